What follows belongs to an exercise in optimizing a design on an open flow for small area, a short achievable clock period and few clock cycles per item; a production flow would make more cautious choices.
RTL that was checked went through simulation tests only; none was proved equivalent to the original.
Order is by start time. A run may have started before the one above it ended, and the first run may already hold edits.
Some runs may be left out. An edit can pass the tests and still lose a function that they never use.
For runs 3 to 6, 10, 13 to 15 and 18, only the layout was checked, not whether the RTL still works.

==> design/flow/design.v <==
package adm_pkg;
    localparam int CALIB_COUNT = 100;
    localparam int AXES      = 3;
    localparam int AXIS_W    = 2;
    localparam int SMP_W     = 16;                
    localparam int FRAC_W    = 4;                 
    localparam int SUM_W     = 26;                
    localparam int CNT_W     = $clog2(CALIB_COUNT + 1);
    localparam int OFS_W     = 21;                
    localparam int DIFF_W    = 22;                
    localparam int MAG_W     = 21;                
    localparam int SQ_W      = 2 * MAG_W;         
    localparam int DIV_NUM_W = 30;                
    localparam int DIV_STEP_W = 2;
    localparam int SQRT_STEP_W = $clog2(MAG_W);
    localparam int DIV_PART_W = DIV_NUM_W / 2;
    localparam int DIV_SHIFT  = DIV_NUM_W + $clog2(CALIB_COUNT);
    localparam int RECIP_W    = DIV_NUM_W + 1;
    localparam logic [RECIP_W-1:0] DIV_RECIP =
        RECIP_W'(((64'd1 << DIV_SHIFT) + 64'(CALIB_COUNT - 1)) / 64'(CALIB_COUNT));
    localparam int DIV_MUL_W  = DIV_PART_W + RECIP_W;    
    localparam int DIV_ACC_W  = DIV_NUM_W + RECIP_W;     
endpackage
import adm_pkg::*;
module adm_div
(
    input  logic                 clk,
    input  logic                 rst_n,
    input  logic                 start,
    input  logic [DIV_NUM_W-1:0] num,
    output logic                 done,
    output logic [DIV_NUM_W-1:0] quo
);
    localparam logic [DIV_STEP_W-1:0] STEP_LO  = DIV_STEP_W'(0);    
    localparam logic [DIV_STEP_W-1:0] STEP_HI  = DIV_STEP_W'(1);    
    localparam logic [DIV_STEP_W-1:0] STEP_SUM = DIV_STEP_W'(2);    
    logic [DIV_NUM_W-1:0]  num_reg;
    logic [DIV_MUL_W-1:0]  prod_reg;
    logic [DIV_ACC_W-1:0]  acc_reg;
    logic [DIV_STEP_W-1:0] step_reg;
    logic                  busy_reg;
    logic                  done_reg;
    logic [DIV_PART_W-1:0] part;
    always_comb
    begin
        part = (step_reg == STEP_LO) ? num_reg[DIV_PART_W-1:0]
                                     : num_reg[DIV_NUM_W-1 -: DIV_PART_W];
    end
    always_ff @(posedge clk or negedge rst_n)
    begin
        if (!rst_n)
        begin
            busy_reg <= 1'b0;
            done_reg <= 1'b0;
            step_reg <= '0;
        end
        else
        begin
            done_reg <= 1'b0;
            if (start)
            begin
                busy_reg <= 1'b1;
                step_reg <= STEP_LO;
            end
            else if (busy_reg)
            begin
                step_reg <= step_reg + 1'b1;
                if (step_reg == STEP_SUM)
                begin
                    busy_reg <= 1'b0;
                    done_reg <= 1'b1;
                end
            end
        end
    end
    always_ff @(posedge clk)
    begin
        if (start)
        begin
            num_reg <= num;
        end
        else if (busy_reg)
        begin
            case (step_reg)
                STEP_LO:
                begin
                    prod_reg <= part * DIV_RECIP;
                end
                STEP_HI:
                begin
                    acc_reg  <= DIV_ACC_W'(prod_reg);
                    prod_reg <= part * DIV_RECIP;
                end
                STEP_SUM:
                begin
                    acc_reg <= acc_reg + {prod_reg, {DIV_PART_W{1'b0}}};
                end
                default:
                begin
                end
            endcase
        end
    end
    assign done = done_reg;
    assign quo  = DIV_NUM_W'(acc_reg >> DIV_SHIFT);
endmodule
import adm_pkg::*;
module adm_isqrt
(
    input  logic              clk,
    input  logic              rst_n,
    input  logic              start,
    input  logic [SQ_W-1:0]   value,
    output logic              done,
    output logic [MAG_W-1:0]  root
);
    localparam int REM_W = MAG_W + 3;
    logic [SQ_W-1:0]        val_reg;
    logic [REM_W-1:0]       rem_reg;
    logic [MAG_W-1:0]       root_reg;
    logic [SQRT_STEP_W-1:0] step_reg;
    logic                   busy_reg;
    logic                   done_reg;
    logic [REM_W-1:0]       rem_shift;
    logic [REM_W-1:0]       trial;
    logic                   fits;
    always_comb
    begin
        rem_shift = {rem_reg[REM_W-3:0], val_reg[SQ_W-1 -: 2]};
        trial     = REM_W'({root_reg, 2'b01});
        fits      = (rem_shift >= trial);
    end
    always_ff @(posedge clk or negedge rst_n)
    begin
        if (!rst_n)
        begin
            busy_reg <= 1'b0;
            done_reg <= 1'b0;
            step_reg <= '0;
        end
        else
        begin
            done_reg <= 1'b0;
            if (start)
            begin
                busy_reg <= 1'b1;
                step_reg <= '0;
            end
            else if (busy_reg)
            begin
                step_reg <= step_reg + 1'b1;
                if (step_reg == SQRT_STEP_W'(MAG_W - 1))
                begin
                    busy_reg <= 1'b0;
                    done_reg <= 1'b1;
                end
            end
        end
    end
    always_ff @(posedge clk)
    begin
        if (start)
        begin
            val_reg  <= value;
            rem_reg  <= '0;
            root_reg <= '0;
        end
        else if (busy_reg)
        begin
            val_reg  <= {val_reg[SQ_W-3:0], 2'b00};
            rem_reg  <= fits ? (rem_shift - trial) : rem_shift;
            root_reg <= {root_reg[MAG_W-2:0], fits};
        end
    end
    assign done = done_reg;
    assign root = root_reg;
endmodule
import adm_pkg::*;
module accel_dynamic_magnitude
(
    input  logic        clk,
    input  logic        rst_n,
    input  logic        s_axis_tvalid,
    output logic        s_axis_tready,
    input  logic [47:0] s_axis_tdata,    
    output logic        m_axis_tvalid,
    input  logic        m_axis_tready,
    output logic [23:0] m_axis_tdata,    
    output logic        m_axis_tuser     
);
    localparam logic [2:0] ST_IDLE      = 3'd0;
    localparam logic [2:0] ST_DIV_START = 3'd1;
    localparam logic [2:0] ST_DIV_WAIT  = 3'd2;
    localparam logic [2:0] ST_MUL       = 3'd3;
    localparam logic [2:0] ST_ACC       = 3'd4;
    localparam logic [2:0] ST_SQRT_WAIT = 3'd5;
    localparam logic [2:0] ST_FINISH    = 3'd6;
    localparam logic [AXIS_W-1:0] LAST_AXIS = AXIS_W'(AXES - 1);
    logic [2:0]              state_reg;
    logic [AXIS_W-1:0]       axis_reg;
    logic                    calibrated_reg;
    logic [CNT_W-1:0]        count_reg;
    logic signed [SUM_W-1:0] sum_reg [AXES];
    logic signed [OFS_W-1:0] ofs_reg [AXES];
    logic [SMP_W-1:0]        smp_reg [AXES];
    logic [SQ_W-1:0]         prod_reg;
    logic [SQ_W-1:0]         acc_reg;
    logic                    res_calib_reg;
    logic [MAG_W-1:0]        res_mag_reg;
    logic                    out_valid_reg;
    logic                    out_calib_reg;
    logic [MAG_W-1:0]        out_mag_reg;
    logic                    in_accept;
    logic [SMP_W-1:0]        in_smp [AXES];
    logic [SUM_W-1:0]        sum_abs;
    logic [DIV_NUM_W-1:0]    div_num;
    logic                    div_start;
    logic                    div_done;
    logic [DIV_NUM_W-1:0]    div_quo;
    logic [OFS_W-1:0]        ofs_mag;
    logic signed [DIFF_W-1:0] diff;
    logic [MAG_W-1:0]        diff_abs;
    logic [SQ_W-1:0]         acc_sum;
    logic                    sqrt_start;
    logic                    sqrt_done;
    logic [MAG_W-1:0]        sqrt_root;
    logic                    out_free;
    assign in_smp[0] = s_axis_tdata[15:0];
    assign in_smp[1] = s_axis_tdata[31:16];
    assign in_smp[2] = s_axis_tdata[47:32];
    assign s_axis_tready = (state_reg == ST_IDLE);
    assign in_accept     = s_axis_tvalid && s_axis_tready;
    assign out_free      = !out_valid_reg || m_axis_tready;
    always_comb
    begin
        sum_abs = sum_reg[axis_reg][SUM_W-1] ? SUM_W'(-sum_reg[axis_reg])
                                             : SUM_W'(sum_reg[axis_reg]);
        div_num = {sum_abs, {FRAC_W{1'b0}}} + DIV_NUM_W'(CALIB_COUNT / 2);
        ofs_mag = div_quo[OFS_W-1:0];
    end
    assign div_start = (state_reg == ST_DIV_START);
    adm_div u_div
    (
        .clk   (clk),
        .rst_n (rst_n),
        .start (div_start),
        .num   (div_num),
        .done  (div_done),
        .quo   (div_quo)
    );
    always_comb
    begin
        diff = DIFF_W'(signed'({smp_reg[axis_reg], {FRAC_W{1'b0}}}))
             - DIFF_W'(ofs_reg[axis_reg]);
        diff_abs = diff[DIFF_W-1] ? MAG_W'(-diff) : MAG_W'(diff);
        acc_sum  = acc_reg + prod_reg;
    end
    assign sqrt_start = (state_reg == ST_ACC) && (axis_reg == LAST_AXIS);
    adm_isqrt u_isqrt
    (
        .clk   (clk),
        .rst_n (rst_n),
        .start (sqrt_start),
        .value (acc_sum),
        .done  (sqrt_done),
        .root  (sqrt_root)
    );
    always_ff @(posedge clk or negedge rst_n)
    begin
        if (!rst_n)
        begin
            state_reg      <= ST_IDLE;
            axis_reg       <= '0;
            calibrated_reg <= 1'b0;
            count_reg      <= '0;
            for (int i = 0; i < AXES; i++)
            begin
                sum_reg[i] <= '0;
                ofs_reg[i] <= '0;
            end
        end
        else
        begin
            case (state_reg)
                ST_IDLE:
                begin
                    axis_reg <= '0;
                    if (in_accept)
                    begin
                        if (!calibrated_reg)
                        begin
                            for (int i = 0; i < AXES; i++)
                            begin
                                sum_reg[i] <= sum_reg[i]
                                            + SUM_W'(signed'(in_smp[i]));
                            end
                            count_reg <= count_reg + 1'b1;
                            if (count_reg == CNT_W'(CALIB_COUNT - 1))
                            begin
                                state_reg <= ST_DIV_START;
                            end
                            else
                            begin
                                state_reg <= ST_FINISH;
                            end
                        end
                        else
                        begin
                            state_reg <= ST_MUL;
                        end
                    end
                end
                ST_DIV_START:
                begin
                    state_reg <= ST_DIV_WAIT;
                end
                ST_DIV_WAIT:
                begin
                    if (div_done)
                    begin
                        ofs_reg[axis_reg] <= sum_reg[axis_reg][SUM_W-1]
                                           ? signed'(-ofs_mag) : signed'(ofs_mag);
                        if (axis_reg == LAST_AXIS)
                        begin
                            calibrated_reg <= 1'b1;
                            state_reg      <= ST_FINISH;
                        end
                        else
                        begin
                            axis_reg  <= axis_reg + 1'b1;
                            state_reg <= ST_DIV_START;
                        end
                    end
                end
                ST_MUL:
                begin
                    state_reg <= ST_ACC;
                end
                ST_ACC:
                begin
                    if (axis_reg == LAST_AXIS)
                    begin
                        state_reg <= ST_SQRT_WAIT;
                    end
                    else
                    begin
                        axis_reg  <= axis_reg + 1'b1;
                        state_reg <= ST_MUL;
                    end
                end
                ST_SQRT_WAIT:
                begin
                    if (sqrt_done)
                    begin
                        state_reg <= ST_FINISH;
                    end
                end
                ST_FINISH:
                begin
                    if (out_free)
                    begin
                        state_reg <= ST_IDLE;
                    end
                end
                default:
                begin
                    state_reg <= ST_IDLE;
                end
            endcase
        end
    end
    always_ff @(posedge clk)
    begin
        if (in_accept)
        begin
            for (int i = 0; i < AXES; i++)
            begin
                smp_reg[i] <= in_smp[i];
            end
            acc_reg       <= '0;
            res_calib_reg <= !calibrated_reg;
            res_mag_reg   <= '0;
        end
        if (state_reg == ST_MUL)
        begin
            prod_reg <= diff_abs * diff_abs;
        end
        if (state_reg == ST_ACC)
        begin
            acc_reg <= acc_sum;
        end
        if ((state_reg == ST_SQRT_WAIT) && sqrt_done)
        begin
            res_mag_reg <= sqrt_root;
        end
    end
    always_ff @(posedge clk or negedge rst_n)
    begin
        if (!rst_n)
        begin
            out_valid_reg <= 1'b0;
        end
        else if ((state_reg == ST_FINISH) && out_free)
        begin
            out_valid_reg <= 1'b1;
        end
        else if (m_axis_tready)
        begin
            out_valid_reg <= 1'b0;
        end
    end
    always_ff @(posedge clk)
    begin
        if ((state_reg == ST_FINISH) && out_free)
        begin
            out_calib_reg <= res_calib_reg;
            out_mag_reg   <= res_mag_reg;
        end
    end
    assign m_axis_tvalid = out_valid_reg;
    assign m_axis_tdata  = 24'(out_mag_reg);
    assign m_axis_tuser  = out_calib_reg;
endmodule
==> design/flow/run.sh <==
#!/bin/bash
# synth_recipe.tcl (not shown) runs the flow's synth.tcl, then flattens the netlist and writes it again
# the make line also repeats each setting of config.mk as NAME=value (left out here)
make -C /OpenROAD-flow-scripts/flow DESIGN_CONFIG=/design/flow/config.mk WORK_HOME=/design/flow/orfs CLKGATE_MAP_FILE= SYNTH_SCRIPT=/design/flow/synth_recipe.tcl finish
==> design/flow/config.mk <==
export PLATFORM = sky130hd
export DESIGN_NAME = accel_dynamic_magnitude
export DESIGN_NICKNAME = accel_dynamic_magnitude
export VERILOG_FILES = /design/flow/design.v
export SDC_FILE = /design/flow/constraint.sdc
export NUM_CORES = 4
export LEC_CHECK = 0
export CAP_MARGIN = 20
export CORE_MARGIN = 2
export CORE_UTILIZATION = 40
export PLACE_DENSITY = 0.6
export SLEW_MARGIN = 20
==> design/flow/constraint.sdc <==
create_clock -name core_clock -period 12.0 [get_ports {clk}]
set_input_delay 2.4000 -clock core_clock [delete_from_list [all_inputs] [get_ports {clk}]]
set_output_delay 2.4000 -clock core_clock [all_outputs]
set_load 0.01 [all_outputs]
==> results of run 1 <==
critical path: cells and delay by family, from the launching register on:
kind            cells  cell delay, ps
xor+xnor            2             220
buf+inv             6             960
fa+ha+maj          10            4360
flops               1             400
simple gates        6            1880
compound gates     16            3170
routing by layer:
layer	up-vias	global-route usage, %	routed length [um]
met5	-	0	13
met2	771	32.05	58250
met4	2	4.310	2711
li1	17720	-	-
met3	171	2.073	5210
met1	17740	27.66	59580
cell families after synthesis:
logic type | count (synthesis) | share of synthesized area (%)
AND/OR/NAND/NOR | 1247 | 11.13
AO/OA/AOI/OAI | 1117 | 13.90
adder cells (fa/ha/maj) | 973 | 30.82
buffers and inverters | 889 | 6.671
flip-flops | 541 | 29.71
XOR/XNOR | 337 | 5.867
multiplexers | 90 | 1.893
other | 1 | 0.007435
synth_stat cells, types with 49 or more instances:
| cell type | count | area share [%] |
|---|---|---|
| clkbuf_1 | 122 | 0.91 |
| inv_1 | 728 | 5.4 |
| nor3_1 | 53 | 0.53 |
| mux2i_1 | 56 | 1.1 |
| nor2_1 | 407 | 3.0 |
| xor2_1 | 132 | 2.3 |
| nand3_1 | 64 | 0.64 |
| ha_1 | 524 | 13 |
| a21oi_1 | 318 | 3.2 |
| xnor2_1 | 204 | 3.5 |
| o21ai_0 | 302 | 3.0 |
| fa_1 | 449 | 18 |
| nand2_1 | 443 | 3.3 |
| dfrtp_1 | 166 | 8.2 |
| a22oi_1 | 54 | 0.80 |
| nor2b_1 | 49 | 0.61 |
| edfxtp_1 | 332 | 20 |
| a21o_1 | 126 | 1.9 |
area by class of cell:
class | instances | area (sq um) | area share [%]
Clock buffer | 73 | 1633 | 2.946
Clock inverter | 42 | 461.7 | 0.8330
Tap cell | 1650 | 2064 | 3.725
Multi-Input combinational cell | 3767 | 32170 | 58.04
Timing Repair Buffer | 147 | 1338 | 2.413
Sequential cell | 541 | 14990 | 27.04
Inverter | 739 | 2774 | 5.005
placed cells by master (no fill, tap or decap), types with 51 or more instances in the layout:
cell type,n
clkdlybuf4s50_1,74
buf_4,68
nand3_1,64
dfrtp_1,165
o21ai_0,302
edfxtp_1,332
ha_1,520
xnor2_1,204
a21oi_1,316
clkbuf_16,62
nor2_1,404
nand2_1,440
fa_1,449
a22oi_1,54
inv_1,725
a21o_1,126
xor2_1,132
mux2i_1,56
nor3_1,51
metrics by stage:
stage | utilization (%) | hold slack [ps] | setup WS [ps] | cells | cell area, sq um
after CTS | 44.17 | 420.7 | 569.8 | 6958 | 55400
after global placement | 42.50 | 402.3 | 666.2 | 6843 | 53300
after detailed placement | 42.50 | 404.5 | 646.1 | 6843 | 53300
final | 44.20 | 418.4 | 689.7 | 6959 | 55430
after floorplan | - | 400.3 | 362.3 | 5197 | 50440
after global routing | 44.20 | 432.5 | 49.03 | 6959 | 55430
worst paths after layout:
path,start,to
worst max-delay path,axis_reg[1],prod_reg[41]
min in group asynchronous,rst_n,sum_reg[2][13]
worst min register to register,res_mag_reg[3],out_mag_reg[3]
worst min-delay path,res_mag_reg[3],out_mag_reg[3]
max in group asynchronous,rst_n,u_isqrt.busy_reg
worst max register to register,axis_reg[1],prod_reg[41]
==> impl_metrics.csv, run 1 <==
group,metric,value,unit
status,status,"timing/DRC/antenna clean",
logic_synthesis,ys_types,87,
timing,fin_setup_tns,0,ps
layout,diodes,0,
floorplanning,die_w,359.1,um
logic_synthesis,syn_area,50440,sq um
logic_synthesis,syn_inst,5195,
route,ant_nets,0,
route,first_pass_iters,6,
timing,slew_viol_final,0,
critical_path,end_kind,"flip-flop",
critical_path,worstSetupStartpointType,"flip-flop",
global_route,grtUsageTotal,19.47,%
place,finalWeightedCongestion,0.9287,
critical_path,worst_path_most_repeated_cell,"fa_1",
floorplanning,fp.dieH,359.1,um
min_path,hp-class,"flip-flop to flip-flop",
critical_path,reg2reg_setup_slack,690,ps
critical_path,crit_arrival,11690,ps
critical_path,crit_type,"flip-flop to flip-flop",
critical_path,max_stage_delay,590,ps
clocking,clock_sinks,541,
clocking,postCtsSetupBuffers,0,
timing,finClkSkew,66.21,ps
logic_synthesis,ys_seq_elements,541,
logic_synthesis,async_flop_share,30.68,%
critical_path,crit_required,12380,ps
timing,min_period,11310,ps
logic_synthesis,ys_seq_area_share,29.71,%
timing,finalHoldViolations,0,
logic_synthesis,avgSynthCellArea,9.709,sq um
route,wl_per_cell,18.07,um
clocking,clockBufferDepth,3,
route,drcViolationCount,0,
clocking,hold_buffers,0,
floorplanning,core,125400,sq um
place,port_buffers,75,
route,dr_total_vias,36400,
clocking,cts_max_level,2,
timing,rsz0062_at_grt,"false",
clocking,post_cts_resized,0,
place,dp_hpwl,99380,um
layout,drive_above_1_share,5.199,%
floorplanning,floorplan.initialDensity,40.22,%
critical_path,slowest_stage,"or4_4",
clocking,cts_tree,"done",
logic_synthesis,yosys_warnings,7,
critical_path,ff2ff_path_depth,40,
min_path,hold_depth,0,
timing,maxSlewHeadroom,22.72,%
layout,largest_register_ffs,78,
route,drt_wl_total,125800,um
layout,syn2layout_area_growth,9.896,%
global_route,gr-total-overflow,0,
floorplanning,dieArea,128900,sq um
global_route,grt_pass1_vias,36810,
logic_synthesis,synth_ff_type,"edfxtp_1",
critical_path,path_max_fanout,32,
clocking,clk_pin_slew_worst_paths,70,ps
run,drv_cap,0,
global_route,grt_start_max_net_pins,96,
logic_synthesis,synth-edff-count,332,
global_route,antenna_found_initial,2,
layout,final_nets,6282,
clocking,cts_buffers,61,
floorplanning,rows,130,
floorplanning,io_pins,79,
clocking,clock_latency,680,ps
timing,tightest_slew,1151,ps
route,drt_iter0_drc,2592,
route,vias_per_cell,5.230,
timing,fin_crit_sh,94.25,%
timing,setup_violations,0,
layout,n_fill_cell,12030,
timing,fmax,88.42,MHz
clocking,cts-root-buf,"clkbuf_16",
global_route,grt_first_pass_wirelength,203100,um
Testbench counts, summed over its fixed seeds: cycles 96,008, items 3,200.
Power of run 1 is left out: the tool's default activity adds up to more than one toggle a clock period on the data nets, which glitch-free logic cannot reach.
--- run 2: outline of the changes from run 1 ---
design/flow/design.v: 423 -> 1725 lines; modules unchanged: 0
  accel_dynamic_magnitude: edited, 245 -> 1722 lines, shown in part
  removed: adm_div, adm_isqrt
  code outside the modules changed too, not shown
==> module accel_dynamic_magnitude as of run 2, first 60 of 1722 lines <==
module accel_dynamic_magnitude
(
    input  logic        clk,
    input  logic        rst_n,
    input  logic        s_axis_tvalid,
    output logic        s_axis_tready,
    input  logic [47:0] s_axis_tdata,
    output logic        m_axis_tvalid,
    input  logic        m_axis_tready,
    output logic [23:0] m_axis_tdata,
    output logic        m_axis_tuser
);
    localparam logic [22:0] ACC_INIT = 23'd3;
    localparam int CAL_N = 100;
    logic [22:0] acc [3];
    logic [4:0]  rm [3];
    logic [6:0]  cnt;
    logic [4:0]  dstep;
    logic        dividing;
    logic        calibrated;
    logic        cal_full;
    logic [20:0] q_eff [3];
    logic [3:0]  dl_reg [3];
    logic        adv;
    logic        in_accept;
    logic        skid_v, out_v, out_u, skid_u;
    logic [20:0] out_d, skid_d;
    logic [20:0] res_root;
    logic        res_valid, res_tag;
    assign adv           = !skid_v;
    assign cal_full      = (cnt == 7'(CAL_N));
    assign s_axis_tready = adv && !(cal_full && !calibrated);
    assign in_accept     = s_axis_tvalid && s_axis_tready;
    for (genvar a = 0; a < 3; a++) begin : g_q
        assign q_eff[a] = calibrated ? acc[a][20:0] : 21'd0;
    end
    always_ff @(posedge clk)
    begin
        for (int a = 0; a < 3; a++)
        begin
            dl_reg[a] <= 4'(4'd0 - acc[a][3:0]);
        end
    end
    always_ff @(posedge clk or negedge rst_n)
    begin
        if (!rst_n)
        begin
            cnt        <= '0;
            dividing   <= 1'b0;
            calibrated <= 1'b0;
            dstep      <= '0;
            for (int a = 0; a < 3; a++)
            begin
                acc[a] <= ACC_INIT;
                rm[a]  <= '0;
            end
        end
        else
        begin
            if (in_accept && !calibrated)
--- a/design/flow/config.mk
+++ b/design/flow/config.mk
@@ -6,4 +6,5 @@
 export NUM_CORES = 4
 export LEC_CHECK = 0
+export ABC_CLOCK_PERIOD_IN_PS = 5500
 export CAP_MARGIN = 20
 export CORE_MARGIN = 2
==> run 2 against run 1 <==
Flip-flop and latch count up 158. Fmax is 86% higher. Synthesized area rose by 20%. Design area up 20%. Largest cell class unchanged.
==> impl_metrics.csv, run 2 <==
group,metric,value,unit
status,status,"timing/DRC/antenna clean",
logic_synthesis,syn_inst,5968,
clocking,hold_buffers,0,
floorplanning,io_pins,79,
critical_path,ff2ff_path_depth,14,
route,drcViolationCount,0,
floorplanning,die_w,393.3,um
global_route,grt_first_pass_wirelength,243000,um
critical_path,crit_arrival,6490,ps
route,ant_nets,0,
min_path,hold_depth,0,
timing,finClkSkew,30.88,ps
route,vias_per_cell,5.210,
floorplanning,floorplan.initialDensity,40.39,%
timing,finalHoldViolations,0,
clocking,cts_max_level,3,
logic_synthesis,syn_area,60630,sq um
critical_path,crit_type,"flip-flop to flip-flop",
logic_synthesis,yosys_warnings,5,
global_route,antenna_found_initial,0,
floorplanning,dieArea,154700,sq um
route,drt_wl_total,154200,um
logic_synthesis,yosysTopAreaCell,"edfxtp_1",
min_path,hp-class,"flip-flop to flip-flop",
critical_path,crit_required,12400,ps
layout,largest_register_ffs,69,
floorplanning,core,150100,sq um
place,dp_hpwl,114700,um
layout,final_common_cell,"inv_1",
logic_synthesis,synth_top_cell_area_share,28.53,%
route,first_pass_iters,5,
place,finalWeightedCongestion,0.8758,
logic_synthesis,synth_most_common_cell,"inv_1",
global_route,grt_pass1_vias,43240,
clocking,cts_tree,"done",
route,dr_total_vias,42100,
logic_synthesis,ys_seq_elements,699,
layout,drive_above_1_share,5.359,%
layout,final_nets,7058,
timing,min_period,6088,ps
clocking,postCtsSetupBuffers,0,
timing,tightest_slew,1176,ps
timing,fin_setup_tns,0,ps
timing,fin_crit_sh,50.73,%
logic_synthesis,synth.top_cells.by_area,"edfxtp_1 (29%), fa_1 (20%), ha_1 (8.3%), inv_1 (5.2%), dfrtp_1 (4.3%)",
clocking,clock_sinks,699,
clocking,post_cts_resized,0,
timing,setup_violations,0,
timing,slew_viol_final,0,
layout,diodes,0,
clocking,clk_pin_slew_worst_paths,60,ps
timing,rsz0062_at_grt,"false",
logic_synthesis,synth-edff-count,576,
logic_synthesis,yosys-top-cells-count,"inv_1 (842), nand2_1 (633), fa_1 (603)",
floorplanning,fp.dieH,393.3,um
timing,fmax,164.3,MHz
clocking,clockBufferDepth,3,
layout,syn2layout_area_growth,9.730,%
critical_path,worstSetupStartpointType,"flip-flop",
logic_synthesis,async_flop_share,15.88,%
layout,final_area,66530,sq um
run,drv_cap,0,
clocking,cts_buffers,78,
logic_synthesis,avgSynthCellArea,10.16,sq um
floorplanning,rows,142,
clocking,cts-root-buf,"clkbuf_16",
critical_path,end_kind,"flip-flop",
critical_path,path_max_fanout,14,
global_route,gr-total-overflow,0,
logic_synthesis,synth_ff_type,"edfxtp_1",
timing,maxSlewHeadroom,21.48,%
logic_synthesis,ys_seq_area_share,33.52,%
route,drt_iter0_drc,2498,
place,port_buffers,75,
global_route,grt_start_max_net_pins,184,
layout,layout_common_cells,"inv_1 (840), nand2_1 (633), fa_1 (603)",
route,wl_per_cell,19.09,um
clocking,clock_latency,680,ps
logic_synthesis,ys_types,105,
place,place_area,63730,sq um
global_route,grtUsageTotal,19.83,%
## run 2: cell count changes in the layout (fill, tap and decap cells not counted), moves of 30 or more
cell,previous run,this run
mux2i_1,56,26
ha_1,520,403
o21ai_0,302,224
fa_1,449,603
nand2_1,440,633
nor2_1,404,330
edfxtp_1,332,576
inv_1,725,840
mux2_1,0,52
a22oi_1,54,1
dfrtp_1,165,102
and2_1,30,344
dfxtp_1,43,11
## run 2: area by class of cell
class,count,area (sq um)
fill,14240,83600
multi-input combinational,4221,36350
inverter,849,3191
clock inverter,50,671.9
clock buffer,95,2131
timing repair buffer,151,1339
sequential,699,20330
tap,2016,2522
## run 2: critical path, stage by stage (launching register included)
cell and delay [ps]:
edfxtp_1 860, clkinv_1 620, nor2_1 300, fa_1 430, inv_1 90, fa_1 440
fa_1 490, fa_1 570, inv_1 50, fa_1 470, inv_1 50, fa_1 420
fa_1 520, inv_1 50, fa_1 430
## run 2: worst paths after layout
check                               end  slack (ps)       start
max                        p2_cpa_b[24]        5910   p1_dh0[0]
min                          p9_sr15[2]         410  p8_sr13[2]
max reg2reg                p2_cpa_b[24]        5910   p1_dh0[0]
min reg2reg                  p9_sr15[2]         410  p8_sr13[2]
max in group asynchronous     acc[0][3]        8860       rst_n
min in group asynchronous      dstep[2]        1810       rst_n
## run 2: per-layer routing
metal | track usage, % | part of all wire [%] | wire length, um | vias up
li1 | - | - | - | 20060
met3 | 2.636 | 4.9 | 7553 | 258
met1 | 25.81 | 43 | 66930 | 20780
met2 | 34.27 | 49 | 75130 | 1003
met5 | 0 | 0 | 0 | -
met4 | 5.955 | 3.0 | 4622 | 0
## run 2: cells by family after synthesis
logic type                 Yosys count  share of synthesized area, %
buffers and inverters             1050                         6.597
DFF                                699                         33.52
AOI/OAI and AO/OA                 1044                         11.17
xor gates and xnor gates           312                         4.507
other                                1                      0.006185
muxes                              113                         2.045
and+or+nand+nor                   1743                         13.93
adders and majority gates         1006                         28.23
## run 2: through the flow
| stage | hold WS, ps | setup slack [ps] | util (%) | instances |
|---|---|---|---|---|
| floorplan | 400.3 | 2723 | - | 5970 |
| global placement | 400.9 | 6082 | 42.44 | 7935 |
| detailed placement | 404.5 | 5946 | 42.45 | 7936 |
| CTS | 397.7 | 5915 | 44.31 | 8081 |
| global route | 417.3 | 5524 | 44.32 | 8081 |
| finish | 405.4 | 5912 | 44.32 | 8081 |
Testbench counts for the RTL of run 2, summed over its fixed seeds: cycles 3,296, items 3,200.
Power of run 2 is left out for the same reason.
==> run 3, diff against run 2 <==
--- a/design/flow/design.v
+++ b/design/flow/design.v
@@ -102,19 +102,19 @@
         end
     end
+    logic v0, t0;
+    assign v0 = in_accept;
+    assign t0 = !calibrated;
     logic [20:0] dfull0;
-    assign dfull0 = {s_axis_tdata[15] ^ 1'b1, s_axis_tdata[14:0], 4'b0000} - q_eff[0];
+    assign dfull0 = {{s_axis_tdata[15] ^ 1'b1, s_axis_tdata[14:0]}, 4'b0000} - q_eff[0];
     logic [16:0] dh0;
     assign dh0 = dfull0[20:4];
     logic [20:0] dfull1;
-    assign dfull1 = {s_axis_tdata[31] ^ 1'b1, s_axis_tdata[30:16], 4'b0000} - q_eff[1];
+    assign dfull1 = {{s_axis_tdata[31] ^ 1'b1, s_axis_tdata[30:16]}, 4'b0000} - q_eff[1];
     logic [16:0] dh1;
     assign dh1 = dfull1[20:4];
     logic [20:0] dfull2;
-    assign dfull2 = {s_axis_tdata[47] ^ 1'b1, s_axis_tdata[46:32], 4'b0000} - q_eff[2];
+    assign dfull2 = {{s_axis_tdata[47] ^ 1'b1, s_axis_tdata[46:32]}, 4'b0000} - q_eff[2];
     logic [16:0] dh2;
     assign dh2 = dfull2[20:4];
-    logic v0, t0;
-    assign v0 = in_accept;
-    assign t0 = !calibrated;
     logic [3:0] dl0;
     assign dl0 = dl_reg[0];
==> design/flow/config.mk (replaced) <==
export PLATFORM = sky130hd
export DESIGN_NAME = accel_dynamic_magnitude
export DESIGN_NICKNAME = accel_dynamic_magnitude
export VERILOG_FILES = /design/flow/design.v
export SDC_FILE = /design/flow/constraint.sdc
export NUM_CORES = 4
export LEC_CHECK = 0
export CAP_MARGIN = 50
export CORE_MARGIN = 2
export CORE_UTILIZATION = 60
export PLACE_DENSITY = 0.7
export SETUP_SLACK_MARGIN = 5
export SLEW_MARGIN = 80
==> run 3 against run 2 <==
Flip-flop and latch count did not move. Register-to-register slack got worse by 120 ps. First-iteration DRC count is 12% higher. Cell count decreased by 7.1%. Design area grew 3.6%. Clock skew increased by 2.6 ps. Highest routed layer unchanged.
==> impl_metrics.csv, run 3 <==
group,metric,value,unit
timing,finalHoldViolations,0,
timing,fin_ws,5790,ps
layout,layout_common_cells,"inv_1 (825), nand2_1 (631), fa_1 (603)",
timing,fin_setup_tns,0,ps
global_route,grt_first_pass_wirelength,241900,um
critical_path,crit_required,12400,ps
floorplanning,dieArea,103600,sq um
logic_synthesis,ys_types,105,
logic_synthesis,synth_top_cell_area_share,28.53,%
global_route,antenna_found_initial,1,
floorplanning,core,100100,sq um
route,ant_nets,0,
logic_synthesis,yosys-top-cells-count,"inv_1 (842), nand2_1 (633), fa_1 (603)",
clocking,cts_max_level,3,
clocking,clockBufferDepth,3,
critical_path,end_kind,"flip-flop",
route,wl_per_cell,20.38,um
floorplanning,io_pins,79,
floorplanning,die_w,321.9,um
critical_path,path_max_fanout,29,
timing,slew_viol_final,0,
run,drv_cap,0,
critical_path,reg2reg_setup_slack,5790,ps
timing,whs,410.7,ps
logic_synthesis,syn_area,60630,sq um
clocking,cts-root-buf,"clkbuf_16",
layout,multi_input_area,38040,sq um
layout,drive_above_1_share,10.50,%
global_route,grtUsageTotal,29.90,%
global_route,grt_pass1_vias,44540,
logic_synthesis,async_flop_share,15.88,%
place,finalWeightedCongestion,0.9237,
clocking,cts_tree,"done",
logic_synthesis,synth_most_common_cell,"inv_1",
clocking,postCtsSetupBuffers,0,
critical_path,ff2ff_path_depth,21,
clocking,clock_sinks,699,
timing,rsz0062_at_grt,"false",
global_route,gr-total-overflow,0,
layout,n_fill_cell,7448,
status,status,"timing/DRC/antenna clean",
clocking,clk_pin_slew_worst_paths,60,ps
place,place_area,65560,sq um
place,port_buffers,75,
place,place_ws,5854,ps
timing,min_period,6210,ps
logic_synthesis,avgSynthCellArea,10.16,sq um
floorplanning,rows,116,
clocking,cts_buffers,78,
min_path,hp-class,"flip-flop to flip-flop",
logic_synthesis,synth-edff-count,576,
timing,fin_crit_sh,51.75,%
layout,largest_register_ffs,69,
clocking,clock_latency,650,ps
critical_path,worstSetupStartpointType,"flip-flop",
logic_synthesis,synth.top_cells.by_area,"edfxtp_1 (29%), fa_1 (20%), ha_1 (8.3%), inv_1 (5.2%), dfrtp_1 (4.3%)",
route,vias_per_cell,5.789,
logic_synthesis,yosys_warnings,5,
critical_path,crit_type,"flip-flop to flip-flop",
route,drcViolationCount,0,
route,drt_iter0_drc,2809,
min_path,hold_depth,0,
clocking,hold_buffers,0,
layout,final_common_cell,"inv_1",
route,drt_wl_total,153000,um
timing,setup_violations,0,
logic_synthesis,synth_ff_type,"edfxtp_1",
logic_synthesis,yosysTopAreaCell,"edfxtp_1",
clocking,post_cts_resized,0,
logic_synthesis,ys_seq_area_share,33.52,%
timing,fmax,161.0,MHz
route,first_pass_iters,6,
place,dp_hpwl,116800,um
route,dr_total_vias,43460,
critical_path,crit_arrival,6610,ps
logic_synthesis,syn_inst,5968,
floorplanning,floorplan.initialDensity,60.54,%
global_route,grt_start_max_net_pins,44,
layout,syn2layout_area_growth,13.72,%
timing,finClkSkew,33.51,ps
logic_synthesis,ys_seq_elements,699,
layout,final_area,68950,sq um
floorplanning,fp.dieH,321.9,um
layout,regArea,20350,sq um
layout,final_nets,7200,
## run 3: area by class of cell
cell class	count	share of cell area, %
tap	1298	2.355
multi-input combinational	4221	55.17
sequential	699	29.52
antenna	1	0.003629
timing repair buffer	293	4.582
clock inverter	36	0.5861
clock buffer	109	3.136
inverter	849	4.649
## run 3: worst max-delay path, cell delays in order (launching register included)
cell	delay, ps
edfxtp_1	480
inv_1	100
ha_1	260
or3_1	430
o221ai_4	290
o21a_1	290
o21ai_2	120
buf_6	220
a21oi_1	240
ha_1	340
and3b_1	240
nor2b_1	140
mux2i_1	140
nand4_1	130
a32o_1	300
a2111oi_4	380
buf_1	220
clkdlybuf4s50_1	570
o31ai_4	110
a21oi_4	280
buf_4	300
mux2_1	360
## run 3: path summary, 6_finish.rpt
path | start | end
max | p10_root17[2] | p11_rem19[10]
min | p6_sr9[8] | p7_sr11[8]
max reg2reg | p10_root17[2] | p11_rem19[10]
min reg2reg | p6_sr9[8] | p7_sr11[8]
max in group asynchronous | rst_n | acc[0][1]
min in group asynchronous | rst_n | acc[2][21]
## run 3: cell families after synthesis
group / Yosys count / share of synthesized area [%]
xor gates and xnor gates: 312 / 4.507
other: 1 / 0.006185
AOI/OAI and AO/OA: 1044 / 11.17
adders and majority gates: 1006 / 28.23
muxes: 113 / 2.045
DFF: 699 / 33.52
buffers and inverters: 1050 / 6.597
and+or+nand+nor: 1743 / 13.93
## run 3: layer usage
metal | vias up | track usage [%] | part of all wire (%)
met2 | 1385 | 50.80 | 49
met4 | 0 | 12.43 | 4.4
li1 | 20340 | - | -
met3 | 370 | 4.005 | 5.4
met5 | - | 0 | 0
met1 | 21370 | 38.73 | 41
## run 3: stage by stage
stage | util, % | std cells
3_3_place_gp | 62.71 | 7215
6_report | 68.85 | 7506
3_5_place_dp | 65.46 | 7344
4_1_cts | 68.02 | 7489
5_1_grt | 68.85 | 7505
2_1_floorplan | - | 5970
Power of run 3 is left out for the same reason.
==> run 4, diff against run 3 <==
==> design/flow/flow/run.sh (new file) <==
#!/bin/bash
set -e
export SETUP_SLACK_MARGIN=${SETUP_SLACK_MARGIN_OVERRIDE:-7.5}
bash standard.sh > standard.log 2>&1
==> design/flow/standard.sh (new file) <==
#!/bin/bash
# synth_recipe.tcl (not shown) runs the flow's synth.tcl, then flattens the netlist and writes it again
# the make line also repeats each setting of config.mk as NAME=value (left out here)
make -C /OpenROAD-flow-scripts/flow DESIGN_CONFIG=/design/flow/config.mk WORK_HOME=/design/flow/orfs CLKGATE_MAP_FILE= SYNTH_SCRIPT=/design/flow/synth_recipe.tcl "${@:-finish}"
==> design/flow/config.mk (replaced) <==
export PLATFORM = sky130hd
export DESIGN_NAME = accel_dynamic_magnitude
export DESIGN_NICKNAME = accel_dynamic_magnitude
export VERILOG_FILES = /design/flow/design.v
export SDC_FILE = /design/flow/constraint.sdc
export NUM_CORES = 4
export LEC_CHECK = 0
export CAP_MARGIN = 20
export CORE_MARGIN = 2
export CORE_UTILIZATION = 40
export PLACE_DENSITY = 0.6
export SLEW_MARGIN = 20
removed: design/flow/run.sh
==> run 4 against run 3 <==
Wire length up 8.5%. Flip-flop and latch count unchanged. Critical endpoint is now p2_cpa_b[24]. Synthesized area unchanged. Sequential share of layout area down 1.4 points. Cell count up 12%. Via count up 2.1%.
==> impl_metrics.csv, run 4 <==
group,metric,value,unit
status,status,"timing/DRC/antenna clean",
layout,multi_input_area,39220,sq um
logic_synthesis,synth_most_common_cell,"inv_1",
place,dp_hpwl,114900,um
logic_synthesis,ys_seq_area_share,33.52,%
critical_path,crit_type,"flip-flop to flip-flop",
layout,final_nets,7383,
layout,instances_no_fill,8402,
logic_synthesis,yosys_warnings,5,
timing,fin_setup_tns,0,ps
layout,diodes,0,
critical_path,r2r_end,"p2_cpa_b[24]",
logic_synthesis,avgSynthCellArea,10.16,sq um
critical_path,worstSetupStartpointType,"flip-flop",
layout,fin_util,48.16,%
global_route,grtUsageTotal,20.78,%
logic_synthesis,yosysTopAreaCell,"edfxtp_1",
layout,largest_register_ffs,69,
route,drt_wl_total,166000,um
timing,maxSlewHeadroom,28.61,%
layout,drive_above_1_share,19.84,%
global_route,gr-total-overflow,0,
route,dr_total_vias,44390,
clocking,cts_buffers,79,
route,first_pass_iters,6,
critical_path,crit_chain,"clkinvlp_4 > buf_6 > nor2_2 > fa_1 > inv_2 > fa_2 > fa_2 > fa_1 > inv_1 > fa_1 > inv_1 > fa_2 > fa_1 > inv_2 > fa_2",
route,wl_met3,8315,um
logic_synthesis,synth_top_cell_area_share,28.53,%
clocking,hold_buffers,0,
clocking,clock_latency,700,ps
global_route,grt_pass1_vias,45120,
floorplanning,rows,142,
route,drt_iter0_drc,2849,
critical_path,end_kind,"flip-flop",
floorplanning,core,150100,sq um
run,drv_cap,0,
timing,finClkSkew,47.76,ps
timing,setup_violations,0,
layout,final_area,72310,sq um
critical_path,max_stage_delay,540,ps
route,met1Wirelength,69930,um
route,vias_per_cell,5.283,
logic_synthesis,yosys-top-cells-count,"inv_1 (842), nand2_1 (633), fa_1 (603)",
critical_path,slowest_stage,"fa_1",
route,wl_met2,81280,um
global_route,antenna_found_initial,0,
global_route,grt_start_max_net_pins,193,
logic_synthesis,synth.top_cells.by_area,"edfxtp_1 (29%), fa_1 (20%), ha_1 (8.3%), inv_1 (5.2%), dfrtp_1 (4.3%)",
logic_synthesis,syn_inst,5968,
logic_synthesis,syn_area,60630,sq um
critical_path,crit_family,"adder cells",
route,ant_nets,0,
timing,fmax,194.8,MHz
min_path,hp-class,"flip-flop to flip-flop",
critical_path,crit_arrival,5530,ps
timing,min_period,5134,ps
logic_synthesis,ys_types,105,
timing,fin_crit_sh,42.78,%
floorplanning,die_w,393.3,um
place,dp.cells,7934,
min_path,min_to,"p5_sr7[22]",
floorplanning,io_pins,79,
min_path,hold_path_startpoint,"p4_sr5[22]",
clocking,cts_max_level,3,
clocking,clk_pin_slew_worst_paths,60,ps
floorplanning,floorplan.initialDensity,40.39,%
layout,n_fill_cell,13580,
critical_path,reg2reg_from,"p1_dh0[12]",
clocking,clock_sinks,699,
logic_synthesis,ys_seq_elements,699,
critical_path,reg2reg_setup_slack,6870,ps
critical_path,path_max_fanout,4,
clocking,clockBufferDepth,3,
critical_path,ff2ff_path_depth,15,
timing,tightest_slew,1071,ps
layout,final_common_cell,"inv_1",
global_route,grt_first_pass_wirelength,254000,um
place,place_area,63840,sq um
layout,syn2layout_area_growth,19.26,%
timing,slew_viol_final,0,
route,wl_per_cell,19.76,um
clocking,cts_tree,"done",
route,dr.max_layer_used,"met4",
logic_synthesis,synth_ff_type,"edfxtp_1",
place,finalWeightedCongestion,0.8679,
layout,layout_common_cells,"inv_1 (719), nand2_1 (611), edfxtp_1 (576)",
logic_synthesis,async_flop_share,15.88,%
place,port_buffers,75,
layout,regArea,20350,sq um
critical_path,crit_buf_inv,6,
critical_path,crit_required,12400,ps
floorplanning,fp.dieH,393.3,um
timing,finalHoldViolations,0,
timing,rsz0062_at_grt,"true",
route,drcViolationCount,0,
logic_synthesis,synth-edff-count,576,
clocking,cts-root-buf,"clkbuf_16",
min_path,hold_depth,0,
floorplanning,dieArea,154700,sq um
run 4: repair_timing:
action                     CTS  global route
setup endpoints to repair  183           185
pin swaps                  167           214
setup buffers              195           113
gates resized for setup    461           410
gates cloned                14             4
run 4: worst max-delay path by stage:
stage	startpoint	endpoint	slack [ps]	cells past startpoint
3_3_place_gp	s_axis_tdata[32]	p1_dh2[16]	6200	11
3_5_place_dp	p1_dh0[3]	p2_cpa_b[25]	6160	12
6_report	p1_dh0[12]	p2_cpa_b[24]	6870	15
5_1_grt	p10_root17[2]	p11_rem19[17]	6770	22
4_1_cts	p1_dh0[12]	p2_cpa_b[25]	6880	12
2_1_floorplan	skid_v	p10_rem17[0]	3070	2
run 4: cells by family (layout without fill, tap and decap cells):
kind of cell / after synthesis / count (layout) / share of synthesized area, %
compound gates: 1044 / 1044 / 11.17
xor+xnor: 312 / 312 / 4.507
fa+ha+maj: 1006 / 1006 / 28.23
buf+inv: 1050 / 1461 / 6.597
flops: 699 / 699 / 33.52
mux: 113 / 113 / 2.045
other cells: 1 / 3 / 0.006185
simple gates: 1743 / 1748 / 13.93
run 4: stage by stage:
| stage | worst slack [ps] | hold WS, ps |
|---|---|---|
| after floorplan | 3068 | 400.3 |
| after CTS | 6884 | 398.1 |
| after global routing | 6774 | 417.4 |
| after global placement | 6198 | 400.4 |
| final | 6866 | 397.5 |
| after detailed placement | 6157 | 404.5 |
run 4: layer usage:
metal	vias up	track usage (%)
met5	-	0
met4	0	7.308
met3	336	3.009
met2	1180	35.74
met1	22150	26.64
li1	20720	-
run 4: final cells by class:
type / count / area share (%)
multi-input combinational: 4226 / 54.23
clock buffer: 98 / 2.902
inverter: 849 / 4.502
sequential: 699 / 28.14
tap: 2016 / 3.488
clock inverter: 44 / 0.5762
timing repair buffer: 468 / 6.137
timing repair inverter: 2 / 0.02076
run 4: worst register-to-register path, cell delays in order (launching register included):
cell and delay, ps:
edfxtp_1 450, clkinvlp_4 300, buf_6 210, nor2_2 100, fa_1 450, inv_2 70
fa_2 430, fa_2 380, fa_1 540, inv_1 50, fa_1 470, inv_1 50
fa_2 360, fa_1 530, inv_2 40, fa_2 410
Power of run 4 is left out for the same reason.
==> run 5, diff against run 4 <==
--- a/design/flow/config.mk
+++ b/design/flow/config.mk
@@ -6,4 +6,5 @@
 export NUM_CORES = 4
 export LEC_CHECK = 0
+export ABC_AREA = 1
 export CAP_MARGIN = 20
 export CORE_MARGIN = 2
==> run 5 against run 4 <==
Clock-buffer cell count up 11. Global-route usage increased by 1.7 points. Fmax rose by 2.4%. Flip-flop and latch count unchanged. Via count up 11%. Critical endpoint unchanged. Largest cell class unchanged. Highest routed layer unchanged.
==> impl_metrics.csv, run 5 <==
group,metric,value,unit
logic_synthesis,synth_most_common_cell,"nand2_1",
timing,min_period,5013,ps
place,finalWeightedCongestion,0.9390,
layout,multi_input_area,36700,sq um
logic_synthesis,synth_ff_type,"edfxtp_1",
layout,syn2layout_area_growth,12.41,%
route,drt_iter0_drc,3744,
layout,final_nets,8547,
logic_synthesis,synth-xor-area-share,4.129,%
clocking,cts_tree,"done",
layout,n_fill_cell,15290,
clocking,cts-root-buf,"clkbuf_16",
floorplanning,die_w,400.9,um
logic_synthesis,yosysTopAreaCell,"edfxtp_1",
critical_path,worstSetupStartpointType,"flip-flop",
floorplanning,rows,145,
logic_synthesis,synth_comb_area_leader,"adder cells",
layout,regArea,20340,sq um
floorplanning,dieArea,160700,sq um
clocking,clockBufferDepth,3,
route,wl_per_cell,18.91,um
logic_synthesis,syn_inst,7342,
route,wl_met2,90140,um
logic_synthesis,ys_seq_elements,699,
route,dr_total_vias,49250,
timing,finalHoldViolations,0,
global_route,gr-total-overflow,0,
global_route,grtUsageTotal,22.53,%
logic_synthesis,syn_area,63000,sq um
route,ant_nets,0,
global_route,grt_start_max_net_pins,120,
logic_synthesis,synth-edff-count,576,
status,status,"timing/DRC/antenna clean",
logic_synthesis,synthAdderAreaFrac,27.16,%
global_route,grt_first_pass_wirelength,284800,um
floorplanning,fp.dieH,400.9,um
critical_path,crit_required,12420,ps
critical_path,path_max_fanout,7,
clocking,cts_max_level,3,
run,drv_cap,0,
timing,fin_setup_tns,0,ps
global_route,grt_pass1_vias,50730,
timing,finClkSkew,42.02,ps
clocking,clk_pin_slew_worst_paths,60,ps
floorplanning,floorplan.initialDensity,40.29,%
timing,fin_crit_sh,41.77,%
critical_path,crit_arrival,5430,ps
floorplanning,io_pins,79,
layout,largest_register_ffs,69,
route,drcViolationCount,0,
timing,fmax,199.5,MHz
place,port_buffers,75,
logic_synthesis,synth.top_cells.by_area,"edfxtp_1 (27%), fa_1 (19%), nand2_1 (11%), inv_1 (8.9%), ha_1 (8.0%)",
logic_synthesis,ys_seq_area_share,32.25,%
critical_path,crit_type,"flip-flop to flip-flop",
timing,tightest_slew,1055,ps
timing,slew_viol_final,0,
timing,setup_violations,0,
logic_synthesis,ys_types,64,
logic_synthesis,avgSynthCellArea,8.581,sq um
clocking,clock_latency,700,ps
layout,layout_common_cells,"nand2_1 (1,876), inv_1 (1,409), edfxtp_1 (576)",
layout,drive_above_1_share,9.157,%
route,first_pass_iters,5,
timing,rsz0062_at_grt,"true",
route,dr.max_layer_used,"met4",
critical_path,end_kind,"flip-flop",
global_route,antenna_found_initial,0,
min_path,hp-class,"flip-flop to flip-flop",
route,met1Wirelength,74930,um
timing,maxSlewHeadroom,29.67,%
route,vias_per_cell,5.121,
place,dp_hpwl,135100,um
logic_synthesis,synth_top_cell_area_share,27.45,%
route,drt_wl_total,181900,um
logic_synthesis,yosys_warnings,5,
logic_synthesis,yosys-top-cells-count,"nand2_1 (1,898), inv_1 (1,501), fa_1 (603)",
logic_synthesis,synth_compound_area_share,8.659,%
clocking,cts_buffers,81,
clocking,clock_sinks,699,
logic_synthesis,yosys-mux-area-fraction,0.01589,%
floorplanning,core,156400,sq um
layout,final_common_cell,"nand2_1",
logic_synthesis,synthSimpleGateAreaFrac,17.35,%
logic_synthesis,async_flop_share,15.88,%
route,wl_met3,10010,um
[run 5: cell count changes in the layout (fill, tap and decap cells not counted), moves of 94 or more]
cell,previous run,this run
nand3_1,76,241
and2_1,333,7
inv_1,719,1409
buf_4,303,123
xnor2_1,201,107
nand2_1,611,1876
a21oi_1,253,367
[run 5: kinds of logic after synthesis]
family,count (synthesis)
AOI/OAI and AO/OA,948
xor gates and xnor gates,297
adders and majority gates,1006
buffers and inverters,1721
DFF,699
muxes,1
other,1
and+or+nand+nor,2669
[run 5: layer usage]
metal,vias up,track usage (%)
li1,23450,-
met3,373,2.959
met4,0,7.832
met2,1415,39.80
met1,24010,28.25
met5,-,0
[run 5: final cells by class]
| type | count | share of cell area [%] |
|---|---|---|
| diodes | 1 | 0.003533 |
| flip-flops and latches | 699 | 28.72 |
| multi-input cells | 4925 | 51.82 |
| inverters | 1521 | 8.151 |
| well taps | 2058 | 3.636 |
| repair inverters | 2 | 0.02120 |
| clock inverters | 42 | 0.6219 |
| repair buffers | 259 | 3.798 |
| clock buffers | 109 | 3.231 |
[run 5: worst paths after layout]
check	startpoint	to	slack [ps]	cells past startpoint
max reg2reg	p1_dh0[14]	p2_cpa_b[24]	6990	15
min reg2reg	p4_sr5[4]	p5_sr7[4]	410	0
max in group asynchronous	rst_n	acc[0][2]	8840	2
min	p4_sr5[4]	p5_sr7[4]	410	0
min in group asynchronous	rst_n	cnt[2]	1800	1
max	p1_dh0[14]	p2_cpa_b[24]	6990	15
[run 5: what timing repair did]
item / 4_1_cts / 5_1_grt
setup endpoints to repair: 136 / 150
hold buffers: 0 / 0
resized for setup: 163 / 181
cloned: 8 / 3
pin swaps: 70 / 103
setup buffers: 82 / 31
[run 5: through the flow]
stage	std cells	setup slack, ps	hold WS (ps)	utilization [%]	cell area, sq um
final	9616	6987	413.3	45.29	70820
after global routing	9615	6880	414.0	45.29	70820
after CTS	9581	7010	408.1	44.87	70170
after detailed placement	9340	6574	404.5	42.28	66110
after global placement	9339	6648	400.3	42.26	66090
after floorplan	7344	7151	400.3	-	63370
[run 5: critical path, stage by stage (launching register included)]
cell and delay [ps]:
edfxtp_1 430, buf_12 170, nand2_4 50, inv_2 30
fa_1 510, inv_1 50, fa_1 490, inv_2 40
fa_1 550, inv_2 60, fa_1 580, fa_2 460
fa_2 350, fa_1 450, inv_1 80, fa_2 420
Power of run 5 is left out for the same reason.
==> run 6, diff against run 5 <==
--- a/design/flow/design.v
+++ b/design/flow/design.v
@@ -14,8 +14,7 @@
     output logic        m_axis_tuser
 );
-    localparam logic [22:0] ACC_INIT = 23'd3;
     localparam int CAL_N = 100;
-    logic [22:0] acc [3];
-    logic [4:0]  rm [3];
+    logic [27:0] cr [3];
+    logic [1:0]  ph;
     logic [6:0]  cnt;
     logic [4:0]  dstep;
@@ -23,7 +22,14 @@
     logic        calibrated;
     logic        cal_full;
+    logic        cal_busy;
+    logic        cal_step;
+    logic [27:0] pe_in, pe_out;
+    logic [15:0] u_sel;
+    logic [22:0] acc_in;
+    logic [5:0]  r2;
+    logic        ge;
     logic [20:0] q_eff [3];
     logic [3:0]  dl_reg [3];
-    logic        adv;
+    logic        adv, adv_base;
     logic        in_accept;
     logic        skid_v, out_v, out_u, skid_u;
@@ -31,10 +37,20 @@
     logic [20:0] res_root;
     logic        res_valid, res_tag;
-    assign adv           = !skid_v;
+    assign adv_base      = !skid_v;
+    assign cal_busy      = v1 && t1 && (ph != 2'd2);
+    assign adv           = adv_base && !cal_busy;
     assign cal_full      = (cnt == 7'(CAL_N));
     assign s_axis_tready = adv && !(cal_full && !calibrated);
     assign in_accept     = s_axis_tvalid && s_axis_tready;
+    assign cal_step      = dividing || (v1 && t1 && (!cal_busy || adv_base));
+    assign pe_in  = cr[2];
+    assign u_sel  = (ph == 2'd0) ? p1_dh2[15:0] : ((ph == 2'd1) ? p1_dh1[15:0] : p1_dh0[15:0]);
+    assign acc_in = (cnt == 7'd1) ? 23'd3 : pe_in[22:0];
+    assign r2     = {((dstep == 5'd0) ? 5'd0 : pe_in[27:23]), pe_in[22]};
+    assign ge     = (r2 >= 6'd25);
+    assign pe_out = dividing ? {(ge ? 5'(r2 - 6'd25) : r2[4:0]), pe_in[21:0], ge}
+                             : {pe_in[27:23], acc_in + 23'(u_sel)};
     for (genvar a = 0; a < 3; a++) begin : g_q
-        assign q_eff[a] = calibrated ? acc[a][20:0] : 21'd0;
+        assign q_eff[a] = calibrated ? cr[a][20:0] : 21'd0;
     end
     always_ff @(posedge clk)
@@ -42,5 +58,14 @@
         for (int a = 0; a < 3; a++)
         begin
-            dl_reg[a] <= 4'(4'd0 - acc[a][3:0]);
+            dl_reg[a] <= 4'(4'd0 - cr[a][3:0]);
+        end
+    end
+    always_ff @(posedge clk)
+    begin
+        if (cal_step)
+        begin
+            cr[0] <= pe_out;
+            cr[1] <= cr[0];
+            cr[2] <= cr[1];
         end
     end
@@ -50,12 +75,8 @@
         begin
             cnt        <= '0;
+            ph         <= '0;
             dividing   <= 1'b0;
             calibrated <= 1'b0;
             dstep      <= '0;
-            for (int a = 0; a < 3; a++)
-            begin
-                acc[a] <= ACC_INIT;
-                rm[a]  <= '0;
-            end
         end
         else
@@ -65,38 +86,23 @@
                 cnt <= cnt + 1'b1;
             end
+            if (cal_step)
+            begin
+                ph <= (ph == 2'd2) ? 2'd0 : ph + 1'b1;
+            end
             if (dividing)
             begin
-                for (int a = 0; a < 3; a++)
+                if (ph == 2'd2)
                 begin
-                    if ({rm[a], acc[a][22]} >= 6'd25)
+                    dstep <= dstep + 1'b1;
+                    if (dstep == 5'd24)
                     begin
-                        rm[a]  <= 5'({rm[a], acc[a][22]} - 6'd25);
-                        acc[a] <= {acc[a][21:0], 1'b1};
+                        dividing   <= 1'b0;
+                        calibrated <= 1'b1;
                     end
-                    else
-                    begin
-                        rm[a]  <= {rm[a][3:0], acc[a][22]};
-                        acc[a] <= {acc[a][21:0], 1'b0};
-                    end
-                end
-                dstep <= dstep + 1'b1;
-                if (dstep == 5'd24)
-                begin
-                    dividing   <= 1'b0;
-                    calibrated <= 1'b1;
                 end
             end
-            else if (!calibrated)
+            else if (!calibrated && cal_full && !(v1 && t1))
             begin
-                if (adv && v1 && t1)
-                begin
-                    acc[0] <= acc[0] + 23'(p1_dh0[15:0]);
-                    acc[1] <= acc[1] + 23'(p1_dh1[15:0]);
-                    acc[2] <= acc[2] + 23'(p1_dh2[15:0]);
-                end
-                if (cal_full && !(v1 && t1))
-                begin
-                    dividing <= 1'b1;
-                end
+                dividing <= 1'b1;
             end
         end
--- a/design/flow/config.mk
+++ b/design/flow/config.mk
@@ -12,2 +12,3 @@
 export PLACE_DENSITY = 0.6
 export SLEW_MARGIN = 20
+export TNS_END_PERCENT = 5
==> run 6 against run 5 <==
Still clean. Core utilization shrank 0.79 points. Critical path depth grew 1. Global-route usage shrank 0.25 points. Register-to-register slack gained 40 ps. Sequential share of layout area grew 2.1 points. Worst hold slack lost 35 ps. Non-clock buffer count shrank 51. Synthesized cell count shrank 5.0%. Synthesized area shrank 3.2%. Critical endpoint is now p2_cpa_b[30].
==> impl_metrics.csv, run 6 <==
group,metric,value,unit
critical_path,end_kind,"flip-flop",
critical_path,crit_arrival,5360,ps
critical_path,crit_required,12390,ps
critical_path,path_max_fanout,11,
critical_path,worst_path_most_repeated_cell,"fa_1",
critical_path,max_stage_delay,580,ps
route,drt_iter0_drc,3701,
timing,finClkSkew,53.61,ps
timing,fin_ws,7030,ps
logic_synthesis,ys_seq_area_share,34.08,%
timing,maxSlewHeadroom,32.03,%
clocking,cts-root-buf,"clkbuf_16",
critical_path,reg2reg_setup_slack,7030,ps
route,ant_nets,0,
logic_synthesis,async_flop_share,4.137,%
timing,fin_crit_sh,41.41,%
logic_synthesis,ys_types,63,
timing,min_period,4970,ps
floorplanning,rows,143,
global_route,antenna_found_initial,0,
place,finalWeightedCongestion,0.9350,
logic_synthesis,synth_ff_type,"edfxtp_1",
layout,final_nets,8104,
logic_synthesis,avgSynthCellArea,8.749,sq um
layout,drive_above_1_share,5.636,%
logic_synthesis,synth_most_common_cell,"nand2_1",
logic_synthesis,syn_inst,6972,
layout,diodes,0,
clocking,cts_buffers,81,
timing,setup_violations,0,
route,drt_wl_total,172600,um
floorplanning,fp.dieH,394.5,um
run,drv_cap,0,
route,drcViolationCount,0,
logic_synthesis,synth_top_cell_area_share,32.49,%
route,dr_total_vias,46280,
timing,fmax,201.2,MHz
timing,fin_setup_tns,0,ps
timing,rsz0062_at_grt,"true",
global_route,grt_start_max_net_pins,181,
layout,final_common_cell,"nand2_1",
place,port_buffers,75,
clocking,clock_sinks,701,
logic_synthesis,synth-edff-count,660,
clocking,clk_pin_slew_worst_paths,60,ps
global_route,grt_pass1_vias,47330,
floorplanning,core,151700,sq um
clocking,cts_max_level,3,
route,wl_per_cell,18.80,um
logic_synthesis,ys_seq_elements,701,
floorplanning,floorplan.initialDensity,40.20,%
place,place_ws,6408,ps
timing,tightest_slew,1020,ps
floorplanning,io_pins,79,
min_path,hp-class,"flip-flop to flip-flop",
global_route,gr-total-overflow,0,
layout,layout_common_cells,"nand2_1 (1,834), inv_1 (1,475), edfxtp_1 (660)",
layout,largest_register_ffs,84,
global_route,grt_first_pass_wirelength,268900,um
critical_path,worstSetupStartpointType,"flip-flop",
route,vias_per_cell,5.041,
logic_synthesis,syn_area,61000,sq um
clocking,clockBufferDepth,3,
timing,slew_viol_final,0,
status,status,"timing/DRC/antenna clean",
logic_synthesis,yosys-top-cells-count,"nand2_1 (1,838), inv_1 (1,483), edfxtp_1 (660)",
clocking,cts_tree,"done",
global_route,grtUsageTotal,22.28,%
floorplanning,die_w,394.5,um
critical_path,slowest_stage,"fa_1",
layout,syn2layout_area_growth,10.68,%
timing,finalHoldViolations,0,
route,first_pass_iters,5,
clocking,clock_latency,700,ps
place,dp_hpwl,130000,um
logic_synthesis,yosys_warnings,4,
floorplanning,dieArea,155600,sq um
critical_path,crit_chain,"buf_6 > buf_4 > buf_6 > nand2_1 > inv_1 > fa_1 > inv_1 > fa_1 > fa_1 > inv_1 > fa_1 > inv_1 > fa_1 > fa_1 > inv_1 > fa_1",
clocking,hold_buffers,0,
logic_synthesis,synth.top_cells.by_area,"edfxtp_1 (32%), fa_1 (20%), nand2_1 (11%), inv_1 (9.1%), ha_1 (7.5%)",
critical_path,crit_type,"flip-flop to flip-flop",
logic_synthesis,yosysTopAreaCell,"edfxtp_1",
## run 6: cell types whose count changed after synthesis, moves of 13 or more
cell | previous run | this run
nor2_1 | 332 | 308
xor2_1 | 190 | 161
edfxtp_1 | 576 | 660
dfrtp_1 | 105 | 29
inv_2 | 18 | 5
a21oi_1 | 370 | 338
o211ai_1 | 32 | 12
inv_1 | 1501 | 1483
o221ai_1 | 48 | 5
o21ai_1 | 41 | 12
nand2_1 | 1898 | 1838
ha_1 | 403 | 368
## run 6: routing by layer
layer | vias up | track usage [%] | wire (um)
met5 | - | 0 | 0
met3 | 346 | 4.013 | 12000
met4 | 0 | 8.983 | 7539
li1 | 22060 | - | -
met1 | 22300 | 29.11 | 72790
met2 | 1567 | 36.59 | 80280
## run 6: repair_timing
action | 4_1_cts | 5_1_grt
cloned | 2 | 3
pin swaps | 38 | 10
setup endpoints to repair | 288 | 155
setup buffers | 63 | 6
resized for setup | 64 | 41
## run 6: stage by stage
stage / instance area (sq um) / util, % / hold WS, ps / cells
after floorplan: 61020 / - / 387.6 / 6974
after global placement: 64010 / 42.19 / 400.3 / 8955
after detailed placement: 64010 / 42.19 / 404.5 / 8955
after CTS: 67320 / 44.37 / 370.4 / 9170
after global routing: 67510 / 44.50 / 379.2 / 9180
final: 67510 / 44.50 / 378.1 / 9180
## run 6: final timing paths
kind	from	to	cells past startpoint
max in group asynchronous	rst_n	calibrated	2
max	p1_dh0[13]	p2_cpa_b[30]	16
max reg2reg	p1_dh0[13]	p2_cpa_b[30]	16
min reg2reg	p4_sr5[24]	p5_sr7[24]	0
min in group asynchronous	rst_n	ph[0]	2
min	p4_sr5[24]	p5_sr7[24]	0
## run 6: cells by family after synthesis
group,Yosys count,share of synthesized area [%]
mux,1,0.01641
simple gates,2561,17.07
flops,701,34.08
buf+inv,1678,10.47
fa+ha+maj,969,27.27
compound gates,800,7.335
xor+xnor,261,3.748
other cells,1,0.006148
## run 6: final cells by class
type,count,area [sq um]
Clock buffer,104,2175
Clock inverter,46,437.9
Fill cell,14900,84210
Inverter,1492,5629
Multi-Input combinational cell,4597,34040
Sequential cell,701,20810
Tap cell,2030,2540
Timing Repair Buffer,208,1873
Timing Repair inverter,2,15.01
## run 6: worst max-delay path: cells and delay by family (launching register included)
| kind | cells | cell delay (ps) |
|---|---|---|
| fa+ha+maj | 7 | 3440 |
| buf+inv | 8 | 790 |
| flops | 1 | 380 |
| simple gates | 1 | 60 |
Power of run 6 is left out for the same reason.
==> run 7, diff against run 6 <==
--- a/design/flow/design.v
+++ b/design/flow/design.v
@@ -14,4 +14,27 @@
     output logic        m_axis_tuser
 );
+    logic rdy_q, rdy_n;
+    logic skid_v_n, v1_n, t1_n, cal_busy_n, calibrated_n;
+    logic [1:0] ph_n;
+    logic [6:0] cnt_n;
+    assign skid_v_n     = (m_axis_tready || !out_v) ? 1'b0 : (skid_v || (res_valid && adv));
+    assign v1_n         = adv ? in_accept : v1;
+    assign t1_n         = adv ? !calibrated : t1;
+    assign ph_n         = cal_step ? ((ph == 2'd2) ? 2'd0 : ph + 1'b1) : ph;
+    assign cal_busy_n   = v1_n && t1_n && (ph_n != 2'd2);
+    assign cnt_n        = (in_accept && !calibrated) ? cnt + 1'b1 : cnt;
+    assign calibrated_n = calibrated || (dividing && (ph == 2'd2) && (dstep == 5'd24));
+    assign rdy_n        = !skid_v_n && !cal_busy_n && !((cnt_n == 7'(CAL_N)) && !calibrated_n);
+    always_ff @(posedge clk or negedge rst_n)
+    begin
+        if (!rst_n)
+        begin
+            rdy_q <= 1'b0;
+        end
+        else
+        begin
+            rdy_q <= rdy_n;
+        end
+    end
     localparam int CAL_N = 100;
     logic [27:0] cr [3];
@@ -41,6 +64,6 @@
     assign adv           = adv_base && !cal_busy;
     assign cal_full      = (cnt == 7'(CAL_N));
-    assign s_axis_tready = adv && !(cal_full && !calibrated);
-    assign in_accept     = s_axis_tvalid && s_axis_tready;
+    assign s_axis_tready = rdy_q;
+    assign in_accept     = s_axis_tvalid && rdy_q;
     assign cal_step      = dividing || (v1 && t1 && (!cal_busy || adv_base));
     assign pe_in  = cr[2];
@@ -1383,96 +1406,256 @@
     logic fs1794, fc1795; assign fs1794 = pp688 ^ pp689 ^ pp690; assign fc1795 = (pp688 & pp689) | (pp688 & pp690) | (pp689 & pp690);
     logic fs1796, fc1797; assign fs1796 = pp691 ^ pp692 ^ pp693; assign fc1797 = (pp691 & pp692) | (pp691 & pp693) | (pp692 & pp693);
-    logic hs1798, hc1799; assign hs1798 = fs1650 ^ pp7; assign hc1799 = fs1650 & pp7;
-    logic fs1800, fc1801; assign fs1800 = fc1651 ^ pp10 ^ pp11; assign fc1801 = (fc1651 & pp10) | (fc1651 & pp11) | (pp10 & pp11);
-    logic fs1802, fc1803; assign fs1802 = fs1652 ^ pp19 ^ pp20; assign fc1803 = (fs1652 & pp19) | (fs1652 & pp20) | (pp19 & pp20);
-    logic fs1804, fc1805; assign fs1804 = fc1653 ^ fs1654 ^ hs1656; assign fc1805 = (fc1653 & fs1654) | (fc1653 & hs1656) | (fs1654 & hs1656);
-    logic fs1806, fc1807; assign fs1806 = fc1655 ^ hc1657 ^ fs1658; assign fc1807 = (fc1655 & hc1657) | (fc1655 & fs1658) | (hc1657 & fs1658);
-    logic fs1808, fc1809; assign fs1808 = fc1659 ^ fc1661 ^ fs1662; assign fc1809 = (fc1659 & fc1661) | (fc1659 & fs1662) | (fc1661 & fs1662);
-    logic fs1810, fc1811; assign fs1810 = fc1663 ^ fc1665 ^ fs1666; assign fc1811 = (fc1663 & fc1665) | (fc1663 & fs1666) | (fc1665 & fs1666);
-    logic fs1812, fc1813; assign fs1812 = fc1667 ^ fc1669 ^ fs1670; assign fc1813 = (fc1667 & fc1669) | (fc1667 & fs1670) | (fc1669 & fs1670);
-    logic fs1814, fc1815; assign fs1814 = fc1671 ^ fc1673 ^ fs1674; assign fc1815 = (fc1671 & fc1673) | (fc1671 & fs1674) | (fc1673 & fs1674);
-    logic fs1816, fc1817; assign fs1816 = fc1675 ^ fc1677 ^ fs1678; assign fc1817 = (fc1675 & fc1677) | (fc1675 & fs1678) | (fc1677 & fs1678);
-    logic fs1818, fc1819; assign fs1818 = fc1679 ^ fc1681 ^ fs1682; assign fc1819 = (fc1679 & fc1681) | (fc1679 & fs1682) | (fc1681 & fs1682);
-    logic fs1820, fc1821; assign fs1820 = fc1683 ^ fc1685 ^ fs1686; assign fc1821 = (fc1683 & fc1685) | (fc1683 & fs1686) | (fc1685 & fs1686);
-    logic fs1822, fc1823; assign fs1822 = fc1687 ^ fc1689 ^ fs1690; assign fc1823 = (fc1687 & fc1689) | (fc1687 & fs1690) | (fc1689 & fs1690);
-    logic fs1824, fc1825; assign fs1824 = fc1691 ^ fc1693 ^ fs1694; assign fc1825 = (fc1691 & fc1693) | (fc1691 & fs1694) | (fc1693 & fs1694);
-    logic fs1826, fc1827; assign fs1826 = fc1695 ^ fc1697 ^ fs1698; assign fc1827 = (fc1695 & fc1697) | (fc1695 & fs1698) | (fc1697 & fs1698);
-    logic fs1828, fc1829; assign fs1828 = fc1699 ^ fc1701 ^ fs1702; assign fc1829 = (fc1699 & fc1701) | (fc1699 & fs1702) | (fc1701 & fs1702);
-    logic fs1830, fc1831; assign fs1830 = fc1703 ^ fc1705 ^ fs1706; assign fc1831 = (fc1703 & fc1705) | (fc1703 & fs1706) | (fc1705 & fs1706);
-    logic fs1832, fc1833; assign fs1832 = fc1707 ^ fc1709 ^ fs1710; assign fc1833 = (fc1707 & fc1709) | (fc1707 & fs1710) | (fc1709 & fs1710);
-    logic fs1834, fc1835; assign fs1834 = fc1711 ^ fc1713 ^ fs1714; assign fc1835 = (fc1711 & fc1713) | (fc1711 & fs1714) | (fc1713 & fs1714);
-    logic fs1836, fc1837; assign fs1836 = fc1715 ^ fc1717 ^ fs1718; assign fc1837 = (fc1715 & fc1717) | (fc1715 & fs1718) | (fc1717 & fs1718);
-    logic fs1838, fc1839; assign fs1838 = fc1719 ^ fc1721 ^ fs1722; assign fc1839 = (fc1719 & fc1721) | (fc1719 & fs1722) | (fc1721 & fs1722);
-    logic fs1840, fc1841; assign fs1840 = fc1723 ^ fc1725 ^ fs1726; assign fc1841 = (fc1723 & fc1725) | (fc1723 & fs1726) | (fc1725 & fs1726);
-    logic fs1842, fc1843; assign fs1842 = fc1727 ^ fc1729 ^ fs1730; assign fc1843 = (fc1727 & fc1729) | (fc1727 & fs1730) | (fc1729 & fs1730);
-    logic fs1844, fc1845; assign fs1844 = fc1731 ^ fc1733 ^ fs1734; assign fc1845 = (fc1731 & fc1733) | (fc1731 & fs1734) | (fc1733 & fs1734);
-    logic fs1846, fc1847; assign fs1846 = fc1735 ^ fc1737 ^ fs1738; assign fc1847 = (fc1735 & fc1737) | (fc1735 & fs1738) | (fc1737 & fs1738);
-    logic fs1848, fc1849; assign fs1848 = fc1739 ^ fc1741 ^ fs1742; assign fc1849 = (fc1739 & fc1741) | (fc1739 & fs1742) | (fc1741 & fs1742);
-    logic fs1850, fc1851; assign fs1850 = fc1743 ^ fc1745 ^ fs1746; assign fc1851 = (fc1743 & fc1745) | (fc1743 & fs1746) | (fc1745 & fs1746);
-    logic fs1852, fc1853; assign fs1852 = fc1747 ^ fc1749 ^ fs1750; assign fc1853 = (fc1747 & fc1749) | (fc1747 & fs1750) | (fc1749 & fs1750);
-    logic fs1854, fc1855; assign fs1854 = fc1751 ^ fc1753 ^ fs1754; assign fc1855 = (fc1751 & fc1753) | (fc1751 & fs1754) | (fc1753 & fs1754);
-    logic fs1856, fc1857; assign fs1856 = fc1755 ^ fc1757 ^ fs1758; assign fc1857 = (fc1755 & fc1757) | (fc1755 & fs1758) | (fc1757 & fs1758);
-    logic fs1858, fc1859; assign fs1858 = fc1759 ^ fc1761 ^ fs1762; assign fc1859 = (fc1759 & fc1761) | (fc1759 & fs1762) | (fc1761 & fs1762);
-    logic fs1860, fc1861; assign fs1860 = fc1763 ^ fc1765 ^ fs1766; assign fc1861 = (fc1763 & fc1765) | (fc1763 & fs1766) | (fc1765 & fs1766);
-    logic fs1862, fc1863; assign fs1862 = fc1767 ^ fc1769 ^ fs1770; assign fc1863 = (fc1767 & fc1769) | (fc1767 & fs1770) | (fc1769 & fs1770);
-    logic fs1864, fc1865; assign fs1864 = fc1771 ^ fc1773 ^ fs1774; assign fc1865 = (fc1771 & fc1773) | (fc1771 & fs1774) | (fc1773 & fs1774);
-    logic fs1866, fc1867; assign fs1866 = fc1775 ^ fc1777 ^ fs1778; assign fc1867 = (fc1775 & fc1777) | (fc1775 & fs1778) | (fc1777 & fs1778);
-    logic fs1868, fc1869; assign fs1868 = fc1779 ^ fc1781 ^ fs1782; assign fc1869 = (fc1779 & fc1781) | (fc1779 & fs1782) | (fc1781 & fs1782);
-    logic fs1870, fc1871; assign fs1870 = fc1783 ^ fc1785 ^ fs1786; assign fc1871 = (fc1783 & fc1785) | (fc1783 & fs1786) | (fc1785 & fs1786);
-    logic fs1872, fc1873; assign fs1872 = fc1787 ^ fc1789 ^ fs1790; assign fc1873 = (fc1787 & fc1789) | (fc1787 & fs1790) | (fc1789 & fs1790);
-    logic fs1874, fc1875; assign fs1874 = fc1791 ^ fc1793 ^ fs1794; assign fc1875 = (fc1791 & fc1793) | (fc1791 & fs1794) | (fc1793 & fs1794);
-    logic hs1876, hc1877; assign hs1876 = fc1795 ^ fc1797; assign hc1877 = fc1795 & fc1797;
-    logic hs1878, hc1879; assign hs1878 = pp1 ^ pp2; assign hc1879 = pp1 & pp2;
-    logic hs1880, hc1881; assign hs1880 = hs1798 ^ pp8; assign hc1881 = hs1798 & pp8;
-    logic fs1882, fc1883; assign fs1882 = hc1799 ^ fs1800 ^ pp12; assign fc1883 = (hc1799 & fs1800) | (hc1799 & pp12) | (fs1800 & pp12);
-    logic fs1884, fc1885; assign fs1884 = fc1801 ^ fs1802 ^ pp21; assign fc1885 = (fc1801 & fs1802) | (fc1801 & pp21) | (fs1802 & pp21);
-    logic fs1886, fc1887; assign fs1886 = fc1803 ^ fs1804 ^ pp27; assign fc1887 = (fc1803 & fs1804) | (fc1803 & pp27) | (fs1804 & pp27);
-    logic fs1888, fc1889; assign fs1888 = fc1805 ^ fs1806 ^ fs1660; assign fc1889 = (fc1805 & fs1806) | (fc1805 & fs1660) | (fs1806 & fs1660);
-    logic fs1890, fc1891; assign fs1890 = fc1807 ^ fs1808 ^ fs1664; assign fc1891 = (fc1807 & fs1808) | (fc1807 & fs1664) | (fs1808 & fs1664);
-    logic fs1892, fc1893; assign fs1892 = fc1809 ^ fs1810 ^ fs1668; assign fc1893 = (fc1809 & fs1810) | (fc1809 & fs1668) | (fs1810 & fs1668);
-    logic fs1894, fc1895; assign fs1894 = fc1811 ^ fs1812 ^ fs1672; assign fc1895 = (fc1811 & fs1812) | (fc1811 & fs1672) | (fs1812 & fs1672);
-    logic fs1896, fc1897; assign fs1896 = fc1813 ^ fs1814 ^ fs1676; assign fc1897 = (fc1813 & fs1814) | (fc1813 & fs1676) | (fs1814 & fs1676);
-    logic fs1898, fc1899; assign fs1898 = fc1815 ^ fs1816 ^ fs1680; assign fc1899 = (fc1815 & fs1816) | (fc1815 & fs1680) | (fs1816 & fs1680);
-    logic fs1900, fc1901; assign fs1900 = fc1817 ^ fs1818 ^ fs1684; assign fc1901 = (fc1817 & fs1818) | (fc1817 & fs1684) | (fs1818 & fs1684);
-    logic fs1902, fc1903; assign fs1902 = fc1819 ^ fs1820 ^ fs1688; assign fc1903 = (fc1819 & fs1820) | (fc1819 & fs1688) | (fs1820 & fs1688);
-    logic fs1904, fc1905; assign fs1904 = fc1821 ^ fs1822 ^ fs1692; assign fc1905 = (fc1821 & fs1822) | (fc1821 & fs1692) | (fs1822 & fs1692);
-    logic fs1906, fc1907; assign fs1906 = fc1823 ^ fs1824 ^ fs1696; assign fc1907 = (fc1823 & fs1824) | (fc1823 & fs1696) | (fs1824 & fs1696);
-    logic fs1908, fc1909; assign fs1908 = fc1825 ^ fs1826 ^ fs1700; assign fc1909 = (fc1825 & fs1826) | (fc1825 & fs1700) | (fs1826 & fs1700);
-    logic fs1910, fc1911; assign fs1910 = fc1827 ^ fs1828 ^ fs1704; assign fc1911 = (fc1827 & fs1828) | (fc1827 & fs1704) | (fs1828 & fs1704);
-    logic fs1912, fc1913; assign fs1912 = fc1829 ^ fs1830 ^ fs1708; assign fc1913 = (fc1829 & fs1830) | (fc1829 & fs1708) | (fs1830 & fs1708);
-    logic fs1914, fc1915; assign fs1914 = fc1831 ^ fs1832 ^ fs1712; assign fc1915 = (fc1831 & fs1832) | (fc1831 & fs1712) | (fs1832 & fs1712);
-    logic fs1916, fc1917; assign fs1916 = fc1833 ^ fs1834 ^ fs1716; assign fc1917 = (fc1833 & fs1834) | (fc1833 & fs1716) | (fs1834 & fs1716);
-    logic fs1918, fc1919; assign fs1918 = fc1835 ^ fs1836 ^ fs1720; assign fc1919 = (fc1835 & fs1836) | (fc1835 & fs1720) | (fs1836 & fs1720);
-    logic fs1920, fc1921; assign fs1920 = fc1837 ^ fs1838 ^ fs1724; assign fc1921 = (fc1837 & fs1838) | (fc1837 & fs1724) | (fs1838 & fs1724);
-    logic fs1922, fc1923; assign fs1922 = fc1839 ^ fs1840 ^ fs1728; assign fc1923 = (fc1839 & fs1840) | (fc1839 & fs1728) | (fs1840 & fs1728);
-    logic fs1924, fc1925; assign fs1924 = fc1841 ^ fs1842 ^ fs1732; assign fc1925 = (fc1841 & fs1842) | (fc1841 & fs1732) | (fs1842 & fs1732);
-    logic fs1926, fc1927; assign fs1926 = fc1843 ^ fs1844 ^ fs1736; assign fc1927 = (fc1843 & fs1844) | (fc1843 & fs1736) | (fs1844 & fs1736);
-    logic fs1928, fc1929; assign fs1928 = fc1845 ^ fs1846 ^ fs1740; assign fc1929 = (fc1845 & fs1846) | (fc1845 & fs1740) | (fs1846 & fs1740);
-    logic fs1930, fc1931; assign fs1930 = fc1847 ^ fs1848 ^ fs1744; assign fc1931 = (fc1847 & fs1848) | (fc1847 & fs1744) | (fs1848 & fs1744);
-    logic fs1932, fc1933; assign fs1932 = fc1849 ^ fs1850 ^ fs1748; assign fc1933 = (fc1849 & fs1850) | (fc1849 & fs1748) | (fs1850 & fs1748);
-    logic fs1934, fc1935; assign fs1934 = fc1851 ^ fs1852 ^ fs1752; assign fc1935 = (fc1851 & fs1852) | (fc1851 & fs1752) | (fs1852 & fs1752);
-    logic fs1936, fc1937; assign fs1936 = fc1853 ^ fs1854 ^ fs1756; assign fc1937 = (fc1853 & fs1854) | (fc1853 & fs1756) | (fs1854 & fs1756);
-    logic fs1938, fc1939; assign fs1938 = fc1855 ^ fs1856 ^ fs1760; assign fc1939 = (fc1855 & fs1856) | (fc1855 & fs1760) | (fs1856 & fs1760);
-    logic fs1940, fc1941; assign fs1940 = fc1857 ^ fs1858 ^ fs1764; assign fc1941 = (fc1857 & fs1858) | (fc1857 & fs1764) | (fs1858 & fs1764);
-    logic fs1942, fc1943; assign fs1942 = fc1859 ^ fs1860 ^ fs1768; assign fc1943 = (fc1859 & fs1860) | (fc1859 & fs1768) | (fs1860 & fs1768);
-    logic fs1944, fc1945; assign fs1944 = fc1861 ^ fs1862 ^ fs1772; assign fc1945 = (fc1861 & fs1862) | (fc1861 & fs1772) | (fs1862 & fs1772);
-    logic fs1946, fc1947; assign fs1946 = fc1863 ^ fs1864 ^ fs1776; assign fc1947 = (fc1863 & fs1864) | (fc1863 & fs1776) | (fs1864 & fs1776);
-    logic fs1948, fc1949; assign fs1948 = fc1865 ^ fs1866 ^ fs1780; assign fc1949 = (fc1865 & fs1866) | (fc1865 & fs1780) | (fs1866 & fs1780);
-    logic fs1950, fc1951; assign fs1950 = fc1867 ^ fs1868 ^ fs1784; assign fc1951 = (fc1867 & fs1868) | (fc1867 & fs1784) | (fs1868 & fs1784);
-    logic fs1952, fc1953; assign fs1952 = fc1869 ^ fs1870 ^ fs1788; assign fc1953 = (fc1869 & fs1870) | (fc1869 & fs1788) | (fs1870 & fs1788);
-    logic fs1954, fc1955; assign fs1954 = fc1871 ^ fs1872 ^ fs1792; assign fc1955 = (fc1871 & fs1872) | (fc1871 & fs1792) | (fs1872 & fs1792);
-    logic fs1956, fc1957; assign fs1956 = fc1873 ^ fs1874 ^ fs1796; assign fc1957 = (fc1873 & fs1874) | (fc1873 & fs1796) | (fs1874 & fs1796);
-    logic fs1958, fc1959; assign fs1958 = fc1875 ^ hs1876 ^ 1'b1; assign fc1959 = (fc1875 & hs1876) | (fc1875 & 1'b1) | (hs1876 & 1'b1);
-    logic [41:0] cpa_a, cpa_b;
-    assign cpa_a = {fc1957, fc1955, fc1953, fc1951, fc1949, fc1947, fc1945, fc1943, fc1941, fc1939, fc1937, fc1935, fc1933, fc1931, fc1929, fc1927, fc1925, fc1923, fc1921, fc1919, fc1917, fc1915, fc1913, fc1911, fc1909, fc1907, fc1905, fc1903, fc1901, fc1899, fc1897, fc1895, fc1893, fc1891, fc1889, fc1887, fc1885, fc1883, hc1881, hs1880, hc1879, hs1878};
-    assign cpa_b = {fs1958, fs1956, fs1954, fs1952, fs1950, fs1948, fs1946, fs1944, fs1942, fs1940, fs1938, fs1936, fs1934, fs1932, fs1930, fs1928, fs1926, fs1924, fs1922, fs1920, fs1918, fs1916, fs1914, fs1912, fs1910, fs1908, fs1906, fs1904, fs1902, fs1900, fs1898, fs1896, fs1894, fs1892, fs1890, fs1888, fs1886, fs1884, fs1882, pp9, 1'b0, pp3};
-    logic [41:0] p2_cpa_a;
-    always_ff @(posedge clk) if (adv) p2_cpa_a <= cpa_a;
-    logic [41:0] p2_cpa_b;
-    always_ff @(posedge clk) if (adv) p2_cpa_b <= cpa_b;
+    logic [2:0] tl6c0;
+    assign tl6c0 = {pp3, pp2, pp1};
+    logic [3:0] tl6c2;
+    assign tl6c2 = {pp9, pp8, pp7, fs1650};
+    logic [3:0] tl6c3;
+    assign tl6c3 = {pp12, pp11, pp10, fc1651};
+    logic [3:0] tl6c4;
+    assign tl6c4 = {pp21, pp20, pp19, fs1652};
+    logic [3:0] tl6c5;
+    assign tl6c5 = {pp27, hs1656, fs1654, fc1653};
+    logic [3:0] tl6c6;
+    assign tl6c6 = {fs1660, fs1658, hc1657, fc1655};
+    logic [3:0] tl6c7;
+    assign tl6c7 = {fs1664, fs1662, fc1661, fc1659};
+    logic [3:0] tl6c8;
+    assign tl6c8 = {fs1668, fs1666, fc1665, fc1663};
+    logic [3:0] tl6c9;
+    assign tl6c9 = {fs1672, fs1670, fc1669, fc1667};
+    logic [3:0] tl6c10;
+    assign tl6c10 = {fs1676, fs1674, fc1673, fc1671};
+    logic [3:0] tl6c11;
+    assign tl6c11 = {fs1680, fs1678, fc1677, fc1675};
+    logic [3:0] tl6c12;
+    assign tl6c12 = {fs1684, fs1682, fc1681, fc1679};
+    logic [3:0] tl6c13;
+    assign tl6c13 = {fs1688, fs1686, fc1685, fc1683};
+    logic [3:0] tl6c14;
+    assign tl6c14 = {fs1692, fs1690, fc1689, fc1687};
+    logic [3:0] tl6c15;
+    assign tl6c15 = {fs1696, fs1694, fc1693, fc1691};
+    logic [3:0] tl6c16;
+    assign tl6c16 = {fs1700, fs1698, fc1697, fc1695};
+    logic [3:0] tl6c17;
+    assign tl6c17 = {fs1704, fs1702, fc1701, fc1699};
+    logic [3:0] tl6c18;
+    assign tl6c18 = {fs1708, fs1706, fc1705, fc1703};
+    logic [3:0] tl6c19;
+    assign tl6c19 = {fs1712, fs1710, fc1709, fc1707};
+    logic [3:0] tl6c20;
+    assign tl6c20 = {fs1716, fs1714, fc1713, fc1711};
+    logic [3:0] tl6c21;
+    assign tl6c21 = {fs1720, fs1718, fc1717, fc1715};
+    logic [3:0] tl6c22;
+    assign tl6c22 = {fs1724, fs1722, fc1721, fc1719};
+    logic [3:0] tl6c23;
+    assign tl6c23 = {fs1728, fs1726, fc1725, fc1723};
+    logic [3:0] tl6c24;
+    assign tl6c24 = {fs1732, fs1730, fc1729, fc1727};
+    logic [3:0] tl6c25;
+    assign tl6c25 = {fs1736, fs1734, fc1733, fc1731};
+    logic [3:0] tl6c26;
+    assign tl6c26 = {fs1740, fs1738, fc1737, fc1735};
+    logic [3:0] tl6c27;
+    assign tl6c27 = {fs1744, fs1742, fc1741, fc1739};
+    logic [3:0] tl6c28;
+    assign tl6c28 = {fs1748, fs1746, fc1745, fc1743};
+    logic [3:0] tl6c29;
+    assign tl6c29 = {fs1752, fs1750, fc1749, fc1747};
+    logic [3:0] tl6c30;
+    assign tl6c30 = {fs1756, fs1754, fc1753, fc1751};
+    logic [3:0] tl6c31;
+    assign tl6c31 = {fs1760, fs1758, fc1757, fc1755};
+    logic [3:0] tl6c32;
+    assign tl6c32 = {fs1764, fs1762, fc1761, fc1759};
+    logic [3:0] tl6c33;
+    assign tl6c33 = {fs1768, fs1766, fc1765, fc1763};
+    logic [3:0] tl6c34;
+    assign tl6c34 = {fs1772, fs1770, fc1769, fc1767};
+    logic [3:0] tl6c35;
+    assign tl6c35 = {fs1776, fs1774, fc1773, fc1771};
+    logic [3:0] tl6c36;
+    assign tl6c36 = {fs1780, fs1778, fc1777, fc1775};
+    logic [3:0] tl6c37;
+    assign tl6c37 = {fs1784, fs1782, fc1781, fc1779};
+    logic [3:0] tl6c38;
+    assign tl6c38 = {fs1788, fs1786, fc1785, fc1783};
+    logic [3:0] tl6c39;
+    assign tl6c39 = {fs1792, fs1790, fc1789, fc1787};
+    logic [3:0] tl6c40;
+    assign tl6c40 = {fs1796, fs1794, fc1793, fc1791};
+    logic [1:0] tl6c41;
+    assign tl6c41 = {fc1797, fc1795};
+    logic [2:0] p2_tl6c0;
+    always_ff @(posedge clk) if (adv) p2_tl6c0 <= tl6c0;
+    logic [3:0] p2_tl6c2;
+    always_ff @(posedge clk) if (adv) p2_tl6c2 <= tl6c2;
+    logic [3:0] p2_tl6c3;
+    always_ff @(posedge clk) if (adv) p2_tl6c3 <= tl6c3;
+    logic [3:0] p2_tl6c4;
+    always_ff @(posedge clk) if (adv) p2_tl6c4 <= tl6c4;
+    logic [3:0] p2_tl6c5;
+    always_ff @(posedge clk) if (adv) p2_tl6c5 <= tl6c5;
+    logic [3:0] p2_tl6c6;
+    always_ff @(posedge clk) if (adv) p2_tl6c6 <= tl6c6;
+    logic [3:0] p2_tl6c7;
+    always_ff @(posedge clk) if (adv) p2_tl6c7 <= tl6c7;
+    logic [3:0] p2_tl6c8;
+    always_ff @(posedge clk) if (adv) p2_tl6c8 <= tl6c8;
+    logic [3:0] p2_tl6c9;
+    always_ff @(posedge clk) if (adv) p2_tl6c9 <= tl6c9;
+    logic [3:0] p2_tl6c10;
+    always_ff @(posedge clk) if (adv) p2_tl6c10 <= tl6c10;
+    logic [3:0] p2_tl6c11;
+    always_ff @(posedge clk) if (adv) p2_tl6c11 <= tl6c11;
+    logic [3:0] p2_tl6c12;
+    always_ff @(posedge clk) if (adv) p2_tl6c12 <= tl6c12;
+    logic [3:0] p2_tl6c13;
+    always_ff @(posedge clk) if (adv) p2_tl6c13 <= tl6c13;
+    logic [3:0] p2_tl6c14;
+    always_ff @(posedge clk) if (adv) p2_tl6c14 <= tl6c14;
+    logic [3:0] p2_tl6c15;
+    always_ff @(posedge clk) if (adv) p2_tl6c15 <= tl6c15;
+    logic [3:0] p2_tl6c16;
+    always_ff @(posedge clk) if (adv) p2_tl6c16 <= tl6c16;
+    logic [3:0] p2_tl6c17;
+    always_ff @(posedge clk) if (adv) p2_tl6c17 <= tl6c17;
+    logic [3:0] p2_tl6c18;
+    always_ff @(posedge clk) if (adv) p2_tl6c18 <= tl6c18;
+    logic [3:0] p2_tl6c19;
+    always_ff @(posedge clk) if (adv) p2_tl6c19 <= tl6c19;
+    logic [3:0] p2_tl6c20;
+    always_ff @(posedge clk) if (adv) p2_tl6c20 <= tl6c20;
+    logic [3:0] p2_tl6c21;
+    always_ff @(posedge clk) if (adv) p2_tl6c21 <= tl6c21;
+    logic [3:0] p2_tl6c22;
+    always_ff @(posedge clk) if (adv) p2_tl6c22 <= tl6c22;
+    logic [3:0] p2_tl6c23;
+    always_ff @(posedge clk) if (adv) p2_tl6c23 <= tl6c23;
+    logic [3:0] p2_tl6c24;
+    always_ff @(posedge clk) if (adv) p2_tl6c24 <= tl6c24;
+    logic [3:0] p2_tl6c25;
+    always_ff @(posedge clk) if (adv) p2_tl6c25 <= tl6c25;
+    logic [3:0] p2_tl6c26;
+    always_ff @(posedge clk) if (adv) p2_tl6c26 <= tl6c26;
+    logic [3:0] p2_tl6c27;
+    always_ff @(posedge clk) if (adv) p2_tl6c27 <= tl6c27;
+    logic [3:0] p2_tl6c28;
+    always_ff @(posedge clk) if (adv) p2_tl6c28 <= tl6c28;
+    logic [3:0] p2_tl6c29;
+    always_ff @(posedge clk) if (adv) p2_tl6c29 <= tl6c29;
+    logic [3:0] p2_tl6c30;
+    always_ff @(posedge clk) if (adv) p2_tl6c30 <= tl6c30;
+    logic [3:0] p2_tl6c31;
+    always_ff @(posedge clk) if (adv) p2_tl6c31 <= tl6c31;
+    logic [3:0] p2_tl6c32;
+    always_ff @(posedge clk) if (adv) p2_tl6c32 <= tl6c32;
+    logic [3:0] p2_tl6c33;
+    always_ff @(posedge clk) if (adv) p2_tl6c33 <= tl6c33;
+    logic [3:0] p2_tl6c34;
+    always_ff @(posedge clk) if (adv) p2_tl6c34 <= tl6c34;
+    logic [3:0] p2_tl6c35;
+    always_ff @(posedge clk) if (adv) p2_tl6c35 <= tl6c35;
+    logic [3:0] p2_tl6c36;
+    always_ff @(posedge clk) if (adv) p2_tl6c36 <= tl6c36;
+    logic [3:0] p2_tl6c37;
+    always_ff @(posedge clk) if (adv) p2_tl6c37 <= tl6c37;
+    logic [3:0] p2_tl6c38;
+    always_ff @(posedge clk) if (adv) p2_tl6c38 <= tl6c38;
+    logic [3:0] p2_tl6c39;
+    always_ff @(posedge clk) if (adv) p2_tl6c39 <= tl6c39;
+    logic [3:0] p2_tl6c40;
+    always_ff @(posedge clk) if (adv) p2_tl6c40 <= tl6c40;
+    logic [1:0] p2_tl6c41;
+    always_ff @(posedge clk) if (adv) p2_tl6c41 <= tl6c41;
     logic v2, t2;
     always_ff @(posedge clk or negedge rst_n) if (!rst_n) v2 <= 1'b0; else if (adv) v2 <= v1;
     always_ff @(posedge clk) if (adv) t2 <= t1;
-    logic [41:0] ssum; assign ssum = p2_cpa_a + p2_cpa_b;
+    logic hs1798, hc1799; assign hs1798 = p2_tl6c2[0] ^ p2_tl6c2[1]; assign hc1799 = p2_tl6c2[0] & p2_tl6c2[1];
+    logic fs1800, fc1801; assign fs1800 = p2_tl6c3[0] ^ p2_tl6c3[1] ^ p2_tl6c3[2]; assign fc1801 = (p2_tl6c3[0] & p2_tl6c3[1]) | (p2_tl6c3[0] & p2_tl6c3[2]) | (p2_tl6c3[1] & p2_tl6c3[2]);
+    logic fs1802, fc1803; assign fs1802 = p2_tl6c4[0] ^ p2_tl6c4[1] ^ p2_tl6c4[2]; assign fc1803 = (p2_tl6c4[0] & p2_tl6c4[1]) | (p2_tl6c4[0] & p2_tl6c4[2]) | (p2_tl6c4[1] & p2_tl6c4[2]);
+    logic fs1804, fc1805; assign fs1804 = p2_tl6c5[0] ^ p2_tl6c5[1] ^ p2_tl6c5[2]; assign fc1805 = (p2_tl6c5[0] & p2_tl6c5[1]) | (p2_tl6c5[0] & p2_tl6c5[2]) | (p2_tl6c5[1] & p2_tl6c5[2]);
+    logic fs1806, fc1807; assign fs1806 = p2_tl6c6[0] ^ p2_tl6c6[1] ^ p2_tl6c6[2]; assign fc1807 = (p2_tl6c6[0] & p2_tl6c6[1]) | (p2_tl6c6[0] & p2_tl6c6[2]) | (p2_tl6c6[1] & p2_tl6c6[2]);
+    logic fs1808, fc1809; assign fs1808 = p2_tl6c7[0] ^ p2_tl6c7[1] ^ p2_tl6c7[2]; assign fc1809 = (p2_tl6c7[0] & p2_tl6c7[1]) | (p2_tl6c7[0] & p2_tl6c7[2]) | (p2_tl6c7[1] & p2_tl6c7[2]);
+    logic fs1810, fc1811; assign fs1810 = p2_tl6c8[0] ^ p2_tl6c8[1] ^ p2_tl6c8[2]; assign fc1811 = (p2_tl6c8[0] & p2_tl6c8[1]) | (p2_tl6c8[0] & p2_tl6c8[2]) | (p2_tl6c8[1] & p2_tl6c8[2]);
+    logic fs1812, fc1813; assign fs1812 = p2_tl6c9[0] ^ p2_tl6c9[1] ^ p2_tl6c9[2]; assign fc1813 = (p2_tl6c9[0] & p2_tl6c9[1]) | (p2_tl6c9[0] & p2_tl6c9[2]) | (p2_tl6c9[1] & p2_tl6c9[2]);
+    logic fs1814, fc1815; assign fs1814 = p2_tl6c10[0] ^ p2_tl6c10[1] ^ p2_tl6c10[2]; assign fc1815 = (p2_tl6c10[0] & p2_tl6c10[1]) | (p2_tl6c10[0] & p2_tl6c10[2]) | (p2_tl6c10[1] & p2_tl6c10[2]);
+    logic fs1816, fc1817; assign fs1816 = p2_tl6c11[0] ^ p2_tl6c11[1] ^ p2_tl6c11[2]; assign fc1817 = (p2_tl6c11[0] & p2_tl6c11[1]) | (p2_tl6c11[0] & p2_tl6c11[2]) | (p2_tl6c11[1] & p2_tl6c11[2]);
+    logic fs1818, fc1819; assign fs1818 = p2_tl6c12[0] ^ p2_tl6c12[1] ^ p2_tl6c12[2]; assign fc1819 = (p2_tl6c12[0] & p2_tl6c12[1]) | (p2_tl6c12[0] & p2_tl6c12[2]) | (p2_tl6c12[1] & p2_tl6c12[2]);
+    logic fs1820, fc1821; assign fs1820 = p2_tl6c13[0] ^ p2_tl6c13[1] ^ p2_tl6c13[2]; assign fc1821 = (p2_tl6c13[0] & p2_tl6c13[1]) | (p2_tl6c13[0] & p2_tl6c13[2]) | (p2_tl6c13[1] & p2_tl6c13[2]);
+    logic fs1822, fc1823; assign fs1822 = p2_tl6c14[0] ^ p2_tl6c14[1] ^ p2_tl6c14[2]; assign fc1823 = (p2_tl6c14[0] & p2_tl6c14[1]) | (p2_tl6c14[0] & p2_tl6c14[2]) | (p2_tl6c14[1] & p2_tl6c14[2]);
+    logic fs1824, fc1825; assign fs1824 = p2_tl6c15[0] ^ p2_tl6c15[1] ^ p2_tl6c15[2]; assign fc1825 = (p2_tl6c15[0] & p2_tl6c15[1]) | (p2_tl6c15[0] & p2_tl6c15[2]) | (p2_tl6c15[1] & p2_tl6c15[2]);
+    logic fs1826, fc1827; assign fs1826 = p2_tl6c16[0] ^ p2_tl6c16[1] ^ p2_tl6c16[2]; assign fc1827 = (p2_tl6c16[0] & p2_tl6c16[1]) | (p2_tl6c16[0] & p2_tl6c16[2]) | (p2_tl6c16[1] & p2_tl6c16[2]);
+    logic fs1828, fc1829; assign fs1828 = p2_tl6c17[0] ^ p2_tl6c17[1] ^ p2_tl6c17[2]; assign fc1829 = (p2_tl6c17[0] & p2_tl6c17[1]) | (p2_tl6c17[0] & p2_tl6c17[2]) | (p2_tl6c17[1] & p2_tl6c17[2]);
+    logic fs1830, fc1831; assign fs1830 = p2_tl6c18[0] ^ p2_tl6c18[1] ^ p2_tl6c18[2]; assign fc1831 = (p2_tl6c18[0] & p2_tl6c18[1]) | (p2_tl6c18[0] & p2_tl6c18[2]) | (p2_tl6c18[1] & p2_tl6c18[2]);
+    logic fs1832, fc1833; assign fs1832 = p2_tl6c19[0] ^ p2_tl6c19[1] ^ p2_tl6c19[2]; assign fc1833 = (p2_tl6c19[0] & p2_tl6c19[1]) | (p2_tl6c19[0] & p2_tl6c19[2]) | (p2_tl6c19[1] & p2_tl6c19[2]);
+    logic fs1834, fc1835; assign fs1834 = p2_tl6c20[0] ^ p2_tl6c20[1] ^ p2_tl6c20[2]; assign fc1835 = (p2_tl6c20[0] & p2_tl6c20[1]) | (p2_tl6c20[0] & p2_tl6c20[2]) | (p2_tl6c20[1] & p2_tl6c20[2]);
+    logic fs1836, fc1837; assign fs1836 = p2_tl6c21[0] ^ p2_tl6c21[1] ^ p2_tl6c21[2]; assign fc1837 = (p2_tl6c21[0] & p2_tl6c21[1]) | (p2_tl6c21[0] & p2_tl6c21[2]) | (p2_tl6c21[1] & p2_tl6c21[2]);
+    logic fs1838, fc1839; assign fs1838 = p2_tl6c22[0] ^ p2_tl6c22[1] ^ p2_tl6c22[2]; assign fc1839 = (p2_tl6c22[0] & p2_tl6c22[1]) | (p2_tl6c22[0] & p2_tl6c22[2]) | (p2_tl6c22[1] & p2_tl6c22[2]);
+    logic fs1840, fc1841; assign fs1840 = p2_tl6c23[0] ^ p2_tl6c23[1] ^ p2_tl6c23[2]; assign fc1841 = (p2_tl6c23[0] & p2_tl6c23[1]) | (p2_tl6c23[0] & p2_tl6c23[2]) | (p2_tl6c23[1] & p2_tl6c23[2]);
+    logic fs1842, fc1843; assign fs1842 = p2_tl6c24[0] ^ p2_tl6c24[1] ^ p2_tl6c24[2]; assign fc1843 = (p2_tl6c24[0] & p2_tl6c24[1]) | (p2_tl6c24[0] & p2_tl6c24[2]) | (p2_tl6c24[1] & p2_tl6c24[2]);
+    logic fs1844, fc1845; assign fs1844 = p2_tl6c25[0] ^ p2_tl6c25[1] ^ p2_tl6c25[2]; assign fc1845 = (p2_tl6c25[0] & p2_tl6c25[1]) | (p2_tl6c25[0] & p2_tl6c25[2]) | (p2_tl6c25[1] & p2_tl6c25[2]);
+    logic fs1846, fc1847; assign fs1846 = p2_tl6c26[0] ^ p2_tl6c26[1] ^ p2_tl6c26[2]; assign fc1847 = (p2_tl6c26[0] & p2_tl6c26[1]) | (p2_tl6c26[0] & p2_tl6c26[2]) | (p2_tl6c26[1] & p2_tl6c26[2]);
+    logic fs1848, fc1849; assign fs1848 = p2_tl6c27[0] ^ p2_tl6c27[1] ^ p2_tl6c27[2]; assign fc1849 = (p2_tl6c27[0] & p2_tl6c27[1]) | (p2_tl6c27[0] & p2_tl6c27[2]) | (p2_tl6c27[1] & p2_tl6c27[2]);
+    logic fs1850, fc1851; assign fs1850 = p2_tl6c28[0] ^ p2_tl6c28[1] ^ p2_tl6c28[2]; assign fc1851 = (p2_tl6c28[0] & p2_tl6c28[1]) | (p2_tl6c28[0] & p2_tl6c28[2]) | (p2_tl6c28[1] & p2_tl6c28[2]);
+    logic fs1852, fc1853; assign fs1852 = p2_tl6c29[0] ^ p2_tl6c29[1] ^ p2_tl6c29[2]; assign fc1853 = (p2_tl6c29[0] & p2_tl6c29[1]) | (p2_tl6c29[0] & p2_tl6c29[2]) | (p2_tl6c29[1] & p2_tl6c29[2]);
+    logic fs1854, fc1855; assign fs1854 = p2_tl6c30[0] ^ p2_tl6c30[1] ^ p2_tl6c30[2]; assign fc1855 = (p2_tl6c30[0] & p2_tl6c30[1]) | (p2_tl6c30[0] & p2_tl6c30[2]) | (p2_tl6c30[1] & p2_tl6c30[2]);
+    logic fs1856, fc1857; assign fs1856 = p2_tl6c31[0] ^ p2_tl6c31[1] ^ p2_tl6c31[2]; assign fc1857 = (p2_tl6c31[0] & p2_tl6c31[1]) | (p2_tl6c31[0] & p2_tl6c31[2]) | (p2_tl6c31[1] & p2_tl6c31[2]);
+    logic fs1858, fc1859; assign fs1858 = p2_tl6c32[0] ^ p2_tl6c32[1] ^ p2_tl6c32[2]; assign fc1859 = (p2_tl6c32[0] & p2_tl6c32[1]) | (p2_tl6c32[0] & p2_tl6c32[2]) | (p2_tl6c32[1] & p2_tl6c32[2]);
+    logic fs1860, fc1861; assign fs1860 = p2_tl6c33[0] ^ p2_tl6c33[1] ^ p2_tl6c33[2]; assign fc1861 = (p2_tl6c33[0] & p2_tl6c33[1]) | (p2_tl6c33[0] & p2_tl6c33[2]) | (p2_tl6c33[1] & p2_tl6c33[2]);
+    logic fs1862, fc1863; assign fs1862 = p2_tl6c34[0] ^ p2_tl6c34[1] ^ p2_tl6c34[2]; assign fc1863 = (p2_tl6c34[0] & p2_tl6c34[1]) | (p2_tl6c34[0] & p2_tl6c34[2]) | (p2_tl6c34[1] & p2_tl6c34[2]);
+    logic fs1864, fc1865; assign fs1864 = p2_tl6c35[0] ^ p2_tl6c35[1] ^ p2_tl6c35[2]; assign fc1865 = (p2_tl6c35[0] & p2_tl6c35[1]) | (p2_tl6c35[0] & p2_tl6c35[2]) | (p2_tl6c35[1] & p2_tl6c35[2]);
+    logic fs1866, fc1867; assign fs1866 = p2_tl6c36[0] ^ p2_tl6c36[1] ^ p2_tl6c36[2]; assign fc1867 = (p2_tl6c36[0] & p2_tl6c36[1]) | (p2_tl6c36[0] & p2_tl6c36[2]) | (p2_tl6c36[1] & p2_tl6c36[2]);
+    logic fs1868, fc1869; assign fs1868 = p2_tl6c37[0] ^ p2_tl6c37[1] ^ p2_tl6c37[2]; assign fc1869 = (p2_tl6c37[0] & p2_tl6c37[1]) | (p2_tl6c37[0] & p2_tl6c37[2]) | (p2_tl6c37[1] & p2_tl6c37[2]);
+    logic fs1870, fc1871; assign fs1870 = p2_tl6c38[0] ^ p2_tl6c38[1] ^ p2_tl6c38[2]; assign fc1871 = (p2_tl6c38[0] & p2_tl6c38[1]) | (p2_tl6c38[0] & p2_tl6c38[2]) | (p2_tl6c38[1] & p2_tl6c38[2]);
+    logic fs1872, fc1873; assign fs1872 = p2_tl6c39[0] ^ p2_tl6c39[1] ^ p2_tl6c39[2]; assign fc1873 = (p2_tl6c39[0] & p2_tl6c39[1]) | (p2_tl6c39[0] & p2_tl6c39[2]) | (p2_tl6c39[1] & p2_tl6c39[2]);
+    logic fs1874, fc1875; assign fs1874 = p2_tl6c40[0] ^ p2_tl6c40[1] ^ p2_tl6c40[2]; assign fc1875 = (p2_tl6c40[0] & p2_tl6c40[1]) | (p2_tl6c40[0] & p2_tl6c40[2]) | (p2_tl6c40[1] & p2_tl6c40[2]);
+    logic hs1876, hc1877; assign hs1876 = p2_tl6c41[0] ^ p2_tl6c41[1]; assign hc1877 = p2_tl6c41[0] & p2_tl6c41[1];
+    logic hs1878, hc1879; assign hs1878 = p2_tl6c0[0] ^ p2_tl6c0[1]; assign hc1879 = p2_tl6c0[0] & p2_tl6c0[1];
+    logic hs1880, hc1881; assign hs1880 = hs1798 ^ p2_tl6c2[2]; assign hc1881 = hs1798 & p2_tl6c2[2];
+    logic fs1882, fc1883; assign fs1882 = hc1799 ^ fs1800 ^ p2_tl6c3[3]; assign fc1883 = (hc1799 & fs1800) | (hc1799 & p2_tl6c3[3]) | (fs1800 & p2_tl6c3[3]);
+    logic fs1884, fc1885; assign fs1884 = fc1801 ^ fs1802 ^ p2_tl6c4[3]; assign fc1885 = (fc1801 & fs1802) | (fc1801 & p2_tl6c4[3]) | (fs1802 & p2_tl6c4[3]);
+    logic fs1886, fc1887; assign fs1886 = fc1803 ^ fs1804 ^ p2_tl6c5[3]; assign fc1887 = (fc1803 & fs1804) | (fc1803 & p2_tl6c5[3]) | (fs1804 & p2_tl6c5[3]);
+    logic fs1888, fc1889; assign fs1888 = fc1805 ^ fs1806 ^ p2_tl6c6[3]; assign fc1889 = (fc1805 & fs1806) | (fc1805 & p2_tl6c6[3]) | (fs1806 & p2_tl6c6[3]);
+    logic fs1890, fc1891; assign fs1890 = fc1807 ^ fs1808 ^ p2_tl6c7[3]; assign fc1891 = (fc1807 & fs1808) | (fc1807 & p2_tl6c7[3]) | (fs1808 & p2_tl6c7[3]);
+    logic fs1892, fc1893; assign fs1892 = fc1809 ^ fs1810 ^ p2_tl6c8[3]; assign fc1893 = (fc1809 & fs1810) | (fc1809 & p2_tl6c8[3]) | (fs1810 & p2_tl6c8[3]);
+    logic fs1894, fc1895; assign fs1894 = fc1811 ^ fs1812 ^ p2_tl6c9[3]; assign fc1895 = (fc1811 & fs1812) | (fc1811 & p2_tl6c9[3]) | (fs1812 & p2_tl6c9[3]);
+    logic fs1896, fc1897; assign fs1896 = fc1813 ^ fs1814 ^ p2_tl6c10[3]; assign fc1897 = (fc1813 & fs1814) | (fc1813 & p2_tl6c10[3]) | (fs1814 & p2_tl6c10[3]);
+    logic fs1898, fc1899; assign fs1898 = fc1815 ^ fs1816 ^ p2_tl6c11[3]; assign fc1899 = (fc1815 & fs1816) | (fc1815 & p2_tl6c11[3]) | (fs1816 & p2_tl6c11[3]);
+    logic fs1900, fc1901; assign fs1900 = fc1817 ^ fs1818 ^ p2_tl6c12[3]; assign fc1901 = (fc1817 & fs1818) | (fc1817 & p2_tl6c12[3]) | (fs1818 & p2_tl6c12[3]);
+    logic fs1902, fc1903; assign fs1902 = fc1819 ^ fs1820 ^ p2_tl6c13[3]; assign fc1903 = (fc1819 & fs1820) | (fc1819 & p2_tl6c13[3]) | (fs1820 & p2_tl6c13[3]);
+    logic fs1904, fc1905; assign fs1904 = fc1821 ^ fs1822 ^ p2_tl6c14[3]; assign fc1905 = (fc1821 & fs1822) | (fc1821 & p2_tl6c14[3]) | (fs1822 & p2_tl6c14[3]);
+    logic fs1906, fc1907; assign fs1906 = fc1823 ^ fs1824 ^ p2_tl6c15[3]; assign fc1907 = (fc1823 & fs1824) | (fc1823 & p2_tl6c15[3]) | (fs1824 & p2_tl6c15[3]);
+    logic fs1908, fc1909; assign fs1908 = fc1825 ^ fs1826 ^ p2_tl6c16[3]; assign fc1909 = (fc1825 & fs1826) | (fc1825 & p2_tl6c16[3]) | (fs1826 & p2_tl6c16[3]);
+    logic fs1910, fc1911; assign fs1910 = fc1827 ^ fs1828 ^ p2_tl6c17[3]; assign fc1911 = (fc1827 & fs1828) | (fc1827 & p2_tl6c17[3]) | (fs1828 & p2_tl6c17[3]);
+    logic fs1912, fc1913; assign fs1912 = fc1829 ^ fs1830 ^ p2_tl6c18[3]; assign fc1913 = (fc1829 & fs1830) | (fc1829 & p2_tl6c18[3]) | (fs1830 & p2_tl6c18[3]);
+    logic fs1914, fc1915; assign fs1914 = fc1831 ^ fs1832 ^ p2_tl6c19[3]; assign fc1915 = (fc1831 & fs1832) | (fc1831 & p2_tl6c19[3]) | (fs1832 & p2_tl6c19[3]);
+    logic fs1916, fc1917; assign fs1916 = fc1833 ^ fs1834 ^ p2_tl6c20[3]; assign fc1917 = (fc1833 & fs1834) | (fc1833 & p2_tl6c20[3]) | (fs1834 & p2_tl6c20[3]);
+    logic fs1918, fc1919; assign fs1918 = fc1835 ^ fs1836 ^ p2_tl6c21[3]; assign fc1919 = (fc1835 & fs1836) | (fc1835 & p2_tl6c21[3]) | (fs1836 & p2_tl6c21[3]);
+    logic fs1920, fc1921; assign fs1920 = fc1837 ^ fs1838 ^ p2_tl6c22[3]; assign fc1921 = (fc1837 & fs1838) | (fc1837 & p2_tl6c22[3]) | (fs1838 & p2_tl6c22[3]);
+    logic fs1922, fc1923; assign fs1922 = fc1839 ^ fs1840 ^ p2_tl6c23[3]; assign fc1923 = (fc1839 & fs1840) | (fc1839 & p2_tl6c23[3]) | (fs1840 & p2_tl6c23[3]);
+    logic fs1924, fc1925; assign fs1924 = fc1841 ^ fs1842 ^ p2_tl6c24[3]; assign fc1925 = (fc1841 & fs1842) | (fc1841 & p2_tl6c24[3]) | (fs1842 & p2_tl6c24[3]);
+    logic fs1926, fc1927; assign fs1926 = fc1843 ^ fs1844 ^ p2_tl6c25[3]; assign fc1927 = (fc1843 & fs1844) | (fc1843 & p2_tl6c25[3]) | (fs1844 & p2_tl6c25[3]);
+    logic fs1928, fc1929; assign fs1928 = fc1845 ^ fs1846 ^ p2_tl6c26[3]; assign fc1929 = (fc1845 & fs1846) | (fc1845 & p2_tl6c26[3]) | (fs1846 & p2_tl6c26[3]);
+    logic fs1930, fc1931; assign fs1930 = fc1847 ^ fs1848 ^ p2_tl6c27[3]; assign fc1931 = (fc1847 & fs1848) | (fc1847 & p2_tl6c27[3]) | (fs1848 & p2_tl6c27[3]);
+    logic fs1932, fc1933; assign fs1932 = fc1849 ^ fs1850 ^ p2_tl6c28[3]; assign fc1933 = (fc1849 & fs1850) | (fc1849 & p2_tl6c28[3]) | (fs1850 & p2_tl6c28[3]);
+    logic fs1934, fc1935; assign fs1934 = fc1851 ^ fs1852 ^ p2_tl6c29[3]; assign fc1935 = (fc1851 & fs1852) | (fc1851 & p2_tl6c29[3]) | (fs1852 & p2_tl6c29[3]);
+    logic fs1936, fc1937; assign fs1936 = fc1853 ^ fs1854 ^ p2_tl6c30[3]; assign fc1937 = (fc1853 & fs1854) | (fc1853 & p2_tl6c30[3]) | (fs1854 & p2_tl6c30[3]);
+    logic fs1938, fc1939; assign fs1938 = fc1855 ^ fs1856 ^ p2_tl6c31[3]; assign fc1939 = (fc1855 & fs1856) | (fc1855 & p2_tl6c31[3]) | (fs1856 & p2_tl6c31[3]);
+    logic fs1940, fc1941; assign fs1940 = fc1857 ^ fs1858 ^ p2_tl6c32[3]; assign fc1941 = (fc1857 & fs1858) | (fc1857 & p2_tl6c32[3]) | (fs1858 & p2_tl6c32[3]);
+    logic fs1942, fc1943; assign fs1942 = fc1859 ^ fs1860 ^ p2_tl6c33[3]; assign fc1943 = (fc1859 & fs1860) | (fc1859 & p2_tl6c33[3]) | (fs1860 & p2_tl6c33[3]);
+    logic fs1944, fc1945; assign fs1944 = fc1861 ^ fs1862 ^ p2_tl6c34[3]; assign fc1945 = (fc1861 & fs1862) | (fc1861 & p2_tl6c34[3]) | (fs1862 & p2_tl6c34[3]);
+    logic fs1946, fc1947; assign fs1946 = fc1863 ^ fs1864 ^ p2_tl6c35[3]; assign fc1947 = (fc1863 & fs1864) | (fc1863 & p2_tl6c35[3]) | (fs1864 & p2_tl6c35[3]);
+    logic fs1948, fc1949; assign fs1948 = fc1865 ^ fs1866 ^ p2_tl6c36[3]; assign fc1949 = (fc1865 & fs1866) | (fc1865 & p2_tl6c36[3]) | (fs1866 & p2_tl6c36[3]);
+    logic fs1950, fc1951; assign fs1950 = fc1867 ^ fs1868 ^ p2_tl6c37[3]; assign fc1951 = (fc1867 & fs1868) | (fc1867 & p2_tl6c37[3]) | (fs1868 & p2_tl6c37[3]);
+    logic fs1952, fc1953; assign fs1952 = fc1869 ^ fs1870 ^ p2_tl6c38[3]; assign fc1953 = (fc1869 & fs1870) | (fc1869 & p2_tl6c38[3]) | (fs1870 & p2_tl6c38[3]);
+    logic fs1954, fc1955; assign fs1954 = fc1871 ^ fs1872 ^ p2_tl6c39[3]; assign fc1955 = (fc1871 & fs1872) | (fc1871 & p2_tl6c39[3]) | (fs1872 & p2_tl6c39[3]);
+    logic fs1956, fc1957; assign fs1956 = fc1873 ^ fs1874 ^ p2_tl6c40[3]; assign fc1957 = (fc1873 & fs1874) | (fc1873 & p2_tl6c40[3]) | (fs1874 & p2_tl6c40[3]);
+    logic fs1958, fc1959; assign fs1958 = fc1875 ^ hs1876 ^ 1'b1; assign fc1959 = (fc1875 & hs1876) | (fc1875 & 1'b1) | (hs1876 & 1'b1);
+    logic [41:0] cpa_a, cpa_b;
+    assign cpa_a = {fc1957, fc1955, fc1953, fc1951, fc1949, fc1947, fc1945, fc1943, fc1941, fc1939, fc1937, fc1935, fc1933, fc1931, fc1929, fc1927, fc1925, fc1923, fc1921, fc1919, fc1917, fc1915, fc1913, fc1911, fc1909, fc1907, fc1905, fc1903, fc1901, fc1899, fc1897, fc1895, fc1893, fc1891, fc1889, fc1887, fc1885, fc1883, hc1881, hs1880, hc1879, hs1878};
+    assign cpa_b = {fs1958, fs1956, fs1954, fs1952, fs1950, fs1948, fs1946, fs1944, fs1942, fs1940, fs1938, fs1936, fs1934, fs1932, fs1930, fs1928, fs1926, fs1924, fs1922, fs1920, fs1918, fs1916, fs1914, fs1912, fs1910, fs1908, fs1906, fs1904, fs1902, fs1900, fs1898, fs1896, fs1894, fs1892, fs1890, fs1888, fs1886, fs1884, fs1882, p2_tl6c2[3], 1'b0, p2_tl6c0[2]};
+    logic [41:0] ssum; assign ssum = cpa_a + cpa_b;
     logic [2:0] rs0; logic [3:0] tt0;
     assign rs0 = {1'b0, ssum[41:40]};
@@ -1487,211 +1670,221 @@
     assign rem1 = tt1[4] ? rs1[2:0] : tt1[2:0];
     assign root1 = {root0, ~tt1[4]};
-    logic [4:0] rs2; logic [5:0] tt2;
-    assign rs2 = {rem1, ssum[37:36]};
-    assign tt2 = {1'b0, rs2} - {2'b00, root1, 2'b01};
-    logic [3:0] rem2; logic [2:0] root2;
-    assign rem2 = tt2[5] ? rs2[3:0] : tt2[3:0];
-    assign root2 = {root1, ~tt2[5]};
-    logic [35:0] sr2; assign sr2 = ssum[35:0];
-    logic [3:0] p3_rem2;
-    always_ff @(posedge clk) if (adv) p3_rem2 <= rem2;
-    logic [2:0] p3_root2;
-    always_ff @(posedge clk) if (adv) p3_root2 <= root2;
-    logic [35:0] p3_sr2;
-    always_ff @(posedge clk) if (adv) p3_sr2 <= sr2;
+    logic [37:0] sr1; assign sr1 = ssum[37:0];
+    logic [2:0] p3_rem1;
+    always_ff @(posedge clk) if (adv) p3_rem1 <= rem1;
+    logic [1:0] p3_root1;
+    always_ff @(posedge clk) if (adv) p3_root1 <= root1;
+    logic [37:0] p3_sr1;
+    always_ff @(posedge clk) if (adv) p3_sr1 <= sr1;
     logic v3, t3;
     always_ff @(posedge clk or negedge rst_n) if (!rst_n) v3 <= 1'b0; else if (adv) v3 <= v2;
     always_ff @(posedge clk) if (adv) t3 <= t2;
+    logic [4:0] rs2; logic [5:0] tt2;
+    assign rs2 = {p3_rem1, p3_sr1[37:36]};
+    assign tt2 = {1'b0, rs2} - {2'b00, p3_root1, 2'b01};
+    logic [3:0] rem2; logic [2:0] root2;
+    assign rem2 = tt2[5] ? rs2[3:0] : tt2[3:0];
+    assign root2 = {p3_root1, ~tt2[5]};
     logic [5:0] rs3; logic [6:0] tt3;
-    assign rs3 = {p3_rem2, p3_sr2[35:34]};
-    assign tt3 = {1'b0, rs3} - {2'b00, p3_root2, 2'b01};
+    assign rs3 = {rem2, p3_sr1[35:34]};
+    assign tt3 = {1'b0, rs3} - {2'b00, root2, 2'b01};
     logic [4:0] rem3; logic [3:0] root3;
     assign rem3 = tt3[6] ? rs3[4:0] : tt3[4:0];
-    assign root3 = {p3_root2, ~tt3[6]};
+    assign root3 = {root2, ~tt3[6]};
     logic [6:0] rs4; logic [7:0] tt4;
-    assign rs4 = {rem3, p3_sr2[33:32]};
+    assign rs4 = {rem3, p3_sr1[33:32]};
     assign tt4 = {1'b0, rs4} - {2'b00, root3, 2'b01};
     logic [5:0] rem4; logic [4:0] root4;
     assign rem4 = tt4[7] ? rs4[5:0] : tt4[5:0];
     assign root4 = {root3, ~tt4[7]};
-    logic [7:0] rs5; logic [8:0] tt5;
-    assign rs5 = {rem4, p3_sr2[31:30]};
-    assign tt5 = {1'b0, rs5} - {2'b00, root4, 2'b01};
-    logic [6:0] rem5; logic [5:0] root5;
-    assign rem5 = tt5[8] ? rs5[6:0] : tt5[6:0];
-    assign root5 = {root4, ~tt5[8]};
-    logic [29:0] sr5; assign sr5 = p3_sr2[29:0];
-    logic [6:0] p4_rem5;
-    always_ff @(posedge clk) if (adv) p4_rem5 <= rem5;
-    logic [5:0] p4_root5;
-    always_ff @(posedge clk) if (adv) p4_root5 <= root5;
-    logic [29:0] p4_sr5;
-    always_ff @(posedge clk) if (adv) p4_sr5 <= sr5;
+    logic [31:0] sr4; assign sr4 = p3_sr1[31:0];
+    logic [5:0] p4_rem4;
+    always_ff @(posedge clk) if (adv) p4_rem4 <= rem4;
+    logic [4:0] p4_root4;
+    always_ff @(posedge clk) if (adv) p4_root4 <= root4;
+    logic [31:0] p4_sr4;
+    always_ff @(posedge clk) if (adv) p4_sr4 <= sr4;
     logic v4, t4;
     always_ff @(posedge clk or negedge rst_n) if (!rst_n) v4 <= 1'b0; else if (adv) v4 <= v3;
     always_ff @(posedge clk) if (adv) t4 <= t3;
+    logic [7:0] rs5; logic [8:0] tt5;
+    assign rs5 = {p4_rem4, p4_sr4[31:30]};
+    assign tt5 = {1'b0, rs5} - {2'b00, p4_root4, 2'b01};
+    logic [6:0] rem5; logic [5:0] root5;
+    assign rem5 = tt5[8] ? rs5[6:0] : tt5[6:0];
+    assign root5 = {p4_root4, ~tt5[8]};
     logic [8:0] rs6; logic [9:0] tt6;
-    assign rs6 = {p4_rem5, p4_sr5[29:28]};
-    assign tt6 = {1'b0, rs6} - {2'b00, p4_root5, 2'b01};
+    assign rs6 = {rem5, p4_sr4[29:28]};
+    assign tt6 = {1'b0, rs6} - {2'b00, root5, 2'b01};
     logic [7:0] rem6; logic [6:0] root6;
     assign rem6 = tt6[9] ? rs6[7:0] : tt6[7:0];
-    assign root6 = {p4_root5, ~tt6[9]};
-    logic [9:0] rs7; logic [10:0] tt7;
-    assign rs7 = {rem6, p4_sr5[27:26]};
-    assign tt7 = {1'b0, rs7} - {2'b00, root6, 2'b01};
-    logic [8:0] rem7; logic [7:0] root7;
-    assign rem7 = tt7[10] ? rs7[8:0] : tt7[8:0];
-    assign root7 = {root6, ~tt7[10]};
-    logic [25:0] sr7; assign sr7 = p4_sr5[25:0];
-    logic [8:0] p5_rem7;
-    always_ff @(posedge clk) if (adv) p5_rem7 <= rem7;
-    logic [7:0] p5_root7;
-    always_ff @(posedge clk) if (adv) p5_root7 <= root7;
-    logic [25:0] p5_sr7;
-    always_ff @(posedge clk) if (adv) p5_sr7 <= sr7;
+    assign root6 = {root5, ~tt6[9]};
+    logic [27:0] sr6; assign sr6 = p4_sr4[27:0];
+    logic [7:0] p5_rem6;
+    always_ff @(posedge clk) if (adv) p5_rem6 <= rem6;
+    logic [6:0] p5_root6;
+    always_ff @(posedge clk) if (adv) p5_root6 <= root6;
+    logic [27:0] p5_sr6;
+    always_ff @(posedge clk) if (adv) p5_sr6 <= sr6;
     logic v5, t5;
     always_ff @(posedge clk or negedge rst_n) if (!rst_n) v5 <= 1'b0; else if (adv) v5 <= v4;
     always_ff @(posedge clk) if (adv) t5 <= t4;
+    logic [9:0] rs7; logic [10:0] tt7;
+    assign rs7 = {p5_rem6, p5_sr6[27:26]};
+    assign tt7 = {1'b0, rs7} - {2'b00, p5_root6, 2'b01};
+    logic [8:0] rem7; logic [7:0] root7;
+    assign rem7 = tt7[10] ? rs7[8:0] : tt7[8:0];
+    assign root7 = {p5_root6, ~tt7[10]};
     logic [10:0] rs8; logic [11:0] tt8;
-    assign rs8 = {p5_rem7, p5_sr7[25:24]};
-    assign tt8 = {1'b0, rs8} - {2'b00, p5_root7, 2'b01};
+    assign rs8 = {rem7, p5_sr6[25:24]};
+    assign tt8 = {1'b0, rs8} - {2'b00, root7, 2'b01};
     logic [9:0] rem8; logic [8:0] root8;
     assign rem8 = tt8[11] ? rs8[9:0] : tt8[9:0];
-    assign root8 = {p5_root7, ~tt8[11]};
-    logic [11:0] rs9; logic [12:0] tt9;
-    assign rs9 = {rem8, p5_sr7[23:22]};
-    assign tt9 = {1'b0, rs9} - {2'b00, root8, 2'b01};
-    logic [10:0] rem9; logic [9:0] root9;
-    assign rem9 = tt9[12] ? rs9[10:0] : tt9[10:0];
-    assign root9 = {root8, ~tt9[12]};
-    logic [21:0] sr9; assign sr9 = p5_sr7[21:0];
-    logic [10:0] p6_rem9;
-    always_ff @(posedge clk) if (adv) p6_rem9 <= rem9;
-    logic [9:0] p6_root9;
-    always_ff @(posedge clk) if (adv) p6_root9 <= root9;
-    logic [21:0] p6_sr9;
-    always_ff @(posedge clk) if (adv) p6_sr9 <= sr9;
+    assign root8 = {root7, ~tt8[11]};
+    logic [23:0] sr8; assign sr8 = p5_sr6[23:0];
+    logic [9:0] p6_rem8;
+    always_ff @(posedge clk) if (adv) p6_rem8 <= rem8;
+    logic [8:0] p6_root8;
+    always_ff @(posedge clk) if (adv) p6_root8 <= root8;
+    logic [23:0] p6_sr8;
+    always_ff @(posedge clk) if (adv) p6_sr8 <= sr8;
     logic v6, t6;
     always_ff @(posedge clk or negedge rst_n) if (!rst_n) v6 <= 1'b0; else if (adv) v6 <= v5;
     always_ff @(posedge clk) if (adv) t6 <= t5;
+    logic [11:0] rs9; logic [12:0] tt9;
+    assign rs9 = {p6_rem8, p6_sr8[23:22]};
+    assign tt9 = {1'b0, rs9} - {2'b00, p6_root8, 2'b01};
+    logic [10:0] rem9; logic [9:0] root9;
+    assign rem9 = tt9[12] ? rs9[10:0] : tt9[10:0];
+    assign root9 = {p6_root8, ~tt9[12]};
     logic [12:0] rs10; logic [13:0] tt10;
-    assign rs10 = {p6_rem9, p6_sr9[21:20]};
-    assign tt10 = {1'b0, rs10} - {2'b00, p6_root9, 2'b01};
+    assign rs10 = {rem9, p6_sr8[21:20]};
+    assign tt10 = {1'b0, rs10} - {2'b00, root9, 2'b01};
     logic [11:0] rem10; logic [10:0] root10;
     assign rem10 = tt10[13] ? rs10[11:0] : tt10[11:0];
-    assign root10 = {p6_root9, ~tt10[13]};
-    logic [13:0] rs11; logic [14:0] tt11;
-    assign rs11 = {rem10, p6_sr9[19:18]};
-    assign tt11 = {1'b0, rs11} - {2'b00, root10, 2'b01};
-    logic [12:0] rem11; logic [11:0] root11;
-    assign rem11 = tt11[14] ? rs11[12:0] : tt11[12:0];
-    assign root11 = {root10, ~tt11[14]};
-    logic [17:0] sr11; assign sr11 = p6_sr9[17:0];
-    logic [12:0] p7_rem11;
-    always_ff @(posedge clk) if (adv) p7_rem11 <= rem11;
-    logic [11:0] p7_root11;
-    always_ff @(posedge clk) if (adv) p7_root11 <= root11;
-    logic [17:0] p7_sr11;
-    always_ff @(posedge clk) if (adv) p7_sr11 <= sr11;
+    assign root10 = {root9, ~tt10[13]};
+    logic [19:0] sr10; assign sr10 = p6_sr8[19:0];
+    logic [11:0] p7_rem10;
+    always_ff @(posedge clk) if (adv) p7_rem10 <= rem10;
+    logic [10:0] p7_root10;
+    always_ff @(posedge clk) if (adv) p7_root10 <= root10;
+    logic [19:0] p7_sr10;
+    always_ff @(posedge clk) if (adv) p7_sr10 <= sr10;
     logic v7, t7;
     always_ff @(posedge clk or negedge rst_n) if (!rst_n) v7 <= 1'b0; else if (adv) v7 <= v6;
     always_ff @(posedge clk) if (adv) t7 <= t6;
+    logic [13:0] rs11; logic [14:0] tt11;
+    assign rs11 = {p7_rem10, p7_sr10[19:18]};
+    assign tt11 = {1'b0, rs11} - {2'b00, p7_root10, 2'b01};
+    logic [12:0] rem11; logic [11:0] root11;
+    assign rem11 = tt11[14] ? rs11[12:0] : tt11[12:0];
+    assign root11 = {p7_root10, ~tt11[14]};
     logic [14:0] rs12; logic [15:0] tt12;
-    assign rs12 = {p7_rem11, p7_sr11[17:16]};
-    assign tt12 = {1'b0, rs12} - {2'b00, p7_root11, 2'b01};
+    assign rs12 = {rem11, p7_sr10[17:16]};
+    assign tt12 = {1'b0, rs12} - {2'b00, root11, 2'b01};
     logic [13:0] rem12; logic [12:0] root12;
     assign rem12 = tt12[15] ? rs12[13:0] : tt12[13:0];
-    assign root12 = {p7_root11, ~tt12[15]};
-    logic [15:0] rs13; logic [16:0] tt13;
-    assign rs13 = {rem12, p7_sr11[15:14]};
-    assign tt13 = {1'b0, rs13} - {2'b00, root12, 2'b01};
-    logic [14:0] rem13; logic [13:0] root13;
-    assign rem13 = tt13[16] ? rs13[14:0] : tt13[14:0];
-    assign root13 = {root12, ~tt13[16]};
-    logic [13:0] sr13; assign sr13 = p7_sr11[13:0];
-    logic [14:0] p8_rem13;
-    always_ff @(posedge clk) if (adv) p8_rem13 <= rem13;
-    logic [13:0] p8_root13;
-    always_ff @(posedge clk) if (adv) p8_root13 <= root13;
-    logic [13:0] p8_sr13;
-    always_ff @(posedge clk) if (adv) p8_sr13 <= sr13;
+    assign root12 = {root11, ~tt12[15]};
+    logic [15:0] sr12; assign sr12 = p7_sr10[15:0];
+    logic [13:0] p8_rem12;
+    always_ff @(posedge clk) if (adv) p8_rem12 <= rem12;
+    logic [12:0] p8_root12;
+    always_ff @(posedge clk) if (adv) p8_root12 <= root12;
+    logic [15:0] p8_sr12;
+    always_ff @(posedge clk) if (adv) p8_sr12 <= sr12;
     logic v8, t8;
     always_ff @(posedge clk or negedge rst_n) if (!rst_n) v8 <= 1'b0; else if (adv) v8 <= v7;
     always_ff @(posedge clk) if (adv) t8 <= t7;
+    logic [15:0] rs13; logic [16:0] tt13;
+    assign rs13 = {p8_rem12, p8_sr12[15:14]};
+    assign tt13 = {1'b0, rs13} - {2'b00, p8_root12, 2'b01};
+    logic [14:0] rem13; logic [13:0] root13;
+    assign rem13 = tt13[16] ? rs13[14:0] : tt13[14:0];
+    assign root13 = {p8_root12, ~tt13[16]};
     logic [16:0] rs14; logic [17:0] tt14;
-    assign rs14 = {p8_rem13, p8_sr13[13:12]};
-    assign tt14 = {1'b0, rs14} - {2'b00, p8_root13, 2'b01};
+    assign rs14 = {rem13, p8_sr12[13:12]};
+    assign tt14 = {1'b0, rs14} - {2'b00, root13, 2'b01};
     logic [15:0] rem14; logic [14:0] root14;
     assign rem14 = tt14[17] ? rs14[15:0] : tt14[15:0];
-    assign root14 = {p8_root13, ~tt14[17]};
-    logic [17:0] rs15; logic [18:0] tt15;
-    assign rs15 = {rem14, p8_sr13[11:10]};
-    assign tt15 = {1'b0, rs15} - {2'b00, root14, 2'b01};
-    logic [16:0] rem15; logic [15:0] root15;
-    assign rem15 = tt15[18] ? rs15[16:0] : tt15[16:0];
-    assign root15 = {root14, ~tt15[18]};
-    logic [9:0] sr15; assign sr15 = p8_sr13[9:0];
-    logic [16:0] p9_rem15;
-    always_ff @(posedge clk) if (adv) p9_rem15 <= rem15;
-    logic [15:0] p9_root15;
-    always_ff @(posedge clk) if (adv) p9_root15 <= root15;
-    logic [9:0] p9_sr15;
-    always_ff @(posedge clk) if (adv) p9_sr15 <= sr15;
+    assign root14 = {root13, ~tt14[17]};
+    logic [11:0] sr14; assign sr14 = p8_sr12[11:0];
+    logic [15:0] p9_rem14;
+    always_ff @(posedge clk) if (adv) p9_rem14 <= rem14;
+    logic [14:0] p9_root14;
+    always_ff @(posedge clk) if (adv) p9_root14 <= root14;
+    logic [11:0] p9_sr14;
+    always_ff @(posedge clk) if (adv) p9_sr14 <= sr14;
     logic v9, t9;
     always_ff @(posedge clk or negedge rst_n) if (!rst_n) v9 <= 1'b0; else if (adv) v9 <= v8;
     always_ff @(posedge clk) if (adv) t9 <= t8;
+    logic [17:0] rs15; logic [18:0] tt15;
+    assign rs15 = {p9_rem14, p9_sr14[11:10]};
+    assign tt15 = {1'b0, rs15} - {2'b00, p9_root14, 2'b01};
+    logic [16:0] rem15; logic [15:0] root15;
+    assign rem15 = tt15[18] ? rs15[16:0] : tt15[16:0];
+    assign root15 = {p9_root14, ~tt15[18]};
     logic [18:0] rs16; logic [19:0] tt16;
-    assign rs16 = {p9_rem15, p9_sr15[9:8]};
-    assign tt16 = {1'b0, rs16} - {2'b00, p9_root15, 2'b01};
+    assign rs16 = {rem15, p9_sr14[9:8]};
+    assign tt16 = {1'b0, rs16} - {2'b00, root15, 2'b01};
     logic [17:0] rem16; logic [16:0] root16;
     assign rem16 = tt16[19] ? rs16[17:0] : tt16[17:0];
-    assign root16 = {p9_root15, ~tt16[19]};
-    logic [19:0] rs17; logic [20:0] tt17;
-    assign rs17 = {rem16, p9_sr15[7:6]};
-    assign tt17 = {1'b0, rs17} - {2'b00, root16, 2'b01};
-    logic [18:0] rem17; logic [17:0] root17;
-    assign rem17 = tt17[20] ? rs17[18:0] : tt17[18:0];
-    assign root17 = {root16, ~tt17[20]};
-    logic [5:0] sr17; assign sr17 = p9_sr15[5:0];
-    logic [18:0] p10_rem17;
-    always_ff @(posedge clk) if (adv) p10_rem17 <= rem17;
-    logic [17:0] p10_root17;
-    always_ff @(posedge clk) if (adv) p10_root17 <= root17;
-    logic [5:0] p10_sr17;
-    always_ff @(posedge clk) if (adv) p10_sr17 <= sr17;
+    assign root16 = {root15, ~tt16[19]};
+    logic [7:0] sr16; assign sr16 = p9_sr14[7:0];
+    logic [17:0] p10_rem16;
+    always_ff @(posedge clk) if (adv) p10_rem16 <= rem16;
+    logic [16:0] p10_root16;
+    always_ff @(posedge clk) if (adv) p10_root16 <= root16;
+    logic [7:0] p10_sr16;
+    always_ff @(posedge clk) if (adv) p10_sr16 <= sr16;
     logic v10, t10;
     always_ff @(posedge clk or negedge rst_n) if (!rst_n) v10 <= 1'b0; else if (adv) v10 <= v9;
     always_ff @(posedge clk) if (adv) t10 <= t9;
+    logic [19:0] rs17; logic [20:0] tt17;
+    assign rs17 = {p10_rem16, p10_sr16[7:6]};
+    assign tt17 = {1'b0, rs17} - {2'b00, p10_root16, 2'b01};
+    logic [18:0] rem17; logic [17:0] root17;
+    assign rem17 = tt17[20] ? rs17[18:0] : tt17[18:0];
+    assign root17 = {p10_root16, ~tt17[20]};
     logic [20:0] rs18; logic [21:0] tt18;
-    assign rs18 = {p10_rem17, p10_sr17[5:4]};
-    assign tt18 = {1'b0, rs18} - {2'b00, p10_root17, 2'b01};
+    assign rs18 = {rem17, p10_sr16[5:4]};
+    assign tt18 = {1'b0, rs18} - {2'b00, root17, 2'b01};
     logic [19:0] rem18; logic [18:0] root18;
     assign rem18 = tt18[21] ? rs18[19:0] : tt18[19:0];
-    assign root18 = {p10_root17, ~tt18[21]};
-    logic [21:0] rs19; logic [22:0] tt19;
-    assign rs19 = {rem18, p10_sr17[3:2]};
-    assign tt19 = {1'b0, rs19} - {2'b00, root18, 2'b01};
-    logic [20:0] rem19; logic [19:0] root19;
-    assign rem19 = tt19[22] ? rs19[20:0] : tt19[20:0];
-    assign root19 = {root18, ~tt19[22]};
-    logic [1:0] sr19; assign sr19 = p10_sr17[1:0];
-    logic [20:0] p11_rem19;
-    always_ff @(posedge clk) if (adv) p11_rem19 <= rem19;
-    logic [19:0] p11_root19;
-    always_ff @(posedge clk) if (adv) p11_root19 <= root19;
-    logic [1:0] p11_sr19;
-    always_ff @(posedge clk) if (adv) p11_sr19 <= sr19;
+    assign root18 = {root17, ~tt18[21]};
+    logic [3:0] sr18; assign sr18 = p10_sr16[3:0];
+    logic [19:0] p11_rem18;
+    always_ff @(posedge clk) if (adv) p11_rem18 <= rem18;
+    logic [18:0] p11_root18;
+    always_ff @(posedge clk) if (adv) p11_root18 <= root18;
+    logic [3:0] p11_sr18;
+    always_ff @(posedge clk) if (adv) p11_sr18 <= sr18;
     logic v11, t11;
     always_ff @(posedge clk or negedge rst_n) if (!rst_n) v11 <= 1'b0; else if (adv) v11 <= v10;
     always_ff @(posedge clk) if (adv) t11 <= t10;
+    logic [21:0] rs19; logic [22:0] tt19;
+    assign rs19 = {p11_rem18, p11_sr18[3:2]};
+    assign tt19 = {1'b0, rs19} - {2'b00, p11_root18, 2'b01};
+    logic [20:0] rem19; logic [19:0] root19;
+    assign rem19 = tt19[22] ? rs19[20:0] : tt19[20:0];
+    assign root19 = {p11_root18, ~tt19[22]};
+    logic [1:0] sr19; assign sr19 = p11_sr18[1:0];
+    logic [20:0] p12_rem19;
+    always_ff @(posedge clk) if (adv) p12_rem19 <= rem19;
+    logic [19:0] p12_root19;
+    always_ff @(posedge clk) if (adv) p12_root19 <= root19;
+    logic [1:0] p12_sr19;
+    always_ff @(posedge clk) if (adv) p12_sr19 <= sr19;
+    logic v12, t12;
+    always_ff @(posedge clk or negedge rst_n) if (!rst_n) v12 <= 1'b0; else if (adv) v12 <= v11;
+    always_ff @(posedge clk) if (adv) t12 <= t11;
     logic [22:0] rs20; logic [23:0] tt20;
-    assign rs20 = {p11_rem19, p11_sr19[1:0]};
-    assign tt20 = {1'b0, rs20} - {2'b00, p11_root19, 2'b01};
+    assign rs20 = {p12_rem19, p12_sr19[1:0]};
+    assign tt20 = {1'b0, rs20} - {2'b00, p12_root19, 2'b01};
     logic [21:0] rem20; logic [20:0] root20;
     assign rem20 = tt20[23] ? rs20[21:0] : tt20[21:0];
-    assign root20 = {p11_root19, ~tt20[23]};
+    assign root20 = {p12_root19, ~tt20[23]};
     assign res_root = root20;
-    assign res_valid = v11;
-    assign res_tag = t11;
+    assign res_valid = v12;
+    assign res_tag = t12;
     logic take;
     assign take = m_axis_tready || !out_v;
==> design/flow/flow/run.sh (replaced) <==
#!/bin/bash
set -e
export SETUP_SLACK_MARGIN=${SETUP_SLACK_MARGIN_OVERRIDE:-7.8}
bash standard.sh > standard.log 2>&1
--- a/design/flow/config.mk
+++ b/design/flow/config.mk
@@ -9,6 +9,6 @@
 export CAP_MARGIN = 20
 export CORE_MARGIN = 2
-export CORE_UTILIZATION = 40
-export PLACE_DENSITY = 0.6
+export CORE_UTILIZATION = 50
+export PLACE_DENSITY = 0.65
 export SLEW_MARGIN = 20
 export TNS_END_PERCENT = 5
==> run 7 against run 6 <==
Synthesized cell count shrank 0.80%. Setup slack gained 680 ps. Synthesized area grew 5.2%. Critical endpoint is now p2_tl6c21[3]. Core utilization grew 11 points. Wire length shrank 1.2%. Design area grew 4.9%. Still clean on timing, DRC and antenna. Via count grew 1.7%. Fmax grew 16%.
==> impl_metrics.csv, run 7 <==
group,metric,value,unit
logic_synthesis,ys_seq_elements,825,
route,vias_per_cell,5.354,
timing,finalHoldViolations,0,
clocking,clockBufferDepth,3,
route,wl_per_cell,19.40,um
global_route,grtUsageTotal,26.33,%
logic_synthesis,avgSynthCellArea,9.279,sq um
clocking,clock_sinks,825,
critical_path,worst_path_most_repeated_cell,"fa_1",
critical_path,crit_type,"flip-flop to flip-flop",
layout,layout_common_cells,"nand2_1 (1,696), inv_1 (1,405), edfxtp_1 (781)",
floorplanning,io_pins,79,
critical_path,crit_arrival,4740,ps
timing,min_period,4292,ps
logic_synthesis,syn_area,64170,sq um
route,drt_iter0_drc,3936,
place,dp_hpwl,124800,um
global_route,gr-usage-met3,4.341,%
route,dr_total_vias,47050,
route,drt_wl_total,170500,um
layout,drive_above_1_share,5.964,%
critical_path,crit_chain,"buf_4 > nand2_1 > fa_1 > inv_1 > fa_1 > inv_1 > fa_1 > inv_1 > fa_1 > fa_1 > fa_1",
timing,setup_violations,0,
logic_synthesis,synth_top_cell_area_share,36.55,%
global_route,grt_first_pass_wirelength,267400,um
timing,slew_viol_final,0,
timing,maxSlewHeadroom,23.77,%
clocking,hold_buffers,0,
route,first_pass_iters,6,
logic_synthesis,yosysTopAreaCell,"edfxtp_1",
timing,rsz0062_at_grt,"true",
min_path,hp-class,"flip-flop to flip-flop",
global_route,gr-total-overflow,0,
critical_path,path_max_fanout,6,
logic_synthesis,yosys_warnings,4,
floorplanning,dieArea,131200,sq um
floorplanning,die_w,362.2,um
floorplanning,floorplan.initialDensity,50.32,%
layout,diodes,0,
critical_path,crit_required,12450,ps
floorplanning,core,127500,sq um
run,drv_cap,0,
floorplanning,fp.dieH,362.2,um
timing,fmax,233.0,MHz
clocking,cts-root-buf,"clkbuf_16",
layout,largest_register_ffs,84,
route,ant_nets,0,
timing,tightest_slew,1142,ps
layout,final_nets,8072,
clocking,cts_tree,"done",
logic_synthesis,async_flop_share,3.758,%
global_route,antenna_found_initial,1,
critical_path,worstSetupStartpointType,"flip-flop",
place,port_buffers,75,
timing,fin_crit_sh,35.77,%
clocking,cts_max_level,3,
place,finalWeightedCongestion,0.9257,
global_route,grt_use_met1,33.34,%
layout,syn2layout_area_growth,10.41,%
clocking,cts_buffers,94,
critical_path,max_stage_delay,590,ps
route,drcViolationCount,0,
logic_synthesis,ys_types,65,
logic_synthesis,synth_ff_type,"edfxtp_1",
floorplanning,rows,131,
critical_path,crit_family,"adder cells",
critical_path,slowest_stage,"edfxtp_1",
timing,finClkSkew,44.13,ps
layout,final_common_cell,"nand2_1",
global_route,grt_pass1_vias,48440,
timing,fin_setup_tns,0,ps
global_route,grt_start_max_net_pins,174,
global_route,grt.busiest_layer,"met2",
critical_path,crit_buf_inv,4,
clocking,clk_pin_slew_worst_paths,60,ps
logic_synthesis,syn_inst,6916,
logic_synthesis,synth.top_cells.by_area,"edfxtp_1 (37%), fa_1 (19%), nand2_1 (10%), inv_1 (8.3%), ha_1 (7.2%)",
clocking,clock_latency,720,ps
logic_synthesis,synth-edff-count,781,
status,status,"timing/DRC/antenna clean",
logic_synthesis,ys_seq_area_share,38.16,%
logic_synthesis,synth_most_common_cell,"nand2_1",
layout,n_fill_cell,11200,
global_route,met2_usage,44.92,%
logic_synthesis,yosys-top-cells-count,"nand2_1 (1,705), inv_1 (1,414), edfxtp_1 (781)",
critical_path,end_kind,"flip-flop",
==> run 7: changes by cell type after synthesis, moves of 8 or more <==
cell,before,now
a211oi_1,5,13
o21ai_2,2,17
edfxtp_1,660,781
a21oi_1,338,352
a21o_1,21,31
nand3_1,234,218
nand2_1,1838,1705
nor2_1,308,295
inv_1,1483,1414
==> run 7: per-stage QoR <==
stage / util [%] / cell area [sq um] / cells / hold slack (ps) / setup WS, ps
after floorplan: - / 64190 / 6918 / 400.3 / 7634
after global placement: 52.34 / 66740 / 8534 / 400.7 / 6863
after detailed placement: 52.34 / 66740 / 8534 / 404.5 / 6840
after CTS: 55.31 / 70530 / 8768 / 390.4 / 7626
after global routing: 55.56 / 70850 / 8788 / 400.6 / 7578
final: 55.56 / 70850 / 8788 / 400.5 / 7708
==> run 7: cell type report <==
type	count	area, sq um	area share [%]
sequential	825	24500	34.58
clock buffer	110	2412	3.405
timing repair buffer	214	1978	2.792
clock inverter	63	699.4	0.9872
multi-input combinational	4484	33750	47.64
inverter	1425	5393	7.611
timing repair inverter	5	35.03	0.04945
tap	1662	2079	2.935
==> run 7: logic make-up after synthesis <==
kind of cell	count (synthesis)	synth area share (%)
flops	825	38.16
compound gates	846	7.435
xor+xnor	265	3.617
fa+ha+maj	971	25.98
buf+inv	1611	9.583
other cells	1	0.005844
simple gates	2397	15.22
==> run 7: worst paths after layout <==
kind	slack (ps)	startpoint	endpoint	cells after the start
min reg2reg	400	cr[1][25]	cr[2][25]	0
max reg2reg	7710	p1_dh0[14]	p2_tl6c21[3]	11
min	400	cr[1][25]	cr[2][25]	0
max	7710	p1_dh0[14]	p2_tl6c21[3]	11
min in group asynchronous	2080	rst_n	dstep[4]	2
max in group asynchronous	9560	rst_n	ph[1]	2
==> run 7: timing repair <==
item                       in CTS  in global routing
gates resized for setup        56                 68
pin swaps                      17                 13
setup buffers                  53                 19
setup endpoints to repair     390                399
gates cloned                    8                  1
==> run 7: metal layers <==
layer,vias up,part of all wire [%]
met5,-,0.0076
met4,2,4.7
met3,454,6.6
met2,1612,49
met1,22830,40
li1,22160,-
Testbench counts for the RTL of run 7, summed over its fixed seeds: cycles 3,304, items 3,200.
Power of run 7 is left out for the same reason.
==> run 8, diff against run 7 <==
==> design/flow/flow/run.sh (replaced) <==
#!/bin/bash
set -e
export SETUP_SLACK_MARGIN=${SETUP_SLACK_MARGIN_OVERRIDE:-7.5}
bash standard.sh > standard.log 2>&1
--- a/design/flow/config.mk
+++ b/design/flow/config.mk
@@ -9,6 +9,5 @@
 export CAP_MARGIN = 20
 export CORE_MARGIN = 2
-export CORE_UTILIZATION = 50
-export PLACE_DENSITY = 0.65
+export CORE_UTILIZATION = 40
+export PLACE_DENSITY = 0.6
 export SLEW_MARGIN = 20
-export TNS_END_PERCENT = 5
==> run 8 against run 7 <==
Core utilization decreased by 11 points. Largest cell class unchanged. Clock skew increased by 18 ps. Still clean. Clock-buffer cell count increased by 1. Flip-flop and latch count unchanged. Synthesized cell count unchanged. Via count decreased by 1.2%. Sequential share of layout area about the same. Cell count increased by 4.3%. Wire length increased by 2.2%. First-iteration DRC count decreased by 14%.
==> impl_metrics.csv, run 8 <==
group,metric,value,unit
status,status,"timing/DRC/antenna clean",
timing,rsz0062_at_grt,"true",
clocking,clock_latency,720,ps
logic_synthesis,avgSynthCellArea,9.279,sq um
layout,layout_common_cells,"nand2_1 (1,700), inv_1 (1,407), edfxtp_1 (781)",
timing,tightest_slew,1231,ps
floorplanning,floorplan.initialDensity,40.38,%
global_route,grt_pass1_vias,47520,
logic_synthesis,synth_most_common_cell,"nand2_1",
floorplanning,core,158900,sq um
logic_synthesis,synth_ff_type,"edfxtp_1",
critical_path,end_kind,"flip-flop",
layout,instances_no_fill,9166,
timing,min_period,4319,ps
global_route,grt_start_max_net_pins,186,
route,wl_per_cell,19.01,um
logic_synthesis,synth-edff-count,781,
timing,maxSlewHeadroom,17.96,%
route,dr_total_vias,46510,
logic_synthesis,syn_inst,6916,
critical_path,path_max_fanout,6,
layout,final_nets,8043,
clocking,cts_buffers,94,
logic_synthesis,ys_types,65,
floorplanning,io_pins,79,
clocking,cts_max_level,3,
route,vias_per_cell,5.074,
global_route,antenna_found_initial,1,
place,finalWeightedCongestion,0.9193,
global_route,grtUsageTotal,21.45,%
logic_synthesis,yosys-top-cells-count,"nand2_1 (1,705), inv_1 (1,414), edfxtp_1 (781)",
critical_path,worstSetupStartpointType,"flip-flop",
timing,fin_crit_sh,35.99,%
clocking,clock_sinks,825,
clocking,clk_pin_slew_worst_paths,60,ps
place,dp_hpwl,129700,um
layout,diodes,0,
clocking,hold_buffers,0,
route,ant_nets,0,
timing,fin_setup_tns,0,ps
floorplanning,fp.dieH,404.5,um
route,first_pass_iters,6,
timing,slew_viol_final,0,
timing,fmax,231.5,MHz
logic_synthesis,ys_seq_elements,825,
place,port_buffers,75,
layout,syn2layout_area_growth,10.46,%
timing,finClkSkew,62.23,ps
route,drt_iter0_drc,3380,
floorplanning,dieArea,163600,sq um
floorplanning,die_w,404.5,um
clocking,clockBufferDepth,3,
logic_synthesis,syn_area,64170,sq um
place,dp.cells,8951,
timing,setup_violations,0,
logic_synthesis,synth.top_cells.by_area,"edfxtp_1 (37%), fa_1 (19%), nand2_1 (10%), inv_1 (8.3%), ha_1 (7.2%)",
route,drt_wl_total,174200,um
layout,drive_above_1_share,5.216,%
global_route,gr-total-overflow,0,
logic_synthesis,ys_seq_area_share,38.16,%
floorplanning,rows,146,
timing,finalHoldViolations,0,
route,drcViolationCount,0,
logic_synthesis,yosys_warnings,4,
min_path,hp-class,"flip-flop to flip-flop",
run,drv_cap,0,
critical_path,crit_required,12440,ps
critical_path,crit_arrival,4760,ps
critical_path,crit_type,"flip-flop to flip-flop",
clocking,cts-root-buf,"clkbuf_16",
clocking,cts_tree,"done",
layout,n_fill_cell,15260,
logic_synthesis,synth_top_cell_area_share,36.55,%
layout,final_common_cell,"nand2_1",
logic_synthesis,async_flop_share,3.758,%
global_route,grt_first_pass_wirelength,270900,um
layout,largest_register_ffs,84,
logic_synthesis,yosysTopAreaCell,"edfxtp_1",
==> run 8: cell counts after synthesis <==
No cell type changed its count.
==> run 8: area by class of cell <==
type | instances | area (sq um) | area share, %
Timing Repair inverter | 4 | 30.03 | 0.04237
Multi-Input combinational cell | 4484 | 33680 | 47.52
Clock inverter | 59 | 588.1 | 0.8297
Sequential cell | 825 | 24490 | 34.56
Timing Repair Buffer | 186 | 1663 | 2.346
Inverter | 1425 | 5393 | 7.608
Tap cell | 2072 | 2592 | 3.658
Clock buffer | 111 | 2436 | 3.437
==> run 8: cells by family after synthesis <==
| kind of cell | Yosys count | synth area share (%) |
|---|---|---|
| adders and majority gates | 971 | 25.98 |
| other | 1 | 0.005844 |
| and+or+nand+nor | 2397 | 15.22 |
| DFF | 825 | 38.16 |
| buffers and inverters | 1611 | 9.583 |
| AOI/OAI and AO/OA | 846 | 7.435 |
| xor gates and xnor gates | 265 | 3.617 |
==> run 8: what timing repair did <==
| item | CTS | global route |
|---|---|---|
| endpoints found under the setup margin | 174 | 347 |
| endpoints found under the hold margin | 0 | 0 |
| cloned | 2 | 4 |
| pin swaps | 0 | 4 |
| setup buffers | 7 | 32 |
| resized for setup | 25 | 46 |
==> run 8: per-layer routing <==
| layer | GRT usage [%] | vias to the layer above | wire length (um) |
|---|---|---|---|
| li1 | - | 22090 | - |
| met1 | 27.10 | 22670 | 72040 |
| met2 | 37.38 | 1398 | 85490 |
| met3 | 2.976 | 355 | 9655 |
| met4 | 7.810 | 2 | 7004 |
| met5 | 0 | - | 11 |
==> run 8: path summary, 6_finish.rpt <==
check / from / endpoint / slack, ps / cells past startpoint
worst max register to register: p1_dh0[2] / p2_tl6c23[3] / 7680 / 13
worst min register to register: p4_sr4[20] / p5_sr6[20] / 400 / 0
worst min-delay path: p4_sr4[20] / p5_sr6[20] / 400 / 0
min in group asynchronous: rst_n / ph[0] / 1740 / 1
worst max-delay path: p1_dh0[2] / p2_tl6c23[3] / 7680 / 13
max in group asynchronous: rst_n / ph[1] / 9720 / 1
==> run 8: critical path, cell delays in order (launching register included) <==
cell and delay, ps:
edfxtp_1 490, buf_4 190, nand2_1 50, inv_1 60, fa_1 530, inv_1 50
fa_1 490, fa_1 510, inv_1 80, fa_1 560, inv_1 60, fa_1 490
inv_1 50, fa_1 440
==> run 8: stage by stage <==
step	instance area (sq um)	setup WS (ps)	hold slack [ps]	utilization (%)
finish	70880	7681	399.4	44.60
detailed placement	67290	6556	404.5	42.34
CTS	70450	7512	399.0	44.33
floorplan	64190	7634	400.3	-
global route	70880	7472	415.1	44.60
global placement	67290	6558	400.4	42.34
Power of run 8 is left out for the same reason.
==> run 9, diff against run 8 <==
==> design/flow/flow/run.sh (replaced) <==
#!/bin/bash
set -e
export SETUP_SLACK_MARGIN=${SETUP_SLACK_MARGIN_OVERRIDE:-7.8}
bash standard.sh > standard.log 2>&1
--- a/design/flow/config.mk
+++ b/design/flow/config.mk
@@ -9,5 +9,8 @@
 export CAP_MARGIN = 20
 export CORE_MARGIN = 2
-export CORE_UTILIZATION = 40
-export PLACE_DENSITY = 0.6
+export CORE_UTILIZATION = 50
+export CTS_BUF_LIST = sky130_fd_sc_hd__clkbuf_8
+export CTS_CLUSTER_SIZE = 30
+export PLACE_DENSITY = 0.65
 export SLEW_MARGIN = 20
+export TNS_END_PERCENT = 5
==> run 9 against run 8 <==
Die area down 20%. Clock-buffer cell count up 37. Setup slack better by 15 ps. Highest routed layer is now met4. Clock skew decreased by 21 ps. Largest cell class unchanged. Sequential share of layout area hardly changed. Critical path type unchanged. Still clean on timing, DRC and antenna.
==> impl_metrics.csv, run 9 <==
group,metric,value,unit
status,status,"timing/DRC/antenna clean",
critical_path,crit_buf_inv,6,
critical_path,end_kind,"flip-flop",
layout,final_common_cell,"nand2_1",
logic_synthesis,synth-edff-count,781,
logic_synthesis,synth.top_cells.by_area,"edfxtp_1 (37%), fa_1 (19%), nand2_1 (10%), inv_1 (8.3%), ha_1 (7.2%)",
floorplanning,core,127500,sq um
global_route,grt_pass1_vias,48730,
logic_synthesis,avgSynthCellArea,9.279,sq um
floorplanning,floorplan.initialDensity,50.32,%
place,port_buffers,75,
global_route,grt_first_pass_wirelength,267800,um
timing,finClkSkew,41.72,ps
logic_synthesis,ys_seq_area_share,38.16,%
route,drcViolationCount,0,
logic_synthesis,yosys-top-cells-count,"nand2_1 (1,705), inv_1 (1,414), edfxtp_1 (781)",
place,dp_hpwl,124800,um
floorplanning,die_w,362.2,um
timing,rsz0062_at_grt,"true",
critical_path,crit_family,"adder cells",
critical_path,path_max_fanout,5,
route,first_pass_iters,6,
critical_path,crit_type,"flip-flop to flip-flop",
logic_synthesis,syn_inst,6916,
logic_synthesis,yosysTopAreaCell,"edfxtp_1",
place,finalWeightedCongestion,0.9257,
layout,final_nets,8132,
critical_path,worstSetupStartpointType,"flip-flop",
global_route,gr-total-overflow,0,
layout,layout_common_cells,"nand2_1 (1,695), inv_1 (1,449), edfxtp_1 (781)",
route,drt_iter0_drc,3859,
logic_synthesis,synth_ff_type,"edfxtp_1",
timing,fin_setup_tns,0,ps
global_route,antenna_found_initial,1,
logic_synthesis,synth_most_common_cell,"nand2_1",
clocking,clock_latency,890,ps
floorplanning,dieArea,131200,sq um
floorplanning,rows,131,
timing,fmax,232.3,MHz
logic_synthesis,yosys_warnings,4,
layout,drive_above_1_share,6.867,%
clocking,clock_sinks,825,
global_route,grt_start_max_net_pins,174,
clocking,cts_buffers,146,
timing,finalHoldViolations,0,
critical_path,worst_path_most_repeated_cell,"fa_1",
min_path,hold_depth,0,
timing,setup_violations,0,
critical_path,crit_chain,"buf_4 > nand2_1 > inv_1 > fa_1 > inv_1 > fa_1 > fa_1 > inv_1 > fa_1 > inv_1 > fa_1 > inv_1 > fa_1",
layout,largest_register_ffs,84,
critical_path,ff2ff_path_depth,13,
logic_synthesis,synth_top_cell_area_share,36.55,%
logic_synthesis,async_flop_share,3.758,%
route,ant_nets,0,
logic_synthesis,ys_types,65,
timing,slew_viol_final,0,
logic_synthesis,syn_area,64170,sq um
timing,maxSlewHeadroom,27.67,%
critical_path,crit_required,12600,ps
route,drt_wl_total,171100,um
timing,min_period,4304,ps
critical_path,crit_arrival,4900,ps
route,vias_per_cell,5.326,
critical_path,slowest_stage,"fa_1",
logic_synthesis,ys_seq_elements,825,
clocking,clockBufferDepth,3,
clocking,clk_pin_slew_worst_paths,60,ps
clocking,cts-root-buf,"clkbuf_8",
global_route,grtUsageTotal,26.44,%
clocking,cts_max_level,4,
critical_path,crit_cells,13,
floorplanning,fp.dieH,362.2,um
route,dr_total_vias,47330,
critical_path,max_stage_delay,600,ps
timing,tightest_slew,1085,ps
timing,fin_crit_sh,35.87,%
run,drv_cap,0,
floorplanning,io_pins,79,
route,wl_per_cell,19.25,um
clocking,cts_tree,"done",
layout,syn2layout_area_growth,10.36,%
min_path,hp-class,"flip-flop to flip-flop",
run 9: cell counts after synthesis:
Identical to the previous run, type by type.
run 9: final cells by class:
cell class                 count  area [sq um]
inverter                    1425          5393
timing repair buffer         221          2052
sequential                   825         24510
antenna                        2         5.005
fill                       11270         56700
timing repair inverter         6         42.54
clock buffer                 148          2037
multi-input combinational   4484         33870
clock inverter               114         833.3
tap                         1662          2079
run 9: through the flow:
| stage | hold slack (ps) | cells | worst slack (ps) | area [sq um] | util [%] |
|---|---|---|---|---|---|
| 5_1_grt | 382.4 | 8886 | 7609 | 70810 | 55.53 |
| 4_1_cts | 378.2 | 8854 | 7671 | 70250 | 55.09 |
| 2_1_floorplan | 400.3 | 6918 | 7634 | 64190 | - |
| 3_5_place_dp | 404.5 | 8534 | 6840 | 66740 | 52.34 |
| 3_3_place_gp | 400.7 | 8534 | 6863 | 66740 | 52.34 |
| 6_report | 391.5 | 8887 | 7696 | 70820 | 55.53 |
run 9: what timing repair did:
item,4_1_cts,5_1_grt
pin swaps,19,12
setup buffers,52,27
gates resized for setup,54,93
hold buffers,0,0
cloned,6,4
endpoints found under the setup margin,412,413
run 9: cells by family after synthesis:
kind of cell / synth area share (%)
XOR/XNOR: 3.617
other: 0.005844
adder cells (fa/ha/maj): 25.98
buffers and inverters: 9.583
AO/OA/AOI/OAI: 7.435
AND/OR/NAND/NOR: 15.22
flip-flops: 38.16
run 9: worst paths after layout:
kind,startpoint,to,slack [ps]
max in group asynchronous,rst_n,ph[1],9720
worst min register to register,p8_sr12[10],p9_sr14[10],390
min in group asynchronous,rst_n,v9,1930
worst min-delay path,p8_sr12[10],p9_sr14[10],390
worst max register to register,p1_dh0[12],p2_tl6c23[3],7700
worst max-delay path,p1_dh0[12],p2_tl6c23[3],7700
run 9: layer usage:
layer	track usage (%)	share of wire [%]
met1	33.11	40
met5	0	0
met4	11.18	4.5
met2	45.10	48
met3	4.725	6.9
Power of run 9 is left out for the same reason.
==> run 10, diff against run 9 <==
--- a/design/flow/design.v
+++ b/design/flow/design.v
@@ -14,30 +14,7 @@
     output logic        m_axis_tuser
 );
-    logic rdy_q, rdy_n;
-    logic skid_v_n, v1_n, t1_n, cal_busy_n, calibrated_n;
-    logic [1:0] ph_n;
-    logic [6:0] cnt_n;
-    assign skid_v_n     = (m_axis_tready || !out_v) ? 1'b0 : (skid_v || (res_valid && adv));
-    assign v1_n         = adv ? in_accept : v1;
-    assign t1_n         = adv ? !calibrated : t1;
-    assign ph_n         = cal_step ? ((ph == 2'd2) ? 2'd0 : ph + 1'b1) : ph;
-    assign cal_busy_n   = v1_n && t1_n && (ph_n != 2'd2);
-    assign cnt_n        = (in_accept && !calibrated) ? cnt + 1'b1 : cnt;
-    assign calibrated_n = calibrated || (dividing && (ph == 2'd2) && (dstep == 5'd24));
-    assign rdy_n        = !skid_v_n && !cal_busy_n && !((cnt_n == 7'(CAL_N)) && !calibrated_n);
-    always_ff @(posedge clk or negedge rst_n)
-    begin
-        if (!rst_n)
-        begin
-            rdy_q <= 1'b0;
-        end
-        else
-        begin
-            rdy_q <= rdy_n;
-        end
-    end
     localparam int CAL_N = 100;
     logic [27:0] cr [3];
-    logic [1:0]  ph;
+    logic [2:0]  ph;         
     logic [6:0]  cnt;
     logic [4:0]  dstep;
@@ -61,5 +38,5 @@
     logic        res_valid, res_tag;
     assign adv_base      = !skid_v;
-    assign cal_busy      = v1 && t1 && (ph != 2'd2);
+    assign cal_busy      = v1 && t1 && !ph[2];
     assign adv           = adv_base && !cal_busy;
     assign cal_full      = (cnt == 7'(CAL_N));
@@ -67,6 +44,29 @@
     assign in_accept     = s_axis_tvalid && rdy_q;
     assign cal_step      = dividing || (v1 && t1 && (!cal_busy || adv_base));
+    logic rdy_q, rdy_n;
+    logic skid_v_n, v1_n, t1_n, cal_busy_n, calibrated_n;
+    logic [2:0] ph_n;
+    logic [6:0] cnt_n;
+    assign skid_v_n     = (m_axis_tready || !out_v) ? 1'b0 : (skid_v || (res_valid && adv));
+    assign v1_n         = adv ? in_accept : v1;
+    assign t1_n         = adv ? !calibrated : t1;
+    assign ph_n         = cal_step ? {ph[1:0], ph[2]} : ph;
+    assign cal_busy_n   = v1_n && t1_n && !ph_n[2];
+    assign cnt_n        = (in_accept && !calibrated) ? cnt + 1'b1 : cnt;
+    assign calibrated_n = calibrated || (dividing && ph[2] && (dstep == 5'd24));
+    assign rdy_n        = !skid_v_n && !cal_busy_n && !((cnt_n == 7'(CAL_N)) && !calibrated_n);
+    always_ff @(posedge clk or negedge rst_n)
+    begin
+        if (!rst_n)
+        begin
+            rdy_q <= 1'b0;
+        end
+        else
+        begin
+            rdy_q <= rdy_n;
+        end
+    end
     assign pe_in  = cr[2];
-    assign u_sel  = (ph == 2'd0) ? p1_dh2[15:0] : ((ph == 2'd1) ? p1_dh1[15:0] : p1_dh0[15:0]);
+    assign u_sel  = ({16{ph[0]}} & p1_dh2[15:0]) | ({16{ph[1]}} & p1_dh1[15:0]) | ({16{ph[2]}} & p1_dh0[15:0]);
     assign acc_in = (cnt == 7'd1) ? 23'd3 : pe_in[22:0];
     assign r2     = {((dstep == 5'd0) ? 5'd0 : pe_in[27:23]), pe_in[22]};
@@ -98,5 +98,5 @@
         begin
             cnt        <= '0;
-            ph         <= '0;
+            ph         <= 3'b001;
             dividing   <= 1'b0;
             calibrated <= 1'b0;
@@ -111,9 +111,9 @@
             if (cal_step)
             begin
-                ph <= (ph == 2'd2) ? 2'd0 : ph + 1'b1;
+                ph <= {ph[1:0], ph[2]};
             end
             if (dividing)
             begin
-                if (ph == 2'd2)
+                if (ph[2])
                 begin
                     dstep <= dstep + 1'b1;
==> design/flow/flow/run.sh (replaced) <==
#!/bin/bash
set -e
export SETUP_SLACK_MARGIN=7.8
export BUFFER_PORTS_ARGS="-buffer_cell sky130_fd_sc_hd__buf_2"
bash standard.sh > standard.log 2>&1
--- a/design/flow/config.mk
+++ b/design/flow/config.mk
@@ -10,6 +10,4 @@
 export CORE_MARGIN = 2
 export CORE_UTILIZATION = 50
-export CTS_BUF_LIST = sky130_fd_sc_hd__clkbuf_8
-export CTS_CLUSTER_SIZE = 30
 export PLACE_DENSITY = 0.65
 export SLEW_MARGIN = 20
==> run 10 against run 9 <==
Still clean. Clock skew increased by 24 ps. Cell count decreased by 1.2%. Critical path depth decreased by 2. Wire length about the same. Non-clock buffer count decreased by 34. Synthesized area increased by 0.35%. Die area increased by 0.34%. Sequential share of layout area increased by 0.25 points. Global-route usage increased by 0.069 points. Highest routed layer is now met5.
==> impl_metrics.csv, run 10 <==
group,metric,value,unit
critical_path,crit_required,12410,ps
clocking,clockBufferDepth,3,
logic_synthesis,syn_inst,6938,
floorplanning,rows,131,
clocking,cts_tree,"done",
clocking,cts_max_level,3,
place,dp_hpwl,124600,um
timing,finalHoldViolations,0,
floorplanning,dieArea,131700,sq um
place,finalWeightedCongestion,0.9169,
layout,syn2layout_area_growth,9.288,%
clocking,cts-root-buf,"clkbuf_16",
logic_synthesis,ys_seq_elements,826,
floorplanning,fp.dieH,362.9,um
min_path,hp-class,"flip-flop to flip-flop",
route,drt_iter0_drc,4101,
layout,largest_register_ffs,84,
layout,final_common_cell,"nand2_1",
route,ant_nets,0,
global_route,antenna_found_initial,4,
timing,fmax,226.2,MHz
clocking,clock_latency,750,ps
layout,final_nets,8062,
clocking,hold_buffers,0,
logic_synthesis,async_flop_share,3.874,%
critical_path,path_max_fanout,5,
layout,drive_above_1_share,6.785,%
timing,finClkSkew,66.05,ps
global_route,grt_start_max_net_pins,176,
timing,min_period,4421,ps
critical_path,end_kind,"flip-flop",
floorplanning,io_pins,79,
timing,slew_viol_final,0,
route,drt_wl_total,171000,um
clocking,cts_buffers,94,
route,dr_total_vias,46770,
route,drcViolationCount,0,
critical_path,crit_type,"flip-flop to flip-flop",
logic_synthesis,yosysTopAreaCell,"edfxtp_1",
logic_synthesis,ys_seq_area_share,38.07,%
route,first_pass_iters,6,
timing,rsz0062_at_grt,"true",
global_route,grtUsageTotal,26.51,%
clocking,clock_sinks,826,
global_route,gr-total-overflow,0,
logic_synthesis,yosys-top-cells-count,"nand2_1 (1,724), inv_1 (1,407), edfxtp_1 (781)",
global_route,grt_first_pass_wirelength,269300,um
timing,fin_crit_sh,36.84,%
status,status,"timing/DRC/antenna clean",
critical_path,worstSetupStartpointType,"flip-flop",
logic_synthesis,synth-edff-count,781,
timing,tightest_slew,1054,ps
place,port_buffers,75,
logic_synthesis,synth.top_cells.by_area,"edfxtp_1 (36%), fa_1 (19%), nand2_1 (10%), inv_1 (8.2%), ha_1 (7.2%)",
logic_synthesis,synth_most_common_cell,"nand2_1",
logic_synthesis,ys_types,65,
timing,setup_violations,0,
global_route,grt_pass1_vias,48180,
layout,layout_common_cells,"nand2_1 (1,723), inv_1 (1,406), edfxtp_1 (781)",
floorplanning,die_w,362.9,um
floorplanning,core,127700,sq um
logic_synthesis,synth_ff_type,"edfxtp_1",
logic_synthesis,yosys_warnings,4,
floorplanning,floorplan.initialDensity,50.43,%
clocking,clk_pin_slew_worst_paths,60,ps
logic_synthesis,avgSynthCellArea,9.281,sq um
critical_path,crit_arrival,4830,ps
logic_synthesis,synth_top_cell_area_share,36.42,%
logic_synthesis,syn_area,64390,sq um
timing,fin_setup_tns,0,ps
timing,maxSlewHeadroom,29.76,%
run,drv_cap,0,
route,vias_per_cell,5.325,
route,wl_per_cell,19.47,um
## run 10: cell types whose count changed after synthesis, moves of 10 or more
cell,before,now
nand2_1,1705,1724
a21oi_1,352,334
nand2_2,16,26
nand3b_1,27,17
## run 10: metrics by stage
stage | cell area [sq um] | instances | util (%) | setup WS [ps] | hold slack [ps]
after floorplan | 64410 | 6940 | - | 6551 | 381.9
after global placement | 66540 | 8551 | 52.11 | 6837 | 400.2
after detailed placement | 66550 | 8552 | 52.12 | 6914 | 404.5
after CTS | 70180 | 8774 | 54.97 | 7488 | 378.7
after global routing | 70370 | 8782 | 55.11 | 7452 | 389.2
final | 70370 | 8783 | 55.11 | 7579 | 389.1
## run 10: cells by family after synthesis
logic type / count (synthesis) / share of synthesized area [%]
AOI/OAI and AO/OA: 836 / 7.442
xor gates and xnor gates: 262 / 3.564
adders and majority gates: 971 / 25.89
buffers and inverters: 1611 / 9.587
DFF: 826 / 38.07
other: 1 / 0.005824
and+or+nand+nor: 2431 / 15.44
## run 10: repair_timing
action	in CTS	in global routing
gates cloned	0	2
setup buffers	46	5
pin swaps	1	2
resized for setup	10	40
endpoints found under the setup margin	105	292
## run 10: final cells by class
cell class	count	area, sq um
diodes	2	5.005
clock inverters	71	814.5
inverters	1425	5375
flip-flops and latches	826	24530
clock buffers	105	2394
multi-input cells	4504	33860
fillers	11260	57310
well taps	1662	2079
repair inverters	1	7.507
repair buffers	187	1309
## run 10: path summary, 6_finish.rpt
| path | from | end | slack, ps | cells after the start |
|---|---|---|---|---|
| hold / removal | p8_sr12[4] | p9_sr14[4] | 390 | 0 |
| min in group asynchronous | rst_n | cnt[0] | 1740 | 1 |
| hold reg to reg | p8_sr12[4] | p9_sr14[4] | 390 | 0 |
| max in group asynchronous | rst_n | calibrated | 9710 | 1 |
| setup / recovery | p2_tl6c15[0] | p3_sr1[32] | 7580 | 11 |
| setup reg to reg | p2_tl6c15[0] | p3_sr1[32] | 7580 | 11 |
## run 10: worst max-delay path, cell delays in order (launching register included)
cell and delay (ps):
edfxtp_1 400, fa_1 530, fa_1 630, ha_1 480
nand2_1 140, nor2_1 140, inv_1 70, nor4_1 710
a21oi_1 260, o21a_1 250, o21ai_0 320, xor2_1 140
## run 10: routing by layer
layer | routed length (um) | share of wire, % | vias to the layer above | global-route usage [%]
li1 | - | - | 22170 | -
met1 | 68490 | 40 | 22530 | 33.43
met2 | 82260 | 48 | 1635 | 44.73
met3 | 11960 | 7.0 | 433 | 4.375
met4 | 8249 | 4.8 | 4 | 12.13
met5 | 30 | 0.018 | - | 0
Power of run 10 is left out for the same reason.
==> run 11, diff against run 10 <==
--- a/design/flow/design.v
+++ b/design/flow/design.v
@@ -15,5 +15,5 @@
 );
     localparam int CAL_N = 100;
-    logic [27:0] cr [3];
+    logic [28:0] cr [3];      
     logic [2:0]  ph;         
     logic [6:0]  cnt;
@@ -24,5 +24,6 @@
     logic        cal_busy;
     logic        cal_step;
-    logic [27:0] pe_in, pe_out;
+    logic [28:0] pe_in, pe_out;
+    logic [16:0] lo_sum;
     logic [15:0] u_sel;
     logic [22:0] acc_in;
@@ -72,6 +73,7 @@
     assign r2     = {((dstep == 5'd0) ? 5'd0 : pe_in[27:23]), pe_in[22]};
     assign ge     = (r2 >= 6'd25);
-    assign pe_out = dividing ? {(ge ? 5'(r2 - 6'd25) : r2[4:0]), pe_in[21:0], ge}
-                             : {pe_in[27:23], acc_in + 23'(u_sel)};
+    assign lo_sum = {1'b0, acc_in[15:0]} + {1'b0, u_sel};
+    assign pe_out = dividing ? {1'b0, (ge ? 5'(r2 - 6'd25) : r2[4:0]), pe_in[21:0], ge}
+                             : {lo_sum[16], pe_in[27:23], acc_in[22:16], lo_sum[15:0]};
     for (genvar a = 0; a < 3; a++) begin : g_q
         assign q_eff[a] = calibrated ? cr[a][20:0] : 21'd0;
@@ -89,5 +91,5 @@
         begin
             cr[0] <= pe_out;
-            cr[1] <= cr[0];
+            cr[1] <= {1'b0, cr[0][27:23], cr[0][22:16] + {6'd0, cr[0][28]}, cr[0][15:0]};
             cr[2] <= cr[1];
         end
--- a/design/flow/config.mk
+++ b/design/flow/config.mk
@@ -9,6 +9,6 @@
 export CAP_MARGIN = 20
 export CORE_MARGIN = 2
-export CORE_UTILIZATION = 50
-export PLACE_DENSITY = 0.65
+export CORE_UTILIZATION = 60
+export PLACE_DENSITY = 0.72
 export SLEW_MARGIN = 20
 export TNS_END_PERCENT = 5
==> run 11 against run 10 <==
Still clean. First-iteration DRC count rose by 4.2%. Non-clock buffer count rose by 30. Setup slack improved by 110 ps. Register-to-register slack improved by 110 ps. Via count rose by 1.8%. Synthesized area fell by 0.33%. Wire length fell by 1.1%. Fmax rose by 2.5%. Worst hold slack got worse by 17 ps. Sequential share of layout area rose by 0.17 points. Critical endpoint is now p2_tl6c24[3].
==> impl_metrics.csv, run 11 <==
group,metric,value,unit
layout,instances_no_fill,8542,
timing,finalHoldViolations,0,
logic_synthesis,async_flop_share,3.869,%
logic_synthesis,synth_top_cell_area_share,36.59,%
route,drt_iter0_drc,4275,
timing,setup_violations,0,
critical_path,crit_arrival,4740,ps
route,wl_per_cell,19.79,um
floorplanning,core,105700,sq um
layout,diodes,0,
logic_synthesis,yosys-top-cells-count,"nand2_1 (1,774), inv_1 (1,426), edfxtp_1 (782)",
place,dp.cells,8280,
timing,rsz0062_at_grt,"true",
timing,slew_viol_final,0,
logic_synthesis,syn_area,64180,sq um
floorplanning,dieArea,109600,sq um
global_route,grt_pass1_vias,48840,
route,ant_nets,0,
logic_synthesis,ys_types,56,
clocking,clock_latency,710,ps
status,status,"timing/DRC/antenna clean",
floorplanning,die_w,331.1,um
clocking,cts_buffers,92,
min_path,hp-class,"flip-flop to flip-flop",
critical_path,path_max_fanout,9,
global_route,grt_first_pass_wirelength,264600,um
critical_path,worstSetupStartpointType,"flip-flop",
logic_synthesis,avgSynthCellArea,9.245,sq um
logic_synthesis,syn_inst,6942,
logic_synthesis,ys_seq_area_share,38.24,%
global_route,grt_start_max_net_pins,205,
clocking,cts_max_level,3,
clocking,hold_buffers,0,
global_route,grtUsageTotal,31.47,%
route,drt_wl_total,169000,um
place,finalWeightedCongestion,0.9541,
timing,maxSlewHeadroom,27.03,%
timing,tightest_slew,1095,ps
layout,layout_common_cells,"nand2_1 (1,764), inv_1 (1,419), edfxtp_1 (782)",
layout,syn2layout_area_growth,9.257,%
layout,drive_above_1_share,6.586,%
floorplanning,fp.dieH,331.1,um
route,first_pass_iters,6,
floorplanning,floorplan.initialDensity,60.71,%
clocking,cts-root-buf,"clkbuf_16",
floorplanning,rows,119,
logic_synthesis,ys_seq_elements,827,
route,drcViolationCount,0,
layout,final_nets,8100,
logic_synthesis,synth-edff-count,782,
logic_synthesis,yosys_warnings,4,
global_route,gr-total-overflow,0,
place,place_area,65990,sq um
logic_synthesis,yosysTopAreaCell,"edfxtp_1",
run,drv_cap,0,
global_route,antenna_found_initial,0,
place,port_buffers,75,
timing,fin_crit_sh,35.96,%
logic_synthesis,synth_most_common_cell,"nand2_1",
clocking,clk_pin_slew_worst_paths,60,ps
clocking,clockBufferDepth,3,
logic_synthesis,synth.top_cells.by_area,"edfxtp_1 (37%), fa_1 (19%), nand2_1 (10%), inv_1 (8.3%), ha_1 (7.2%)",
route,vias_per_cell,5.573,
layout,final_common_cell,"nand2_1",
critical_path,end_kind,"flip-flop",
timing,fmax,231.8,MHz
timing,fin_setup_tns,0,ps
clocking,clock_sinks,827,
logic_synthesis,synth_ff_type,"edfxtp_1",
place,dp_hpwl,121200,um
layout,largest_register_ffs,85,
clocking,cts_tree,"done",
floorplanning,io_pins,79,
route,dr_total_vias,47600,
critical_path,crit_type,"flip-flop to flip-flop",
critical_path,crit_required,12430,ps
timing,min_period,4315,ps
timing,finClkSkew,61.29,ps
layout,final_area,70120,sq um
timing,whs,371.8,ps
-- run 11: stage by stage --
stage / utilization [%] / setup WS (ps)
floorplan: - / 6502
global placement: 62.42 / 7198
detailed placement: 62.42 / 7096
CTS: 65.77 / 7639
global route: 66.33 / 7598
finish: 66.33 / 7685
-- run 11: critical path, stage by stage, from the launching register on --
cell,delay [ps]
edfxtp_1,600
nand2_1,150
inv_1,60
fa_1,520
inv_1,60
fa_1,510
fa_1,520
inv_1,70
fa_1,530
inv_1,50
fa_1,490
inv_1,50
fa_1,420
-- run 11: cells by family after synthesis --
kind of cell             share of synthesized area, %
AND/OR/NAND/NOR                                 15.27
buffers and inverters                           9.627
adder cells (fa/ha/maj)                         26.01
flip-flops                                      38.24
AO/OA/AOI/OAI                                   7.188
XOR/XNOR                                        3.657
other                                        0.005843
-- run 11: area by class of cell --
class	count	area, sq um
Timing Repair inverter	5	37.54
Timing Repair Buffer	217	1548
Clock buffer	117	2427
Tap cell	1391	1740
Inverter	1436	5419
Sequential cell	827	24560
Multi-Input combinational cell	4496	33720
Clock inverter	53	666.9
Fill cell	8403	35600
-- run 11: final timing paths --
check,from,end,slack (ps),depth (start not counted)
max,p1_dh0[3],p2_tl6c24[3],7690,12
min,p5_sr6[7],p6_sr8[7],370,0
max reg2reg,p1_dh0[3],p2_tl6c24[3],7690,12
min reg2reg,p5_sr6[7],p6_sr8[7],370,0
max in group asynchronous,rst_n,calibrated,9660,1
min in group asynchronous,rst_n,cnt[4],1790,1
-- run 11: what timing repair did --
item	CTS	global route
setup buffers	44	41
endpoints found under the setup margin	137	269
resized for setup	22	67
pin swaps	1	7
gates cloned	2	4
-- run 11: metal layers --
| layer | global-route usage [%] | part of all wire (%) | up-vias |
|---|---|---|---|
| met5 | 0 | 0 | - |
| met2 | 52.62 | 48 | 2037 |
| met4 | 16.35 | 5.9 | 0 |
| met1 | 39.59 | 38 | 22780 |
| li1 | - | - | 22180 |
| met3 | 5.244 | 7.9 | 605 |
Testbench counts for the RTL of run 11, summed over its fixed seeds: cycles 3,304, items 3,200.
Power of run 11 is left out for the same reason.
==> run 12, diff against run 11 <==
--- a/design/flow/config.mk
+++ b/design/flow/config.mk
@@ -9,6 +9,6 @@
 export CAP_MARGIN = 20
 export CORE_MARGIN = 2
-export CORE_UTILIZATION = 60
-export PLACE_DENSITY = 0.72
+export CORE_UTILIZATION = 50
+export PLACE_DENSITY = 0.65
 export SLEW_MARGIN = 20
 export TNS_END_PERCENT = 5
==> run 12 against run 11 <==
Worst hold slack improved by 1.9 ps. Synthesized cell count stayed put. Clock-buffer cell count shrank 7. First-iteration DRC count decreased by 11%. Critical path type unchanged.
==> impl_metrics.csv, run 12 <==
group,metric,value,unit
status,status,"timing/DRC/antenna clean",
timing,fin_setup_tns,0,ps
logic_synthesis,synth_most_common_cell,"nand2_1",
place,place_area,66390,sq um
logic_synthesis,syn_inst,6942,
critical_path,ff2ff_path_depth,11,
place,port_buffers,75,
layout,drive_above_1_share,7.033,%
critical_path,crit_buf_inv,4,
logic_synthesis,synth_compound_area_share,7.188,%
floorplanning,die_w,362.3,um
logic_synthesis,synth-edff-count,782,
layout,layout_common_cells,"nand2_1 (1,764), inv_1 (1,416), edfxtp_1 (782)",
logic_synthesis,ys_types,56,
route,drt_wl_total,172500,um
floorplanning,core,127500,sq um
logic_synthesis,syn_area,64180,sq um
logic_synthesis,async_flop_share,3.869,%
route,vias_per_cell,5.312,
clocking,clockBufferDepth,3,
min_path,hp-class,"flip-flop to flip-flop",
run,drv_cap,0,
timing,tightest_slew,1161,ps
critical_path,worstSetupEndpoint,"p2_tl6c21[3]",
timing,maxSlewHeadroom,22.52,%
clocking,cts_max_level,3,
critical_path,cp-startpoint,"p1_dh0[0]",
timing,fmax,235.9,MHz
logic_synthesis,yosys-top-cells-count,"nand2_1 (1,774), inv_1 (1,426), edfxtp_1 (782)",
place,finalWeightedCongestion,0.9510,
critical_path,path_max_fanout,7,
route,wl_met3,11040,um
route,ant_nets,0,
critical_path,end_kind,"flip-flop",
timing,slew_viol_final,0,
logic_synthesis,ys_seq_elements,827,
clocking,cts-root-buf,"clkbuf_16",
place,dp_hpwl,125600,um
critical_path,crit_chain,"buf_4 > nand2_1 > inv_1 > fa_1 > fa_1 > inv_1 > fa_1 > inv_1 > fa_1 > fa_1 > fa_1",
timing,fin_crit_sh,35.32,%
critical_path,worst_path_most_repeated_cell,"fa_1",
route,drt_iter0_drc,3810,
logic_synthesis,ys_seq_area_share,38.24,%
logic_synthesis,synth_ff_type,"edfxtp_1",
logic_synthesis,synth.top_cells.by_area,"edfxtp_1 (37%), fa_1 (19%), nand2_1 (10%), inv_1 (8.3%), ha_1 (7.2%)",
critical_path,crit_type,"flip-flop to flip-flop",
critical_path,reg2reg_setup_slack,7760,ps
critical_path,crit_required,12430,ps
route,dr.max_layer_used,"met4",
global_route,grt_pass1_vias,48010,
layout,final_area,70840,sq um
logic_synthesis,yosysTopAreaCell,"edfxtp_1",
logic_synthesis,synth-xor-area-share,3.657,%
layout,syn2layout_area_growth,10.39,%
timing,rsz0062_at_grt,"true",
floorplanning,floorplan.initialDensity,50.33,%
layout,largest_register_ffs,85,
clocking,clock_latency,760,ps
clocking,cts_tree,"done",
route,wl_per_cell,19.54,um
critical_path,max_stage_delay,570,ps
timing,min_period,4239,ps
critical_path,crit_cells,11,
logic_synthesis,synth_comb_area_leader,"adder cells",
floorplanning,io_pins,79,
global_route,grtUsageTotal,26.54,%
floorplanning,dieArea,131200,sq um
route,wl_met2,83570,um
critical_path,reg2reg_from,"p1_dh0[0]",
clocking,clk_pin_slew_worst_paths,60,ps
logic_synthesis,synthSimpleGateAreaFrac,15.27,%
route,first_pass_iters,7,
timing,finClkSkew,74.55,ps
global_route,antenna_found_initial,0,
global_route,gr-total-overflow,0,
floorplanning,rows,131,
route,dr_total_vias,46890,
clocking,hold_buffers,0,
logic_synthesis,yosys-mux-area-fraction,0,%
layout,final_common_cell,"nand2_1",
critical_path,crit_family,"adder cells",
logic_synthesis,avgSynthCellArea,9.245,sq um
timing,finalHoldViolations,0,
critical_path,r2r_end,"p2_tl6c21[3]",
critical_path,slowest_stage,"fa_1",
route,met1Wirelength,68770,um
layout,final_nets,8113,
clocking,clock_sinks,827,
timing,setup_violations,0,
clocking,cts_buffers,93,
layout,diodes,0,
logic_synthesis,synth_top_cell_area_share,36.59,%
timing,whs,373.7,ps
critical_path,worstSetupStartpointType,"flip-flop",
global_route,grt_start_max_net_pins,173,
logic_synthesis,yosys_warnings,4,
floorplanning,fp.dieH,362.3,um
route,drcViolationCount,0,
global_route,grt_first_pass_wirelength,268200,um
min_path,hold_depth,0,
logic_synthesis,synthAdderAreaFrac,26.01,%
critical_path,crit_arrival,4670,ps
run 12: cell count changes in the layout (fill, tap and decap cells not counted), moves of 5 or more:
| cell | previous run | this run |
|---|---|---|
| clkinv_2 | 6 | 18 |
| clkbuf_1 | 23 | 12 |
| buf_4 | 123 | 129 |
| inv_6 | 9 | 3 |
| nand2_4 | 2 | 7 |
| o21ai_1 | 39 | 34 |
run 12: worst min path at each step:
stage	startpoint	end	slack, ps
floorplan	cr[0][0]	dl_reg[0][0]	390
detailed placement	cr[1][21]	cr[2][21]	400
global route	p6_sr8[6]	p7_sr10[6]	390
global placement	cr[1][25]	cr[2][25]	400
finish	p8_sr12[8]	p9_sr14[8]	370
CTS	p8_sr12[8]	p9_sr14[8]	380
run 12: logic make-up after synthesis:
family	count (synthesis)
buf+inv	1622
flops	827
other cells	1
compound gates	819
fa+ha+maj	973
xor+xnor	268
simple gates	2432
run 12: metrics by stage:
step           util (%)  setup slack [ps]  cells
3_3_place_gp      52.06              7197   8559
6_report          55.55              7761   8828
3_5_place_dp      52.06              7099   8559
5_1_grt           55.55              7608   8828
4_1_cts           55.22              7686   8798
2_1_floorplan         -              6502   6944
run 12: metal layers:
layer	vias to the layer above	global-route usage (%)
li1	22190	-
met1	22650	33.16
met5	-	0
met4	0	13.14
met2	1604	45.05
met3	448	4.050
run 12: area by class of cell:
cell class	instances	area, sq um
Timing Repair Buffer	224	1688
Tap cell	1662	2079
Clock inverter	63	843.3
Multi-Input combinational cell	4499	33740
Clock buffer	110	2464
Inverter	1436	5416
Sequential cell	827	24560
Timing Repair inverter	7	52.55
Fill cell	11350	56680
run 12: repair_timing:
action                                 CTS  global route
pin swaps                               11            18
cloned                                   4            10
endpoints found under the hold margin    0             0
setup buffers                           62            20
resized for setup                       45            63
setup endpoints to repair              304           292
Power of run 12 is left out for the same reason.
--- run 13: outline of the changes from run 12 ---
design/flow/design.v: 1926 -> 1786 lines; modules unchanged: 0
  accel_dynamic_magnitude: edited, 1923 -> 1783 lines, shown in part
==> module accel_dynamic_magnitude, changes in run 13, first 44 of 2733 lines <==
@@ -28,5 +28,7 @@
     logic        ge;
     logic [20:0] q_eff [3];
-    logic [3:0]  dl_reg [3];
+    logic [5:0]  dg_reg [3];
+    logic [6:0]  esq0, esq1, esq2;
+    logic signed [3:0] ev [3];
     logic        adv, adv_base;
     logic        in_accept;
@@ -67,5 +69,5 @@
     assign pe_in  = cr[2];
     assign u_sel  = ({16{ph[0]}} & p1_dh2[15:0]) | ({16{ph[1]}} & p1_dh1[15:0]) | ({16{ph[2]}} & p1_dh0[15:0]);
-    assign acc_in = (cnt == 7'd1) ? 23'd3 : pe_in[22:0];
+    assign acc_in = (cnt == 7'd1) ? 23'd53 : pe_in[22:0];
     assign r2     = {((dstep == 5'd0) ? 5'd0 : pe_in[27:23]), pe_in[22]};
     assign ge     = (r2 >= 6'd25);
@@ -80,7 +82,31 @@
         for (int a = 0; a < 3; a++)
         begin
-            dl_reg[a] <= 4'(4'd0 - cr[a][3:0]);
+            case (cr[a][3:0])
+                4'd0: dg_reg[a] <= 6'b010000;
+                4'd1: dg_reg[a] <= 6'b010101;
+                4'd2: dg_reg[a] <= 6'b010110;
+                4'd3: dg_reg[a] <= 6'b001001;
+                4'd4: dg_reg[a] <= 6'b001000;
+                4'd5: dg_reg[a] <= 6'b001101;
+                4'd6: dg_reg[a] <= 6'b001110;
+                4'd7: dg_reg[a] <= 6'b000001;
+                4'd8: dg_reg[a] <= 6'b000000;
+                4'd9: dg_reg[a] <= 6'b000101;
+                4'd10: dg_reg[a] <= 6'b000110;
+                4'd11: dg_reg[a] <= 6'b101001;
+                4'd12: dg_reg[a] <= 6'b101000;
+                4'd13: dg_reg[a] <= 6'b101101;
+                4'd14: dg_reg[a] <= 6'b101110;
+                4'd15: dg_reg[a] <= 6'b110001;
+                default: dg_reg[a] <= 6'b000000;
+            endcase
         end
     end
+    for (genvar a = 0; a < 3; a++) begin : g_e
+        assign ev[a] = signed'({~cr[a][3], cr[a][2:0]});
+    end
==> run 13 against run 12 <==
Still clean. Critical endpoint is now p2_tl6c18[3]. Synthesized cell count shrank 2.3%. Sequential share of layout area grew 0.60 points. Design area shrank 1.4%. Synthesized area shrank 0.89%. Highest routed layer is now met5. Critical path depth shrank 1. Clock-buffer cell count grew 6.
==> impl_metrics.csv, run 13 <==
group,metric,value,unit
floorplanning,floorplan.initialDensity,50.52,%
timing,finalHoldViolations,0,
global_route,grt_first_pass_wirelength,254300,um
critical_path,crit_chain,"inv_1 > o22ai_1 > xor2_1 > fa_1 > inv_1 > fa_1 > inv_1 > fa_1 > inv_1 > fa_1",
route,first_pass_iters,8,
logic_synthesis,synth_ff_type,"edfxtp_1",
logic_synthesis,syn_area,63600,sq um
clocking,clock_latency,710,ps
place,dp_hpwl,122800,um
logic_synthesis,synth_most_common_cell,"nand2_1",
layout,drive_above_1_share,6.748,%
route,dr_total_vias,45930,
clocking,cts_tree,"done",
clocking,clockBufferDepth,3,
timing,tightest_slew,1124,ps
floorplanning,rows,130,
floorplanning,core,125900,sq um
logic_synthesis,synth_top_cell_area_share,36.87,%
route,vias_per_cell,5.331,
route,drcViolationCount,0,
floorplanning,die_w,360.7,um
timing,fin_setup_tns,0,ps
clocking,cts_buffers,94,
logic_synthesis,yosys-top-cells-count,"nand2_1 (1,530), inv_1 (1,295), edfxtp_1 (781)",
logic_synthesis,ys_seq_elements,832,
layout,final_common_cell,"nand2_1",
global_route,grt_start_max_net_pins,148,
timing,slew_viol_final,0,
clocking,clock_sinks,832,
logic_synthesis,syn_inst,6784,
logic_synthesis,ys_seq_area_share,38.73,%
global_route,gr-total-overflow,0,
clocking,cts-root-buf,"clkbuf_16",
status,status,"timing/DRC/antenna clean",
timing,setup_violations,0,
place,place_ws,6798,ps
clocking,hold_buffers,0,
timing,finClkSkew,45.20,ps
min_path,hp-class,"flip-flop to flip-flop",
floorplanning,fp.dieH,360.7,um
timing,whs,402.5,ps
timing,min_period,4261,ps
timing,rsz0062_at_grt,"true",
critical_path,crit_family,"adder cells",
global_route,grt_pass1_vias,46470,
layout,final_nets,7885,
critical_path,path_max_fanout,18,
min_path,hold_depth,0,
critical_path,end_kind,"flip-flop",
route,wl_per_cell,18.79,um
timing,fmax,234.7,MHz
logic_synthesis,synth.top_cells.by_area,"edfxtp_1 (37%), fa_1 (17%), nand2_1 (9.0%), ha_1 (8.3%), inv_1 (7.6%)",
place,finalWeightedCongestion,0.9505,
clocking,cts_max_level,3,
layout,regArea,24640,sq um
critical_path,ff2ff_path_depth,10,
layout,syn2layout_area_growth,9.826,%
global_route,grtUsageTotal,24.98,%
layout,layout_common_cells,"nand2_1 (1,524), inv_1 (1,287), edfxtp_1 (781)",
floorplanning,dieArea,130100,sq um
global_route,antenna_found_initial,1,
floorplanning,io_pins,79,
layout,fin_util,55.49,%
critical_path,crit_required,12430,ps
logic_synthesis,yosys_warnings,5,
critical_path,worstSetupStartpointType,"flip-flop",
logic_synthesis,synth-edff-count,781,
logic_synthesis,ys_types,63,
place,port_buffers,75,
timing,maxSlewHeadroom,25.08,%
logic_synthesis,async_flop_share,3.846,%
timing,fin_crit_sh,35.50,%
route,ant_nets,0,
logic_synthesis,avgSynthCellArea,9.376,sq um
logic_synthesis,yosysTopAreaCell,"edfxtp_1",
route,drt_wl_total,161900,um
critical_path,crit_buf_inv,4,
critical_path,crit_cells,10,
layout,largest_register_ffs,85,
layout,multi_input_area,33550,sq um
clocking,clk_pin_slew_worst_paths,70,ps
timing,fin_ws,7739,ps
critical_path,crit_arrival,4690,ps
layout,n_fill_cell,11070,
critical_path,max_stage_delay,1100,ps
critical_path,crit_type,"flip-flop to flip-flop",
run,drv_cap,0,
critical_path,slowest_stage,"edfxtp_1",
route,drt_iter0_drc,3705,
==> run 13: changes by cell type after synthesis, sizes merged, moves of 19 or more <==
cell and change:
xor2 +115, inv -125, ha +50, nor2 +19, fa -77, nand2 -234, o22ai +94
==> run 13: path summary, 6_finish.rpt <==
kind                            start           end  slack [ps]
setup / recovery           p1_dh2[13]  p2_tl6c18[3]        7740
hold / removal              p3_sr1[9]     p4_sr4[9]         400
setup reg to reg           p1_dh2[13]  p2_tl6c18[3]        7740
hold reg to reg             p3_sr1[9]     p4_sr4[9]         400
max in group asynchronous       rst_n    calibrated        9710
min in group asynchronous       rst_n        cnt[2]        1770
==> run 13: per-stage QoR <==
stage,cells,cell area (sq um)
3_3_place_gp,8382,65760
5_1_grt,8615,69850
4_1_cts,8580,69310
2_1_floorplan,6787,63630
3_5_place_dp,8383,65770
6_report,8616,69850
==> run 13: area by class of cell <==
type                            instances  area share [%]
Sequential cell                       832           35.27
Timing Repair Buffer                  184           1.854
Clock inverter                         58           1.091
Tap cell                             1650           2.955
Clock buffer                          116           3.604
Antenna cell                            1        0.003582
Inverter                             1321           7.145
Timing Repair inverter                  4         0.04299
Multi-Input combinational cell       4450           48.03
==> run 13: cell families (layout without fill, tap and decap cells) <==
| logic type | Yosys count | count (layout) | synth area share, % |
|---|---|---|---|
| adder cells (fa/ha/maj) | 946 | 946 | 24.81 |
| AND/OR/NAND/NOR | 2215 | 2215 | 14.17 |
| multiplexers | 1 | 1 | 0.01574 |
| flip-flops | 832 | 832 | 38.73 |
| XOR/XNOR | 376 | 376 | 5.178 |
| buffers and inverters | 1507 | 1683 | 9.013 |
| other | 1 | 5 | 0.005896 |
| AO/OA/AOI/OAI | 906 | 908 | 8.077 |
==> run 13: routing by layer <==
| metal | GRT usage, % | up-vias | wire (um) |
|---|---|---|---|
| li1 | - | 21960 | - |
| met1 | 32.40 | 22080 | 67790 |
| met2 | 41.96 | 1501 | 76450 |
| met3 | 3.996 | 391 | 10530 |
| met4 | 9.894 | 2 | 7091 |
| met5 | 0 | - | 13 |
==> run 13: worst reg2reg max path, delay by kind of cell (launching register included) <==
kind,cells,cell delay [ps]
compound gates,1,300
xor+xnor,1,120
fa+ha+maj,4,1890
buf+inv,4,600
flops,1,1100
==> run 13: repair_timing <==
| action | 4_1_cts | 5_1_grt |
|---|---|---|
| hold endpoints to repair | 0 | 0 |
| endpoints found under the setup margin | 416 | 437 |
| gates cloned | 3 | 3 |
| pin swaps | 1 | 11 |
| gates resized for setup | 25 | 69 |
| setup buffers | 20 | 31 |
Power of run 13 is left out for the same reason.
==> run 14, diff against run 13 <==
==> design/flow/flow/run.sh (replaced) <==
#!/bin/bash
set -e
export SETUP_SLACK_MARGIN=8.2
export BUFFER_PORTS_ARGS="-buffer_cell sky130_fd_sc_hd__buf_2"
bash standard.sh > standard.log 2>&1
==> run 14 against run 13 <==
Sequential share of layout area down 0.85 points. Highest routed layer unchanged. Via count up 2.0%. Still clean on timing, DRC and antenna. Synthesized area unchanged. Setup slack better by 110 ps.
==> impl_metrics.csv, run 14 <==
group,metric,value,unit
status,status,"timing/DRC/antenna clean",
global_route,grt_first_pass_wirelength,260900,um
logic_synthesis,ys_seq_area_share,38.73,%
floorplanning,core,125900,sq um
floorplanning,dieArea,130100,sq um
timing,finClkSkew,39.65,ps
timing,fin_crit_sh,34.55,%
timing,min_period,4146,ps
run,drv_cap,0,
logic_synthesis,ys_seq_elements,832,
floorplanning,die_w,360.7,um
min_path,hp-class,"flip-flop to flip-flop",
timing,slew_viol_final,0,
layout,drive_above_1_share,10.22,%
critical_path,crit_arrival,4600,ps
floorplanning,floorplan.initialDensity,50.52,%
layout,final_nets,7995,
logic_synthesis,synth_most_common_cell,"nand2_1",
clocking,cts_buffers,94,
critical_path,crit_cells,12,
critical_path,max_stage_delay,560,ps
timing,tightest_slew,1076,ps
route,wl_per_cell,19.21,um
logic_synthesis,yosys_warnings,5,
clocking,hold_buffers,0,
timing,setup_violations,0,
route,vias_per_cell,5.366,
route,ant_nets,0,
route,drt_iter0_drc,3571,
clocking,clock_latency,710,ps
min_path,hold_path_startpoint,"p3_sr1[9]",
critical_path,crit_chain,"buf_6 > buf_6 > nand2_4 > fa_1 > fa_1 > fa_2 > inv_2 > fa_1 > inv_2 > fa_2 > inv_2 > fa_2",
timing,fmax,241.2,MHz
logic_synthesis,async_flop_share,3.846,%
logic_synthesis,syn_inst,6784,
critical_path,worstSetupStartpointType,"flip-flop",
layout,largest_register_ffs,85,
critical_path,ff2ff_path_depth,12,
global_route,grt_pass1_vias,47420,
clocking,cts_max_level,3,
layout,syn2layout_area_growth,12.56,%
logic_synthesis,avgSynthCellArea,9.376,sq um
global_route,antenna_found_initial,1,
clocking,clk_pin_slew_worst_paths,60,ps
global_route,grtUsageTotal,25.71,%
critical_path,crit_family,"adder cells",
place,place_area,65740,sq um
place,port_buffers,75,
layout,n_fill_cell,10950,
floorplanning,io_pins,79,
logic_synthesis,synth_ff_type,"edfxtp_1",
clocking,cts_tree,"done",
logic_synthesis,synth_top_cell_area_share,36.87,%
critical_path,worstSetupEndpoint,"p2_tl6c24[3]",
clocking,cts-root-buf,"clkbuf_16",
timing,finalHoldViolations,0,
critical_path,crit_buf_inv,5,
layout,fin_util,56.87,%
logic_synthesis,syn_area,63600,sq um
logic_synthesis,synth-edff-count,781,
logic_synthesis,yosysTopAreaCell,"edfxtp_1",
critical_path,end_kind,"flip-flop",
clocking,clockBufferDepth,3,
global_route,grt_start_max_net_pins,158,
layout,final_common_cell,"nand2_1",
floorplanning,fp.dieH,360.7,um
critical_path,crit_required,12450,ps
clocking,clock_sinks,832,
logic_synthesis,yosys-top-cells-count,"nand2_1 (1,530), inv_1 (1,295), edfxtp_1 (781)",
place,dp_hpwl,122800,um
place,place_ws,6908,ps
place,finalWeightedCongestion,0.9482,
critical_path,r2r_end,"p2_tl6c24[3]",
logic_synthesis,synth.top_cells.by_area,"edfxtp_1 (37%), fa_1 (17%), nand2_1 (9.0%), ha_1 (8.3%), inv_1 (7.6%)",
timing,fin_setup_tns,0,ps
critical_path,reg2reg_from,"p1_dh0[15]",
critical_path,slowest_stage,"fa_1",
layout,multi_input_area,34350,sq um
route,drt_wl_total,167600,um
route,drcViolationCount,0,
floorplanning,rows,130,
timing,fin_ws,7854,ps
logic_synthesis,ys_types,63,
critical_path,path_max_fanout,3,
route,first_pass_iters,6,
critical_path,reg2reg_setup_slack,7850,ps
layout,layout_common_cells,"nand2_1 (1,501), inv_1 (1,266), edfxtp_1 (781)",
layout,diodes,0,
layout,regArea,24650,sq um
timing,maxSlewHeadroom,28.25,%
critical_path,cp-startpoint,"p1_dh0[15]",
critical_path,crit_type,"flip-flop to flip-flop",
route,dr_total_vias,46830,
global_route,gr-total-overflow,0,
layout,final_area,71590,sq um
timing,rsz0062_at_grt,"true",
[run 14: cell count changes in the layout (fill, tap and decap cells not counted), moves of 14 or more]
| cell | previous run | this run |
|---|---|---|
| nand2_1 | 1524 | 1501 |
| o21ai_0 | 243 | 222 |
| inv_2 | 17 | 31 |
| ha_4 | 3 | 20 |
| buf_4 | 99 | 188 |
| a21oi_1 | 330 | 309 |
| a21oi_2 | 13 | 31 |
| ha_1 | 415 | 393 |
| inv_1 | 1287 | 1266 |
| nand2_2 | 14 | 33 |
[run 14: area by class of cell]
cell class	instances	area share (%)
clock buffer	116	3.486
clock inverter	60	1.052
inverter	1321	7.050
multi-input combinational	4456	47.98
sequential	832	34.43
tap	1650	2.884
timing repair buffer	288	3.081
timing repair inverter	4	0.04194
[run 14: logic make-up (layout without fill, tap and decap cells)]
logic type | Yosys count | count (layout) | synth area share (%)
buf+inv | 1507 | 1789 | 9.013
fa+ha+maj | 946 | 946 | 24.81
mux | 1 | 1 | 0.01574
simple gates | 2215 | 2221 | 14.17
other cells | 1 | 4 | 0.005896
xor+xnor | 376 | 376 | 5.178
compound gates | 906 | 908 | 8.077
flops | 832 | 832 | 38.73
[run 14: routing by layer]
metal / GRT usage, % / wire length, um / up-vias / part of all wire, %
met5: 0 / 8 / - / 0.0048
met4: 11.22 / 7865 / 2 / 4.7
met3: 3.868 / 10960 / 425 / 6.5
met2: 43.35 / 79910 / 1584 / 48
met1: 32.95 / 68900 / 22590 / 41
li1: - / - / 22230 / -
[run 14: repair_timing]
item	CTS	global route
setup buffers	108	50
resized for setup	164	164
setup endpoints to repair	475	496
pin swaps	41	40
cloned	9	4
[run 14: metrics by stage]
| step | hold slack [ps] | cells |
|---|---|---|
| final | 398.1 | 8727 |
| after global routing | 411.4 | 8727 |
| after CTS | 409.2 | 8673 |
| after detailed placement | 404.5 | 8380 |
| after global placement | 400.7 | 8380 |
| after floorplan | 400.3 | 6787 |
[run 14: worst min path at each step]
stage               cells past startpoint    endpoint
floorplan                               0   cr[1][23]
global placement                        0  p5_sr6[24]
detailed placement                      0  p5_sr6[17]
CTS                                     0   p4_sr4[9]
global route                            0   p4_sr4[9]
finish                                  0   p4_sr4[9]
Power of run 14 is left out for the same reason.
==> run 15, diff against run 14 <==
==> design/flow/flow/run.sh (replaced) <==
#!/bin/bash
set -e
export SETUP_SLACK_MARGIN=7.5
export BUFFER_PORTS_ARGS="-buffer_cell sky130_fd_sc_hd__buf_2"
bash standard.sh > standard.log 2>&1
==> run 15 against run 14 <==
Global-route usage shrank 0.82 points. Clock-buffer cell count is the same. Setup slack lost 460 ps. Wire length shrank 3.8%. Synthesized area is the same. Die area is the same. Critical path depth shrank 2. Largest cell class unchanged.
==> impl_metrics.csv, run 15 <==
group,metric,value,unit
global_route,grt_pass1_vias,46300,
clocking,clock_latency,710,ps
logic_synthesis,synth_ff_type,"edfxtp_1",
clocking,cts_max_level,3,
timing,fmax,217.3,MHz
route,dr_total_vias,45790,
floorplanning,fp.dieH,360.7,um
global_route,grt_first_pass_wirelength,253400,um
clocking,cts_tree,"done",
critical_path,crit_required,12410,ps
min_path,hold_path_startpoint,"p3_sr1[9]",
route,ant_nets,0,
timing,tightest_slew,1147,ps
route,wl_per_cell,18.78,um
critical_path,crit_arrival,5010,ps
clocking,cts_buffers,94,
timing,finClkSkew,44.92,ps
route,first_pass_iters,5,
logic_synthesis,synth_most_common_cell,"nand2_1",
layout,n_fill_cell,11120,
logic_synthesis,synth-edff-count,781,
layout,final_nets,7858,
place,finalWeightedCongestion,0.9505,
layout,syn2layout_area_growth,9.210,%
place,dp_hpwl,122800,um
critical_path,r2r_end,"p2_tl6c19[3]",
floorplanning,core,125900,sq um
route,drt_iter0_drc,3613,
run,drv_cap,0,
clocking,cts-root-buf,"clkbuf_16",
route,drcViolationCount,0,
critical_path,path_max_fanout,17,
timing,finalHoldViolations,0,
logic_synthesis,syn_area,63600,sq um
global_route,gr-total-overflow,0,
layout,final_common_cell,"nand2_1",
clocking,clk_pin_slew_worst_paths,60,ps
logic_synthesis,synth.top_cells.by_area,"edfxtp_1 (37%), fa_1 (17%), nand2_1 (9.0%), ha_1 (8.3%), inv_1 (7.6%)",
layout,drive_above_1_share,5.924,%
logic_synthesis,async_flop_share,3.846,%
route,vias_per_cell,5.331,
critical_path,ff2ff_path_depth,10,
critical_path,crit_type,"flip-flop to flip-flop",
logic_synthesis,yosysTopAreaCell,"edfxtp_1",
critical_path,reg2reg_setup_slack,7400,ps
min_path,hp-class,"flip-flop to flip-flop",
clocking,hold_buffers,0,
min_path,min_to,"p4_sr4[9]",
global_route,grt_start_max_net_pins,148,
layout,largest_register_ffs,85,
logic_synthesis,syn_inst,6784,
clocking,clockBufferDepth,3,
logic_synthesis,yosys-top-cells-count,"nand2_1 (1,530), inv_1 (1,295), edfxtp_1 (781)",
route,drt_wl_total,161300,um
critical_path,end_kind,"flip-flop",
clocking,clock_sinks,832,
logic_synthesis,synth_top_cell_area_share,36.87,%
logic_synthesis,ys_seq_area_share,38.73,%
timing,fin_setup_tns,0,ps
min_path,hold_depth,0,
critical_path,reg2reg_from,"p1_dh0[11]",
timing,slew_viol_final,0,
timing,setup_violations,0,
status,status,"timing/DRC/antenna clean",
global_route,antenna_found_initial,1,
timing,maxSlewHeadroom,23.52,%
timing,fin_crit_sh,38.34,%
logic_synthesis,ys_types,63,
floorplanning,rows,130,
floorplanning,io_pins,79,
critical_path,worstSetupStartpointType,"flip-flop",
global_route,grtUsageTotal,24.89,%
timing,min_period,4601,ps
logic_synthesis,avgSynthCellArea,9.376,sq um
logic_synthesis,ys_seq_elements,832,
timing,rsz0062_at_grt,"true",
logic_synthesis,yosys_warnings,5,
floorplanning,die_w,360.7,um
floorplanning,floorplan.initialDensity,50.52,%
place,port_buffers,75,
floorplanning,dieArea,130100,sq um
layout,layout_common_cells,"nand2_1 (1,526), inv_1 (1,291), edfxtp_1 (781)",
run 15: per-layer routing:
| layer | routed length (um) | track usage (%) |
|---|---|---|
| met1 | 68060 | 32.33 |
| met2 | 76610 | 41.92 |
| met3 | 10060 | 3.823 |
| met4 | 6587 | 9.738 |
| met5 | 0 | 0 |
run 15: area by class of cell:
cell class / instances / area, sq um / area share [%]
Antenna cell: 2 / 5.005 / 0.007205
Clock buffer: 116 / 2517 / 3.624
Clock inverter: 58 / 762.0 / 1.097
Inverter: 1321 / 4987 / 7.180
Multi-Input combinational cell: 4450 / 33390 / 48.06
Sequential cell: 832 / 24640 / 35.47
Tap cell: 1650 / 2064 / 2.972
Timing Repair Buffer: 157 / 1076 / 1.549
Timing Repair inverter: 4 / 27.53 / 0.03963
run 15: worst max-delay path by stage:
stage	from	endpoint
floorplan	skid_v	rdy_q
detailed placement	p8_root12[11]	p9_rem14[14]
finish	p1_dh0[11]	p2_tl6c19[3]
CTS	p1_dh0[15]	p2_tl6c24[3]
global placement	p8_root12[11]	p9_rem14[12]
global route	p8_root12[11]	p9_rem14[8]
run 15: logic make-up after synthesis:
| group | count (synthesis) | share of synthesized area (%) |
|---|---|---|
| simple gates | 2215 | 14.17 |
| mux | 1 | 0.01574 |
| flops | 832 | 38.73 |
| fa+ha+maj | 946 | 24.81 |
| buf+inv | 1507 | 9.013 |
| other cells | 1 | 0.005896 |
| compound gates | 906 | 8.077 |
| xor+xnor | 376 | 5.178 |
run 15: per-stage QoR:
stage          setup slack [ps]  instance area, sq um  cells  hold slack, ps  util [%]
4_1_cts                    7393                 69120   8563           402.3     54.91
2_1_floorplan              6610                 63630   6787           400.3         -
3_5_place_dp               6798                 65770   8383           404.5     52.24
3_3_place_gp               6903                 65760   8382           400.9     52.23
6_report                   7399                 69460   8590           400.8     55.17
5_1_grt                    7340                 69460   8588           411.2     55.17
run 15: critical path, cell delays in order, from the launching register on:
cell	delay, ps
edfxtp_1	1020
inv_1	470
o22ai_1	280
xor2_1	200
ha_1	260
inv_1	70
fa_1	440
fa_1	560
fa_1	570
inv_1	50
fa_1	440
run 15: timing repair:
action                     in CTS  in global routing
cloned                          2                  4
resized for setup               7                 37
setup endpoints to repair     147                399
pin swaps                       1                  3
setup buffers                   4                 20
Power of run 15 is left out for the same reason.
==> run 16, diff against run 15 <==
--- a/design/flow/design.v
+++ b/design/flow/design.v
@@ -168,13 +168,25 @@
     logic [16:0] dh2;    
     assign dh2 = {1'b0, {s_axis_tdata[47] ^ 1'b1, s_axis_tdata[46:32]}} - q_eff[2][20:4];
-    logic [16:0] p1_dh0;
-    always_ff @(posedge clk) if (adv) p1_dh0 <= dh0;
-    logic [16:0] p1_dh1;
-    always_ff @(posedge clk) if (adv) p1_dh1 <= dh1;
-    logic [16:0] p1_dh2;
-    always_ff @(posedge clk) if (adv) p1_dh2 <= dh2;
+    logic [16:0] dhn0;
+    assign dhn0 = ~dh0;
+    logic [16:0] dhn1;
+    assign dhn1 = ~dh1;
+    logic [16:0] dhn2;
+    assign dhn2 = ~dh2;
+    logic [16:0] p1_dhn0;
+    always_ff @(posedge clk) if (adv) p1_dhn0 <= dhn0;
+    logic [16:0] p1_dhn1;
+    always_ff @(posedge clk) if (adv) p1_dhn1 <= dhn1;
+    logic [16:0] p1_dhn2;
+    always_ff @(posedge clk) if (adv) p1_dhn2 <= dhn2;
     logic v1, t1;
     always_ff @(posedge clk or negedge rst_n) if (!rst_n) v1 <= 1'b0; else if (adv) v1 <= v0;
     always_ff @(posedge clk) if (adv) t1 <= t0;
+    logic [16:0] p1_dh0;
+    assign p1_dh0 = ~p1_dhn0;
+    logic [16:0] p1_dh1;
+    assign p1_dh1 = ~p1_dhn1;
+    logic [16:0] p1_dh2;
+    assign p1_dh2 = ~p1_dhn2;
     logic pp1; assign pp1 = esq0[0];
     logic pp2; assign pp2 = esq1[0];
@@ -1525,11 +1537,11 @@
     logic [1:0] rem0; logic [0:0] root0;
     assign rem0 = tt0[3] ? rs0[1:0] : tt0[1:0];
-    assign root0 = ~tt0[3];
+    assign root0 = tt0[3];
     logic [3:0] rs1; logic [4:0] tt1;
     assign rs1 = {rem0, ssum[39:38]};
-    assign tt1 = {1'b0, rs1} - {2'b00, root0, 2'b01};
+    assign tt1 = {1'b0, rs1} + {2'b11, root0, 2'b10} + 5'd1;
     logic [2:0] rem1; logic [1:0] root1;
     assign rem1 = tt1[4] ? rs1[2:0] : tt1[2:0];
-    assign root1 = {root0, ~tt1[4]};
+    assign root1 = {root0, tt1[4]};
     logic [37:0] sr1; assign sr1 = ssum[37:0];
     logic [2:0] p3_rem1;
@@ -1544,20 +1556,20 @@
     logic [4:0] rs2; logic [5:0] tt2;
     assign rs2 = {p3_rem1, p3_sr1[37:36]};
-    assign tt2 = {1'b0, rs2} - {2'b00, p3_root1, 2'b01};
+    assign tt2 = {1'b0, rs2} + {2'b11, p3_root1, 2'b10} + 6'd1;
     logic [3:0] rem2; logic [2:0] root2;
     assign rem2 = tt2[5] ? rs2[3:0] : tt2[3:0];
-    assign root2 = {p3_root1, ~tt2[5]};
+    assign root2 = {p3_root1, tt2[5]};
     logic [5:0] rs3; logic [6:0] tt3;
     assign rs3 = {rem2, p3_sr1[35:34]};
-    assign tt3 = {1'b0, rs3} - {2'b00, root2, 2'b01};
+    assign tt3 = {1'b0, rs3} + {2'b11, root2, 2'b10} + 7'd1;
     logic [4:0] rem3; logic [3:0] root3;
     assign rem3 = tt3[6] ? rs3[4:0] : tt3[4:0];
-    assign root3 = {root2, ~tt3[6]};
+    assign root3 = {root2, tt3[6]};
     logic [6:0] rs4; logic [7:0] tt4;
     assign rs4 = {rem3, p3_sr1[33:32]};
-    assign tt4 = {1'b0, rs4} - {2'b00, root3, 2'b01};
+    assign tt4 = {1'b0, rs4} + {2'b11, root3, 2'b10} + 8'd1;
     logic [5:0] rem4; logic [4:0] root4;
     assign rem4 = tt4[7] ? rs4[5:0] : tt4[5:0];
-    assign root4 = {root3, ~tt4[7]};
+    assign root4 = {root3, tt4[7]};
     logic [31:0] sr4; assign sr4 = p3_sr1[31:0];
     logic [5:0] p4_rem4;
@@ -1572,14 +1584,14 @@
     logic [7:0] rs5; logic [8:0] tt5;
     assign rs5 = {p4_rem4, p4_sr4[31:30]};
-    assign tt5 = {1'b0, rs5} - {2'b00, p4_root4, 2'b01};
+    assign tt5 = {1'b0, rs5} + {2'b11, p4_root4, 2'b10} + 9'd1;
     logic [6:0] rem5; logic [5:0] root5;
     assign rem5 = tt5[8] ? rs5[6:0] : tt5[6:0];
-    assign root5 = {p4_root4, ~tt5[8]};
+    assign root5 = {p4_root4, tt5[8]};
     logic [8:0] rs6; logic [9:0] tt6;
     assign rs6 = {rem5, p4_sr4[29:28]};
-    assign tt6 = {1'b0, rs6} - {2'b00, root5, 2'b01};
+    assign tt6 = {1'b0, rs6} + {2'b11, root5, 2'b10} + 10'd1;
     logic [7:0] rem6; logic [6:0] root6;
     assign rem6 = tt6[9] ? rs6[7:0] : tt6[7:0];
-    assign root6 = {root5, ~tt6[9]};
+    assign root6 = {root5, tt6[9]};
     logic [27:0] sr6; assign sr6 = p4_sr4[27:0];
     logic [7:0] p5_rem6;
@@ -1594,14 +1606,14 @@
     logic [9:0] rs7; logic [10:0] tt7;
     assign rs7 = {p5_rem6, p5_sr6[27:26]};
-    assign tt7 = {1'b0, rs7} - {2'b00, p5_root6, 2'b01};
+    assign tt7 = {1'b0, rs7} + {2'b11, p5_root6, 2'b10} + 11'd1;
     logic [8:0] rem7; logic [7:0] root7;
     assign rem7 = tt7[10] ? rs7[8:0] : tt7[8:0];
-    assign root7 = {p5_root6, ~tt7[10]};
+    assign root7 = {p5_root6, tt7[10]};
     logic [10:0] rs8; logic [11:0] tt8;
     assign rs8 = {rem7, p5_sr6[25:24]};
-    assign tt8 = {1'b0, rs8} - {2'b00, root7, 2'b01};
+    assign tt8 = {1'b0, rs8} + {2'b11, root7, 2'b10} + 12'd1;
     logic [9:0] rem8; logic [8:0] root8;
     assign rem8 = tt8[11] ? rs8[9:0] : tt8[9:0];
-    assign root8 = {root7, ~tt8[11]};
+    assign root8 = {root7, tt8[11]};
     logic [23:0] sr8; assign sr8 = p5_sr6[23:0];
     logic [9:0] p6_rem8;
@@ -1616,14 +1628,14 @@
     logic [11:0] rs9; logic [12:0] tt9;
     assign rs9 = {p6_rem8, p6_sr8[23:22]};
-    assign tt9 = {1'b0, rs9} - {2'b00, p6_root8, 2'b01};
+    assign tt9 = {1'b0, rs9} + {2'b11, p6_root8, 2'b10} + 13'd1;
     logic [10:0] rem9; logic [9:0] root9;
     assign rem9 = tt9[12] ? rs9[10:0] : tt9[10:0];
-    assign root9 = {p6_root8, ~tt9[12]};
+    assign root9 = {p6_root8, tt9[12]};
     logic [12:0] rs10; logic [13:0] tt10;
     assign rs10 = {rem9, p6_sr8[21:20]};
-    assign tt10 = {1'b0, rs10} - {2'b00, root9, 2'b01};
+    assign tt10 = {1'b0, rs10} + {2'b11, root9, 2'b10} + 14'd1;
     logic [11:0] rem10; logic [10:0] root10;
     assign rem10 = tt10[13] ? rs10[11:0] : tt10[11:0];
-    assign root10 = {root9, ~tt10[13]};
+    assign root10 = {root9, tt10[13]};
     logic [19:0] sr10; assign sr10 = p6_sr8[19:0];
     logic [11:0] p7_rem10;
@@ -1638,14 +1650,14 @@
     logic [13:0] rs11; logic [14:0] tt11;
     assign rs11 = {p7_rem10, p7_sr10[19:18]};
-    assign tt11 = {1'b0, rs11} - {2'b00, p7_root10, 2'b01};
+    assign tt11 = {1'b0, rs11} + {2'b11, p7_root10, 2'b10} + 15'd1;
     logic [12:0] rem11; logic [11:0] root11;
     assign rem11 = tt11[14] ? rs11[12:0] : tt11[12:0];
-    assign root11 = {p7_root10, ~tt11[14]};
+    assign root11 = {p7_root10, tt11[14]};
     logic [14:0] rs12; logic [15:0] tt12;
     assign rs12 = {rem11, p7_sr10[17:16]};
-    assign tt12 = {1'b0, rs12} - {2'b00, root11, 2'b01};
+    assign tt12 = {1'b0, rs12} + {2'b11, root11, 2'b10} + 16'd1;
     logic [13:0] rem12; logic [12:0] root12;
     assign rem12 = tt12[15] ? rs12[13:0] : tt12[13:0];
-    assign root12 = {root11, ~tt12[15]};
+    assign root12 = {root11, tt12[15]};
     logic [15:0] sr12; assign sr12 = p7_sr10[15:0];
     logic [13:0] p8_rem12;
@@ -1660,14 +1672,14 @@
     logic [15:0] rs13; logic [16:0] tt13;
     assign rs13 = {p8_rem12, p8_sr12[15:14]};
-    assign tt13 = {1'b0, rs13} - {2'b00, p8_root12, 2'b01};
+    assign tt13 = {1'b0, rs13} + {2'b11, p8_root12, 2'b10} + 17'd1;
     logic [14:0] rem13; logic [13:0] root13;
     assign rem13 = tt13[16] ? rs13[14:0] : tt13[14:0];
-    assign root13 = {p8_root12, ~tt13[16]};
+    assign root13 = {p8_root12, tt13[16]};
     logic [16:0] rs14; logic [17:0] tt14;
     assign rs14 = {rem13, p8_sr12[13:12]};
-    assign tt14 = {1'b0, rs14} - {2'b00, root13, 2'b01};
+    assign tt14 = {1'b0, rs14} + {2'b11, root13, 2'b10} + 18'd1;
     logic [15:0] rem14; logic [14:0] root14;
     assign rem14 = tt14[17] ? rs14[15:0] : tt14[15:0];
-    assign root14 = {root13, ~tt14[17]};
+    assign root14 = {root13, tt14[17]};
     logic [11:0] sr14; assign sr14 = p8_sr12[11:0];
     logic [15:0] p9_rem14;
@@ -1682,14 +1694,14 @@
     logic [17:0] rs15; logic [18:0] tt15;
     assign rs15 = {p9_rem14, p9_sr14[11:10]};
-    assign tt15 = {1'b0, rs15} - {2'b00, p9_root14, 2'b01};
+    assign tt15 = {1'b0, rs15} + {2'b11, p9_root14, 2'b10} + 19'd1;
     logic [16:0] rem15; logic [15:0] root15;
     assign rem15 = tt15[18] ? rs15[16:0] : tt15[16:0];
-    assign root15 = {p9_root14, ~tt15[18]};
+    assign root15 = {p9_root14, tt15[18]};
     logic [18:0] rs16; logic [19:0] tt16;
     assign rs16 = {rem15, p9_sr14[9:8]};
-    assign tt16 = {1'b0, rs16} - {2'b00, root15, 2'b01};
+    assign tt16 = {1'b0, rs16} + {2'b11, root15, 2'b10} + 20'd1;
     logic [17:0] rem16; logic [16:0] root16;
     assign rem16 = tt16[19] ? rs16[17:0] : tt16[17:0];
-    assign root16 = {root15, ~tt16[19]};
+    assign root16 = {root15, tt16[19]};
     logic [7:0] sr16; assign sr16 = p9_sr14[7:0];
     logic [17:0] p10_rem16;
@@ -1704,14 +1716,14 @@
     logic [19:0] rs17; logic [20:0] tt17;
     assign rs17 = {p10_rem16, p10_sr16[7:6]};
-    assign tt17 = {1'b0, rs17} - {2'b00, p10_root16, 2'b01};
+    assign tt17 = {1'b0, rs17} + {2'b11, p10_root16, 2'b10} + 21'd1;
     logic [18:0] rem17; logic [17:0] root17;
     assign rem17 = tt17[20] ? rs17[18:0] : tt17[18:0];
-    assign root17 = {p10_root16, ~tt17[20]};
+    assign root17 = {p10_root16, tt17[20]};
     logic [20:0] rs18; logic [21:0] tt18;
     assign rs18 = {rem17, p10_sr16[5:4]};
-    assign tt18 = {1'b0, rs18} - {2'b00, root17, 2'b01};
+    assign tt18 = {1'b0, rs18} + {2'b11, root17, 2'b10} + 22'd1;
     logic [19:0] rem18; logic [18:0] root18;
     assign rem18 = tt18[21] ? rs18[19:0] : tt18[19:0];
-    assign root18 = {root17, ~tt18[21]};
+    assign root18 = {root17, tt18[21]};
     logic [3:0] sr18; assign sr18 = p10_sr16[3:0];
     logic [19:0] p11_rem18;
@@ -1726,8 +1738,8 @@
     logic [21:0] rs19; logic [22:0] tt19;
     assign rs19 = {p11_rem18, p11_sr18[3:2]};
-    assign tt19 = {1'b0, rs19} - {2'b00, p11_root18, 2'b01};
+    assign tt19 = {1'b0, rs19} + {2'b11, p11_root18, 2'b10} + 23'd1;
     logic [20:0] rem19; logic [19:0] root19;
     assign rem19 = tt19[22] ? rs19[20:0] : tt19[20:0];
-    assign root19 = {p11_root18, ~tt19[22]};
+    assign root19 = {p11_root18, tt19[22]};
     logic [1:0] sr19; assign sr19 = p11_sr18[1:0];
     logic [20:0] p12_rem19;
@@ -1742,9 +1754,9 @@
     logic [22:0] rs20; logic [23:0] tt20;
     assign rs20 = {p12_rem19, p12_sr19[1:0]};
-    assign tt20 = {1'b0, rs20} - {2'b00, p12_root19, 2'b01};
+    assign tt20 = {1'b0, rs20} + {2'b11, p12_root19, 2'b10} + 24'd1;
     logic [21:0] rem20; logic [20:0] root20;
     assign rem20 = tt20[23] ? rs20[21:0] : tt20[21:0];
-    assign root20 = {p12_root19, ~tt20[23]};
-    assign res_root = root20;
+    assign root20 = {p12_root19, tt20[23]};
+    assign res_root = ~root20;
     assign res_valid = v12;
     assign res_tag = t12;
==> design/flow/flow/run.sh (replaced) <==
#!/bin/bash
set -e
export SETUP_SLACK_MARGIN=8.6
export BUFFER_PORTS_ARGS="-buffer_cell sky130_fd_sc_hd__buf_2"
bash standard.sh > standard.log 2>&1
==> run 16 against run 15 <==
Sequential share of layout area down 2.4 points. Setup slack better by 510 ps. Clock-buffer cell count down 6. Flip-flop and latch count unchanged. Register-to-register slack better by 510 ps. Critical path type unchanged. Largest cell class unchanged.
==> impl_metrics.csv, run 16 <==
group,metric,value,unit
global_route,gr-total-overflow,0,
layout,drive_above_1_share,20.52,%
place,dp_hpwl,131100,um
route,dr_total_vias,46680,
min_path,hp-class,"flip-flop to flip-flop",
global_route,antenna_found_initial,1,
logic_synthesis,ys_types,62,
route,drcViolationCount,0,
route,first_pass_iters,6,
timing,fin_crit_sh,34.13,%
timing,rsz0062_at_grt,"true",
floorplanning,die_w,355.0,um
clocking,cts_max_level,3,
logic_synthesis,synth.top_cells.by_area,"edfxtp_1 (38%), fa_1 (17%), ha_1 (8.6%), nand2_1 (7.3%), inv_1 (5.4%)",
timing,min_period,4095,ps
logic_synthesis,syn_inst,6244,
layout,final_area,74510,sq um
layout,layout_common_cells,"nand2_1 (1,088), inv_1 (823), edfxtp_1 (781)",
logic_synthesis,synth_ff_type,"edfxtp_1",
timing,fin_setup_tns,0,ps
critical_path,worst_path_most_repeated_cell,"fa_1",
timing,setup_violations,0,
floorplanning,io_pins,79,
critical_path,end_kind,"flip-flop",
route,wl_per_cell,21.65,um
critical_path,worstSetupStartpointType,"flip-flop",
place,dp.cells,7831,
layout,final_nets,7743,
floorplanning,floorplan.initialDensity,50.48,%
route,dr.max_layer_used,"met4",
status,status,"timing/DRC/antenna clean",
global_route,grt_pass1_vias,47360,
logic_synthesis,ys_seq_area_share,39.99,%
floorplanning,dieArea,126000,sq um
route,wl_met2,90490,um
global_route,grtUsageTotal,28.41,%
place,port_buffers,75,
timing,maxSlewHeadroom,31.17,%
clocking,cts-root-buf,"clkbuf_16",
timing,slew_viol_final,0,
logic_synthesis,synth-edff-count,781,
route,wl_met3,10280,um
route,vias_per_cell,5.529,
timing,whs,398.3,ps
logic_synthesis,yosysTopAreaCell,"edfxtp_1",
critical_path,crit_buf_inv,4,
timing,tightest_slew,1031,ps
route,met1Wirelength,69290,um
route,drt_wl_total,182800,um
critical_path,max_stage_delay,610,ps
layout,instances_no_fill,8443,
critical_path,slowest_stage,"edfxtp_1",
global_route,grt_first_pass_wirelength,272300,um
critical_path,crit_arrival,4520,ps
timing,finalHoldViolations,0,
floorplanning,rows,128,
layout,diodes,0,
place,finalWeightedCongestion,0.9713,
clocking,clock_sinks,832,
logic_synthesis,avgSynthCellArea,9.866,sq um
logic_synthesis,synth_top_cell_area_share,38.07,%
global_route,grt_start_max_net_pins,184,
logic_synthesis,yosys-top-cells-count,"nand2_1 (1,194), inv_1 (893), edfxtp_1 (781)",
timing,finClkSkew,47.32,ps
layout,largest_register_ffs,85,
timing,fmax,244.2,MHz
critical_path,path_max_fanout,7,
logic_synthesis,yosys_warnings,5,
clocking,cts_buffers,93,
logic_synthesis,syn_area,61600,sq um
clocking,clock_latency,730,ps
logic_synthesis,async_flop_share,3.846,%
floorplanning,core,122000,sq um
logic_synthesis,ys_seq_elements,832,
critical_path,crit_chain,"clkinvlp_4 > nand2_1 > fa_1 > fa_1 > inv_1 > fa_1 > inv_1 > fa_1 > inv_1 > fa_1",
critical_path,crit_type,"flip-flop to flip-flop",
run,drv_cap,0,
clocking,hold_buffers,0,
clocking,clockBufferDepth,3,
route,ant_nets,0,
place,place_area,63890,sq um
layout,final_common_cell,"nand2_1",
critical_path,crit_required,12430,ps
clocking,cts_tree,"done",
logic_synthesis,synth_most_common_cell,"nand2_1",
clocking,clk_pin_slew_worst_paths,60,ps
layout,syn2layout_area_growth,20.95,%
floorplanning,fp.dieH,355.0,um
layout,n_fill_cell,10000,
critical_path,crit_family,"adder cells",
route,drt_iter0_drc,3895,
[run 16: cell types whose count changed in the layout (fill, tap and decap cells not counted), sizes merged, moves of 13 or more]
| cell | previous run | this run |
|---|---|---|
| inv | 1314 | 892 |
| buf | 157 | 550 |
| nand2 | 1549 | 1205 |
| nor2 | 317 | 511 |
| o21ai | 299 | 328 |
| clkinv | 40 | 65 |
| clkinvlp | 15 | 39 |
| nand3 | 215 | 198 |
| a21oi | 347 | 333 |
| nand4 | 22 | 36 |
| o21bai | 26 | 39 |
[run 16: cell families (layout without fill, tap and decap cells)]
logic type | Yosys count | count (layout) | share of synthesized area [%]
AO/OA/AOI/OAI | 934 | 934 | 8.610
XOR/XNOR | 378 | 378 | 5.374
adder cells (fa/ha/maj) | 946 | 946 | 25.61
buffers and inverters | 1101 | 1665 | 6.828
flip-flops | 832 | 832 | 39.99
other | 1 | 4 | 0.006087
AND/OR/NAND/NOR | 2052 | 2059 | 13.58
[run 16: metrics by stage]
stage	setup slack (ps)	utilization, %
2_1_floorplan	7804	-
3_3_place_gp	6846	52.35
3_5_place_dp	6719	52.35
4_1_cts	7988	58.37
5_1_grt	7812	61.06
6_report	7905	61.06
[run 16: cell type report]
class | instances | area, sq um | share of cell area (%)
Multi-Input combinational cell | 4321 | 36400 | 48.85
Sequential cell | 832 | 24660 | 33.09
Timing Repair Buffer | 553 | 4432 | 5.948
Inverter | 928 | 3760 | 5.046
Clock buffer | 110 | 2442 | 3.278
Tap cell | 1625 | 2033 | 2.729
Clock inverter | 58 | 625.6 | 0.8396
Timing Repair inverter | 16 | 163.9 | 0.2200
[run 16: worst paths after layout]
kind,depth (start not counted),start,slack [ps],endpoint
worst max-delay path,10,p1_dhn1[7],7900,p2_tl6c21[3]
worst min-delay path,0,p3_sr1[29],400,p4_sr4[29]
worst max register to register,10,p1_dhn1[7],7900,p2_tl6c21[3]
worst min register to register,0,p3_sr1[29],400,p4_sr4[29]
max in group asynchronous,1,rst_n,9770,calibrated
min in group asynchronous,1,rst_n,1720,dstep[0]
[run 16: timing repair]
action,4_1_cts,5_1_grt
pin swaps,166,119
setup buffers,265,152
endpoints found under the setup margin,631,614
resized for setup,520,434
gates cloned,15,12
[run 16: worst register-to-register path: stages (launching register included)]
cell and delay, ps:
edfxtp_1 610, clkinvlp_4 360, nand2_1 160, fa_1 450
fa_1 540, inv_1 70, fa_1 530, inv_1 90
fa_1 540, inv_1 50, fa_1 430
[run 16: metal layers]
metal  global-route usage, %  up-vias
li1                        -    21630
met1                   33.51    22720
met2                   49.35     1773
met3                   3.718      561
met4                   17.51        0
met5                       0        -
Testbench counts for the RTL of run 16, summed over its fixed seeds: cycles 3,304, items 3,200.
Power of run 16 is left out for the same reason.
==> run 17, diff against run 16 <==
==> design/flow/flow/run.sh (replaced) <==
#!/bin/bash
set -e
export SETUP_SLACK_MARGIN=8.2
export BUFFER_PORTS_ARGS="-buffer_cell sky130_fd_sc_hd__buf_2"
bash standard.sh > standard.log 2>&1
==> run 17 against run 16 <==
Global-route usage down 1.1 points. Largest cell class unchanged. Via count fell by 2.7%. Critical path depth grew 1.
==> impl_metrics.csv, run 17 <==
group,metric,value,unit
status,status,"timing/DRC/antenna clean",
clocking,clock_sinks,832,
logic_synthesis,ys_types,62,
route,ant_nets,0,
floorplanning,fp.dieH,355.0,um
clocking,clk_pin_slew_worst_paths,60,ps
logic_synthesis,ys_seq_elements,832,
place,finalWeightedCongestion,1.004,
clocking,cts_max_level,3,
critical_path,end_kind,"flip-flop",
layout,syn2layout_area_growth,15.35,%
logic_synthesis,synth_ff_type,"edfxtp_1",
logic_synthesis,synth_comb_area_leader,"adder cells",
layout,fin_util,58.23,%
place,dp_hpwl,130100,um
floorplanning,dieArea,126000,sq um
layout,layout_common_cells,"nand2_1 (1,149), inv_1 (844), edfxtp_1 (781)",
min_path,hp-class,"flip-flop to flip-flop",
global_route,grt_start_max_net_pins,78,
logic_synthesis,avgSynthCellArea,9.866,sq um
place,dp.cells,7835,
logic_synthesis,syn_inst,6244,
timing,finClkSkew,36.42,ps
timing,maxSlewHeadroom,32.52,%
logic_synthesis,yosysTopAreaCell,"edfxtp_1",
critical_path,crit_type,"flip-flop to flip-flop",
critical_path,worstSetupStartpointType,"flip-flop",
place,place_area,63780,sq um
layout,final_common_cell,"nand2_1",
layout,final_area,71060,sq um
floorplanning,floorplan.initialDensity,50.48,%
layout,largest_register_ffs,85,
timing,fin_setup_tns,0,ps
floorplanning,io_pins,79,
layout,instances_no_fill,8251,
run,drv_cap,0,
global_route,grt_first_pass_wirelength,262000,um
layout,drive_above_1_share,13.95,%
route,vias_per_cell,5.507,
logic_synthesis,syn_area,61600,sq um
logic_synthesis,synth_compound_area_share,8.610,%
timing,slew_viol_final,0,
clocking,clock_latency,710,ps
route,wl_per_cell,21.16,um
logic_synthesis,synthSimpleGateAreaFrac,13.58,%
logic_synthesis,yosys-mux-area-fraction,0,%
critical_path,path_max_fanout,2,
critical_path,crit_arrival,4610,ps
global_route,grtUsageTotal,27.34,%
floorplanning,die_w,355.0,um
timing,fmax,240.6,MHz
floorplanning,core,122000,sq um
critical_path,crit_required,12450,ps
timing,fin_crit_sh,34.63,%
global_route,gr-total-overflow,0,
route,drcViolationCount,0,
route,dr_total_vias,45440,
place,port_buffers,75,
timing,finalHoldViolations,0,
clocking,cts_tree,"done",
route,drt_wl_total,174600,um
logic_synthesis,synth.top_cells.by_area,"edfxtp_1 (38%), fa_1 (17%), ha_1 (8.6%), nand2_1 (7.3%), inv_1 (5.4%)",
route,first_pass_iters,8,
logic_synthesis,synthAdderAreaFrac,25.61,%
logic_synthesis,synth_top_cell_area_share,38.07,%
timing,min_period,4156,ps
logic_synthesis,synth_most_common_cell,"nand2_1",
timing,rsz0062_at_grt,"true",
clocking,clockBufferDepth,3,
timing,setup_violations,0,
logic_synthesis,synth-edff-count,781,
global_route,grt_pass1_vias,45710,
logic_synthesis,yosys_warnings,5,
global_route,antenna_found_initial,1,
logic_synthesis,synth-xor-area-share,5.374,%
clocking,cts-root-buf,"clkbuf_16",
logic_synthesis,ys_seq_area_share,39.99,%
floorplanning,rows,128,
logic_synthesis,async_flop_share,3.846,%
route,drt_iter0_drc,3879,
timing,tightest_slew,1009,ps
layout,final_nets,7545,
logic_synthesis,yosys-top-cells-count,"nand2_1 (1,194), inv_1 (893), edfxtp_1 (781)",
clocking,cts_buffers,95,
## run 17: cell types whose count changed in the layout (fill, tap and decap cells not counted), sizes merged
cell and change:
inv +2, bufinv +4, buf -189, diode +1, nand2 -1, nand3 -2
clkinv -9, clkinvlp -7, clkbuf +9
## run 17: kinds of logic after synthesis
kind of cell,count (synthesis)
simple gates,2052
buf+inv,1101
fa+ha+maj,946
flops,832
xor+xnor,378
other cells,1
compound gates,934
## run 17: area by class of cell
class,instances,area [sq um]
well taps,1625,2033
fillers,10510,50980
diodes,1,2.502
repair inverters,9,97.59
repair buffers,363,2778
clock inverters,55,645.6
flip-flops and latches,832,24650
multi-input cells,4318,34560
inverters,928,3692
clock buffers,120,2605
## run 17: what timing repair did
| action | CTS | global route |
|---|---|---|
| gates resized for setup | 234 | 305 |
| pin swaps | 49 | 87 |
| endpoints found under the setup margin | 508 | 438 |
| cloned | 6 | 7 |
| hold buffers | 0 | 0 |
| setup buffers | 119 | 108 |
## run 17: path summary, 6_finish.rpt
check | startpoint | endpoint | slack [ps] | depth (start not counted)
max reg2reg | p1_dhn0[3] | p2_tl6c26[3] | 7840 | 11
min reg2reg | t8 | t9 | 410 | 0
min | t8 | t9 | 410 | 0
max in group asynchronous | rst_n | calibrated | 9740 | 1
max | p1_dhn0[3] | p2_tl6c26[3] | 7840 | 11
min in group asynchronous | rst_n | dstep[4] | 1740 | 1
## run 17: routing by layer
layer  wire length [um]  track usage (%)  share of wire, %  up-vias
met5                 18                0             0.010        -
met4              12500            16.47               7.2        2
met3              10660            4.113               6.1      562
met2              84800            47.01                49     1763
met1              66590            32.44                38    21910
li1                   -                -                 -    21200
## run 17: per-stage QoR
stage                     hold WS [ps]  setup WS [ps]
after CTS                        396.2           7936
after global placement           400.1           6887
after floorplan                  400.3           7593
final                            405.2           7844
after detailed placement         404.5           6886
after global routing             418.4           7791
## run 17: worst max-delay path, stage by stage, from the launching register on
cell        delay (ps)
edfxtp_1           450
clkinvlp_4         220
nand2_1            100
fa_1               520
inv_2               50
fa_2               530
inv_2               50
fa_2               600
inv_2               50
fa_2               340
fa_2               580
fa_2               420
Power of run 17 is left out for the same reason.
## Run 18: large edit since run 17, in outline
design/flow/design.v: 1798 -> 1938 lines; modules unchanged: 0
  accel_dynamic_magnitude: edited, 1795 -> 1935 lines, shown in part
==> module accel_dynamic_magnitude as of run 18, first 51 of 1935 lines <==
module accel_dynamic_magnitude
(
    input  logic        clk,
    input  logic        rst_n,
    input  logic        s_axis_tvalid,
    output logic        s_axis_tready,
    input  logic [47:0] s_axis_tdata,
    output logic        m_axis_tvalid,
    input  logic        m_axis_tready,
    output logic [23:0] m_axis_tdata,
    output logic        m_axis_tuser
);
    localparam int CAL_N = 100;
    logic [28:0] cr [3];      
    logic [2:0]  ph;         
    logic [6:0]  cnt;
    logic [4:0]  dstep;
    logic        dividing;
    logic        calibrated;
    logic        cal_full;
    logic        cal_busy;
    logic        cal_step;
    logic [28:0] pe_in, pe_out;
    logic [16:0] lo_sum;
    logic [15:0] u_sel;
    logic [22:0] acc_in;
    logic [5:0]  r2;
    logic        ge;
    logic [20:0] q_eff [3];
    logic [3:0]  dl_reg [3];
    logic        adv, adv_base;
    logic        in_accept;
    logic        skid_v, out_v, out_u, skid_u;
    logic [20:0] out_d, skid_d;
    logic [20:0] res_root;
    logic        res_valid, res_tag;
    assign adv_base      = !skid_v;
    assign cal_busy      = v1 && t1 && !ph[2];
    assign adv           = adv_base && !cal_busy;
    assign cal_full      = (cnt == 7'(CAL_N));
    assign s_axis_tready = rdy_q;
    assign in_accept     = s_axis_tvalid && rdy_q;
    assign cal_step      = dividing || (v1 && t1 && (!cal_busy || adv_base));
    logic rdy_q, rdy_n;
    logic skid_v_n, v1_n, t1_n, cal_busy_n, calibrated_n;
    logic [2:0] ph_n;
    logic [6:0] cnt_n;
    assign skid_v_n     = (m_axis_tready || !out_v) ? 1'b0 : (skid_v || (res_valid && adv));
    assign v1_n         = adv ? in_accept : v1;
    assign t1_n         = adv ? !calibrated : t1;
    assign ph_n         = cal_step ? {ph[1:0], ph[2]} : ph;
==> run 18 against run 17 <==
Via count grew 0.94%. Clock skew grew 35 ps. Die area grew 0.42%.
==> impl_metrics.csv, run 18 <==
group,metric,value,unit
status,status,"timing/DRC/antenna clean",
route,ant_nets,0,
route,first_pass_iters,6,
logic_synthesis,ys_types,61,
critical_path,crit_family,"adder cells",
timing,maxSlewHeadroom,30.17,%
critical_path,cp-startpoint,"p1_dhn0[8]",
critical_path,crit_cells,11,
floorplanning,core,123300,sq um
layout,largest_register_ffs,85,
route,drcViolationCount,0,
logic_synthesis,yosysTopAreaCell,"edfxtp_1",
timing,finClkSkew,71.38,ps
global_route,grtUsageTotal,28.69,%
critical_path,max_stage_delay,630,ps
critical_path,crit_buf_inv,5,
timing,setup_violations,0,
timing,min_period,4264,ps
route,drt_wl_total,183800,um
critical_path,crit_required,12400,ps
clocking,cts_buffers,93,
floorplanning,io_pins,79,
clocking,clk_pin_slew_worst_paths,60,ps
logic_synthesis,synth.top_cells.by_area,"edfxtp_1 (38%), fa_1 (19%), nand2_1 (7.7%), ha_1 (7.5%), inv_1 (5.6%)",
place,port_buffers,75,
timing,rsz0062_at_grt,"true",
floorplanning,rows,129,
clocking,cts_max_level,3,
logic_synthesis,synth_top_cell_area_share,37.96,%
critical_path,crit_chain,"inv_2 > fa_2 > fa_1 > inv_2 > fa_1 > inv_2 > fa_1 > inv_2 > fa_1 > inv_2 > fa_1",
global_route,grt_pass1_vias,45730,
logic_synthesis,avgSynthCellArea,9.793,sq um
timing,fin_ws,7736,ps
floorplanning,dieArea,126600,sq um
global_route,gr-total-overflow,0,
critical_path,worstSetupStartpointType,"flip-flop",
floorplanning,fp.dieH,355.8,um
critical_path,path_max_fanout,7,
layout,final_common_cell,"nand2_1",
layout,fin_util,57.03,%
place,finalWeightedCongestion,0.9753,
place,dp_hpwl,136800,um
global_route,grt_first_pass_wirelength,272200,um
critical_path,reg2reg_setup_slack,7740,ps
critical_path,end_kind,"flip-flop",
timing,fin_crit_sh,35.53,%
timing,fmax,234.5,MHz
floorplanning,die_w,355.8,um
layout,final_nets,7640,
logic_synthesis,yosys-top-cells-count,"nand2_1 (1,276), inv_1 (922), edfxtp_1 (782)",
timing,tightest_slew,1048,ps
layout,syn2layout_area_growth,13.67,%
critical_path,slowest_stage,"fa_1",
critical_path,r2r_end,"p2_tl6c25[3]",
critical_path,crit_arrival,4660,ps
clocking,hold_buffers,0,
clocking,clockBufferDepth,3,
logic_synthesis,syn_area,61860,sq um
route,drt_iter0_drc,4059,
logic_synthesis,ys_seq_elements,827,
global_route,grt_start_max_net_pins,167,
clocking,cts_tree,"done",
clocking,cts-root-buf,"clkbuf_16",
timing,slew_viol_final,0,
clocking,clock_latency,730,ps
critical_path,ff2ff_path_depth,11,
timing,finalHoldViolations,0,
place,dp.cells,7923,
layout,instances_no_fill,8328,
logic_synthesis,syn_inst,6317,
clocking,clock_sinks,827,
logic_synthesis,synth-edff-count,782,
critical_path,worstSetupEndpoint,"p2_tl6c25[3]",
timing,fin_setup_tns,0,ps
layout,layout_common_cells,"nand2_1 (1,262), inv_1 (872), edfxtp_1 (782)",
route,dr_total_vias,45870,
logic_synthesis,ys_seq_area_share,39.68,%
logic_synthesis,yosys_warnings,4,
min_path,hp-class,"flip-flop to flip-flop",
floorplanning,floorplan.initialDensity,50.17,%
critical_path,reg2reg_from,"p1_dhn0[8]",
route,wl_per_cell,22.07,um
logic_synthesis,synth_most_common_cell,"nand2_1",
route,vias_per_cell,5.507,
global_route,antenna_found_initial,0,
critical_path,crit_type,"flip-flop to flip-flop",
place,place_ws,7111,ps
run,drv_cap,0,
logic_synthesis,async_flop_share,3.869,%
layout,drive_above_1_share,12.09,%
logic_synthesis,synth_ff_type,"edfxtp_1",
run 18: cell count changes after synthesis, moves of 8 or more:
cell / before / now
xor2_1: 267 / 150
fa_1: 525 / 602
o22ai_1: 96 / 2
nand3_1: 183 / 200
nor2_1: 509 / 637
inv_1: 893 / 922
nand2_1: 1194 / 1276
a21o_1: 26 / 34
ha_1: 421 / 371
run 18: routing by layer:
layer | global-route usage [%] | vias up | part of all wire (%)
li1 | - | 21200 | -
met1 | 34.83 | 22400 | 39
met2 | 48.75 | 1714 | 49
met3 | 4.584 | 558 | 6.0
met4 | 16.27 | 0 | 6.9
met5 | 0 | - | 0
run 18: final cells by class:
class | count | area [sq um]
Timing Repair inverter | 4 | 37.54
Timing Repair Buffer | 355 | 2663
Tap cell | 1637 | 2048
Antenna cell | 1 | 2.502
Fill cell | 10710 | 52990
Clock inverter | 57 | 573.1
Sequential cell | 827 | 24560
Multi-Input combinational cell | 4376 | 34210
Inverter | 958 | 3827
Clock buffer | 113 | 2402
run 18: what timing repair did:
item | CTS | global route
cloned | 0 | 9
gates resized for setup | 179 | 215
pin swaps | 63 | 60
endpoints found under the setup margin | 357 | 356
setup buffers | 113 | 112
run 18: per-stage QoR:
| stage | cell area, sq um | hold WS [ps] |
|---|---|---|
| final | 70320 | 372.7 |
| after detailed placement | 64080 | 404.5 |
| after global placement | 64080 | 400.3 |
| after CTS | 68430 | 365.4 |
| after global routing | 70320 | 363.2 |
| after floorplan | 61900 | 388.2 |
run 18: cells by family after synthesis:
group,after synthesis,synth area share [%]
simple gates,2291,15.05
xor+xnor,264,3.750
flops,827,39.68
buf+inv,1121,6.913
compound gates,840,7.627
other cells,1,0.006062
fa+ha+maj,973,26.98
run 18: how the worst min path moves through the flow:
| stage | start | to | cells after the start |
|---|---|---|---|
| 2_1_floorplan | cr[0][0] | dl_reg[0][0] | 0 |
| 3_3_place_gp | p6_sr8[12] | p7_sr10[12] | 0 |
| 3_5_place_dp | p3_sr1[21] | p4_sr4[21] | 0 |
| 4_1_cts | p3_sr1[22] | p4_sr4[22] | 0 |
| 5_1_grt | p3_sr1[17] | p4_sr4[17] | 0 |
| 6_report | p3_sr1[22] | p4_sr4[22] | 0 |
run 18: worst reg2reg max path, delay by kind of cell (launching register included):
kind	cells	cell delay (ps)
buf+inv	5	350
fa+ha+maj	6	3100
flops	1	490
Power of run 18 is left out for the same reason.
==> run 19, diff against run 18 <==
==> design/flow/design.v: back to that of run 16 <==
==> design/flow/flow/run.sh (replaced) <==
#!/bin/bash
set -e
export SETUP_SLACK_MARGIN=8.0
export BUFFER_PORTS_ARGS="-buffer_cell sky130_fd_sc_hd__buf_2"
bash standard.sh > standard.log 2>&1
==> run 19 against run 18 <==
Via count fell by 1.9%. Core utilization grew 0.058 points. Synthesized cell count decreased by 1.2%. Sequential share of layout area is 0.45 points higher. Non-clock buffer count is 62 lower. Flip-flop and latch count rose by 5. Cell count decreased by 1.8%. Global-route usage down 1.8 points. Wire length down 6.8%. Design area is 0.93% lower. Critical path type unchanged.
==> impl_metrics.csv, run 19 <==
group,metric,value,unit
logic_synthesis,ys_types,62,
floorplanning,rows,128,
clocking,cts-root-buf,"clkbuf_16",
global_route,grt_pass1_vias,45020,
critical_path,crit_arrival,4640,ps
floorplanning,floorplan.initialDensity,50.48,%
logic_synthesis,yosys-top-cells-count,"nand2_1 (1,194), inv_1 (893), edfxtp_1 (781)",
route,drcViolationCount,0,
floorplanning,die_w,355.0,um
global_route,grtUsageTotal,26.94,%
clocking,cts_max_level,3,
logic_synthesis,synth_most_common_cell,"nand2_1",
timing,fmax,238.5,MHz
global_route,antenna_found_initial,0,
layout,final_area,69670,sq um
global_route,grt_first_pass_wirelength,258500,um
logic_synthesis,synth_top_cell_area_share,38.07,%
route,dr_total_vias,44980,
run,drv_cap,0,
clocking,clockBufferDepth,3,
timing,setup_violations,0,
layout,final_common_cell,"nand2_1",
place,finalWeightedCongestion,1.004,
logic_synthesis,synth-edff-count,781,
logic_synthesis,async_flop_share,3.846,%
critical_path,path_max_fanout,16,
logic_synthesis,yosysTopAreaCell,"edfxtp_1",
route,drt_iter0_drc,3742,
logic_synthesis,ys_seq_area_share,39.99,%
route,first_pass_iters,6,
timing,maxSlewHeadroom,32.29,%
layout,syn2layout_area_growth,13.09,%
clocking,cts_tree,"done",
logic_synthesis,ys_seq_elements,832,
route,ant_nets,0,
timing,finClkSkew,38.61,ps
logic_synthesis,synth_ff_type,"edfxtp_1",
floorplanning,dieArea,126000,sq um
logic_synthesis,syn_inst,6244,
timing,tightest_slew,1016,ps
status,status,"timing/DRC/antenna clean",
critical_path,worstSetupStartpointType,"flip-flop",
place,dp_hpwl,130100,um
timing,min_period,4193,ps
critical_path,end_kind,"flip-flop",
layout,layout_common_cells,"nand2_1 (1,180), inv_1 (859), edfxtp_1 (781)",
route,vias_per_cell,5.501,
place,port_buffers,75,
clocking,clk_pin_slew_worst_paths,60,ps
floorplanning,io_pins,79,
critical_path,crit_required,12450,ps
place,place_area,63780,sq um
timing,finalHoldViolations,0,
logic_synthesis,yosys_warnings,5,
clocking,clock_latency,720,ps
layout,largest_register_ffs,85,
layout,final_nets,7469,
clocking,clock_sinks,832,
layout,drive_above_1_share,11.42,%
critical_path,crit_type,"flip-flop to flip-flop",
timing,fin_crit_sh,34.94,%
route,drt_wl_total,171200,um
global_route,grt_start_max_net_pins,78,
floorplanning,fp.dieH,355.0,um
min_path,hp-class,"flip-flop to flip-flop",
place,place_ws,6886,ps
floorplanning,core,122000,sq um
global_route,gr-total-overflow,0,
timing,fin_ws,7807,ps
logic_synthesis,synth.top_cells.by_area,"edfxtp_1 (38%), fa_1 (17%), ha_1 (8.6%), nand2_1 (7.3%), inv_1 (5.4%)",
logic_synthesis,avgSynthCellArea,9.866,sq um
timing,fin_setup_tns,0,ps
logic_synthesis,syn_area,61600,sq um
timing,slew_viol_final,0,
clocking,cts_buffers,95,
timing,rsz0062_at_grt,"true",
layout,instances_no_fill,8176,
route,wl_per_cell,20.94,um
place,dp.cells,7835,
[run 19: cell families after synthesis]
family	count (synthesis)	synth area share (%)
other	1	0.006087
buffers and inverters	1101	6.828
xor gates and xnor gates	378	5.374
and+or+nand+nor	2052	13.58
adders and majority gates	946	25.61
DFF	832	39.99
AOI/OAI and AO/OA	934	8.610
[run 19: repair_timing]
item / 4_1_cts / 5_1_grt
pin swaps: 19 / 40
cloned: 3 / 4
endpoints found under the setup margin: 421 / 285
hold buffers: 0 / 0
setup buffers: 70 / 87
resized for setup: 113 / 256
[run 19: path summary, 6_finish.rpt]
| check | from | endpoint | slack (ps) | cells after the start |
|---|---|---|---|---|
| max | p1_dhn1[12] | p2_tl6c24[3] | 7810 | 10 |
| min reg2reg | t8 | t9 | 400 | 0 |
| min in group asynchronous | rst_n | dstep[4] | 1740 | 1 |
| max in group asynchronous | rst_n | calibrated | 9750 | 1 |
| max reg2reg | p1_dhn1[12] | p2_tl6c24[3] | 7810 | 10 |
| min | t8 | t9 | 400 | 0 |
[run 19: metal layers]
| metal | vias to the layer above | global-route usage (%) | part of all wire (%) |
|---|---|---|---|
| li1 | 21040 | - | - |
| met1 | 21790 | 32.22 | 39 |
| met2 | 1664 | 46.58 | 49 |
| met3 | 481 | 3.738 | 5.8 |
| met4 | 0 | 15.61 | 6.5 |
| met5 | - | 0 | 0 |
[run 19: area by class of cell]
class | instances | area (sq um)
antenna | 2 | 5.005
clock buffer | 120 | 2605
clock inverter | 55 | 645.6
fill | 10660 | 52370
inverter | 928 | 3657
multi-input combinational | 4317 | 33950
sequential | 832 | 24650
tap | 1625 | 2033
timing repair buffer | 293 | 2095
timing repair inverter | 4 | 30.03
[run 19: worst max-delay path, cell delays in order, from the launching register on]
cell and delay, ps:
edfxtp_1 330, buf_4 330, clkinvlp_4 380, buf_4 260
nand2_1 80, fa_1 460, fa_1 560, inv_1 70
fa_1 460, fa_1 570, fa_1 410
[run 19: stage by stage]
| stage | hold slack [ps] | util (%) |
|---|---|---|
| floorplan | 400.3 | - |
| global placement | 400.1 | 52.26 |
| detailed placement | 404.5 | 52.26 |
| CTS | 396.2 | 55.65 |
| global route | 418.4 | 57.08 |
| finish | 401.8 | 57.09 |
Testbench counts for the RTL of run 19, summed over its fixed seeds: cycles 3,304, items 3,200.
Power of run 19 is left out for the same reason.
==> run 20, diff against run 19 <==
==> design/flow/flow/run.sh (replaced) <==
#!/bin/bash
set -e
export SETUP_SLACK_MARGIN=8.2
export BUFFER_PORTS_ARGS="-buffer_cell sky130_fd_sc_hd__buf_2"
bash standard.sh > standard.log 2>&1
--- a/design/flow/config.mk
+++ b/design/flow/config.mk
@@ -12,3 +12,3 @@
 export PLACE_DENSITY = 0.65
 export SLEW_MARGIN = 20
-export TNS_END_PERCENT = 5
+export TNS_END_PERCENT = 0
==> run 20 against run 19 <==
Largest cell class unchanged. Worst hold slack improved by 3.1 ps. Still clean on timing, DRC and antenna. Design area fell by 0.67%. Synthesized cell count did not move.
==> impl_metrics.csv, run 20 <==
group,metric,value,unit
critical_path,worstSetupStartpointType,"flip-flop",
place,port_buffers,75,
clocking,cts_tree,"done",
logic_synthesis,synth_comb_area_leader,"adder cells",
floorplanning,io_pins,79,
critical_path,reg2reg_from,"p1_dhn1[12]",
run,drv_cap,0,
timing,min_period,4137,ps
logic_synthesis,synth-edff-count,781,
clocking,cts_max_level,3,
timing,setup_violations,0,
layout,syn2layout_area_growth,12.33,%
global_route,grt_start_max_net_pins,187,
place,dp_hpwl,131500,um
clocking,cts-root-buf,"clkbuf_16",
floorplanning,dieArea,126000,sq um
layout,n_fill_cell,10710,
layout,final_common_cell,"nand2_1",
critical_path,r2r_end,"p2_tl6c22[3]",
logic_synthesis,ys_types,62,
logic_synthesis,synth_most_common_cell,"nand2_1",
timing,finalHoldViolations,0,
layout,regArea,24640,sq um
place,finalWeightedCongestion,0.9749,
status,status,"timing/DRC/antenna clean",
logic_synthesis,ys_seq_area_share,39.99,%
logic_synthesis,async_flop_share,3.846,%
critical_path,path_max_fanout,16,
timing,tightest_slew,1130,ps
critical_path,crit_type,"flip-flop to flip-flop",
route,drcViolationCount,0,
logic_synthesis,yosys-top-cells-count,"nand2_1 (1,194), inv_1 (893), edfxtp_1 (781)",
critical_path,reg2reg_setup_slack,7860,ps
logic_synthesis,syn_inst,6244,
critical_path,crit_required,12430,ps
clocking,clock_latency,720,ps
route,first_pass_iters,6,
critical_path,end_kind,"flip-flop",
timing,finClkSkew,32.14,ps
logic_synthesis,synthSimpleGateAreaFrac,13.58,%
logic_synthesis,avgSynthCellArea,9.866,sq um
global_route,grt_first_pass_wirelength,262900,um
route,wl_per_cell,21.27,um
global_route,gr-total-overflow,0,
critical_path,ff2ff_path_depth,11,
logic_synthesis,synth-xor-area-share,5.374,%
clocking,cts_buffers,93,
logic_synthesis,yosys-mux-area-fraction,0,%
logic_synthesis,synth_top_cell_area_share,38.07,%
floorplanning,rows,128,
logic_synthesis,syn_area,61600,sq um
route,ant_nets,0,
layout,final_nets,7447,
critical_path,crit_arrival,4570,ps
global_route,grtUsageTotal,27.49,%
logic_synthesis,synth_ff_type,"edfxtp_1",
logic_synthesis,synth_compound_area_share,8.610,%
timing,fin_crit_sh,34.47,%
route,drt_wl_total,173400,um
logic_synthesis,synth.top_cells.by_area,"edfxtp_1 (38%), fa_1 (17%), ha_1 (8.6%), nand2_1 (7.3%), inv_1 (5.4%)",
floorplanning,core,122000,sq um
layout,multi_input_area,33790,sq um
critical_path,cp-startpoint,"p1_dhn1[12]",
clocking,hold_buffers,0,
layout,largest_register_ffs,85,
layout,layout_common_cells,"nand2_1 (1,181), inv_1 (860), edfxtp_1 (781)",
global_route,grt_pass1_vias,45480,
logic_synthesis,yosys_warnings,5,
floorplanning,floorplan.initialDensity,50.48,%
clocking,clockBufferDepth,3,
layout,diodes,0,
timing,maxSlewHeadroom,24.68,%
timing,fin_setup_tns,0,ps
timing,rsz0062_at_grt,"true",
clocking,clock_sinks,832,
min_path,hold_path_startpoint,"p4_sr4[2]",
critical_path,worstSetupEndpoint,"p2_tl6c22[3]",
timing,slew_viol_final,0,
floorplanning,die_w,355.0,um
route,dr_total_vias,44680,
min_path,hp-class,"flip-flop to flip-flop",
route,vias_per_cell,5.481,
route,drt_iter0_drc,3479,
timing,fmax,241.7,MHz
global_route,antenna_found_initial,3,
logic_synthesis,yosysTopAreaCell,"edfxtp_1",
logic_synthesis,ys_seq_elements,832,
logic_synthesis,synthAdderAreaFrac,25.61,%
clocking,clk_pin_slew_worst_paths,60,ps
layout,drive_above_1_share,10.66,%
floorplanning,fp.dieH,355.0,um
## run 20: per-layer routing
| metal | wire length, um | GRT usage [%] |
|---|---|---|
| met1 | 66540 | 32.30 |
| met2 | 84750 | 47.58 |
| met3 | 9277 | 3.923 |
| met4 | 12790 | 17.03 |
| met5 | 13 | 0 |
## run 20: logic make-up (layout without fill, tap and decap cells)
| kind of cell | Yosys count | count (layout) |
|---|---|---|
| AO/OA/AOI/OAI | 934 | 934 |
| XOR/XNOR | 378 | 378 |
| adder cells (fa/ha/maj) | 946 | 946 |
| buffers and inverters | 1101 | 1378 |
| flip-flops | 832 | 832 |
| other | 1 | 4 |
| AND/OR/NAND/NOR | 2052 | 2055 |
## run 20: repair_timing
action,CTS,global route
endpoints found under the setup margin,488,323
gates cloned,3,4
setup buffers,73,71
resized for setup,136,185
pin swaps,25,33
## run 20: metrics by stage
step                instances  utilization (%)  setup WS (ps)  hold slack, ps  cell area, sq um
CTS                      8077            55.59           7887           398.8             67850
global route             8152            56.70           7765           405.2             69200
floorplan                6247                -           7593           400.3             61630
global placement         7828            52.24           7031           400.3             63750
finish                   8152            56.70           7863           404.9             69200
detailed placement       7828            52.24           6912           404.5             63750
## run 20: worst min-delay path by stage
| stage | endpoint | slack [ps] | depth (start not counted) |
|---|---|---|---|
| after CTS | p5_sr6[1] | 400 | 0 |
| after global placement | p8_sr12[2] | 400 | 0 |
| after global routing | p5_sr6[1] | 410 | 0 |
| final | p5_sr6[2] | 400 | 0 |
| after floorplan | cr[1][23] | 400 | 0 |
| after detailed placement | cr[2][25] | 400 | 0 |
## run 20: layout make-up
| type | instances | share of cell area [%] |
|---|---|---|
| multi-input cells | 4317 | 48.84 |
| flip-flops and latches | 832 | 35.62 |
| inverters | 928 | 5.255 |
| clock buffers | 120 | 3.618 |
| well taps | 1625 | 2.938 |
| repair buffers | 273 | 2.842 |
| clock inverters | 53 | 0.8534 |
| repair inverters | 4 | 0.04159 |
## run 20: critical path, cell delays in order (launching register included)
cell        delay (ps)
edfxtp_1           320
buf_4              320
clkinvlp_4         360
nand2_1            170
fa_1               480
fa_1               550
inv_1               60
fa_1               530
inv_1               60
fa_1               500
inv_1               50
fa_1               440
Power of run 20 is left out for the same reason.
==> run 21, diff against run 20 <==
==> design/flow/flow/run.sh (replaced) <==
#!/bin/bash
set -e
export SETUP_SLACK_MARGIN=8.5
export BUFFER_PORTS_ARGS="-buffer_cell sky130_fd_sc_hd__buf_2"
bash standard.sh > standard.log 2>&1
==> run 21 against run 20 <==
Highest routed layer is now met4. Register-to-register slack barely moved. Largest cell class unchanged. Worst hold slack lost 20 ps. Setup slack worse by 8.3 ps. Synthesized area stayed put. Fmax fell by 0.20%. First-iteration DRC count down 10%.
==> impl_metrics.csv, run 21 <==
group,metric,value,unit
status,status,"timing/DRC/antenna clean",
critical_path,reg2reg_setup_slack,7850,ps
logic_synthesis,yosysTopAreaCell,"edfxtp_1",
logic_synthesis,synth_top_cell_area_share,38.07,%
clocking,clock_sinks,832,
clocking,clk_pin_slew_worst_paths,60,ps
min_path,hold_path_startpoint,"p5_sr6[10]",
critical_path,crit_type,"flip-flop to flip-flop",
clocking,cts_tree,"done",
logic_synthesis,async_flop_share,3.846,%
timing,min_period,4145,ps
route,drt_wl_total,173400,um
logic_synthesis,syn_area,61600,sq um
global_route,grt_first_pass_wirelength,264900,um
logic_synthesis,yosys_warnings,5,
min_path,hold_depth,0,
clocking,cts-root-buf,"clkbuf_16",
logic_synthesis,syn_inst,6244,
critical_path,worstSetupStartpointType,"flip-flop",
layout,largest_register_ffs,85,
global_route,antenna_found_initial,1,
timing,maxSlewHeadroom,27.71,%
run,drv_cap,0,
logic_synthesis,yosys-top-cells-count,"nand2_1 (1,194), inv_1 (893), edfxtp_1 (781)",
floorplanning,dieArea,126000,sq um
route,drt_iter0_drc,3116,
clocking,cts_max_level,3,
global_route,gr-total-overflow,0,
route,drcViolationCount,0,
floorplanning,fp.dieH,355.0,um
logic_synthesis,synth.top_cells.by_area,"edfxtp_1 (38%), fa_1 (17%), ha_1 (8.6%), nand2_1 (7.3%), inv_1 (5.4%)",
route,dr_total_vias,44430,
layout,fin_util,56.43,%
timing,slew_viol_final,0,
floorplanning,io_pins,79,
critical_path,r2r_end,"p2_tl6c21[3]",
clocking,clock_latency,750,ps
global_route,gr-usage-met3,2.774,%
place,dp_hpwl,131700,um
floorplanning,core,122000,sq um
layout,drive_above_1_share,9.989,%
layout,final_nets,7420,
logic_synthesis,synth_most_common_cell,"nand2_1",
timing,fmax,241.2,MHz
global_route,met2_usage,48.66,%
place,port_buffers,75,
critical_path,reg2reg_from,"p1_dhn1[10]",
min_path,hp-class,"flip-flop to flip-flop",
min_path,min_to,"p6_sr8[10]",
route,vias_per_cell,5.469,
critical_path,path_max_fanout,16,
timing,finClkSkew,72.32,ps
clocking,clockBufferDepth,3,
floorplanning,die_w,355.0,um
critical_path,ff2ff_path_depth,11,
layout,instances_no_fill,8123,
floorplanning,rows,128,
timing,rsz0062_at_grt,"true",
logic_synthesis,synth_ff_type,"edfxtp_1",
timing,fin_crit_sh,34.54,%
place,place_area,63900,sq um
place,finalWeightedCongestion,0.9653,
layout,syn2layout_area_growth,11.79,%
critical_path,crit_required,12450,ps
route,first_pass_iters,5,
global_route,grt_start_max_net_pins,153,
timing,finalHoldViolations,0,
global_route,grt_pass1_vias,45790,
logic_synthesis,ys_types,62,
logic_synthesis,ys_seq_elements,832,
logic_synthesis,avgSynthCellArea,9.866,sq um
timing,setup_violations,0,
floorplanning,floorplan.initialDensity,50.48,%
logic_synthesis,ys_seq_area_share,39.99,%
timing,fin_setup_tns,0,ps
route,wl_per_cell,21.34,um
clocking,cts_buffers,94,
global_route,grt.busiest_layer,"met2",
logic_synthesis,synth-edff-count,781,
route,ant_nets,0,
layout,layout_common_cells,"nand2_1 (1,181), inv_1 (856), edfxtp_1 (781)",
layout,final_area,68870,sq um
global_route,grtUsageTotal,27.70,%
place,dp.cells,7834,
layout,final_common_cell,"nand2_1",
global_route,grt_use_met1,33.19,%
timing,tightest_slew,1084,ps
critical_path,crit_arrival,4590,ps
critical_path,end_kind,"flip-flop",
-- run 21: what timing repair did --
action | 4_1_cts | 5_1_grt
setup buffers | 85 | 25
endpoints found under the setup margin | 355 | 342
hold buffers | 0 | 0
cloned | 3 | 3
gates resized for setup | 163 | 110
pin swaps | 38 | 11
-- run 21: layer usage --
metal / vias to the layer above / part of all wire, %
met5: - / 0
met3: 460 / 4.6
met4: 0 / 6.3
met1: 21610 / 39
met2: 1397 / 50
li1: 20960 / -
-- run 21: cells by family after synthesis --
group | share of synthesized area, %
AO/OA/AOI/OAI | 8.610
flip-flops | 39.99
adder cells (fa/ha/maj) | 25.61
AND/OR/NAND/NOR | 13.58
other | 0.006087
XOR/XNOR | 5.374
buffers and inverters | 6.828
-- run 21: worst max path at each step --
stage,endpoint,startpoint
after floorplan,p1_dhn0[14],s_axis_tdata[0]
after global placement,p10_rem16[8],p9_root14[6]
after detailed placement,p10_rem16[6],p9_root14[6]
after CTS,p2_tl6c25[3],p1_dhn0[2]
after global routing,p10_rem16[10],p9_root14[12]
final,p2_tl6c21[3],p1_dhn1[10]
-- run 21: area by class of cell --
type / instances / area (sq um)
fillers: 10840 / 53170
multi-input cells: 4317 / 33600
clock inverters: 61 / 715.7
diodes: 1 / 2.502
repair buffers: 246 / 1769
flip-flops and latches: 832 / 24640
inverters: 928 / 3671
clock buffers: 110 / 2412
repair inverters: 3 / 23.77
well taps: 1625 / 2033
-- run 21: per-stage QoR --
stage / hold WS (ps) / setup WS, ps
floorplan: 400.3 / 7804
global placement: 400.4 / 6862
detailed placement: 404.5 / 6769
CTS: 385.0 / 7897
global route: 383.4 / 7736
finish: 384.6 / 7855
-- run 21: critical path, cell delays in order (launching register included) --
cell      delay, ps
edfxtp_1        380
buf_4           250
inv_1           430
nand2_1         140
fa_1            510
fa_1            550
inv_1            60
fa_1            540
inv_1            60
fa_1            490
inv_1            50
fa_1            430
Power of run 21 is left out for the same reason.

-- afterwards: timing with drivers on the ports --
No port has a modelled driver above. Below, the same layouts with a new extraction and two added sets of constraints.
Step 1 assumes that a clkbuf_16 drives the clock port and a buf_2 every other input.
Step 2, shift: input delay + t, output delay - t, t = (earliest + latest rising clock arrival at the registers) / 2. This alone moves slack from input paths to output paths.
Slacks: no drivers / after step 1 / after step 2; pairs: no drivers / after step 1.
run	t, ns	setup WS [ns]	cell pins on the clock port's net
run 1	0.710	0.690 / 0.690 / 0.690	1
run 2	0.740	5.912 / 5.912 / 5.912	1
run 3	0.717	5.790 / 5.790 / 5.790	1
run 4	0.756	6.866 / 6.866 / 6.828	1
run 5	0.759	6.987 / 6.987 / 6.987	1
run 6	0.748	7.030 / 7.030 / 6.671	1
run 7	0.774	7.708 / 7.708 / 7.001	1
run 8	0.772	7.681 / 7.681 / 7.047	1
run 9	0.935	7.696 / 7.696 / 6.946	1
run 10	0.789	7.579 / 7.579 / 7.237	1
run 11	0.754	7.685 / 7.685 / 7.281	1
run 12	0.792	7.761 / 7.761 / 7.307	1
run 13	0.765	7.739 / 7.739 / 7.070	1
run 14	0.764	7.854 / 7.854 / 7.186	1
run 15	0.764	7.399 / 7.399 / 7.061	1
run 16	0.784	7.905 / 7.905 / 7.188	1
run 17	0.777	7.844 / 7.844 / 7.202	1
run 18	0.773	7.736 / 7.736 / 7.109	1
run 19	0.776	7.807 / 7.807 / 7.205	1
run 20	0.774	7.863 / 7.863 / 7.244	1
run 21	0.788	7.855 / 7.855 / 7.194	1
After both steps setup and hold are still met in every run listed. The setup slack of run 9, which loses most, moves by 0.000 ns with the drivers and by -0.750 ns with both steps.
